Background: an optimization exercise with open tools, aiming at small area, a short achievable clock period and few clock cycles. Do not read the settings as production practice. RTL that was checked went through simulation tests only; none was proved equivalent to the original. Order is by start time. A run may have started before the one above it ended, and the first run may already hold edits. Not every run is shown, and edits may drop behaviour that the tests do not exercise. For runs 6 to 9, 13, 21 and 22, only the layout was checked, not whether the RTL still works.

==> flow/design.v <==
module tri_raster_seq #(
    parameter int CW = 12
) (
    input  logic            clk,
    input  logic            rst,
    input  logic            tri_valid,
    output logic            tri_ready,
    input  logic [CW-1:0]   ptAX,
    input  logic [CW-1:0]   ptAY,
    input  logic [CW-1:0]   ptBX,
    input  logic [CW-1:0]   ptBY,
    input  logic [CW-1:0]   pt3X,
    input  logic [CW-1:0]   pt3Y,
    output logic            pix_valid,
    input  logic            pix_ready,
    output logic [CW-1:0]   pix_x,
    output logic [CW-1:0]   pix_y,
    output logic            done,
    output logic [2*CW:0]   pix_count
);
    typedef enum logic [2:0] {IDLE, SETUP, EVAL0, EVAL1, EVAL2, EMIT, DONE} state_t;
    state_t state_q, state_d;
    logic [5:0][CW-1:0] vtx_q, vtx_d;
    logic [CW-1:0] xmin_q, xmin_d, xmax_q, xmax_d, ymin_q, ymin_d, ymax_q, ymax_d;
    logic [CW-1:0] cur_x_q, cur_x_d, cur_y_q, cur_y_d;
    logic [2*CW:0] cnt_q, cnt_d;
    logic any_neg_q, any_neg_d, any_neg_now;
    logic [CW-1:0] px, py, qx, qy;
    logic signed [CW:0] dtx, dty, dpx, dpy;
    logic signed [2*CW+1:0] prod0, prod1;
    logic signed [2*CW+2:0] e;
    logic covered, adv;
    function automatic logic [CW-1:0] min3(input logic [CW-1:0] a, b, c);
        logic [CW-1:0] m;
        m = (a < b) ? a : b;
        min3 = (m < c) ? m : c;
    endfunction
    function automatic logic [CW-1:0] max3(input logic [CW-1:0] a, b, c);
        logic [CW-1:0] m;
        m = (a > b) ? a : b;
        max3 = (m > c) ? m : c;
    endfunction
    always_comb begin
        px = (state_q == EVAL0) ? vtx_q[0] : (state_q == EVAL1) ? vtx_q[2] : vtx_q[4];
        py = (state_q == EVAL0) ? vtx_q[1] : (state_q == EVAL1) ? vtx_q[3] : vtx_q[5];
        qx = (state_q == EVAL0) ? vtx_q[2] : (state_q == EVAL1) ? vtx_q[4] : vtx_q[0];
        qy = (state_q == EVAL0) ? vtx_q[3] : (state_q == EVAL1) ? vtx_q[5] : vtx_q[1];
        dtx = $signed({1'b0, cur_x_q}) - $signed({1'b0, qx});
        dty = $signed({1'b0, cur_y_q}) - $signed({1'b0, qy});
        dpx = $signed({1'b0, px}) - $signed({1'b0, qx});
        dpy = $signed({1'b0, py}) - $signed({1'b0, qy});
        prod0 = (2*CW+2)'(dtx) * (2*CW+2)'(dpy);
        prod1 = (2*CW+2)'(dpx) * (2*CW+2)'(dty);
        e = (2*CW+3)'(prod0) - (2*CW+3)'(prod1);
        any_neg_now = e[2*CW+2] | (any_neg_q & (state_q != EVAL0));
        covered = !any_neg_now;
    end
    always_comb begin
        state_d = state_q;
        vtx_d = vtx_q;
        xmin_d = xmin_q;
        xmax_d = xmax_q;
        ymin_d = ymin_q;
        ymax_d = ymax_q;
        cur_x_d = cur_x_q;
        cur_y_d = cur_y_q;
        cnt_d = cnt_q;
        any_neg_d = any_neg_q;
        adv = 1'b0;
        if (state_q == EVAL0 || state_q == EVAL1 || state_q == EVAL2) begin
            any_neg_d = any_neg_now;
        end
        case (state_q)
            IDLE: if (tri_valid) begin
                vtx_d = {pt3Y, pt3X, ptBY, ptBX, ptAY, ptAX};
                cnt_d = '0;
                state_d = SETUP;
            end
            SETUP: begin
                xmin_d = min3(vtx_q[0], vtx_q[2], vtx_q[4]);
                xmax_d = max3(vtx_q[0], vtx_q[2], vtx_q[4]);
                ymin_d = min3(vtx_q[1], vtx_q[3], vtx_q[5]);
                ymax_d = max3(vtx_q[1], vtx_q[3], vtx_q[5]);
                cur_x_d = xmin_d;
                cur_y_d = ymin_d;
                state_d = EVAL0;
            end
            EVAL0: state_d = EVAL1;
            EVAL1: state_d = EVAL2;
            EVAL2: begin
                state_d = EMIT;
                adv = !covered;
            end
            EMIT: if (pix_ready) begin
                cnt_d = cnt_q + (2*CW+1)'(1);
                adv = 1'b1;
            end
            DONE: state_d = IDLE;
            default: state_d = IDLE;
        endcase
        if (adv) begin
            if (cur_x_q < xmax_q) begin
                cur_x_d = cur_x_q + CW'(1);
                state_d = EVAL0;
            end else if (cur_y_q < ymax_q) begin
                cur_x_d = xmin_q;
                cur_y_d = cur_y_q + CW'(1);
                state_d = EVAL0;
            end else begin
                state_d = DONE;
            end
        end
    end
    always_ff @(posedge clk) begin
        if (rst) begin
            state_q <= IDLE;
            vtx_q <= '0;
            xmin_q <= '0;
            xmax_q <= '0;
            ymin_q <= '0;
            ymax_q <= '0;
            cur_x_q <= '0;
            cur_y_q <= '0;
            cnt_q <= '0;
            any_neg_q <= 1'b0;
        end else begin
            state_q <= state_d;
            vtx_q <= vtx_d;
            xmin_q <= xmin_d;
            xmax_q <= xmax_d;
            ymin_q <= ymin_d;
            ymax_q <= ymax_d;
            cur_x_q <= cur_x_d;
            cur_y_q <= cur_y_d;
            cnt_q <= cnt_d;
            any_neg_q <= any_neg_d;
        end
    end
    assign tri_ready = (state_q == IDLE);
    assign pix_valid = (state_q == EMIT);
    assign done = (state_q == DONE);
    assign pix_x = cur_x_q;
    assign pix_y = cur_y_q;
    assign pix_count = cnt_q;
endmodule
==> flow/run.sh <==
#!/bin/bash
# synth_recipe.tcl (not shown) runs the flow's synth.tcl, then flattens the netlist and writes it again
# the make line also repeats each setting of config.mk as NAME=value (left out here)
make -C /OpenROAD-flow-scripts/flow DESIGN_CONFIG=/design/flow/config.mk WORK_HOME=/design/flow/orfs CLKGATE_MAP_FILE= SYNTH_SCRIPT=/design/flow/synth_recipe.tcl finish
==> flow/config.mk <==
export PLATFORM = sky130hd
export DESIGN_NAME = tri_raster_seq
export DESIGN_NICKNAME = tri_raster_seq
export VERILOG_FILES = /design/flow/design.v
export SDC_FILE = /design/flow/constraint.sdc
export NUM_CORES = 4
export LEC_CHECK = 0
export CAP_MARGIN = 20
export CORE_MARGIN = 2
export CORE_UTILIZATION = 40
export PLACE_DENSITY = 0.6
export SLEW_MARGIN = 20
==> flow/constraint.sdc <==
create_clock -name core_clock -period 11.0 [get_ports {clk}]
set_input_delay 2.2000 -clock core_clock [delete_from_list [all_inputs] [get_ports {clk}]]
set_output_delay 2.2000 -clock core_clock [all_outputs]
set_load 0.01 [all_outputs]
==> flow_results.org, run 1 <==
** Status
- Status :: finished clean

** Clock network
- For this design, the sink count on the clock tree is 161.
- Clock root buffer :: sky130_fd_sc_hd__clkbuf_16
- Clock latency on the worst-skew pair, taken at its later pin, is approximately 0.45 ns.
- H-tree level count :: 4
- Quantity of hold-fixing buffers added after cts :: 0
- Number of buffers on the longest clock path :: 2
- TritonCTS built the clock tree.
- The number of setup buffers added after CTS is 0.
- TritonCTS created 17 clock buffers.
- Clock-pin slew was measured on the worst setup and hold paths at 0.07 ns.
- Number of gates resized after cts :: 1

** Cells and area
- 0 antenna diodes ended up in the layout.
- Area of the multi-input gates :: 0.0204 sq mm
- Of the cells placed in the final design, the portion with a size suffix greater than 1 is 0.0617.
- At the end of the flow, the number of nets in the layout was 3885.
- Once layout is complete, the utilization of the core stands at 0.452.
- Fill cell count :: 6368
- Total area of sequential cells :: 0.00323 sq mm
- The area growth from synthesis to layout is 11.7%.

** Die
- Height of the chip :: 259 um
- Total number of placement rows :: 93
- Initial standard-cell utilization of the core :: 0.405
- approximately 130 I/O pins were placed.
- In this run the standard cell core region covers between 0.06 and 0.07 sq mm.
- The die is 259 um wide.
- Total die area :: 0.0672 sq mm

** GRT
- Fraction of met1 tracks used by global routing :: 0.305
- met2 is the most crowded layer.
- Overall global routing resource usage :: 0.221
- The number of antenna violations at the first check in global routing is 0.
- For this run, global-route usage on met2 was measured as 0.378.
- Wire length of the first global-routing pass :: ~120000 um
- Entering global routing, the biggest net connects 86 pins.
- Number of global-route vias before repair :: 21200
- For this run, global-route usage on met3 was measured as 0.0221.
- Congestion Overflow GR :: 0

** Timing
- Setup TNS Final :: 0 ns
- Transition at the pin with the smallest max-transition slack :: ~1.1 ns
- Slew margin rel. :: 0.277
- Number of setup violations in the final report :: 0
- On the final layout, the worst clock skew is 0.0108 ns.
- Dividing the final minimum period by the clock period gives 0.936.
- Setup repair after global routing missed its margin :: no
- Final Hold Fails :: 0
- Fmax :: 97.1 MHz
- Post-layout minimum cycle time :: 10.30 ns
- Max Slew Vio Count :: 0

** Critical path
- Slowest cell on crit path :: sky130_fd_sc_hd__fa_1
- Cell seen most often among critical-path stages :: sky130_fd_sc_hd__fa_1
- Critical path arrival :: approximately 11 ns
- The worst setup path is captured at a flip-flop.
- Delay of the slowest critical-path stage :: 0.62 ns
- Counting cells, the worst reg-to-reg path comes to 38.
- Crit Path Category :: reg2reg
- Critical Path RT :: 11.30 ns
- CP Max Fanout :: 27
- The worst setup path is launched from a flip-flop.

** Logic synthesis
- Number of different library cells in the post-synthesis netlist :: 77
- Yosys mapped a number of flops with a built-in enable equal to 0.
- For this run, the number of Yosys warnings is 1.
- Summed instance area of the synthesized netlist :: 0.0260 sq mm
- After technology mapping, the gate count stands at between 3000 and 4000.
- A synthesized cell averages 8.46 sq um.
- Counting flops with an async set or reset pin after synthesis yields a share of 0.
- Flip-flop and latch count after synthesis :: 161
- Most instantiated flip-flop cell in the synthesis netlist :: sky130_fd_sc_hd__dfxtp_1
- The share of the Yosys chip area taken by registers is 0.124.

** Route
- Count of nets left with antenna violations after detail routing :: 0
- The routed layout has 20900 vias.
- The first detailed-routing pass took 7 iterations.
- Post-detailed-route DRC marker count :: 0
- After the first detailed-routing iteration, the DRC count stood at roughly 1300.
- Dividing the detail-routed wire length by the instance count gives 18.0 um.
- Using the TritonRoute via totals, the vias-per-cell ratio works out to 5.18.
- Total routed wirelength :: 72800 um

** Hold path
- The worst hold path was traced through 2 stages.
- In this run the worst hold path is classified as reg2reg.

** Placed design
- Routability-driven placement finished with a final weighted congestion of 0.927.
- The wire-length estimate of the detail-placed layout is 62000 um.
- Port bufs :: 127

** Flow run
- Max-cap violations :: 0
[per-layer routing]
| layer | up-vias | wire, um |
|---|---|---|
| met1 | 10400 | 33700 |
| met2 | 489 | 34800 |
| met5 | - | 0 |
| met4 | 0 | 1180 |
| met3 | 78 | 3130 |
| li1 | 9994 | - |
[through the flow]
| stage | cells | setup WS, ns | hold WS, ns | area (sq um) |
|---|---|---|---|---|
| 2_1_floorplan | 3077 | 0.488 | 0.432 | 26000 |
| 3_5_place_dp | 4002 | 0.00834 | 0.445 | 28400 |
| 3_3_place_gp | 4002 | 0.175 | 0.439 | 28400 |
| 5_1_grt | 4034 | 0.00224 | 0.465 | 29100 |
| 4_1_cts | 4034 | 0.0718 | 0.455 | 29000 |
| 6_report | 4034 | 0.699 | 0.451 | 29100 |
[path summary, 6_finish.rpt]
path,from,slack (ns),to
worst max register to register,state_q[1],0.70,cur_y_q[5]
worst max-delay path,state_q[1],0.70,cur_y_q[5]
worst min-delay path,xmax_q[4],0.45,xmax_q[4]
worst min register to register,xmax_q[4],0.45,xmax_q[4]
[layout by cell type (no fill, tap or decap), types with 59 or more instances in the layout]
master                            count
sky130_fd_sc_hd__nand2_1            411
sky130_fd_sc_hd__fa_1               391
sky130_fd_sc_hd__inv_1              541
sky130_fd_sc_hd__mux2i_1             82
sky130_fd_sc_hd__buf_4               59
sky130_fd_sc_hd__nor2_1             225
sky130_fd_sc_hd__o21ai_0             76
sky130_fd_sc_hd__ha_1               252
sky130_fd_sc_hd__dfxtp_1            160
sky130_fd_sc_hd__a21oi_1            168
sky130_fd_sc_hd__nand2b_1            65
sky130_fd_sc_hd__clkdlybuf4s50_1    126
[final cells by class]
class | instances | area share
Sequential cell | 161 | 0.111
Clock inverter | 14 | 0.00577
Inverter | 542 | 0.0700
Tap cell | 855 | 0.0368
Timing Repair Buffer | 186 | 0.0593
Multi-Input combinational cell | 2258 | 0.702
Clock buffer | 18 | 0.0148
[worst max-delay path, delay by kind of cell (launching register included)]
| kind | cells | cell delay (ns) |
|---|---|---|
| DFF | 1 | 0.55 |
| xor gates and xnor gates | 1 | 0.23 |
| buffers and inverters | 9 | 1.11 |
| AOI/OAI and AO/OA | 12 | 2.74 |
| adders and majority gates | 10 | 4.33 |
| muxes | 1 | 0.25 |
| and+or+nand+nor | 5 | 0.92 |
[Yosys cell counts (22+ instances only)]
master / count / area share
sky130_fd_sc_hd__inv_1: 541 / 0.078
sky130_fd_sc_hd__dfxtp_1: 161 / 0.12
sky130_fd_sc_hd__nor2_1: 226 / 0.033
sky130_fd_sc_hd__o21ai_0: 76 / 0.015
sky130_fd_sc_hd__nand2_1: 411 / 0.059
sky130_fd_sc_hd__and2_1: 27 / 0.0065
sky130_fd_sc_hd__xor2_1: 44 / 0.015
sky130_fd_sc_hd__nor2b_1: 39 / 0.0094
sky130_fd_sc_hd__nand3_1: 41 / 0.0079
sky130_fd_sc_hd__a21oi_1: 171 / 0.033
sky130_fd_sc_hd__mux2_2: 56 / 0.024
sky130_fd_sc_hd__xnor2_1: 59 / 0.020
sky130_fd_sc_hd__nor3_1: 46 / 0.0088
sky130_fd_sc_hd__nand2b_1: 67 / 0.016
sky130_fd_sc_hd__ha_1: 252 / 0.12
sky130_fd_sc_hd__fa_1: 391 / 0.30
sky130_fd_sc_hd__clkbuf_1: 102 / 0.015
sky130_fd_sc_hd__mux2i_1: 82 / 0.032
sky130_fd_sc_hd__a21o_1: 22 / 0.0063
[state kept, by name (all words and copies together) (netlist names)]
name,cells
state_q,3
ymax_q,12
cur_x_q,12
any_neg_q,1
xmin_q,12
xmax_q,12
vtx_q,72
cur_y_q,12
cnt_q,25
[logic make-up after synthesis]
group | after synthesis | synth area share
AND/OR/NAND/NOR | 965 | 0.169
buffers and inverters | 658 | 0.0953
adder cells (fa/ha/maj) | 649 | 0.424
AO/OA/AOI/OAI | 400 | 0.0950
flip-flops | 161 | 0.124
multiplexers | 139 | 0.0566
XOR/XNOR | 105 | 0.0359
Testbench counts, summed over its fixed seeds: cycles 298,043.
Power of run 1 is not shown: default switching activity piles up to over one toggle a cycle in this logic, so the estimate is an artifact.
==> run 2, diff against run 1 <==
==> flow/design.v (replaced) <==
module tri_raster_seq #(
    parameter int CW = 12
) (
    input  logic            clk,
    input  logic            rst,
    input  logic            tri_valid,
    output logic            tri_ready,
    input  logic [CW-1:0]   ptAX,
    input  logic [CW-1:0]   ptAY,
    input  logic [CW-1:0]   ptBX,
    input  logic [CW-1:0]   ptBY,
    input  logic [CW-1:0]   pt3X,
    input  logic [CW-1:0]   pt3Y,
    output logic            pix_valid,
    input  logic            pix_ready,
    output logic [CW-1:0]   pix_x,
    output logic [CW-1:0]   pix_y,
    output logic            done,
    output logic [2*CW:0]   pix_count
);
    logic          v_loaded;                  
    logic [CW-1:0] tx, ty, mx, my, bx, by;    
    logic          v_even;                    
    logic          w_act, w_first, w_pendT, w_atM, w_last, w_lil;
    logic [CW-1:0] w_y;
    logic [CW-1:0] xl_q, xs_q;
    logic signed [CW:0] rl_q, rs_q;           
    logic [CW:0]   nul_q, nus_q;              
    logic          cil_q, cis_q;
    logic          dnl_q, dns_q;              
    logic [CW-1:0] dyl_q, dys_q;              
    logic          e_valid, e_last;
    logic [CW-1:0] e_x, e_r, e_y;
    logic          done_q, neg_pend;
    logic [2*CW:0] cnt_q;
    logic [2*CW-1:0] ka, kb, kc;
    logic ab, bc, ac;
    logic [CW-1:0] s_tx, s_ty, s_mx, s_my, s_bx, s_by;
    logic s_even;
    always_comb begin
        ka = {ptAY, ptAX};
        kb = {ptBY, ptBX};
        kc = {pt3Y, pt3X};
        ab = ka < kb;
        bc = kb < kc;
        ac = ka < kc;
        if (ab && bc) begin
            {s_tx, s_ty, s_mx, s_my, s_bx, s_by} = {ptAX, ptAY, ptBX, ptBY, pt3X, pt3Y}; s_even = 1'b1;
        end else if (ab && ac) begin
            {s_tx, s_ty, s_mx, s_my, s_bx, s_by} = {ptAX, ptAY, pt3X, pt3Y, ptBX, ptBY}; s_even = 1'b0;
        end else if (ab) begin
            {s_tx, s_ty, s_mx, s_my, s_bx, s_by} = {pt3X, pt3Y, ptAX, ptAY, ptBX, ptBY}; s_even = 1'b1;
        end else if (bc && ac) begin
            {s_tx, s_ty, s_mx, s_my, s_bx, s_by} = {ptBX, ptBY, ptAX, ptAY, pt3X, pt3Y}; s_even = 1'b0;
        end else if (bc) begin
            {s_tx, s_ty, s_mx, s_my, s_bx, s_by} = {ptBX, ptBY, pt3X, pt3Y, ptAX, ptAY}; s_even = 1'b1;
        end else begin
            {s_tx, s_ty, s_mx, s_my, s_bx, s_by} = {pt3X, pt3Y, ptBX, ptBY, ptAX, ptAY}; s_even = 1'b0;
        end
    end
    logic flat, horiz, use_mb;
    logic [CW-1:0] sa_x, sa_y, sb_x, sb_y;
    logic signed [CW:0] dxl, dxs;
    logic [CW-1:0] dyl_m1, dys_m1;
    logic mir_l, mir_s, lil_new;
    always_comb begin
        flat  = (ty == my);
        horiz = (ty == by);
        use_mb = v_loaded ? flat : 1'b1;
        sa_x = use_mb ? bx : mx;
        sa_y = use_mb ? by : my;
        sb_x = use_mb ? mx : tx;
        sb_y = use_mb ? my : ty;
        dxl = $signed({1'b0, bx}) - $signed({1'b0, tx});
        dyl_m1 = by + ~ty;
        dxs = $signed({1'b0, sa_x}) - $signed({1'b0, sb_x});
        dys_m1 = sa_y + ~sb_y;
        lil_new = horiz | v_even;
        mir_l = (v_even == dxl[CW]);
        mir_s = (!lil_new == dxs[CW]);
    end
    logic set_l, set_s, rdy;
    logic signed [CW:0] stl, sts, bl, bs, al, as_;
    logic [CW-1:0] xl_adj, xs_adj, xl_stp, xs_stp;
    logic signed [CW:0] rl_stp, rs_stp;
    always_comb begin
        set_l = !rl_q[CW];
        set_s = !rs_q[CW];
        stl = rl_q + $signed(nul_q) + $signed({{CW{1'b0}}, cil_q});
        sts = rs_q + $signed(nus_q) + $signed({{CW{1'b0}}, cis_q});
        bl = set_l ? stl : rl_q;
        bs = set_s ? sts : rs_q;
        al = bl + $signed({1'b0, dyl_q}) + 1;
        as_ = bs + $signed({1'b0, dys_q}) + 1;
        xl_adj = dnl_q ? xl_q - 1'b1 : xl_q + 1'b1;
        xs_adj = dns_q ? xs_q - 1'b1 : xs_q + 1'b1;
        rl_stp = bl[CW] ? al : bl;
        rs_stp = bs[CW] ? as_ : bs;
        xl_stp = bl[CW] ? xl_adj : xl_q;
        xs_stp = bs[CW] ? xs_adj : xs_q;
        rdy = w_act && (w_last || (set_l && set_s));
    end
    logic [CW-1:0] xL, xR, y_nx;
    logic ne, xfer, e_end, free, hok;
    logic tT, tW, adv, neg_now, start, accept, enter_m, enter_b;
    always_comb begin
        xL = w_lil ? xl_q : xs_q;
        xR = w_lil ? xs_q : xl_q;
        ne = (xL <= xR);
        xfer = e_valid && pix_ready;
        e_end = (e_x == e_r);
        free = !e_valid || (xfer && e_end && !e_last);
        hok = free && !neg_pend;
        tT = rdy && ne && w_pendT && !w_first && hok;
        tW = rdy && ne && !w_pendT && hok;
        neg_now = rdy && !ne && w_atM && !neg_pend;
        adv = rdy && !w_last && ((w_first && w_pendT) || (tW) || (!ne && !w_atM));
        tri_ready = !v_loaded && (!w_act || (w_last && !w_pendT));
        accept = tri_valid && tri_ready;
        start = v_loaded && (!w_act || (tW && w_last) || neg_now);
        y_nx = w_y + 1'b1;
        enter_m = (y_nx == my);
        enter_b = (y_nx == by);
    end
    always_ff @(posedge clk) begin
        if (accept) begin
            tx <= s_tx; ty <= s_ty; mx <= s_mx; my <= s_my; bx <= s_bx; by <= s_by;
            v_even <= s_even;
        end
        if (start) begin
            w_lil <= lil_new;
            w_y <= ty;
            w_first <= 1'b1;
            w_pendT <= !flat;
            w_atM <= flat;
            w_last <= horiz;
            xl_q <= tx;
            xs_q <= horiz ? bx : flat ? mx : tx;
            rl_q <= mir_l ? $signed({1'b0, dyl_m1}) : '0;
            rs_q <= mir_s ? $signed({1'b0, dys_m1}) : '0;
            nul_q <= dxl[CW] ? dxl : ~dxl;
            cil_q <= !dxl[CW];
            dnl_q <= dxl[CW];
            dyl_q <= dyl_m1;
            nus_q <= dxs[CW] ? dxs : ~dxs;
            cis_q <= !dxs[CW];
            dns_q <= dxs[CW];
            dys_q <= dys_m1;
        end else begin
            if (tT) w_pendT <= 1'b0;
            if (adv) begin
                w_y <= y_nx;
                w_first <= 1'b0;
                w_atM <= enter_m;
                w_last <= enter_b;
                rl_q <= rl_stp;
                xl_q <= enter_b ? bx : xl_stp;
                if (enter_m) begin
                    xs_q <= mx;
                    rs_q <= mir_s ? $signed({1'b0, dys_m1}) : '0;
                    nus_q <= dxs[CW] ? dxs : ~dxs;
                    cis_q <= !dxs[CW];
                    dns_q <= dxs[CW];
                    dys_q <= dys_m1;
                end else begin
                    rs_q <= rs_stp;
                    xs_q <= enter_b ? bx : xs_stp;
                end
            end else if (w_act && !w_last) begin
                if (!set_l) begin rl_q <= rl_stp; xl_q <= xl_stp; end
                if (!set_s) begin rs_q <= rs_stp; xs_q <= xs_stp; end
            end
        end
        if (tT || tW) begin
            e_x <= tT ? tx : xL;
            e_r <= tT ? tx : xR;
            e_y <= tT ? ty : w_y;
            e_last <= tW && w_last;
        end else if (xfer && !e_end) begin
            e_x <= e_x + 1'b1;
        end
        cnt_q <= done_q ? '0 : cnt_q + (2*CW+1)'(xfer);
        if (rst) begin
            v_loaded <= 1'b0;
            w_act <= 1'b0;
            e_valid <= 1'b0;
            done_q <= 1'b0;
            neg_pend <= 1'b0;
            cnt_q <= '0;
        end else begin
            v_loaded <= accept ? 1'b1 : start ? 1'b0 : v_loaded;
            w_act <= start ? 1'b1 : ((tW && w_last) || neg_now) ? 1'b0 : w_act;
            e_valid <= (tT || tW) ? 1'b1 : (xfer && e_end) ? 1'b0 : e_valid;
            done_q <= (xfer && e_end && e_last) || (neg_pend && !e_valid);
            neg_pend <= neg_now ? 1'b1 : (neg_pend && !e_valid) ? 1'b0 : neg_pend;
        end
    end
    assign pix_valid = e_valid;
    assign pix_x = e_x;
    assign pix_y = e_y;
    assign done = done_q;
    assign pix_count = cnt_q;
endmodule
==> run 2 against run 1 <==
Effect of this change:
- sequential share of layout area up 20 points
- synthesized cell count fell by 22%
- largest cell class unchanged
- highest routed layer unchanged
- count of clock-buffer cells in the layout grew 16
- hold slack gained 0.047 ns
- worst setup slack improved by 4.4 ns
- still clean
- cell area shrank 15%
- area after synthesis down 17%
- global-route usage up 0.80 points
- routed wire length is 10% lower
- first-iteration DRC count is 27% higher
==> flow_results.org, run 2 <==
** Timing
- PnR worst setup slack :: 5.09 ns
- At the pin with the least slew margin, the transition time is 1.12 ns.
- Based on the critical path, the design can be clocked at up to 169 MHz.
- In the finished design, the share of the clock period the worst path needs comes to 0.537.
- Subtracting the final worst setup slack from the clock period gives 5.91 ns.
- Number of setup violations in the final report :: 0
- Setup TNS Final :: 0 ns
- Final Hold Fails :: 0
- The clock arrives with 0.0142 ns of skew.
- Slew margin rel. :: 0.253
- The final count of pins violating max slew is 0.
- Setup repair after global routing missed its margin :: no

** Cells and area
- Fill cell count :: 5181
- Of the cells placed in the final design, the portion with a size suffix greater than 1 is 0.0577.
- Layout net count :: between 2000 and 3000
- Post-layout instance count excluding filler cells :: about 3200
- Area grow syn2layout :: 13.8%
- Commonest cells after routing, fill and taps aside :: sky130_fd_sc_hd__nor2_1 (243), sky130_fd_sc_hd__edfxtp_1 (230), sky130_fd_sc_hd__nand2_1 (219)
- 0 antenna diodes ended up in the layout.
- Number of flip-flops in the largest register :: 25
- Commonest non-fill, non-tap cell in the layout :: sky130_fd_sc_hd__nor2_1
- Largest register by flop count :: cnt_q

** Route
- DRT Pass-1 Iters :: 6
- Count of nets left with antenna violations after detail routing :: 0
- Mean routed wirelength per cell :: 20.5 um
- The routed design has 65400 um of wire.
- Drt first-iter violations :: between 1500 and 2000
- Vias per cell :: 5.78
- For this run, design rule violations remaining after detail routing come to 0.
- Via count of the routed design :: between 15000 and 20000

** Logic synthesis
- Gate count after technology mapping :: 2387
- In the post-synthesis netlist, the biggest area contributors are sky130_fd_sc_hd__edfxtp_1 (32%), sky130_fd_sc_hd__ha_1 (11%), sky130_fd_sc_hd__xnor2_1 (4.6%).
- Of the post-synthesis cell area, the dominant cell type holds 0.320.
- The largest total area in the synthesized netlist belongs to sky130_fd_sc_hd__edfxtp_1.
- Synth warnings :: 1
- After synthesis, the share of flip-flops with an asynchronous set or reset is 0.
- The mapped netlist covers around 0.022 sq mm.
- Library cell with the highest instance count after synthesis :: sky130_fd_sc_hd__nor2_1
- By count the netlist is led by sky130_fd_sc_hd__nor2_1 (243), sky130_fd_sc_hd__edfxtp_1 (230), sky130_fd_sc_hd__nand2_1 (219).
- The share of the Yosys chip area taken by registers is 0.349.
- Flip-flop and latch count after synthesis :: 261
- A synthesized cell averages just over 9 sq um.
- Number of different library cells in the post-synthesis netlist :: 90
- Among all flip-flop cells after synthesis, the most frequent one is sky130_fd_sc_hd__edfxtp_1.
- Number of enable-type register cells in the synthesized netlist :: between 200 and 250

** Die
- For this configuration, the core starts out at a cell density of 0.403.
- Total number of placement rows :: 85
- For this design the top-level I/O count stands at 128.
- The floorplan step defined a die boundary enclosing 0.0559 sq mm.
- From left edge to right edge, the die measures 236 um.
- From bottom edge to top edge, the die measures between 200 and 250 um.
- The region available for standard cell placement spans approximately 0.054 sq mm.

** Flow run
- Max-cap violations :: 0

** Clock network
- H-tree level count :: 1
- Buffers added to address setup during post-CTS repair amount to 0.
- Clock root buffer :: sky130_fd_sc_hd__clkbuf_16
- The clock drives ~260 sinks.
- Quantity of hold-fixing buffers added after cts :: 0
- Gates resized during post-CTS repair numbered 0.
- Counting along the longest clock path gives a buffer depth of 3.
- Counting the buffers created by CTS gives 30.
- CTS tree :: built
- After clock tree synthesis, the clock-pin slew on the worst setup and hold paths is 0.06 ns.
- At the later pin of the worst-skew pair, clock insertion delay measures 0.58 ns.

** Hold path
- The min-delay analysis places its worst path in the category reg2reg.
- Cell count of the worst hold path :: 2

** Placed design
- HPWL Detailed :: 50800 um
- At the end of routability-driven placement, the weighted congestion stood at 0.936.
- Counting tap cells, the placed design contains a total of 3137 instances.
- Setup Slack @ Placement :: slightly below 5 ns
- Port bufs :: 127

** Critical path
- CP Max Fanout :: 34
- Number of cells traversed by the worst register-to-register path :: 18
- STA classifies the critical path startpoint as a flip-flop.
- Critical Path RT :: 11.29 ns
- Critical path arrival :: 6.20 ns
- The critical path is of the reg2reg type.
- STA classifies the critical path endpoint as a flip-flop.

** GRT
- Congestion Overflow GR :: 0
- Overall global routing resource usage :: 0.229
- Maximum number of pins on one net before global-route repair :: 75
- Wire length of the first global-routing pass :: roughly 100000 um
- The via count of the first global-routing pass was 18000.
- Initial antenna violation count :: 0

** Status
- Status :: finished clean
-- run 2: cell count changes after synthesis, sizes merged, moves of 44 or more --
cell	delta
clkbuf	-44
dfxtp	-130
edfxtp	+230
fa	-379
ha	-65
inv	-405
nand2	-192
o21ai	+84
o22ai	+46
xnor2	+54
-- run 2: cell type report --
class,instances,area [sq um],share of cell area
timing repair buffer,148,1440,0.0584
clock inverter,21,236,0.00962
tap,696,871,0.0354
sequential,261,7530,0.306
multi-input combinational,1895,13200,0.537
inverter,137,514,0.0209
clock buffer,34,787,0.0320
-- run 2: final timing paths --
path | from | endpoint | slack [ns]
worst max-delay path | my[10] | rs_q[3] | 5.09
worst min-delay path | cnt_q[5] | cnt_q[5] | 0.50
worst max register to register | my[10] | rs_q[3] | 5.09
worst min register to register | cnt_q[5] | cnt_q[5] | 0.50
-- run 2: kinds of logic after synthesis --
family,after synthesis,synth area share
compound gates,604,0.179
xor+xnor,197,0.0839
fa+ha+maj,205,0.122
buf+inv,232,0.0428
flops,261,0.349
mux,116,0.0557
other cells,1,0.000174
simple gates,771,0.167
-- run 2: metal layers --
metal	part of all wire	up-vias	track usage
met5	0	-	0
met4	0.027	0	0.0719
met3	0.051	103	0.0238
met2	0.48	596	0.392
met1	0.45	8886	0.305
li1	-	8866	-
-- run 2: stage by stage --
| stage | cell area [sq um] | util | hold slack (ns) |
|---|---|---|---|
| 6_report | 24600 | 0.458 | 0.499 |
| 5_1_grt | 24600 | 0.458 | 0.544 |
| 3_3_place_gp | 23500 | 0.439 | 0.479 |
| 4_1_cts | 24600 | 0.458 | 0.499 |
| 2_1_floorplan | 21600 | - | 0.453 |
| 3_5_place_dp | 23600 | 0.439 | 0.489 |
-- run 2: worst max-delay path, stage by stage (launching register included) --
cell and delay (ns):
sky130_fd_sc_hd__edfxtp_1 0.50, sky130_fd_sc_hd__xnor2_1 0.22, sky130_fd_sc_hd__nand4_1 0.13, sky130_fd_sc_hd__nor3_2 0.26, sky130_fd_sc_hd__buf_4 0.31, sky130_fd_sc_hd__nand2b_2 0.49
sky130_fd_sc_hd__buf_4 0.44, sky130_fd_sc_hd__mux2_2 0.38, sky130_fd_sc_hd__ha_1 0.33, sky130_fd_sc_hd__nor2b_1 0.16, sky130_fd_sc_hd__o31a_1 0.26, sky130_fd_sc_hd__nor4_1 0.31
sky130_fd_sc_hd__o31ai_1 0.17, sky130_fd_sc_hd__nand2b_1 0.18, sky130_fd_sc_hd__a31oi_2 0.15, sky130_fd_sc_hd__buf_4 0.27, sky130_fd_sc_hd__xor2_1 0.64, sky130_fd_sc_hd__nand3_1 0.14
sky130_fd_sc_hd__o31ai_1 0.22
Testbench counts for the RTL of run 2, summed over its fixed seeds: cycles 26,562.
Power of run 2 is not shown: the default activity estimate is doubtful for this run.
==> run 3, diff against run 2 <==
==> flow/design.v (replaced) <==
module tri_raster_seq #(
    parameter int CW = 12
) (
    input  logic            clk,
    input  logic            rst,
    input  logic            tri_valid,
    output logic            tri_ready,
    input  logic [CW-1:0]   ptAX,
    input  logic [CW-1:0]   ptAY,
    input  logic [CW-1:0]   ptBX,
    input  logic [CW-1:0]   ptBY,
    input  logic [CW-1:0]   pt3X,
    input  logic [CW-1:0]   pt3Y,
    output logic            pix_valid,
    input  logic            pix_ready,
    output logic [CW-1:0]   pix_x,
    output logic [CW-1:0]   pix_y,
    output logic            done,
    output logic [2*CW:0]   pix_count
);
    logic          v_loaded;                  
    logic          v_new;                     
    logic [CW-1:0] tx, ty, mx, my, bx, by;    
    logic          v_even;                    
    logic          v_flat, v_horiz;           
    logic          w_act, w_first, w_pendT, w_atM, w_last, w_lil;
    logic [CW-1:0] w_y;
    logic [CW-1:0] xl_q, xs_q;
    logic signed [CW:0] rl_q, rs_q;           
    logic [CW:0]   nul_q, nus_q;              
    logic          cil_q, cis_q;
    logic          dnl_q, dns_q;              
    logic [CW-1:0] dyl_q, dys_q;              
    logic          e_valid, e_last;
    logic [CW-1:0] e_x, e_r, e_y;
    logic          done_q, neg_pend;
    logic [2*CW:0] cnt_q;
    logic [2*CW-1:0] ka, kb, kc;
    logic ab_q, bc_q, ac_q, eab_q, ebc_q, eac_q, cv_q;
    logic [CW-1:0] s_tx, s_ty, s_mx, s_my, s_bx, s_by;
    logic s_even, s_flat, s_horiz;
    always_comb begin
        ka = {ptAY, ptAX};
        kb = {ptBY, ptBX};
        kc = {pt3Y, pt3X};
        if (ab_q && bc_q) begin
            {s_tx, s_ty, s_mx, s_my, s_bx, s_by} = {ptAX, ptAY, ptBX, ptBY, pt3X, pt3Y}; s_even = 1'b1;
            s_flat = eab_q; s_horiz = eac_q;
        end else if (ab_q && ac_q) begin
            {s_tx, s_ty, s_mx, s_my, s_bx, s_by} = {ptAX, ptAY, pt3X, pt3Y, ptBX, ptBY}; s_even = 1'b0;
            s_flat = eac_q; s_horiz = eab_q;
        end else if (ab_q) begin
            {s_tx, s_ty, s_mx, s_my, s_bx, s_by} = {pt3X, pt3Y, ptAX, ptAY, ptBX, ptBY}; s_even = 1'b1;
            s_flat = eac_q; s_horiz = ebc_q;
        end else if (bc_q && ac_q) begin
            {s_tx, s_ty, s_mx, s_my, s_bx, s_by} = {ptBX, ptBY, ptAX, ptAY, pt3X, pt3Y}; s_even = 1'b0;
            s_flat = eab_q; s_horiz = ebc_q;
        end else if (bc_q) begin
            {s_tx, s_ty, s_mx, s_my, s_bx, s_by} = {ptBX, ptBY, pt3X, pt3Y, ptAX, ptAY}; s_even = 1'b1;
            s_flat = ebc_q; s_horiz = eab_q;
        end else begin
            {s_tx, s_ty, s_mx, s_my, s_bx, s_by} = {pt3X, pt3Y, ptBX, ptBY, ptAX, ptAY}; s_even = 1'b0;
            s_flat = ebc_q; s_horiz = eac_q;
        end
    end
    logic signed [CW:0] dx_tb, dx_tm, dx_mb;
    logic [CW-1:0] dy_tb, dy_tm, dy_mb;
    logic lil_new, mir_tb, mir_tm, mir_mb;
    always_comb begin
        dx_tb = $signed({1'b0, bx}) - $signed({1'b0, tx});
        dx_tm = $signed({1'b0, mx}) - $signed({1'b0, tx});
        dx_mb = $signed({1'b0, bx}) - $signed({1'b0, mx});
        dy_tb = by + ~ty;
        dy_tm = my + ~ty;
        dy_mb = by + ~my;
        lil_new = v_horiz | v_even;
        mir_tb = (v_even == dx_tb[CW]);
        mir_tm = (!v_even == dx_tm[CW]);
        mir_mb = (!v_even == dx_mb[CW]);
    end
    logic set_l, set_s, rdy;
    logic signed [CW:0] opl, ops, stl, sts, al, as_;
    logic cl, cs;
    logic [CW-1:0] xl_adj, xs_adj, xl_stp, xs_stp;
    logic signed [CW:0] rl_stp, rs_stp;
    always_comb begin
        set_l = !rl_q[CW];
        set_s = !rs_q[CW];
        opl = set_l ? $signed(nul_q) : '0;
        ops = set_s ? $signed(nus_q) : '0;
        cl = set_l & cil_q;
        cs = set_s & cis_q;
        stl = rl_q + opl + $signed({{CW{1'b0}}, cl});
        sts = rs_q + ops + $signed({{CW{1'b0}}, cs});
        al = rl_q + opl + $signed({1'b0, dyl_q}) + $signed({{CW{1'b0}}, cl}) + 1;
        as_ = rs_q + ops + $signed({1'b0, dys_q}) + $signed({{CW{1'b0}}, cs}) + 1;
        xl_adj = dnl_q ? xl_q - 1'b1 : xl_q + 1'b1;
        xs_adj = dns_q ? xs_q - 1'b1 : xs_q + 1'b1;
        rl_stp = stl[CW] ? al : stl;
        rs_stp = sts[CW] ? as_ : sts;
        xl_stp = stl[CW] ? xl_adj : xl_q;
        xs_stp = sts[CW] ? xs_adj : xs_q;
        rdy = w_act && (w_last || (set_l && set_s));
    end
    logic [CW-1:0] xL, xR, y_nx;
    logic ne, xfer, e_end, hok;
    logic row_ok, tT, tW, skip, adv, neg_now, start, accept, enter_m, enter_b, e_load, w_stepen;
    always_comb begin
        xL = w_lil ? xl_q : xs_q;
        xR = w_lil ? xs_q : xl_q;
        ne = (xL <= xR);
        xfer = e_valid && pix_ready;
        e_end = (e_x == e_r);
        hok = !neg_pend && (!e_valid || (pix_ready && e_end && !e_last));
        row_ok = rdy && ne;
        tT = row_ok && w_pendT && !w_first && hok;
        tW = row_ok && !w_pendT && hok;
        skip = rdy && !w_last && ((w_first && w_pendT) || (!ne && !w_atM));
        adv = skip || (tW && !w_last);
        neg_now = rdy && !ne && w_atM && !neg_pend;
        tri_ready = cv_q && !v_loaded && (!w_act || (w_last && !w_pendT));
        accept = tri_valid && tri_ready;
        start = v_loaded && (!w_act || (tW && w_last) || neg_now);
        y_nx = w_y + 1'b1;
        enter_m = (y_nx == my);
        enter_b = (y_nx == by);
        e_load = tT || tW;
        w_stepen = w_act && !w_last;
    end
    always_ff @(posedge clk) begin
        if (accept) begin
            tx <= s_tx; ty <= s_ty; mx <= s_mx; my <= s_my; bx <= s_bx; by <= s_by;
            v_even <= s_even;
            v_flat <= s_flat;
            v_horiz <= s_horiz;
        end
        ab_q <= ka < kb;
        bc_q <= kb < kc;
        ac_q <= ka < kc;
        eab_q <= (ptAY == ptBY);
        ebc_q <= (ptBY == pt3Y);
        eac_q <= (ptAY == pt3Y);
        if (v_new) begin
            nul_q <= dx_tb[CW] ? dx_tb : ~dx_tb;
            cil_q <= !dx_tb[CW];
            dnl_q <= dx_tb[CW];
            dyl_q <= dy_tb;
            rl_q <= mir_tb ? $signed({1'b0, dy_tb}) : '0;
        end else if (w_stepen && (adv || !set_l)) begin
            rl_q <= rl_stp;
        end
        if (v_new && !v_flat) begin
            nus_q <= dx_tm[CW] ? dx_tm : ~dx_tm;
            cis_q <= !dx_tm[CW];
            dns_q <= dx_tm[CW];
            dys_q <= dy_tm;
            rs_q <= mir_tm ? $signed({1'b0, dy_tm}) : '0;
        end else if (v_new || (w_stepen && adv && enter_m)) begin
            nus_q <= dx_mb[CW] ? dx_mb : ~dx_mb;
            cis_q <= !dx_mb[CW];
            dns_q <= dx_mb[CW];
            dys_q <= dy_mb;
            rs_q <= mir_mb ? $signed({1'b0, dy_mb}) : '0;
        end else if (w_stepen && (adv || !set_s)) begin
            rs_q <= rs_stp;
        end
        if (start) begin
            w_lil <= lil_new;
            w_y <= ty;
            w_first <= 1'b1;
            w_atM <= v_flat;
            w_last <= v_horiz;
            xl_q <= tx;
            xs_q <= v_horiz ? bx : v_flat ? mx : tx;
        end else if (w_stepen && adv) begin
            w_y <= y_nx;
            w_first <= 1'b0;
            w_atM <= enter_m;
            w_last <= enter_b;
            xl_q <= enter_b ? bx : xl_stp;
            xs_q <= enter_m ? mx : enter_b ? bx : xs_stp;
        end else if (w_stepen) begin
            if (!set_l) xl_q <= xl_stp;
            if (!set_s) xs_q <= xs_stp;
        end
        if (start) w_pendT <= !v_flat;
        else if (tT) w_pendT <= 1'b0;
        if (e_load) begin
            e_x <= w_pendT ? tx : xL;
            e_r <= w_pendT ? tx : xR;
            e_y <= w_pendT ? ty : w_y;
            e_last <= !w_pendT && w_last;
        end else if (xfer && !e_end) begin
            e_x <= e_x + 1'b1;
        end
        if (done_q || xfer) cnt_q <= done_q ? '0 : cnt_q + 1'b1;
        if (rst) begin
            v_loaded <= 1'b0;
            v_new <= 1'b0;
            w_act <= 1'b0;
            e_valid <= 1'b0;
            done_q <= 1'b0;
            neg_pend <= 1'b0;
            cnt_q <= '0;
            cv_q <= 1'b0;
        end else begin
            cv_q <= tri_valid && !accept;
            v_new <= accept;
            if (accept || start) v_loaded <= accept;
            if (start || (tW && w_last) || neg_now) w_act <= start;
            if (e_load || (xfer && e_end)) e_valid <= e_load;
            done_q <= (xfer && e_end && e_last) || (neg_pend && !e_valid);
            if (neg_now || !e_valid) neg_pend <= neg_now;
        end
    end
    assign pix_valid = e_valid;
    assign pix_x = e_x;
    assign pix_y = e_y;
    assign done = done_q;
    assign pix_count = cnt_q;
endmodule
==> run 3 against run 2 <==
Effect of this change:
- maximum frequency grew 12%
- clock skew shrank 0.0023 ns
- critical path type unchanged
- hold slack lost 0.014 ns
- sequential cell count grew 9
- still clean
==> flow_results.org, run 3 <==
** Status
- Status :: finished clean

** Clock network
- Clock-pin slew on the worst setup and hold paths :: 0.07 ns
- For this design, the CTS-stage hold fixing added 0 buffers.
- Counting along the longest clock path gives a buffer depth of 3.
- Number of gates resized after cts :: 0
- Once the clock tree was built, the setup fixing pass inserted 0 buffers.
- TritonCTS built the clock tree.
- Inserted Clock Buffers :: 30
- For this design, the sink count on the clock tree is 270.
- H-tree level count :: 1
- The cell sitting at the root of the clock tree is a sky130_fd_sc_hd__clkbuf_16.
- Clock latency (worst-skew pair) :: approximately 0.58 ns

** Cells and area
- Commonest non-fill, non-tap cell in the layout :: sky130_fd_sc_hd__nor2_1
- Of the cells placed in the final design, the portion with a size suffix greater than 1 is 0.0572.
- Relative to the synthesized area, the layout overhead comes to 12.8%.
- The top cell types in the final layout, fill and taps aside, are sky130_fd_sc_hd__nor2_1 (275), sky130_fd_sc_hd__a21oi_1 (248), sky130_fd_sc_hd__edfxtp_1 (231).
- cnt_q holds more flip-flops than any other register.
- For this run, the post-layout net count is 3028.
- Number of antenna repair diodes :: 0
- The register with the most flip-flops in the layout has 25 of them.

** Critical path
- Logic depth of the worst setup path including buffers :: 11
- In this design, the stage delay of the slowest critical-path cell is 0.71 ns.
- CP Max Fanout :: ~50
- The number of buffers and inverters on the critical path is 1.
- Critical Path Source :: w_lil
- Critical Path RT :: 11.22 ns
- The signal on the critical path passes through buf_4 -> mux2_2 -> ha_1 -> nand4_1 -> or4_1 -> a311o_1 -> a311oi_1 -> o21ba_2 -> o21ai_0 -> nand2_1 -> a21o_1.
- Launch point of the worst reg-to-reg path :: w_lil
- Number of cells traversed by the worst register-to-register path :: 11
- The slowest stage of the critical path belongs to the cell sky130_fd_sc_hd__nand2_1.
- STA classifies the critical path startpoint as a flip-flop.
- Sort of element at the end of the critical path :: flip-flop
- Data arrives at the worst endpoint at 5.48 ns.
- In this run the critical register-to-register path is captured at xs_q[5].
- Register-to-register setup slack :: between 5 and 6 ns
- Crit Path Category :: reg2reg
- CP top delay family :: compound AO/OA/AOI/OAI gates
- Crit path to :: xs_q[5]

** GRT
- Summed over all layers, the global routing overflow is 0.
- The via count of the first global-routing pass was between 15000 and 20000.
- For this run, the total global-route usage over all layers was measured as 0.228.
- The first global-routing pass estimated 110000 um of wire.
- Maximum number of pins on one net before global-route repair :: 78
- The number of antenna violations at the first check in global routing came to 0.

** Die
- Height of the chip :: 248 um
- The die covers 0.0613 sq mm.
- Top-level port count :: 128
- Area inside the core boundary :: 0.0588 sq mm
- Initial standard-cell utilization of the core :: 0.404
- Die extent in x :: 248 um
- Total number of placement rows :: slightly below 90

** Timing
- Setup violations remaining at the end of the flow were counted as 0.
- Post-layout minimum cycle time :: 5.26 ns
- Setup total negative slack on the finished layout was measured at 0 ns.
- The number of hold violations in the final report came to 0.
- Transition at the pin with the smallest max-transition slack :: 0.941 ns
- Slew margin rel. :: 0.370
- The final count of pins violating max slew came to 0.
- Crit share post-route :: 0.478
- Fmax :: 190 MHz
- Setup repair after global routing missed its margin :: no
- On the final layout, the worst clock skew is approximately 0.012 ns.

** Route
- Total routed wirelength :: ~70000 um
- Count of nets left with antenna violations after detail routing :: 0
- The first TritonRoute pass finished after 6 iterations.
- Using the TritonRoute via totals, the vias-per-cell ratio works out to approximately 5.8.
- Post-detailed-route DRC marker count :: 0
- Mean routed wirelength per cell :: 20.3 um
- Drt first-iter violations :: 1907
- The final route contains 20300 vias.

** Logic synthesis
- Dominant cells by area after synthesis :: sky130_fd_sc_hd__edfxtp_1 (29%), sky130_fd_sc_hd__ha_1 (11%), sky130_fd_sc_hd__xnor2_1 (5.8%)
- Number of enable-type register cells in the synthesized netlist :: approximately 230
- Library cell with the highest instance count after synthesis :: sky130_fd_sc_hd__nor2_1
- Dividing the synthesized area by the synthesized cell count gives 8.98 sq um.
- After synthesis the cells add up to 0.0237 sq mm.
- Most instantiated flip-flop cell in the synthesis netlist :: sky130_fd_sc_hd__edfxtp_1
- For this run, the register share of the synthesized area comes to 0.325.
- Of all flip-flops after synthesis, the portion carrying an async set or reset was 0.
- The commonest cells after synthesis are sky130_fd_sc_hd__nor2_1 (275), sky130_fd_sc_hd__a21oi_1 (248), sky130_fd_sc_hd__edfxtp_1 (231).
- Library cell occupying the most area in the post-synthesis netlist :: sky130_fd_sc_hd__edfxtp_1
- Synth warnings :: 1
- The number of different library cells used by synthesis comes to between 90 and 100.
- Gate count after technology mapping :: approximately 2600
- Flip-flop and latch count after synthesis :: 270
- The share of synthesized area in the top cell type comes to 0.292.

** Placed design
- The count of buffers added on input and output ports is 127.
- HPWL Detailed :: 55700 um
- The congestion estimate from routability-driven global placement came to 0.930.

** Hold path
- Path category of the worst min-delay check :: reg2reg

** Flow run
- Max-cap violations :: 0
run 3: cell type report:
cell class / count / area (sq um)
fill: 5680 / 32000
clock buffer: 45 / 913
sequential: 270 / 7720
tap: 773 / 967
timing repair buffer: 151 / 1470
multi-input combinational: 2095 / 15000
clock inverter: 10 / 114
inverter: 158 / 596
run 3: through the flow:
stage | area, sq um | hold slack [ns] | utilization | instances | worst slack (ns)
after floorplan | 23700 | 0.426 | - | 2643 | 6.23
final | 26800 | 0.485 | 0.455 | 3502 | 5.74
after detailed placement | 25700 | 0.473 | 0.438 | 3447 | 5.34
after CTS | 26800 | 0.484 | 0.455 | 3502 | 5.87
after global routing | 26800 | 0.508 | 0.455 | 3502 | 5.55
after global placement | 25700 | 0.479 | 0.437 | 3446 | 5.45
run 3: cell families (layout without fill, tap and decap cells):
logic type,after synthesis,count (layout),share of synthesized area
other,1,1,0.000158
and+or+nand+nor,758,758,0.150
AOI/OAI and AO/OA,765,765,0.210
xor gates and xnor gates,235,235,0.0867
DFF,270,270,0.325
buffers and inverters,278,364,0.0464
muxes,81,81,0.0359
adders and majority gates,255,255,0.145
run 3: layer usage:
| metal | wire [um] | track usage | vias up |
|---|---|---|---|
| li1 | - | - | 9798 |
| met1 | 32800 | 0.319 | 9748 |
| met2 | 32900 | 0.375 | 645 |
| met3 | 3870 | 0.0225 | 100 |
| met4 | 1700 | 0.0583 | 0 |
| met5 | 0 | 0 | - |
run 3: worst register-to-register path: cells and delay by family (launching register included):
kind	cells	cell delay (ns)
AND/OR/NAND/NOR	3	1.43
flip-flops	1	0.32
adder cells (fa/ha/maj)	1	0.30
multiplexers	1	0.43
buffers and inverters	1	0.42
AO/OA/AOI/OAI	5	2.02
run 3: worst min path at each step:
stage	from	end	slack, ns	cells past startpoint
3_5_place_dp	w_first	w_first	0.47	2
5_1_grt	w_first	w_first	0.51	2
6_report	w_first	w_first	0.49	2
3_3_place_gp	cnt_q[24]	cnt_q[24]	0.48	2
2_1_floorplan	w_first	w_first	0.43	2
4_1_cts	w_first	w_first	0.48	2
Testbench counts for the RTL of run 3, summed over its fixed seeds: cycles 26,570.
Power of run 3 is not shown: the default activity estimate is doubtful for this run.
==> run 4, diff against run 3 <==
==> flow/flow/run.sh (new file) <==
#!/bin/bash
# Standard layout with repair_timing aiming for extra setup slack.
bash standard.sh SETUP_SLACK_MARGIN=7 finish > standard.log 2>&1
==> flow/standard.sh (new file) <==
#!/bin/bash
# synth_recipe.tcl (not shown) runs the flow's synth.tcl, then flattens the netlist and writes it again
# the make line also repeats each setting of config.mk as NAME=value (left out here)
make -C /OpenROAD-flow-scripts/flow DESIGN_CONFIG=/design/flow/config.mk WORK_HOME=/design/flow/orfs CLKGATE_MAP_FILE= SYNTH_SCRIPT=/design/flow/synth_recipe.tcl "${@:-finish}"
removed: flow/run.sh
==> run 4 against run 3 <==
Effect of this change:
- first-iteration DRC count down 2.9%
- non-clock buffer count increased by 67
- cell count is 2.4% higher
- via count rose by 3.3%
- synthesized cell count unchanged
- critical path depth rose by 2
- sequential cell count did not move
- hold slack better by 0.0054 ns
- worst setup slack better by 1.1 ns
- area after synthesis unchanged
- register-to-register slack better by 1.1 ns
- largest cell class unchanged
==> flow_results.org, run 4 <==
** Status
- Status :: finished clean

** Route
- The routed design has 76900 um of wire.
- Mean routed wirelength per cell :: 21.4 um
- The first detailed-routing pass took 6 iterations.
- Post-detailed-route DRC marker count :: 0
- Via count of the routed design :: about 21000
- In this run, the number of DRC markers left after iteration 0 of detailed routing was 1852.
- The count of nets left with antenna violations once routing finished came out at 0.
- Dividing the detail-routed via count by the number of cells gives 5.85.

** Cells and area
- Number of flip-flops in the largest register :: 25
- Commonest cells after routing, fill and taps aside :: sky130_fd_sc_hd__nor2_1 (267), sky130_fd_sc_hd__a21oi_1 (245), sky130_fd_sc_hd__edfxtp_1 (231)
- Layout cell share with drive strength beyond 1 :: 0.108
- After the last flow step, the layout net total stands at 3108.
- Area grow syn2layout :: 19.3%
- Measured on the finished design, the core utilization comes to 0.482.
- Commonest non-fill, non-tap cell in the layout :: sky130_fd_sc_hd__nor2_1
- Largest register by flop count :: cnt_q

** Timing
- After layout, the minimum clock period comes to 4.13 ns.
- Adding up every negative setup slack in the final design gives 0 ns.
- Slew margin rel. :: 0.252
- Transition at the pin with the smallest max-transition slack :: 1.12 ns
- Setup repair after global routing could not meet its margin everywhere.
- The final count of pins violating max slew is 0.
- Max Clock Skew :: 0.0207 ns
- Dividing the final minimum period by the clock period gives 0.375.
- Final Hold Fails :: 0
- Number of setup violations in the final report :: 0
- Across all setup checks in the final design, the least slack found is 6.87 ns.
- Fmax :: 242 MHz

** GRT
- After global routing, the most crowded layer is met2.
- For met3 alone, demand over resource in global routing was 0.0349.
- Wire length of the first global-routing pass :: 114000 um
- The via count of the first global-routing pass is 20100.
- For this run, global-route usage on met1 was measured as 0.314.
- The number of antenna violations at the first check in global routing came to 1.
- Entering global routing, the biggest net connects 77 pins.
- Overall global routing resource usage :: 0.238
- Global routing finished with a remaining overflow of 0.
- Met2 global-route usage :: 0.397

** Logic synthesis
- In the post-synthesis netlist, the cell with the most instances is sky130_fd_sc_hd__nor2_1.
- The number of different library cells used by synthesis comes to 91.
- Sequential cell area fraction in the yosys report :: 0.325
- Dominant cells by area after synthesis :: sky130_fd_sc_hd__edfxtp_1 (29%), sky130_fd_sc_hd__ha_1 (11%), sky130_fd_sc_hd__xnor2_1 (5.8%)
- Library cell occupying the most area in the post-synthesis netlist :: sky130_fd_sc_hd__edfxtp_1
- Number of enable-type register cells in the synthesized netlist :: 231
- Synth warnings :: 1
- Counting flops with an async set or reset pin after synthesis yields a share of 0.
- Flip-flop and latch count after synthesis :: 270
- Area share of the largest cell type after synthesis :: 0.292
- Top cell types by occurrence after synthesis :: sky130_fd_sc_hd__nor2_1 (275), sky130_fd_sc_hd__a21oi_1 (248), sky130_fd_sc_hd__edfxtp_1 (231)
- Avg Synthesized Cell Area :: 8.98 sq um
- Gate count after technology mapping :: 2643
- The most used flip-flop cell after synthesis is sky130_fd_sc_hd__edfxtp_1.
- Summed instance area of the synthesized netlist :: 0.0237 sq mm

** Die
- The die covers between 0.06 and 0.07 sq mm.
- Initial standard-cell utilization of the core :: 0.404
- Measured along the x axis, the die boundary spans 248 um.
- Row generation in the floorplan step produced slightly below 90 rows.
- approximately 130 I/O pins were placed.
- Area inside the core boundary :: between 0.05 and 0.06 sq mm
- The floorplan step set the die height to about 250 um.

** Placed design
- Prior to clock tree synthesis, the placed netlist has a worst setup slack of about 5.6 ns.
- Port bufs :: 127
- The congestion estimate from routability-driven global placement came to 0.927.
- The HPWL after detailed placement is ~56000 um.

** Critical path
- In this run the worst path has a maximum fanout of 8.
- The critical path in this run is classified as reg2reg.
- STA classifies the critical path endpoint as a flip-flop.
- Cells traversed along the worst timing path :: buf_12 -> mux2_2 -> ha_4 -> nand4_1 -> or4_4 -> a311o_1 -> a311oi_2 -> o21ba_4 -> buf_4 -> o211ai_4 -> buf_6 -> nor4_1 -> a2111oi_2
- Critical path buffers and inverters :: 3
- CP top delay family :: compound AO/OA/AOI/OAI gates
- Data on the critical path is required at its endpoint by 11.33 ns.
- The largest single stage delay on the critical path is 0.58 ns.
- For this design, the slowest cell found on the critical path is sky130_fd_sc_hd__or4_4.
- Critical path arrival :: 4.46 ns
- STA classifies the critical path startpoint as a flip-flop.

** Hold path
- Path category of the worst min-delay check :: reg2reg

** Clock network
- The clock passes through at most 3 buffers.
- Clock root buffer :: sky130_fd_sc_hd__clkbuf_16
- In this run the number of H-tree levels came out at 1.
- TritonCTS built the clock tree.
- Clock-pin slew on the worst setup and hold paths :: about 0.070 ns
- Clock sink total :: 270
- At the later pin of the worst-skew pair, clock insertion delay measures around 0.6 ns.
- The number of clock buffers added by TritonCTS is 31.

** Flow run
- Across the run, the number of max-cap violations was 0.
## run 4: tightest hold or removal path, stage by stage, from the launching register on
cell and delay (ns):
sky130_fd_sc_hd__dfxtp_1 0.34, sky130_fd_sc_hd__nand2_1 0.07, sky130_fd_sc_hd__nand2_1 0.04
## run 4: layout make-up
cell class / count / area, sq um
clock inverter: 14 / 140
multi-input combinational: 2102 / 15600
antenna: 1 / 2.50
tap: 773 / 967
fill: 5562 / 30500
timing repair inverter: 5 / 57.6
sequential: 270 / 7720
timing repair buffer: 218 / 2270
inverter: 158 / 613
clock buffer: 44 / 910
## run 4: repair_timing
item / 4_1_cts / 5_1_grt
setup buffers: 35 / 31
pin swaps: 15 / 25
hold buffers: 0 / 0
cloned: 12 / 6
endpoints found under the setup margin: 197 / 124
resized for setup: 57 / 86
## run 4: path summary, 6_finish.rpt
| check | cells past startpoint | end | from | slack (ns) |
|---|---|---|---|---|
| setup / recovery | 13 | xs_q[6] | w_lil | 6.87 |
| hold / removal | 2 | w_first | w_first | 0.49 |
| setup reg to reg | 13 | xs_q[6] | w_lil | 6.87 |
| hold reg to reg | 2 | w_first | w_first | 0.49 |
## run 4: per-layer routing
| metal | wire length [um] | part of all wire |
|---|---|---|
| met1 | 33000 | 0.43 |
| met2 | 35600 | 0.46 |
| met3 | 5400 | 0.070 |
| met4 | 2900 | 0.038 |
| met5 | 11 | 0.00014 |
## run 4: cells by family (layout without fill, tap and decap cells)
family	after synthesis	after routing	synth area share
other	1	2	0.000158
xor gates and xnor gates	235	235	0.0867
buffers and inverters	278	439	0.0464
adders and majority gates	255	255	0.145
DFF	270	270	0.325
and+or+nand+nor	758	760	0.150
AOI/OAI and AO/OA	765	770	0.210
muxes	81	81	0.0359
## run 4: metrics by stage
stage | cell area (sq um) | hold WS (ns) | cells
6_report | 28300 | 0.490 | 3585
2_1_floorplan | 23800 | 0.426 | 2643
5_1_grt | 28300 | 0.514 | 3584
3_3_place_gp | 25700 | 0.472 | 3441
4_1_cts | 27500 | 0.484 | 3547
3_5_place_dp | 25700 | 0.474 | 3442
Power of run 4 is not shown: the default activity estimate is doubtful for this run.
==> run 5, diff against run 4 <==
--- a/flow/design.v
+++ b/flow/design.v
@@ -20,5 +20,7 @@
 );
     logic          v_loaded;                  
-    logic          v_new;                     
+    logic          v_new, v_new2;             
+    logic [CW-1:0] pax, pay, pbx, pby, pcx, pcy;   
+    logic [2:0]    ts, ms, bs;                
     logic [CW-1:0] tx, ty, mx, my, bx, by;    
     logic          v_even;                    
@@ -38,5 +40,5 @@
     logic [2*CW-1:0] ka, kb, kc;
     logic ab_q, bc_q, ac_q, eab_q, ebc_q, eac_q, cv_q;
-    logic [CW-1:0] s_tx, s_ty, s_mx, s_my, s_bx, s_by;
+    logic [2:0] s_ts, s_ms, s_bs;
     logic s_even, s_flat, s_horiz;
     always_comb begin
@@ -45,37 +47,39 @@
         kc = {pt3Y, pt3X};
         if (ab_q && bc_q) begin
-            {s_tx, s_ty, s_mx, s_my, s_bx, s_by} = {ptAX, ptAY, ptBX, ptBY, pt3X, pt3Y}; s_even = 1'b1;
-            s_flat = eab_q; s_horiz = eac_q;
+            s_ts = 3'b001; s_ms = 3'b010; s_bs = 3'b100; s_even = 1'b1; s_flat = eab_q; s_horiz = eac_q;
         end else if (ab_q && ac_q) begin
-            {s_tx, s_ty, s_mx, s_my, s_bx, s_by} = {ptAX, ptAY, pt3X, pt3Y, ptBX, ptBY}; s_even = 1'b0;
-            s_flat = eac_q; s_horiz = eab_q;
+            s_ts = 3'b001; s_ms = 3'b100; s_bs = 3'b010; s_even = 1'b0; s_flat = eac_q; s_horiz = eab_q;
         end else if (ab_q) begin
-            {s_tx, s_ty, s_mx, s_my, s_bx, s_by} = {pt3X, pt3Y, ptAX, ptAY, ptBX, ptBY}; s_even = 1'b1;
-            s_flat = eac_q; s_horiz = ebc_q;
+            s_ts = 3'b100; s_ms = 3'b001; s_bs = 3'b010; s_even = 1'b1; s_flat = eac_q; s_horiz = ebc_q;
         end else if (bc_q && ac_q) begin
-            {s_tx, s_ty, s_mx, s_my, s_bx, s_by} = {ptBX, ptBY, ptAX, ptAY, pt3X, pt3Y}; s_even = 1'b0;
-            s_flat = eab_q; s_horiz = ebc_q;
+            s_ts = 3'b010; s_ms = 3'b001; s_bs = 3'b100; s_even = 1'b0; s_flat = eab_q; s_horiz = ebc_q;
         end else if (bc_q) begin
-            {s_tx, s_ty, s_mx, s_my, s_bx, s_by} = {ptBX, ptBY, pt3X, pt3Y, ptAX, ptAY}; s_even = 1'b1;
-            s_flat = ebc_q; s_horiz = eab_q;
+            s_ts = 3'b010; s_ms = 3'b100; s_bs = 3'b001; s_even = 1'b1; s_flat = ebc_q; s_horiz = eab_q;
         end else begin
-            {s_tx, s_ty, s_mx, s_my, s_bx, s_by} = {pt3X, pt3Y, ptBX, ptBY, ptAX, ptAY}; s_even = 1'b0;
-            s_flat = ebc_q; s_horiz = eac_q;
-        end
-    end
-    logic signed [CW:0] dx_tb, dx_tm, dx_mb;
-    logic [CW-1:0] dy_tb, dy_tm, dy_mb;
-    logic lil_new, mir_tb, mir_tm, mir_mb;
-    always_comb begin
-        dx_tb = $signed({1'b0, bx}) - $signed({1'b0, tx});
-        dx_tm = $signed({1'b0, mx}) - $signed({1'b0, tx});
-        dx_mb = $signed({1'b0, bx}) - $signed({1'b0, mx});
-        dy_tb = by + ~ty;
-        dy_tm = my + ~ty;
-        dy_mb = by + ~my;
+            s_ts = 3'b100; s_ms = 3'b010; s_bs = 3'b001; s_even = 1'b0; s_flat = ebc_q; s_horiz = eac_q;
+        end
+        tx = ({CW{ts[0]}} & pax) | ({CW{ts[1]}} & pbx) | ({CW{ts[2]}} & pcx);
+        ty = ({CW{ts[0]}} & pay) | ({CW{ts[1]}} & pby) | ({CW{ts[2]}} & pcy);
+        mx = ({CW{ms[0]}} & pax) | ({CW{ms[1]}} & pbx) | ({CW{ms[2]}} & pcx);
+        my = ({CW{ms[0]}} & pay) | ({CW{ms[1]}} & pby) | ({CW{ms[2]}} & pcy);
+        bx = ({CW{bs[0]}} & pax) | ({CW{bs[1]}} & pbx) | ({CW{bs[2]}} & pcx);
+        by = ({CW{bs[0]}} & pay) | ({CW{bs[1]}} & pby) | ({CW{bs[2]}} & pcy);
+    end
+    logic sub_long, sub_tm;
+    logic [CW-1:0] sa_x, sa_y, sb_x, sb_y;
+    logic signed [CW:0] dx_c;
+    logic [CW-1:0] dy_c;
+    logic lil_new, mir_c;
+    always_comb begin
+        sub_long = v_new;
+        sub_tm = v_new2 && !v_flat;
+        sa_x = sub_tm ? mx : bx;
+        sa_y = sub_tm ? my : by;
+        sb_x = (sub_long || sub_tm) ? tx : mx;
+        sb_y = (sub_long || sub_tm) ? ty : my;
+        dx_c = $signed({1'b0, sa_x}) - $signed({1'b0, sb_x});
+        dy_c = sa_y + ~sb_y;
         lil_new = v_horiz | v_even;
-        mir_tb = (v_even == dx_tb[CW]);
-        mir_tm = (!v_even == dx_tm[CW]);
-        mir_mb = (!v_even == dx_mb[CW]);
+        mir_c = ((sub_long ? v_even : !v_even) == dx_c[CW]);
     end
     logic set_l, set_s, rdy;
@@ -105,4 +109,5 @@
     logic [CW-1:0] xL, xR, y_nx;
     logic ne, xfer, e_end, hok;
+    logic eqa, eqb, eqc;
     logic row_ok, tT, tW, skip, adv, neg_now, start, accept, enter_m, enter_b, e_load, w_stepen;
     always_comb begin
@@ -121,8 +126,11 @@
         tri_ready = cv_q && !v_loaded && (!w_act || (w_last && !w_pendT));
         accept = tri_valid && tri_ready;
-        start = v_loaded && (!w_act || (tW && w_last) || neg_now);
+        start = v_loaded && !v_new && (!w_act || (tW && w_last) || neg_now);
         y_nx = w_y + 1'b1;
-        enter_m = (y_nx == my);
-        enter_b = (y_nx == by);
+        eqa = (y_nx == pay);
+        eqb = (y_nx == pby);
+        eqc = (y_nx == pcy);
+        enter_m = |(ms & {eqc, eqb, eqa});
+        enter_b = |(bs & {eqc, eqb, eqa});
         e_load = tT || tW;
         w_stepen = w_act && !w_last;
@@ -130,5 +138,6 @@
     always_ff @(posedge clk) begin
         if (accept) begin
-            tx <= s_tx; ty <= s_ty; mx <= s_mx; my <= s_my; bx <= s_bx; by <= s_by;
+            pax <= ptAX; pay <= ptAY; pbx <= ptBX; pby <= ptBY; pcx <= pt3X; pcy <= pt3Y;
+            ts <= s_ts; ms <= s_ms; bs <= s_bs;
             v_even <= s_even;
             v_flat <= s_flat;
@@ -142,24 +151,18 @@
         eac_q <= (ptAY == pt3Y);
         if (v_new) begin
-            nul_q <= dx_tb[CW] ? dx_tb : ~dx_tb;
-            cil_q <= !dx_tb[CW];
-            dnl_q <= dx_tb[CW];
-            dyl_q <= dy_tb;
-            rl_q <= mir_tb ? $signed({1'b0, dy_tb}) : '0;
+            nul_q <= dx_c[CW] ? dx_c : ~dx_c;
+            cil_q <= !dx_c[CW];
+            dnl_q <= dx_c[CW];
+            dyl_q <= dy_c;
+            rl_q <= mir_c ? $signed({1'b0, dy_c}) : '0;
         end else if (w_stepen && (adv || !set_l)) begin
             rl_q <= rl_stp;
         end
-        if (v_new && !v_flat) begin
-            nus_q <= dx_tm[CW] ? dx_tm : ~dx_tm;
-            cis_q <= !dx_tm[CW];
-            dns_q <= dx_tm[CW];
-            dys_q <= dy_tm;
-            rs_q <= mir_tm ? $signed({1'b0, dy_tm}) : '0;
-        end else if (v_new || (w_stepen && adv && enter_m)) begin
-            nus_q <= dx_mb[CW] ? dx_mb : ~dx_mb;
-            cis_q <= !dx_mb[CW];
-            dns_q <= dx_mb[CW];
-            dys_q <= dy_mb;
-            rs_q <= mir_mb ? $signed({1'b0, dy_mb}) : '0;
+        if (v_new2 || (w_stepen && adv && enter_m)) begin
+            nus_q <= dx_c[CW] ? dx_c : ~dx_c;
+            cis_q <= !dx_c[CW];
+            dns_q <= dx_c[CW];
+            dys_q <= dy_c;
+            rs_q <= mir_c ? $signed({1'b0, dy_c}) : '0;
         end else if (w_stepen && (adv || !set_s)) begin
             rs_q <= rs_stp;
@@ -198,4 +201,5 @@
             v_loaded <= 1'b0;
             v_new <= 1'b0;
+            v_new2 <= 1'b0;
             w_act <= 1'b0;
             e_valid <= 1'b0;
@@ -207,4 +211,5 @@
             cv_q <= tri_valid && !accept;
             v_new <= accept;
+            v_new2 <= v_new;
             if (accept || start) v_loaded <= accept;
             if (start || (tW && w_last) || neg_now) w_act <= start;
==> flow/run.sh (new file) <==
#!/bin/bash
# synth_recipe.tcl (not shown) runs the flow's synth.tcl, then flattens the netlist and writes it again
# the make line also repeats each setting of config.mk as NAME=value (left out here)
make -C /OpenROAD-flow-scripts/flow DESIGN_CONFIG=/design/flow/config.mk WORK_HOME=/design/flow/orfs CLKGATE_MAP_FILE= SYNTH_SCRIPT=/design/flow/synth_recipe.tcl finish
removed: flow/flow/run.sh
removed: flow/standard.sh
==> run 5 against run 4 <==
Effect of this change:
- sequential cell count increased by 9
- first-iteration DRC count decreased by 19%
- die area decreased by 11%
- via count decreased by 19%
==> flow_results.org, run 5 <==
** Cells and area
- Layout cell share with drive strength beyond 1 :: 0.0596
- cnt_q holds more flip-flops than any other register.
- In the final design database the tool counted 2493 nets.
- Commonest cells after routing, fill and taps aside :: sky130_fd_sc_hd__edfxtp_1 (239), sky130_fd_sc_hd__nor2_1 (180), sky130_fd_sc_hd__nand2_1 (178)
- Number of flip-flops in the largest register :: 25
- The largest registers in the layout are cnt_q x25, rl_q x13, rs_q x13.
- Commonest non-fill, non-tap cell in the layout :: sky130_fd_sc_hd__edfxtp_1
- Number of antenna repair diodes :: 0
- Relative to the synthesized area, the layout overhead comes to 14.6%.

** GRT
- Number of global-route vias before repair :: about 16000
- Across every metal layer, demand over resource in global routing totals 0.227.
- Entering global routing, the biggest net connects 85 pins.
- Congestion Overflow GR :: 0
- Initial antenna violation count :: 0
- The first global-routing pass estimated 94900 um of wire.

** Timing
- After routing, the total negative slack on setup checks comes to 0 ns.
- Of the available clock period, the critical path in the final layout requires 0.517.
- After layout, the minimum clock period comes to 5.69 ns.
- Minimum hold slack :: just over 0.5 ns
- Transition at the pin with the smallest max-transition slack :: 1.25 ns
- On the final layout, the worst clock skew is ~0.022 ns.
- The final count of pins violating max slew was 0.
- Fmax :: 176 MHz
- Setup repair after global routing left no endpoint under its margin.
- Final Hold Fails :: 0
- Slew margin rel. :: 0.170
- Number of setup violations in the final report :: 0

** Die
- The initial utilization of the core area, before any placement, comes to 0.403.
- Total number of placement rows :: 84
- The floorplan step defined a die boundary enclosing 0.0544 sq mm.
- Top-level port count :: 128
- Area inside the core boundary :: 0.0522 sq mm
- From bottom edge to top edge, the die measures approximately 230 um.
- Die extent in x :: 233 um

** Clock network
- Clock-pin slew on the worst setup and hold paths :: 0.06 ns
- Once the clock tree was built, the setup fixing pass inserted 0 buffers.
- The clock reaches the later pin of the worst-skew pair after 0.54 ns.
- The H-tree generated during clock tree synthesis spans 2 levels.
- CTS tree :: built
- The number of gates resized after CTS was 0.
- Clock sink total :: 279
- Quantity of hold-fixing buffers added after cts :: 0
- In this run the deepest clock path goes through 3 buffers.
- Clock root buffer :: sky130_fd_sc_hd__clkbuf_16
- Buffers inserted during clock tree synthesis total 34.

** Logic synthesis
- Library cell occupying the most area in the post-synthesis netlist :: sky130_fd_sc_hd__edfxtp_1
- In the synthesized netlist the dominant register cell turns out to be sky130_fd_sc_hd__edfxtp_1.
- By area, the combinational part of the netlist is dominated by compound AO/OA/AOI/OAI gates.
- Ranked by total cell area, the synthesized netlist is headed by sky130_fd_sc_hd__edfxtp_1 (34%), sky130_fd_sc_hd__ha_1 (9.6%), sky130_fd_sc_hd__xnor2_1 (4.6%).
- Simple-gate share of the synthesized area :: 0.140
- Sequential cell area fraction in the yosys report :: 0.379
- After synthesis the netlist holds a flip-flop and latch count of 279.
- Library cell with the highest instance count after synthesis :: sky130_fd_sc_hd__edfxtp_1
- After synthesis, the share of cell area in mux cells is 0.0386.
- Asr flop ratio synth :: 0
- Synth warnings :: 1
- Avg Synthesized Cell Area :: 9.83 sq um
- Top cell types by occurrence after synthesis :: sky130_fd_sc_hd__edfxtp_1 (239), sky130_fd_sc_hd__nor2_1 (180), sky130_fd_sc_hd__nand2_1 (178)
- Number of different library cells in the post-synthesis netlist :: 95
- Yosys mapped a number of flops with a built-in enable equal to ~240.
- Synthesized-area fraction occupied by xor and xnor cells :: 0.0837
- Of the total synthesized cell area, the portion taken by full adders, half adders and majority gates is 0.133.
- The share of synthesized area in the top cell type comes to 0.341.
- Gate count after technology mapping :: 2139
- The synthesized-area fraction occupied by ao, oa, aoi and oai cells came to 0.185.
- The synthesized netlist occupies a cell area of 0.0210 sq mm.

** Critical path
- Cells traversed along the worst timing path :: inv_1 -> nand2_1 -> buf_4 -> mux2i_1 -> ha_1 -> inv_1 -> fa_1 -> a21o_1 -> a21oi_1 -> nor2b_1 -> o211ai_1 -> nand2_1 -> a41o_1 -> o41a_1 -> xnor2_1 -> buf_4 -> a21oi_1 -> a21oi_1
- Along the worst path, the maximum fanout reaches 45.
- Critical path launch point type :: flip-flop
- Counting stages on the worst path, the most repeated cell is sky130_fd_sc_hd__a21oi_1.
- Sort of element at the end of the critical path :: flip-flop
- Crit Path Category :: reg2reg
- On the worst path, the slowest cell contributes a delay of 1.03 ns.
- Slowest cell on crit path :: sky130_fd_sc_hd__dfxtp_2
- Critical Path RT :: 11.23 ns
- STA puts the critical path data arrival time at 5.93 ns.

** Flow run
- Max-cap violations in this run came to 0.

** Route
- The first detailed-routing pass took 10 iterations.
- Via count of the routed design :: roughly 17000
- Count of nets left with antenna violations after detail routing :: 0
- The first routing iteration left about 1500 violations.
- Vias per cell :: 5.78
- In the routed design, unresolved DRC markers number 0.
- Dividing the detail-routed wire length by the instance count gives 21.1 um.
- Total routed wirelength :: 62000 um

** Status
- The run finished with no timing, DRC or antenna violations.

** Placed design
- The count of buffers added on input and output ports is 127.
- Once detailed placement completed, the half-perimeter wirelength came to roughly 48000 um.
- Final weighted congestion of routability-driven global placement :: 0.966

** Hold path
- Path category of the worst min-delay check :: reg2reg
-- run 5: changes by cell type in the layout (fill, tap and decap cells not counted), moves of 22 or more --
cell                       before  now
sky130_fd_sc_hd__a21oi_1      245  162
sky130_fd_sc_hd__a222oi_1       0   54
sky130_fd_sc_hd__buf_4         66   21
sky130_fd_sc_hd__ha_1         206  162
sky130_fd_sc_hd__inv_1        150  103
sky130_fd_sc_hd__nand3_1       47   25
sky130_fd_sc_hd__nor2_1       267  180
sky130_fd_sc_hd__o21ai_0      139  108
sky130_fd_sc_hd__o22ai_1       67   12
sky130_fd_sc_hd__xnor2_1      154  111
-- run 5: per-layer routing --
layer  GRT usage  up-vias  share of wire
li1            -     8116              -
met1       0.297     8077           0.43
met2       0.377      630           0.47
met3      0.0337      130          0.062
met4      0.0868        0          0.039
met5           0        -              0
-- run 5: cells by family (layout without fill, tap and decap cells) --
group                    after synthesis  count (layout)
AND/OR/NAND/NOR                      612             612
AO/OA/AOI/OAI                        574             574
flip-flops                           279             279
buffers and inverters                210             318
adder cells (fa/ha/maj)              204             204
XOR/XNOR                             182             182
multiplexers                          78              78
-- run 5: path summary, 6_finish.rpt --
path / startpoint / to / slack, ns / cells after the start
worst max-delay path: v_new / rs_q[10] / 5.31 / 18
worst min-delay path: cnt_q[1] / cnt_q[1] / 0.51 / 2
worst max register to register: v_new / rs_q[10] / 5.31 / 18
worst min register to register: cnt_q[1] / cnt_q[1] / 0.51 / 2
-- run 5: layout make-up --
cell class,count,area (sq um)
fillers,4778,28100
multi-input cells,1650,12200
flip-flops and latches,279,7980
repair buffers,151,1470
clock buffers,51,1010
well taps,688,861
inverters,105,394
clock inverters,11,164
-- run 5: through the flow --
stage | instances | setup WS (ns) | area (sq um) | util
2_1_floorplan | 2139 | 5.99 | 21000 | -
3_3_place_gp | 2871 | 5.28 | 22900 | 0.438
3_5_place_dp | 2871 | 5.12 | 22900 | 0.438
4_1_cts | 2933 | 5.33 | 24100 | 0.461
5_1_grt | 2935 | 4.90 | 24100 | 0.461
6_report | 2935 | 5.31 | 24100 | 0.461
-- run 5: worst max-delay path: cells and delay by family, from the launching register on --
family                   cells  cell delay [ns]
AND/OR/NAND/NOR              3             0.36
multiplexers                 1             0.24
XOR/XNOR                     1             0.25
adder cells (fa/ha/maj)      2             0.59
flip-flops                   1             1.03
buffers and inverters        4             1.21
AO/OA/AOI/OAI                7             1.71
Testbench counts for the RTL of run 5, summed over its fixed seeds: cycles 26,927.
Power of run 5 is not shown: the default activity estimate is doubtful for this run.
==> run 6, diff against run 5 <==
--- a/flow/design.v
+++ b/flow/design.v
@@ -28,5 +28,5 @@
     logic          w_act, w_first, w_pendT, w_atM, w_last, w_lil;
     logic [CW-1:0] w_y;
-    logic [CW-1:0] xl_q, xs_q;
+    logic [CW-1:0] xl_q, xs_q;                
     logic signed [CW:0] rl_q, rs_q;           
     logic [CW:0]   nul_q, nus_q;              
@@ -70,5 +70,5 @@
     logic signed [CW:0] dx_c;
     logic [CW-1:0] dy_c;
-    logic lil_new, mir_c;
+    logic lil_new;
     always_comb begin
         sub_long = v_new;
@@ -81,5 +81,4 @@
         dy_c = sa_y + ~sb_y;
         lil_new = v_horiz | v_even;
-        mir_c = ((sub_long ? v_even : !v_even) == dx_c[CW]);
     end
     logic set_l, set_s, rdy;
@@ -109,9 +108,9 @@
     logic [CW-1:0] xL, xR, y_nx;
     logic ne, xfer, e_end, hok;
-    logic eqa, eqb, eqc;
+    logic eqa, eqb, eqc, ld_sw, ld_l, ld_r;
     logic row_ok, tT, tW, skip, adv, neg_now, start, accept, enter_m, enter_b, e_load, w_stepen;
     always_comb begin
-        xL = w_lil ? xl_q : xs_q;
-        xR = w_lil ? xs_q : xl_q;
+        xL = xl_q;
+        xR = xs_q;
         ne = (xL <= xR);
         xfer = e_valid && pix_ready;
@@ -135,4 +134,7 @@
         e_load = tT || tW;
         w_stepen = w_act && !w_last;
+        ld_sw = w_stepen && adv && enter_m;
+        ld_l = (v_new && v_even) || (v_new2 && !v_even) || (ld_sw && !w_lil);
+        ld_r = (v_new && !v_even) || (v_new2 && v_even) || (ld_sw && w_lil);
     end
     always_ff @(posedge clk) begin
@@ -150,19 +152,19 @@
         ebc_q <= (ptBY == pt3Y);
         eac_q <= (ptAY == pt3Y);
-        if (v_new) begin
+        if (ld_l) begin
             nul_q <= dx_c[CW] ? dx_c : ~dx_c;
             cil_q <= !dx_c[CW];
             dnl_q <= dx_c[CW];
             dyl_q <= dy_c;
-            rl_q <= mir_c ? $signed({1'b0, dy_c}) : '0;
+            rl_q <= dx_c[CW] ? $signed({1'b0, dy_c}) : '0;
         end else if (w_stepen && (adv || !set_l)) begin
             rl_q <= rl_stp;
         end
-        if (v_new2 || (w_stepen && adv && enter_m)) begin
+        if (ld_r) begin
             nus_q <= dx_c[CW] ? dx_c : ~dx_c;
             cis_q <= !dx_c[CW];
             dns_q <= dx_c[CW];
             dys_q <= dy_c;
-            rs_q <= mir_c ? $signed({1'b0, dy_c}) : '0;
+            rs_q <= dx_c[CW] ? '0 : $signed({1'b0, dy_c});
         end else if (w_stepen && (adv || !set_s)) begin
             rs_q <= rs_stp;
@@ -174,6 +176,6 @@
             w_atM <= v_flat;
             w_last <= v_horiz;
-            xl_q <= tx;
-            xs_q <= v_horiz ? bx : v_flat ? mx : tx;
+            xl_q <= lil_new ? tx : v_flat ? mx : tx;
+            xs_q <= v_horiz ? bx : lil_new ? (v_flat ? mx : tx) : tx;
         end else if (w_stepen && adv) begin
             w_y <= y_nx;
@@ -181,6 +183,6 @@
             w_atM <= enter_m;
             w_last <= enter_b;
-            xl_q <= enter_b ? bx : xl_stp;
-            xs_q <= enter_m ? mx : enter_b ? bx : xs_stp;
+            xl_q <= (enter_m && !w_lil) ? mx : enter_b ? bx : xl_stp;
+            xs_q <= (enter_m && w_lil) ? mx : enter_b ? bx : xs_stp;
         end else if (w_stepen) begin
             if (!set_l) xl_q <= xl_stp;
==> flow/flow/run.sh (new file) <==
#!/bin/bash
# The standard layout, with repair_timing aiming for extra setup slack
# (the clock period and the constraints stay the design's). make's output goes to standard.log;
# each ORFS step keeps its own log under orfs/logs.
bash standard.sh SETUP_SLACK_MARGIN=9 finish > standard.log 2>&1
==> flow/standard.sh (new file) <==
#!/bin/bash
# synth_recipe.tcl (not shown) runs the flow's synth.tcl, then flattens the netlist and writes it again
# the make line also repeats each setting of config.mk as NAME=value (left out here)
make -C /OpenROAD-flow-scripts/flow DESIGN_CONFIG=/design/flow/config.mk WORK_HOME=/design/flow/orfs CLKGATE_MAP_FILE= SYNTH_SCRIPT=/design/flow/synth_recipe.tcl "${@:-finish}"
removed: flow/run.sh
==> run 6 against run 5 <==
Effect of this change:
- area after synthesis rose by 3.7%
- maximum frequency is 51% higher
- count of clock-buffer cells in the layout is 9 lower
- non-clock buffer count increased by 339
- worst setup slack better by 1.9 ns
- hold slack worse by 0.018 ns
- critical path depth shrank 5
- cell count up 19%
- utilization up 13 points
- clock skew rose by 0.0028 ns
- cell area increased by 32%
- register-to-register slack better by 1.9 ns
- critical endpoint is now xl_q[7]
==> flow_results.org, run 6 <==
** Status
- Status :: finished clean

** Logic synthesis
- Of the total synthesized cell area, the portion taken by AND, OR, NAND and NOR gates is 0.167.
- Sequential cell area fraction in the yosys report :: 0.366
- Area share of the largest cell type after synthesis :: 0.329
- The synthesized design spends more area on one cell type than any other, namely sky130_fd_sc_hd__edfxtp_1.
- Yosys attributes the largest share of cell area to sky130_fd_sc_hd__edfxtp_1 (33%), sky130_fd_sc_hd__ha_1 (9.9%), sky130_fd_sc_hd__xnor2_1 (4.1%).
- Counting flops with an async set or reset pin after synthesis yields a share of 0.
- Of the total synthesized cell area, the portion taken by XOR and XNOR cells is 0.0742.
- Post-synthesis compound-gate area fraction :: 0.191
- Multiplexer share of the synthesized area :: 0.0245
- Avg Synthesized Cell Area :: 9.38 sq um
- For this run, the number of Yosys warnings is 1.
- For this run, the leading register cell type out of synthesis is sky130_fd_sc_hd__edfxtp_1.
- After synthesis the netlist holds a flip-flop and latch count of about 280.
- Adder-cell share of the synthesized area :: 0.132
- Summed instance area of the synthesized netlist :: 0.0218 sq mm
- The netlist uses 85 different library cells.
- sky130_fd_sc_hd__edfxtp_1 is the most common cell in the netlist.
- Number of enable-type register cells in the synthesized netlist :: 239
- Top cell types by occurrence after synthesis :: sky130_fd_sc_hd__edfxtp_1 (239), sky130_fd_sc_hd__nand2_1 (207), sky130_fd_sc_hd__nor2_1 (194)
- Synthesis produced a netlist whose cell count is 2325.
- Largest family of logic cells by synthesized area :: compound AO/OA/AOI/OAI gates

** Cells and area
- In the final layout, the registers with the most flip-flops are cnt_q x25, rl_q x13, rs_q x13.
- Commonest cells after routing, fill and taps aside :: sky130_fd_sc_hd__edfxtp_1 (239), sky130_fd_sc_hd__buf_4 (211), sky130_fd_sc_hd__nand2_1 (184)
- cnt_q holds more flip-flops than any other register.
- Of the cells placed in the final design, the portion with a size suffix greater than 1 is 0.343.
- Final cell area excluding filler cells :: 0.0319 sq mm
- Commonest non-fill, non-tap cell in the layout :: sky130_fd_sc_hd__edfxtp_1
- Number of antenna repair diodes :: 0
- Post-layout instance count excluding filler cells :: 3484
- The area growth from synthesis to layout is 46.3%.
- Fill cell count :: 4360
- For this run, the post-layout net count is approximately 3000.
- Number of flip-flops in the largest register :: 25

** Route
- In this run, the number of DRC markers left after iteration 0 of detailed routing was 2310.
- Across all layers, the routed design uses 21100 vias.
- Signal routing reaches up to met4.
- The detail route stage leaves a number of antenna-violating nets equal to 0.
- Total routed wirelength :: 84200 um
- Dividing the detail-routed via count by the number of cells gives 6.05.
- Dividing the detail-routed wire length by the instance count gives 24.2 um.
- Post-detailed-route DRC marker count :: 0
- The routed design uses 39400 um of met2 wire.
- Wire length on met1 :: 33200 um
- DRT Pass-1 Iters :: 9
- Summed over all nets, wire length on met3 after detailed routing comes to approximately 7200 um.

** Timing
- For this run, the top clock speed supported by timing is 265 MHz.
- Slew margin rel. :: 0.397
- For the final routed database, the setup TNS stands at 0 ns.
- Transition at the pin with the smallest max-transition slack :: roughly 0.90 ns
- Final Hold Fails :: 0
- Setup repair after global routing missed its margin :: yes
- Max Slew Vio Count :: 0
- The routed design could run at a clock period as short as 3.77 ns.
- Of the available clock period, the critical path in the final layout requires 0.343.
- Setup violations remaining at the end of the flow were counted as 0.
- Max Clock Skew :: between 0.02 and 0.025 ns

** Placed design
- Once placement completed, the tool counted placed cells totaling 3077.
- Once placement finished, the instance area stood at 0.0248 sq mm.
- Routability-driven placement finished with a final weighted congestion of 0.976.
- Buffers placed on the I/O ports in this run total between 100 and 150.
- Summed over all nets, the half-perimeter wirelength after detailed placement is 51900 um.

** Hold path
- Path category of the worst min-delay check :: reg2reg
- The startpoint identified for the worst hold timing path is neg_pend.

** Critical path
- The setup path with the least slack is of type in2reg.
- CP Max Fanout :: 7
- Sort of element at the end of the critical path :: flip-flop
- At the worst endpoint, the required time is approximately 11 ns.
- Launch point of the worst reg-to-reg path :: w_y[0]
- For the worst setup path, the data arrival time is 4.14 ns.
- Critical path launch point type :: input port
- Critical Path Source :: pix_ready

** Die
- For this configuration, the core starts out at a cell density of 0.405.
- In this run the core area contains 85 standard-cell rows.
- The die covers 0.0564 sq mm.
- Top-level port count :: 128
- The region available for standard cell placement spans 0.0538 sq mm.
- The die is 237 um wide.
- Height of the chip :: between 200 and 250 um

** Clock network
- Clock root buffer :: sky130_fd_sc_hd__clkbuf_16
- Buffers inserted to repair hold after CTS numbered 0.
- Clock sink total :: 279
- TritonCTS built the clock tree.
- H-tree level count :: 2
- No sink is reached through more buffers than the 3 on the longest clock path.
- At the later pin of the worst-skew pair, clock insertion delay measures 0.56 ns.
- Clock-pin slew on the worst setup and hold paths :: 0.06 ns
- Inserted Clock Buffers :: 37

** GRT
- Entering global routing, the biggest net connects between 40 and 50 pins.
- Global routing finished with a remaining overflow of 0.
- Wire length of the first global-routing pass :: roughly 120000 um
- For this run, the total global-route usage over all layers was measured as 0.276.
- The via count of the first global-routing pass was 20400.
- The number of antenna violations at the first check in global routing came to 2.

** Flow run
- Max-cap violations in this run came to 0.
-- run 6: cell count changes after synthesis, moves of 16 or more --
cell	before	now
sky130_fd_sc_hd__o21a_1	12	28
sky130_fd_sc_hd__nand3_1	25	76
sky130_fd_sc_hd__nor3_1	37	58
sky130_fd_sc_hd__a211oi_1	44	18
sky130_fd_sc_hd__nand2_1	178	207
sky130_fd_sc_hd__inv_1	103	129
sky130_fd_sc_hd__mux2i_1	57	41
sky130_fd_sc_hd__o21ai_1	1	23
-- run 6: worst paths after layout --
| check | cells past startpoint | slack, ns | to |
|---|---|---|---|
| setup / recovery | 13 | 7.23 | xl_q[7] |
| hold / removal | 2 | 0.50 | neg_pend |
| setup reg to reg | 11 | 7.23 | xl_q[7] |
| hold reg to reg | 2 | 0.50 | neg_pend |
-- run 6: metal layers --
layer,track usage,vias to the layer above
met3,0.0540,243
met4,0.132,0
met1,0.355,10200
met5,0,-
li1,-,9586
met2,0.448,1078
-- run 6: critical path: stages --
cell	delay (ns)
sky130_fd_sc_hd__buf_12	0.08
sky130_fd_sc_hd__nand2b_4	0.05
sky130_fd_sc_hd__o41ai_4	0.21
sky130_fd_sc_hd__nand4_1	0.16
sky130_fd_sc_hd__buf_4	0.19
sky130_fd_sc_hd__o221ai_4	0.26
sky130_fd_sc_hd__nand2_8	0.14
sky130_fd_sc_hd__inv_16	0.10
sky130_fd_sc_hd__a21oi_4	0.05
sky130_fd_sc_hd__o211ai_4	0.16
sky130_fd_sc_hd__buf_6	0.16
sky130_fd_sc_hd__nor2_4	0.03
sky130_fd_sc_hd__a2111oi_4	0.35
-- run 6: layout make-up --
type                    instances  area, sq um  area share
inverters                     132          678      0.0213
repair buffers                490         5610       0.176
flip-flops and latches        279         8060       0.253
multi-input cells            1813        15300       0.480
repair inverters                8          125     0.00392
well taps                     696          871      0.0273
clock buffers                  42          997      0.0313
clock inverters                24          248     0.00777
-- run 6: per-stage QoR --
step / util / hold WS, ns / setup slack (ns)
floorplan: - / 0.444 / 6.98
global placement: 0.460 / 0.475 / 4.64
detailed placement: 0.460 / 0.488 / 4.50
CTS: 0.556 / 0.491 / 7.18
global route: 0.593 / 0.552 / 7.12
finish: 0.593 / 0.496 / 7.23
-- run 6: cell families (layout without fill, tap and decap cells) --
family | after synthesis | count (layout)
AO/OA/AOI/OAI | 613 | 619
XOR/XNOR | 169 | 169
adder cells (fa/ha/maj) | 210 | 210
buffers and inverters | 247 | 696
flip-flops | 279 | 279
multiplexers | 52 | 52
AND/OR/NAND/NOR | 755 | 763
-- run 6: repair_timing --
item / in CTS / in global routing
cloned: 53 / 13
resized for setup: 969 / 203
setup buffers: 188 / 87
pin swaps: 110 / 123
setup endpoints to repair: 534 / 473
Power of run 6 is not shown: the default activity estimate is doubtful for this run.
==> run 7, diff against run 6 <==
--- a/flow/design.v
+++ b/flow/design.v
@@ -31,5 +31,4 @@
     logic signed [CW:0] rl_q, rs_q;           
     logic [CW:0]   nul_q, nus_q;              
-    logic          cil_q, cis_q;
     logic          dnl_q, dns_q;              
     logic [CW-1:0] dyl_q, dys_q;              
@@ -92,6 +91,6 @@
         opl = set_l ? $signed(nul_q) : '0;
         ops = set_s ? $signed(nus_q) : '0;
-        cl = set_l & cil_q;
-        cs = set_s & cis_q;
+        cl = set_l & !dnl_q;
+        cs = set_s & !dns_q;
         stl = rl_q + opl + $signed({{CW{1'b0}}, cl});
         sts = rs_q + ops + $signed({{CW{1'b0}}, cs});
@@ -154,5 +153,4 @@
         if (ld_l) begin
             nul_q <= dx_c[CW] ? dx_c : ~dx_c;
-            cil_q <= !dx_c[CW];
             dnl_q <= dx_c[CW];
             dyl_q <= dy_c;
@@ -163,5 +161,4 @@
         if (ld_r) begin
             nus_q <= dx_c[CW] ? dx_c : ~dx_c;
-            cis_q <= !dx_c[CW];
             dns_q <= dx_c[CW];
             dys_q <= dy_c;
==> flow/flow/run.sh (replaced) <==
#!/bin/bash
# The standard layout, with repair_timing aiming for extra setup slack
# (the clock period and the constraints stay the design's). make's output goes to standard.log;
# each ORFS step keeps its own log under orfs/logs.
bash standard.sh SETUP_SLACK_MARGIN=8 finish > standard.log 2>&1
==> run 7 against run 6 <==
Effect of this change:
- still clean on timing, DRC and antenna
- hold slack worse by 0.032 ns
- die area is 1.9% lower
- register-to-register slack better by 0.02 ns
- clock skew rose by 0.021 ns
- non-clock buffer count shrank 13
- count of clock-buffer cells in the layout up 1
- global-route usage grew 0.71 points
- worst setup slack got worse by 0.034 ns
- sequential cell count down 2
- area after synthesis fell by 1.9%
- cell count decreased by 2.9%
- highest routed layer unchanged
==> flow_results.org, run 7 <==
** Logic synthesis
- The netlist uses 92 different library cells.
- Counting flops with a built-in enable in the synthesized netlist gives 237.
- Summed over all instances, the cell type with the most area after synthesis is sky130_fd_sc_hd__edfxtp_1.
- In this run, synthesis produced a sequential element count of 277.
- After synthesis the cells add up to 0.0214 sq mm.
- Asr flop ratio synth :: 0
- After technology mapping, the gate count stands at 2241.
- The average instance in the mapped netlist occupies 9.54 sq um.
- Synth warnings :: 1
- Top cell types by occurrence after synthesis :: sky130_fd_sc_hd__edfxtp_1 (237), sky130_fd_sc_hd__nand2_1 (198), sky130_fd_sc_hd__nor2_1 (191)
- Sequential cell area fraction in the yosys report :: 0.370
- Most instantiated flip-flop cell in the synthesis netlist :: sky130_fd_sc_hd__edfxtp_1
- Dominant cells by area after synthesis :: sky130_fd_sc_hd__edfxtp_1 (33%), sky130_fd_sc_hd__ha_1 (10%), sky130_fd_sc_hd__xnor2_1 (4.5%)
- Library cell with the highest instance count after synthesis :: sky130_fd_sc_hd__edfxtp_1
- Area share of the largest cell type after synthesis :: 0.333

** Timing
- Measured against its own limit, the worst slew margin works out to 0.148.
- Fmax :: between 200 and 300 MHz
- Between clock sinks in the finished design, the worst skew comes to 0.0451 ns.
- In the post-route analysis, the smallest setup slack over all paths is about 7.2 ns.
- Max Slew Vio Count :: 0
- Setup TNS Final :: 0 ns
- Post-layout minimum cycle time :: 3.80 ns
- Crit share post-route :: 0.346
- Number of setup violations in the final report :: 0
- Setup repair after global routing could not meet its margin everywhere.
- Final Hold Fails :: 0
- For the pin with the worst max-slew slack, the measured transition is 1.28 ns.

** Cells and area
- The library cell used most frequently in the layout, excluding fill and tap cells, is sky130_fd_sc_hd__edfxtp_1.
- Counting flops per register, the top entry is cnt_q.
- Layout net count :: ~3000
- Commonest cells after routing, fill and taps aside :: sky130_fd_sc_hd__edfxtp_1 (237), sky130_fd_sc_hd__buf_4 (230), sky130_fd_sc_hd__nor2_1 (179)
- Post-layout instance count excluding filler cells :: 3384
- Number of flip-flops in the largest register :: 25
- In the final layout, the share of cells above drive strength 1 is 0.326.
- Once layout is done, the placed cells without fillers occupy a little over 0.03 sq mm.
- Registers with the most flip-flops :: cnt_q x25, rl_q x13, rs_q x13
- Area grow syn2layout :: 42.1%

** Route
- The routed layout has 20500 vias.
- The detail route stage leaves a number of antenna-violating nets equal to 0.
- Total routed wirelength :: 82400 um
- For this block, the initial DRC count from the detailed router was 2698.
- In the routed design, unresolved DRC markers number 0.
- DRT Pass-1 Iters :: 11
- Mean routed wirelength per cell :: 24.3 um
- In the routed layout, each cell is associated on average with a via count of 6.06.

** Critical path
- CP Max Fanout :: 7
- Number of cells traversed by the worst register-to-register path :: 14
- STA classifies the critical path endpoint as a flip-flop.
- The number of buffers and inverters on the critical path is 7.
- Delay of the slowest critical-path stage :: 0.29 ns
- Crit Path Category :: in2reg
- For the worst setup path, the data arrival time is a little over 4 ns.
- Traced cell by cell, the critical path runs through buf_8 -> nand2b_4 -> o41ai_4 -> o211ai_1 -> buf_4 -> buf_12 -> o2bb2a_4 -> o31ai_4 -> buf_4 -> buf_6 -> buf_12 -> buf_16.
- The startpoint identified for the worst register-to-register timing path is ms[2].
- In this run the register-to-register setup slack is 7.25 ns.
- The critical path crosses 12 cells after its start point.
- RR Endpoint :: nul_q[5]
- At the worst endpoint, the required time is 11.30 ns.
- CP top delay family :: compound AO/OA/AOI/OAI gates
- The slowest stage of the critical path belongs to the cell sky130_fd_sc_hd__o31ai_4.
- The worst setup path is launched from an input port.

** GRT
- Initial antenna violation count :: 1
- Wire length of the first global-routing pass :: 121000 um
- Congestion Overflow GR :: 0
- The via count of the first global-routing pass is 19900.
- Maximum number of pins on one net before global-route repair :: 52
- For this run, the total global-route usage over all layers was measured as 0.283.

** Placed design
- In this run the cell area measured after placement is 0.0236 sq mm.
- The HPWL after detailed placement is 51900 um.
- Final weighted congestion of routability-driven global placement :: 0.961
- Port bufs :: 127
- Including well taps, the total number of placed cells is 2970.
- At the placement stage, the worst setup path has a slack of 5.37 ns.

** Hold path
- Cell count of the worst hold path :: 2
- For hold timing, the worst endpoint is neg_pend.
- Worst min-delay path startpoint :: neg_pend
- Path category of the worst min-delay check :: reg2reg

** Clock network
- Clock latency (worst-skew pair) :: 0.59 ns
- The longest clock path from root to sink contains 3 buffers.
- TritonCTS built the clock tree.
- Quantity of hold-fixing buffers added after cts :: 0
- In this run, CTS created clock tree buffers numbering 34.
- The tree is rooted in a sky130_fd_sc_hd__clkbuf_16.
- The tree built by TritonCTS fans out to roughly 280 sinks.
- Clock-pin slew on the worst setup and hold paths :: 0.06 ns
- H-tree level count :: 2

** Die
- Height of the chip :: 235 um
- Total die area :: 0.0553 sq mm
- The floorplan has 84 rows.
- Die extent in x :: 235 um
- Area inside the core boundary :: 0.0527 sq mm
- approximately 130 I/O pins were placed.
- For this configuration, the core starts out at a cell density of 0.406.

** Flow run
- Max-cap violations :: 0

** Status
- The run finished with no timing, DRC or antenna violations.
## run 7: what timing repair did
action / 4_1_cts / 5_1_grt
endpoints found under the setup margin: 447 / 421
resized for setup: 737 / 220
gates cloned: 40 / 7
pin swaps: 136 / 103
setup buffers: 238 / 65
## run 7: worst max path at each step
stage              start        end  slack (ns)
4_1_cts          w_pendT  tri_ready        7.21
3_3_place_gp   pix_ready    xl_q[1]        5.43
5_1_grt            ts[2]    rl_q[3]        7.14
6_report       pix_ready   dys_q[7]        7.20
3_5_place_dp   pix_ready    xl_q[1]        5.37
2_1_floorplan  pix_ready   rs_q[10]        6.96
## run 7: per-layer routing
metal  up-vias  track usage  share of wire
met3       282       0.0586          0.090
met4         0        0.130          0.055
met1      9871        0.374           0.40
met5         -            0              0
met2      1122        0.447           0.45
li1       9228            -              -
## run 7: cell families (layout without fill, tap and decap cells)
group	Yosys count	count (layout)	share of synthesized area
AND/OR/NAND/NOR	715	723	0.163
AO/OA/AOI/OAI	597	599	0.189
flip-flops	277	277	0.370
buffers and inverters	228	671	0.0433
adder cells (fa/ha/maj)	208	208	0.134
XOR/XNOR	176	176	0.0823
multiplexers	40	40	0.0188
other	0	2	0
## run 7: through the flow
stage / hold WS, ns / util
2_1_floorplan: 0.430 / -
6_report: 0.464 / 0.577
3_5_place_dp: 0.456 / 0.448
5_1_grt: 0.500 / 0.577
3_3_place_gp: 0.448 / 0.448
4_1_cts: 0.463 / 0.545
## run 7: worst min-delay path, delay by kind of cell (launching register included)
| kind | cells | cell delay [ns] |
|---|---|---|
| and+or+nand+nor | 1 | 0.05 |
| AOI/OAI and AO/OA | 1 | 0.05 |
| DFF | 1 | 0.31 |
## run 7: area by class of cell
class                      count  area, sq um
fill                        4353        22300
multi-input combinational   1746        14800
sequential                   277         7970
timing repair buffer         477         4940
clock buffer                  43          895
tap                          688          861
inverter                     121          541
clock inverter                19          229
timing repair inverter        11          159
antenna                        2         5.00
Power of run 7 is not shown: the default activity estimate is doubtful for this run.
==> run 8, diff against run 7 <==
==> flow/flow/run.sh (replaced) <==
#!/bin/bash
# The standard layout, with repair_timing aiming for extra setup slack
# (the clock period and the constraints stay the design's). make's output goes to standard.log;
# each ORFS step keeps its own log under orfs/logs.
bash standard.sh SETUP_SLACK_MARGIN=7 finish > standard.log 2>&1
==> run 8 against run 7 <==
Effect of this change:
- cell area shrank 16%
- routed wire length shrank 16%
- cell count shrank 7.8%
- largest cell class unchanged
- global-route usage is 3.9 points lower
- still clean on timing, DRC and antenna
- critical path depth decreased by 1
- first-iteration DRC count down 22%
==> flow_results.org, run 8 <==
** Critical path
- The critical path is of the reg2reg type.
- At the worst endpoint, the arrival time is 4.25 ns.
- Grouping stages by cell kind, the critical path spends the most delay in simple AND/OR/NAND/NOR gates.
- Logic depth of the worst setup path including buffers :: 11
- Delay of the slowest critical-path stage :: 0.55 ns
- CP Max Fanout :: 33
- Critical Path RT :: approximately 11 ns
- Launch point of the worst reg-to-reg path :: w_y[1]
- Measured in cells, the most critical reg-to-reg path has a length of 11.
- Sort of element at the end of the critical path :: flip-flop
- Critical Path Source :: w_y[1]
- The signal on the critical path passes through ha_4 -> and3_4 -> xnor2_1 -> o22ai_1 -> a2111o_1 -> nor4_2 -> a222oi_1 -> buf_4 -> nor2_2 -> a211oi_1 -> or4_1.
- Among all stages on the critical path, the largest delay is contributed by sky130_fd_sc_hd__edfxtp_1.
- Together, buffers and inverters on the worst path number 1.
- STA classifies the critical path startpoint as a flip-flop.

** Cells and area
- Layout net count :: ~2700
- Area grow syn2layout :: 19.7%
- Ranked by flip-flop count, first place goes to cnt_q.
- Counting the fill cells in the layout gives between 4000 and 5000.
- The number of antenna diodes in the final layout is 0.
- Once layout is complete, the cells apart from fillers number 3119.
- Leaving out fill and tap cells, the most frequent cell in the layout is sky130_fd_sc_hd__edfxtp_1.
- After routing the design area is 0.0256 sq mm.
- Commonest cells after routing, fill and taps aside :: sky130_fd_sc_hd__edfxtp_1 (237), sky130_fd_sc_hd__nand2_1 (195), sky130_fd_sc_hd__nor2_1 (187)
- The register with the most flip-flops in the layout has 25 of them.
- Layout cell share with drive strength beyond 1 :: 0.106
- Registers with the most flip-flops :: cnt_q x25, rl_q x13, rs_q x13

** GRT
- Maximum number of pins on one net before global-route repair :: 85
- Number of global-route vias before repair :: ~18000
- Most used routing layer in global routing :: met2
- The first global-routing pass estimated 107000 um of wire.
- Fraction of met1 tracks used by global routing :: 0.338
- The number of antenna violations at the first check in global routing came to 0.
- Met2 global-route usage :: 0.394
- For this run the aggregate overflow at the end of global routing stands at 0.
- Met3 usage :: 0.0333
- In the global route stage, overall resource usage came out at 0.244.

** Die
- Initial standard-cell utilization of the core :: 0.406
- In this run the horizontal extent of the chip is 235 um.
- Top-level port count :: ~130
- Height of the chip :: about 240 um
- Total die area :: 0.0553 sq mm
- Total number of placement rows :: 84
- The core region is 0.0527 sq mm.

** Logic synthesis
- The most common cell in the synthesized netlist is sky130_fd_sc_hd__edfxtp_1.
- The synthesized design contains 237 enable-type register cells.
- Area share of the largest cell type after synthesis :: 0.333
- Ranked by total cell area, the synthesized netlist is headed by sky130_fd_sc_hd__edfxtp_1 (33%), sky130_fd_sc_hd__ha_1 (10%), sky130_fd_sc_hd__xnor2_1 (4.5%).
- The largest total area in the synthesized netlist belongs to sky130_fd_sc_hd__edfxtp_1.
- After synthesis, the netlist uses 92 different library cells.
- Gate count after technology mapping :: 2241
- The share of the Yosys chip area taken by registers is 0.370.
- Most instantiated flip-flop cell in the synthesis netlist :: sky130_fd_sc_hd__edfxtp_1
- Synth warnings :: 1
- Flip-flop and latch count after synthesis :: 277
- The mapped netlist covers 0.0214 sq mm.
- The commonest cells after synthesis are sky130_fd_sc_hd__edfxtp_1 (237), sky130_fd_sc_hd__nand2_1 (198), sky130_fd_sc_hd__nor2_1 (191).
- In the synthesized netlist the async set-or-reset flop fraction comes to 0.
- Averaged over all synthesized cells, the footprint is 9.54 sq um.

** Hold path
- The min-delay analysis places its worst path in the category reg2reg.
- Cell count of the worst hold path :: 2
- Worst min-delay path startpoint :: neg_pend

** Timing
- Setup repair after global routing left no endpoint under its margin.
- The number of hold violations in the final report was 0.
- The final count of pins violating max slew was 0.
- Number of setup violations in the final report :: 0
- Post-layout minimum cycle time :: a little under 4 ns
- Slew margin rel. :: 0.208
- Transition at the pin with the smallest max-transition slack :: 1.19 ns
- Setup TNS Final :: 0 ns
- PnR worst setup slack :: 7.06 ns
- Crit share post-route :: 0.358
- Fmax :: 254 MHz
- Clock skew on the completed layout was measured at 0.0267 ns.

** Clock network
- Clock sink total :: 277
- Clock-pin slew on the worst setup and hold paths :: 0.06 ns
- The tree is rooted in a sky130_fd_sc_hd__clkbuf_16.
- Quantity of hold-fixing buffers added after cts :: 0
- Number of buffers on the longest clock path :: 3
- Buffers inserted during clock tree synthesis total 35.
- TritonCTS built the clock tree.
- The clock reaches the later pin of the worst-skew pair after 0.56 ns.
- H-tree level count :: 2

** Route
- Count of nets left with antenna violations after detail routing :: 0
- For this block, the initial DRC count from the detailed router was 2103.
- Vias per cell :: 5.92
- Summed over all layers, the routed wires come to about 70000 um.
- Detailed routing inserted a total of 18500 vias.
- After detailed routing, the number of remaining DRC violations is 0.
- After detailed routing, the average wire length per cell comes to 22.2 um.
- Before antenna repair, the detailed router went through 9 iterations.

** Flow run
- Max-cap violations :: 0

** Placed design
- Routability-driven placement finished with a final weighted congestion of 0.942.
- Once placement finished, the instance area stood at 0.0234 sq mm.
- Detailed placement ended at an HPWL of 51200 um.
- Buffers placed on the I/O ports in this run total 127.
- In this run, placement finished with an instance count of 2984.
- Setup Slack @ Placement :: 4.76 ns

** Status
- The flow ran to the end and the layout has no timing, DRC or antenna violations.
## run 8: area by class of cell
type / instances / area (sq um) / area share
Multi-Input combinational cell: 1736 / 12900 / 0.502
Sequential cell: 277 / 7920 / 0.309
Timing Repair Buffer: 229 / 2260 / 0.0883
Clock buffer: 47 / 1020 / 0.0398
Tap cell: 688 / 861 / 0.0336
Inverter: 121 / 483 / 0.0189
Clock inverter: 17 / 165 / 0.00645
Timing Repair inverter: 4 / 32.5 / 0.00127
## run 8: path summary, 6_finish.rpt
| check | to | slack, ns |
|---|---|---|
| max | xl_q[2] | 7.06 |
| min reg2reg | neg_pend | 0.46 |
| max reg2reg | xl_q[2] | 7.06 |
| min | neg_pend | 0.46 |
## run 8: worst reg2reg max path, stage by stage, from the launching register on
cell and delay, ns:
sky130_fd_sc_hd__edfxtp_1 0.55, sky130_fd_sc_hd__ha_4 0.29, sky130_fd_sc_hd__and3_4 0.23, sky130_fd_sc_hd__xnor2_1 0.34
sky130_fd_sc_hd__o22ai_1 0.15, sky130_fd_sc_hd__a2111o_1 0.44, sky130_fd_sc_hd__nor4_2 0.37, sky130_fd_sc_hd__a222oi_1 0.15
sky130_fd_sc_hd__buf_4 0.29, sky130_fd_sc_hd__nor2_2 0.28, sky130_fd_sc_hd__a211oi_1 0.08, sky130_fd_sc_hd__or4_1 0.52
## run 8: timing repair
action                                  4_1_cts  5_1_grt
endpoints found under the setup margin      224      127
setup buffers                                36       25
resized for setup                            57       53
pin swaps                                     9       15
gates cloned                                  8        1
## run 8: per-layer routing
metal	up-vias	wire [um]
met3	123	4380
li1	8667	-
met4	0	2240
met2	700	31800
met5	-	0
met1	8965	30700
## run 8: metrics by stage
step                hold slack [ns]  utilization
floorplan                     0.430            -
global placement              0.448        0.443
detailed placement            0.456        0.444
CTS                           0.463        0.478
global route                  0.502        0.486
finish                        0.463        0.486
## run 8: logic make-up (layout without fill, tap and decap cells)
| family | Yosys count | count (layout) | share of synthesized area |
|---|---|---|---|
| adder cells (fa/ha/maj) | 208 | 208 | 0.134 |
| buffers and inverters | 228 | 418 | 0.0433 |
| flip-flops | 277 | 277 | 0.370 |
| AND/OR/NAND/NOR | 715 | 715 | 0.163 |
| multiplexers | 40 | 40 | 0.0188 |
| AO/OA/AOI/OAI | 597 | 597 | 0.189 |
| XOR/XNOR | 176 | 176 | 0.0823 |
Power of run 8 is not shown: the default activity estimate is doubtful for this run.
==> run 9, diff against run 8 <==
--- a/flow/design.v
+++ b/flow/design.v
@@ -65,5 +65,5 @@
         by = ({CW{bs[0]}} & pay) | ({CW{bs[1]}} & pby) | ({CW{bs[2]}} & pcy);
     end
-    logic sub_long, sub_tm;
+    logic sub_long, sub_tm, subtm_q;
     logic [CW-1:0] sa_x, sa_y, sb_x, sb_y;
     logic signed [CW:0] dx_c;
@@ -72,5 +72,5 @@
     always_comb begin
         sub_long = v_new;
-        sub_tm = v_new2 && !v_flat;
+        sub_tm = subtm_q;
         sa_x = sub_tm ? mx : bx;
         sa_y = sub_tm ? my : by;
@@ -107,5 +107,5 @@
     logic [CW-1:0] xL, xR, y_nx;
     logic ne, xfer, e_end, hok;
-    logic eqa, eqb, eqc, ld_sw, ld_l, ld_r;
+    logic eqa, eqb, eqc, ld_sw, ld_l, ld_r, ldd_l, ldd_r;
     logic row_ok, tT, tW, skip, adv, neg_now, start, accept, enter_m, enter_b, e_load, w_stepen;
     always_comb begin
@@ -136,4 +136,6 @@
         ld_l = (v_new && v_even) || (v_new2 && !v_even) || (ld_sw && !w_lil);
         ld_r = (v_new && !v_even) || (v_new2 && v_even) || (ld_sw && w_lil);
+        ldd_l = (v_new && v_even) || (v_new2 && !v_even) || (w_stepen && set_l && enter_m && !w_lil);
+        ldd_r = (v_new && !v_even) || (v_new2 && v_even) || (w_stepen && set_s && enter_m && w_lil);
     end
     always_ff @(posedge clk) begin
@@ -155,44 +157,34 @@
             dnl_q <= dx_c[CW];
             dyl_q <= dy_c;
-            rl_q <= dx_c[CW] ? $signed({1'b0, dy_c}) : '0;
-        end else if (w_stepen && (adv || !set_l)) begin
-            rl_q <= rl_stp;
-        end
+        end
+        if (ld_l || (w_stepen && (adv || !set_l)))
+            rl_q <= ldd_l ? (dx_c[CW] ? $signed({1'b0, dy_c}) : '0) : rl_stp;
         if (ld_r) begin
             nus_q <= dx_c[CW] ? dx_c : ~dx_c;
             dns_q <= dx_c[CW];
             dys_q <= dy_c;
-            rs_q <= dx_c[CW] ? '0 : $signed({1'b0, dy_c});
-        end else if (w_stepen && (adv || !set_s)) begin
-            rs_q <= rs_stp;
-        end
-        if (start) begin
-            w_lil <= lil_new;
-            w_y <= ty;
-            w_first <= 1'b1;
-            w_atM <= v_flat;
-            w_last <= v_horiz;
-            xl_q <= lil_new ? tx : v_flat ? mx : tx;
-            xs_q <= v_horiz ? bx : lil_new ? (v_flat ? mx : tx) : tx;
-        end else if (w_stepen && adv) begin
-            w_y <= y_nx;
-            w_first <= 1'b0;
-            w_atM <= enter_m;
-            w_last <= enter_b;
-            xl_q <= (enter_m && !w_lil) ? mx : enter_b ? bx : xl_stp;
-            xs_q <= (enter_m && w_lil) ? mx : enter_b ? bx : xs_stp;
-        end else if (w_stepen) begin
-            if (!set_l) xl_q <= xl_stp;
-            if (!set_s) xs_q <= xs_stp;
-        end
-        if (start) w_pendT <= !v_flat;
-        else if (tT) w_pendT <= 1'b0;
+        end
+        if (ld_r || (w_stepen && (adv || !set_s)))
+            rs_q <= ldd_r ? (dx_c[CW] ? '0 : $signed({1'b0, dy_c})) : rs_stp;
+        if (start || (w_stepen && (adv || !set_l)))
+            xl_q <= v_loaded ? (lil_new ? tx : v_flat ? mx : tx) :
+                    (set_l && enter_m && !w_lil) ? mx : (set_l && enter_b) ? bx : xl_stp;
+        if (start || (w_stepen && (adv || !set_s)))
+            xs_q <= v_loaded ? (v_horiz ? bx : lil_new ? (v_flat ? mx : tx) : tx) :
+                    (set_s && enter_m && w_lil) ? mx : (set_s && enter_b) ? bx : xs_stp;
+        if (start || (w_stepen && adv)) begin
+            w_y <= v_loaded ? ty : y_nx;
+            w_first <= v_loaded;
+            w_atM <= v_loaded ? v_flat : enter_m;
+            w_last <= v_loaded ? v_horiz : enter_b;
+        end
+        if (start) w_lil <= lil_new;
+        if (start || tT) w_pendT <= v_loaded && !v_flat;
+        if (e_load || (xfer && !e_end))
+            e_x <= (e_valid && !e_end) ? e_x + 1'b1 : w_pendT ? tx : xL;
         if (e_load) begin
-            e_x <= w_pendT ? tx : xL;
             e_r <= w_pendT ? tx : xR;
             e_y <= w_pendT ? ty : w_y;
             e_last <= !w_pendT && w_last;
-        end else if (xfer && !e_end) begin
-            e_x <= e_x + 1'b1;
         end
         if (done_q || xfer) cnt_q <= done_q ? '0 : cnt_q + 1'b1;
@@ -201,4 +193,5 @@
             v_new <= 1'b0;
             v_new2 <= 1'b0;
+            subtm_q <= 1'b0;
             w_act <= 1'b0;
             e_valid <= 1'b0;
@@ -211,4 +204,5 @@
             v_new <= accept;
             v_new2 <= v_new;
+            subtm_q <= v_new && !v_flat;
             if (accept || start) v_loaded <= accept;
             if (start || (tW && w_last) || neg_now) w_act <= start;
==> run 9 against run 8 <==
Effect of this change:
- sequential cell count rose by 1
- sequential share of layout area rose by 1.2 points
- hold slack improved by 0.028 ns
- first-iteration DRC count fell by 12%
- die area fell by 2.7%
- clock skew fell by 0.0015 ns
==> flow_results.org, run 9 <==
** Status
- The run finished with no timing, DRC or antenna violations.

** Die
- Total number of placement rows :: 83
- The die covers 0.0538 sq mm.
- Measured along the y axis, the die boundary spans 232 um.
- During I/O placement, the number of pins put on the boundary was approximately 130.
- The initial utilization of the core area, before any placement, comes to 0.405.
- Die extent in x :: 232 um
- Area inside the core boundary :: 0.0514 sq mm

** Placed design
- The congestion estimate from routability-driven global placement came to 0.993.
- Total cell area at the placement stage :: between 0.02 and 0.025 sq mm
- The HPWL after detailed placement is 50000 um.
- Prior to clock tree synthesis, the placed netlist has a worst setup slack of 6.08 ns.
- Port bufs :: 127

** Critical path
- RR Endpoint :: rs_q[11]
- The slowest stage of the critical path belongs to the cell sky130_fd_sc_hd__edfxtp_1.
- Cells traversed along the worst timing path :: buf_12 -> nand2b_4 -> nand2_1 -> and3_4 -> buf_6
- Critical path buffers and inverters :: 2
- Critical Path Source :: w_pendT
- Delay of the slowest critical-path stage :: 0.44 ns
- STA classifies the critical path startpoint as a flip-flop.
- For flop-to-flop paths, the worst setup slack is a little over 7 ns.
- STA puts the critical path data arrival time at ~1.7 ns.
- In this run the worst path has a maximum fanout of 4.
- Crit path to :: tri_ready
- Number of cells traversed by the worst register-to-register path :: 11
- Logic depth of the worst setup path including buffers :: 5
- In this design, the largest share of critical-path delay is due to simple AND/OR/NAND/NOR gates.
- The worst setup path is captured at a primary output.
- In this run the critical register-to-register path is launched from w_y[6].
- The critical path is of the reg2out type.
- Data on the critical path is required at its endpoint by 8.80 ns.

** Route
- Drt first-iter violations :: approximately 1800
- Count of nets left with antenna violations after detail routing :: 0
- Mean routed wirelength per cell :: 21.8 um
- The routed layout has 17500 vias.
- Vias per cell :: 5.82
- DRT Pass-1 Iters :: 12
- Summed over all layers, the routed wires come to ~66000 um.
- Post-detailed-route DRC marker count :: 0

** GRT
- Wire length of the first global-routing pass :: 99600 um
- Entering global routing, the biggest net connects 85 pins.
- Congestion Overflow GR :: 0
- The via count of the first global-routing pass came to 16900.
- Initial antenna violation count :: 0
- For this run, the total global-route usage over all layers was measured as 0.241.

** Cells and area
- Area of the multi-input gates :: 0.0124 sq mm
- Commonest non-fill, non-tap cell in the layout :: sky130_fd_sc_hd__edfxtp_1
- Relative to the synthesized area, the layout overhead comes to 19.0%.
- Number of antenna repair diodes :: 0
- Layout net count :: 2590
- Of the cells placed in the final design, the portion with a size suffix greater than 1 is 0.0945.
- In the layout the commonest cells are sky130_fd_sc_hd__edfxtp_1 (238), sky130_fd_sc_hd__nand2_1 (213), sky130_fd_sc_hd__ha_1 (172).
- Final cell area excluding filler cells :: 0.0247 sq mm
- Fill cells in the final layout number 4776.
- Largest register by flop count :: cnt_q
- Across the whole layout, storage elements account for 0.00795 sq mm.
- Number of flip-flops in the largest register :: 25
- The largest registers in the layout are cnt_q x25, rl_q x13, rs_q x13.

** Logic synthesis
- Number of enable-type register cells in the synthesized netlist :: 238
- Among all cell types in the netlist, the one instantiated most often is sky130_fd_sc_hd__edfxtp_1.
- Area share of the largest cell type after synthesis :: 0.344
- Synth warnings :: 1
- Gate count after technology mapping :: ~2100
- Flip-flop and latch count after synthesis :: 278
- Asr flop ratio synth :: 0
- The commonest cells after synthesis are sky130_fd_sc_hd__edfxtp_1 (238), sky130_fd_sc_hd__nand2_1 (217), sky130_fd_sc_hd__ha_1 (173).
- The share of the Yosys chip area taken by registers is 0.382.
- Most instantiated flip-flop cell in the synthesis netlist :: sky130_fd_sc_hd__edfxtp_1
- Dividing the synthesized area by the synthesized cell count gives approximately 9.7 sq um.
- Dominant cells by area after synthesis :: sky130_fd_sc_hd__edfxtp_1 (34%), sky130_fd_sc_hd__ha_1 (10%), sky130_fd_sc_hd__xnor2_1 (4.3%)
- Number of different library cells in the post-synthesis netlist :: 82
- The synthesized design spends more area on one cell type than any other, namely sky130_fd_sc_hd__edfxtp_1.
- In this run the cell area of the synthesized design comes to 0.0208 sq mm.

** Flow run
- Max-cap violations :: 0

** Timing
- In the final timing run, aggregate negative setup slack is 0 ns.
- Crit share post-route :: 0.357
- Max Clock Skew :: 0.0252 ns
- Counting I/O delays and the setup requirement, the final critical path takes between 3 and 4 ns.
- Slew margin rel. :: 0.239
- Setup repair after global routing could not meet its margin everywhere.
- Number of setup violations in the final report :: 0
- For the pin with the worst max-slew slack, the measured transition is 1.14 ns.
- The final count of pins violating max slew came to 0.
- PnR worst setup slack :: 7.07 ns
- Final Hold Fails :: 0
- Minimum hold slack :: 0.491 ns
- Fmax :: 254 MHz

** Clock network
- Clock-pin slew on the worst setup and hold paths :: 0.06 ns
- The clock drives around 280 sinks.
- Inserted Clock Buffers :: 31
- Number of buffers on the longest clock path :: 3
- CTS tree :: built
- Hold repair after CTS inserted 0 buffers.
- In this run the number of H-tree levels came out at 1.
- Clock latency on the worst-skew pair, taken at its later pin, is 0.59 ns.
- Clock root buffer :: sky130_fd_sc_hd__clkbuf_16

** Hold path
- The tightest min-delay check is of the reg2reg type.
==> run 9: changes by cell type after synthesis, moves of 8 or more <==
cell / change
sky130_fd_sc_hd__a211o_1: -13
sky130_fd_sc_hd__a211oi_1: -34
sky130_fd_sc_hd__a22o_1: +10
sky130_fd_sc_hd__a31oi_1: -8
sky130_fd_sc_hd__and2_1: +10
sky130_fd_sc_hd__and3_1: +9
sky130_fd_sc_hd__inv_1: -11
sky130_fd_sc_hd__nand2_1: +19
sky130_fd_sc_hd__nand3_1: -22
sky130_fd_sc_hd__nand4_1: -10
sky130_fd_sc_hd__nor2_1: -37
sky130_fd_sc_hd__o211ai_1: +12
sky130_fd_sc_hd__o21ai_1: +10
==> run 9: worst min-delay path by stage <==
stage                     startpoint       end  depth (start not counted)
after global placement      neg_pend  neg_pend                          2
after CTS                   neg_pend  neg_pend                          2
after global routing        neg_pend  neg_pend                          2
after detailed placement    neg_pend  neg_pend                          2
final                       neg_pend  neg_pend                          2
after floorplan             v_loaded   w_first                          0
==> run 9: kinds of logic after synthesis <==
logic type      Yosys count  synth area share
buf+inv                 202            0.0385
simple gates            677             0.158
fa+ha+maj               208             0.137
mux                      43            0.0207
xor+xnor                169            0.0800
flops                   278             0.382
compound gates          571             0.183
==> run 9: what timing repair did <==
action	in CTS	in global routing
setup buffers	50	16
gates cloned	4	0
pin swaps	17	14
resized for setup	37	37
setup endpoints to repair	192	184
==> run 9: worst reg2reg max path: stages, from the launching register on <==
cell	delay [ns]
sky130_fd_sc_hd__edfxtp_1	0.58
sky130_fd_sc_hd__nand2_1	0.16
sky130_fd_sc_hd__nor3_4	0.30
sky130_fd_sc_hd__xor3_1	0.35
sky130_fd_sc_hd__or4b_1	0.56
sky130_fd_sc_hd__nor4_2	0.33
sky130_fd_sc_hd__a222oi_1	0.17
sky130_fd_sc_hd__buf_4	0.23
sky130_fd_sc_hd__o41ai_4	0.27
sky130_fd_sc_hd__buf_4	0.31
sky130_fd_sc_hd__a21oi_1	0.13
sky130_fd_sc_hd__a31o_2	0.23
==> run 9: per-stage QoR <==
step,util,instances
after global placement,0.443,2881
final,0.481,3009
after CTS,0.475,2991
after floorplan,-,2148
after global routing,0.481,3009
after detailed placement,0.443,2882
==> run 9: layer usage <==
metal / global-route usage / vias up / part of all wire / wire (um)
met4: 0.0725 / 0 / 0.033 / 2140
met5: 0 / - / 0 / 0
met2: 0.403 / 753 / 0.47 / 30700
li1: - / 8266 / - / -
met3: 0.0265 / 118 / 0.070 / 4600
met1: 0.327 / 8361 / 0.43 / 28200
==> run 9: final cells by class <==
| cell class | count | share of cell area |
|---|---|---|
| clock buffers | 35 | 0.0320 |
| flip-flops and latches | 278 | 0.321 |
| well taps | 680 | 0.0344 |
| multi-input cells | 1669 | 0.500 |
| repair buffers | 217 | 0.0848 |
| repair inverters | 1 | 0.000303 |
| clock inverters | 20 | 0.0105 |
| inverters | 109 | 0.0167 |
Power of run 9 is not shown: the default activity estimate is doubtful for this run.
==> run 10, diff against run 9 <==
--- a/flow/design.v
+++ b/flow/design.v
@@ -107,4 +107,6 @@
     logic [CW-1:0] xL, xR, y_nx;
     logic ne, xfer, e_end, hok;
+    logic [CW-1:0] y_b1;
+    logic em_d, eb_d, em_q, eb_q;
     logic eqa, eqb, eqc, ld_sw, ld_l, ld_r, ldd_l, ldd_r;
     logic row_ok, tT, tW, skip, adv, neg_now, start, accept, enter_m, enter_b, e_load, w_stepen;
@@ -126,9 +128,12 @@
         start = v_loaded && !v_new && (!w_act || (tW && w_last) || neg_now);
         y_nx = w_y + 1'b1;
-        eqa = (y_nx == pay);
-        eqb = (y_nx == pby);
-        eqc = (y_nx == pcy);
-        enter_m = |(ms & {eqc, eqb, eqa});
-        enter_b = |(bs & {eqc, eqb, eqa});
+        y_b1 = (v_loaded ? ty : y_nx) + 1'b1;
+        eqa = (y_b1 == pay);
+        eqb = (y_b1 == pby);
+        eqc = (y_b1 == pcy);
+        em_d = |(ms & {eqc, eqb, eqa});
+        eb_d = |(bs & {eqc, eqb, eqa});
+        enter_m = em_q;
+        enter_b = eb_q;
         e_load = tT || tW;
         w_stepen = w_act && !w_last;
@@ -178,4 +183,6 @@
             w_atM <= v_loaded ? v_flat : enter_m;
             w_last <= v_loaded ? v_horiz : enter_b;
+            em_q <= em_d;
+            eb_q <= eb_d;
         end
         if (start) w_lil <= lil_new;
==> run 10 against run 9 <==
Effect of this change:
- non-clock buffer count up 23
- die area is 1.9% lower
- via count is 0.57% lower
- sequential cell count up 2
- synthesized cell count shrank 3.3%
- first-iteration DRC count is 2.3% lower
- global-route usage decreased by 0.55 points
- register-to-register slack got worse by 0.04 ns
- area after synthesis shrank 1.9%
- sequential share of layout area rose by 0.36 points
==> flow_results.org, run 10 <==
** Die
- For this configuration, the core starts out at a cell density of 0.406.
- The die covers 0.0528 sq mm.
- From left edge to right edge, the die measures 230 um.
- The floorplan step set the die height to 230 um.
- Top-level port count :: 128
- Area inside the core boundary :: about 0.05 sq mm
- In this run the core area contains 82 standard-cell rows.

** Cells and area
- Number of flip-flops in the largest register :: 25
- The count of cells in the finished layout, fillers not included, comes to 2969.
- Total area of sequential cells :: 0.00801 sq mm
- In the final layout, the registers with the most flip-flops are cnt_q x25, rl_q x13, rs_q x13.
- After the last flow step, the layout net total stands at 2556.
- Relative to the synthesized area, the layout overhead comes to 21.0%.
- Fill cell count :: 4648
- More flip-flops sit in one register than any other, and that register is cnt_q.
- Leaving out fill and tap cells, the most frequent cell in the layout is sky130_fd_sc_hd__edfxtp_1.
- Layout cell share with drive strength beyond 1 :: 0.108
- Number of antenna repair diodes :: 0
- In the layout the commonest cells are sky130_fd_sc_hd__edfxtp_1 (240), sky130_fd_sc_hd__nand2_1 (204), sky130_fd_sc_hd__ha_1 (173).
- Area of the multi-input gates :: 0.0120 sq mm

** Logic synthesis
- The most used flip-flop cell after synthesis is sky130_fd_sc_hd__edfxtp_1.
- Library cell occupying the most area in the post-synthesis netlist :: sky130_fd_sc_hd__edfxtp_1
- Gate count after technology mapping :: roughly 2100
- Yosys mapped a number of flops with a built-in enable equal to 240.
- For this run, the number of Yosys warnings is 1.
- Number of different library cells in the post-synthesis netlist :: 80
- In the post-synthesis netlist, the cell with the most instances is sky130_fd_sc_hd__edfxtp_1.
- The commonest cells after synthesis are sky130_fd_sc_hd__edfxtp_1 (240), sky130_fd_sc_hd__nand2_1 (206), sky130_fd_sc_hd__ha_1 (174).
- Asr flop ratio synth :: 0
- Flip-flop and latch count after synthesis :: 280
- The share of synthesized area in the top cell type comes to 0.353.
- Summed instance area of the synthesized netlist :: 0.0204 sq mm
- Dominant cells by area after synthesis :: sky130_fd_sc_hd__edfxtp_1 (35%), sky130_fd_sc_hd__ha_1 (11%), sky130_fd_sc_hd__xnor2_1 (4.5%)
- Avg Synthesized Cell Area :: 9.82 sq um
- The share of the Yosys chip area taken by registers is 0.393.

** Route
- Dividing the detail-routed wire length by the instance count gives 21.6 um.
- DRT Pass-1 Iters :: 10
- Across all layers, the routed design uses 17400 vias.
- Count of nets left with antenna violations after detail routing :: 0
- After the first detailed-routing iteration, the DRC count stood at 1802.
- Total routed wirelength :: 64200 um
- In the routed design, unresolved DRC markers number 0.
- After detailed routing, the number of vias per cell comes to 5.86.

** Critical path
- In this run the critical register-to-register path is launched from rs_q[12].
- The critical path ends at ab_q.
- The critical path in this run is classified as in2reg.
- The worst setup path is launched from an input port.
- In this run the register-to-register setup slack is 7.07 ns.
- Number of cells traversed by the worst register-to-register path :: 13
- The worst setup path is captured at a flip-flop.
- RR Endpoint :: rs_q[11]
- CP Max Fanout :: 3
- Critical path arrival :: 4.46 ns
- Critical Path Source :: ptBX[1]
- Critical Path RT :: between 10 and 15 ns

** Placed design
- Port bufs :: about 130
- Final weighted congestion of routability-driven global placement :: between 0.9 and 1
- Total instance count after detailed placement :: roughly 2800
- HPWL Detailed :: 47500 um

** Clock network
- Clock root buffer :: sky130_fd_sc_hd__clkbuf_16
- Clock latency (worst-skew pair) :: roughly 0.59 ns
- TritonCTS built the clock tree.
- Clock tree synthesis inserted a total of 31 buffers.
- In this run the number of H-tree levels came out at 1.
- Clock-pin slew on the worst setup and hold paths :: about 0.060 ns
- The clock drives 280 sinks.
- Number of buffers on the longest clock path :: 3

** Status
- The run finished with no timing, DRC or antenna violations.

** Timing
- Max Slew Vio Count :: 0
- Across the routed clock network, the largest skew measured is roughly 0.029 ns.
- Setup violations remaining at the end of the flow were counted as 0.
- Transition at the pin with the smallest max-transition slack :: 1.11 ns
- Crit share post-route :: 0.359
- For the final routed database, the setup TNS stands at 0 ns.
- Counting I/O delays and the setup requirement, the final critical path takes 3.95 ns.
- Fmax :: 253 MHz
- Final Hold Fails :: 0
- Measured against its own limit, the worst slew margin works out to 0.258.
- Setup repair after global routing missed its margin :: yes

** Hold path
- Path category of the worst min-delay check :: reg2reg

** GRT
- The via count of the first global-routing pass was ~17000.
- Overall global routing resource usage :: 0.235
- For this run the aggregate overflow at the end of global routing stands at 0.
- Entering global routing, the biggest net connects 85 pins.
- The number of antenna violations at the first check in global routing is 0.
- The first global-routing pass estimated 97400 um of wire.

** Flow run
- Across the run, the number of max-cap violations was 0.
[run 10: cell count changes in the layout (fill, tap and decap cells not counted), moves of 11 or more]
cell | before | now
sky130_fd_sc_hd__inv_1 | 108 | 123
sky130_fd_sc_hd__o31ai_1 | 1 | 12
sky130_fd_sc_hd__a22oi_1 | 26 | 13
sky130_fd_sc_hd__a21oi_1 | 132 | 103
sky130_fd_sc_hd__buf_4 | 74 | 98
sky130_fd_sc_hd__nand3_1 | 46 | 58
sky130_fd_sc_hd__o211ai_1 | 23 | 42
sky130_fd_sc_hd__a21o_1 | 44 | 74
sky130_fd_sc_hd__o21ai_0 | 131 | 108
sky130_fd_sc_hd__nor2b_1 | 56 | 37
[run 10: cells by family (layout without fill, tap and decap cells)]
group | count (synthesis) | after routing | synth area share
AOI/OAI and AO/OA | 557 | 559 | 0.187
buffers and inverters | 210 | 427 | 0.0390
xor gates and xnor gates | 167 | 167 | 0.0775
DFF | 280 | 280 | 0.393
adders and majority gates | 209 | 209 | 0.141
and+or+nand+nor | 608 | 609 | 0.140
muxes | 46 | 46 | 0.0231
[run 10: worst min path at each step]
stage | startpoint | endpoint | slack, ns | cells after the start
finish | cnt_q[24] | cnt_q[24] | 0.51 | 2
global route | cnt_q[23] | cnt_q[23] | 0.55 | 2
CTS | cnt_q[16] | cnt_q[16] | 0.52 | 2
detailed placement | cnt_q[24] | cnt_q[24] | 0.50 | 2
global placement | cnt_q[23] | cnt_q[23] | 0.48 | 2
floorplan | v_loaded | w_first | 0.43 | 0
[run 10: through the flow]
stage               hold slack [ns]  setup WS [ns]  cell area [sq um]  utilization
global route                  0.546           6.96              24700        0.491
floorplan                     0.431           6.99              20500            -
global placement              0.484           5.72              22500        0.448
detailed placement            0.505           5.55              22500        0.448
CTS                           0.517           6.95              24200        0.482
finish                        0.512           7.05              24700        0.491
[run 10: final cells by class]
cell class              instances  share of cell area
clock buffers                  42              0.0343
clock inverters                16             0.00578
inverters                     129              0.0200
multi-input cells            1590               0.486
flip-flops and latches        280               0.325
well taps                     672              0.0341
repair buffers                240              0.0947
[run 10: worst max-delay path: stages]
cell and delay [ns]:
sky130_fd_sc_hd__clkdlybuf4s50_1 0.57, sky130_fd_sc_hd__inv_1 0.07, sky130_fd_sc_hd__ha_1 0.27, sky130_fd_sc_hd__a21o_1 0.16
sky130_fd_sc_hd__a21o_1 0.17, sky130_fd_sc_hd__a21o_1 0.17, sky130_fd_sc_hd__a21o_1 0.17, sky130_fd_sc_hd__a21o_1 0.18
sky130_fd_sc_hd__a21o_1 0.17, sky130_fd_sc_hd__a21o_1 0.19, sky130_fd_sc_hd__a31oi_1 0.13
[run 10: metal layers]
layer  up-vias  share of wire  wire, um  global-route usage
li1       8123              -         -                   -
met1      8394           0.44     28100               0.328
met2       774           0.47     30000               0.391
met3       107          0.071      4570              0.0260
met4         0          0.026      1650              0.0587
met5         -              0         0                   0
[run 10: timing repair]
| item | CTS | global route |
|---|---|---|
| pin swaps | 16 | 16 |
| setup buffers | 59 | 20 |
| hold buffers | 0 | 0 |
| setup endpoints to repair | 185 | 204 |
| cloned | 5 | 3 |
| gates resized for setup | 45 | 51 |
Testbench counts for the RTL of run 10, summed over its fixed seeds: cycles 26,927.
Power of run 10 is not shown: the default activity estimate is doubtful for this run.
==> run 11, diff against run 10 <==
==> flow/flow/run.sh (replaced) <==
#!/bin/bash
# The standard layout, with repair_timing aiming for extra setup slack
# (the clock period and the constraints stay the design's). make's output goes to standard.log;
# each ORFS step keeps its own log under orfs/logs.
bash standard.sh SETUP_SLACK_MARGIN=7 ABC_AREA=1 finish > standard.log 2>&1
==> run 11 against run 10 <==
Effect of this change:
- still clean on timing, DRC and antenna
- cell area is essentially flat
- register-to-register slack gained 0.16 ns
- global-route usage grew 0.48 points
- sequential cell count is the same
- maximum frequency shrank 0.15%
- die area grew 3.9%
- critical path type is now reg2out
==> flow_results.org, run 11 <==
** Status
- The flow ran to the end and the layout has no timing, DRC or antenna violations.

** Critical path
- Critical Path RT :: 8.80 ns
- Crit Path Category :: reg2out
- Of all nets on the critical path, the largest fanout is 13.
- The worst setup path is captured at a primary output.
- Critical path launch point type :: flip-flop
- Critical path arrival :: 1.75 ns

** Logic synthesis
- Most instantiated flip-flop cell in the synthesis netlist :: sky130_fd_sc_hd__edfxtp_1
- After synthesis, the cell types taking the most area are sky130_fd_sc_hd__edfxtp_1 (34%), sky130_fd_sc_hd__nand2_1 (12%), sky130_fd_sc_hd__ha_1 (10%).
- Sequential cell area fraction in the yosys report :: 0.378
- Flip-flop and latch count after synthesis :: 280
- Summed instance area of the synthesized netlist :: 0.0212 sq mm
- Library cell with the highest instance count after synthesis :: sky130_fd_sc_hd__nand2_1
- Gate count after technology mapping :: between 2000 and 3000
- For this run, the number of Yosys warnings is 1.
- Number of enable-type register cells in the synthesized netlist :: 240
- Ranked by instance count, the synthesized netlist is headed by sky130_fd_sc_hd__nand2_1 (669), sky130_fd_sc_hd__inv_1 (300), sky130_fd_sc_hd__edfxtp_1 (240).
- Of the post-synthesis cell area, the dominant cell type holds 0.340.
- Number of different library cells in the post-synthesis netlist :: 58
- Counting flops with an async set or reset pin after synthesis yields a share of 0.
- Avg Synthesized Cell Area :: 7.98 sq um
- Library cell occupying the most area in the post-synthesis netlist :: sky130_fd_sc_hd__edfxtp_1

** GRT
- Overall global routing resource usage :: 0.240
- The via count of the first global-routing pass was 18800.
- The number of antenna violations at the first check in global routing came to 0.
- The first global-routing pass estimated 102000 um of wire.
- Entering global routing, the biggest net connects 67 pins.
- The total overflow left after global routing is 0.

** Timing
- Post-layout minimum cycle time :: between 3 and 4 ns
- Max Slew Vio Count :: 0
- Final Hold Fails :: 0
- At the pin with the least slew margin, the transition time is roughly 0.94 ns.
- Fmax :: 253 MHz
- Setup repair after global routing missed its margin :: yes
- Of the available clock period, the critical path in the final layout requires 0.359.
- The clock arrives with 0.0260 ns of skew.
- In the final timing run, aggregate negative setup slack is 0 ns.
- Setup violations remaining at the end of the flow were counted as 0.
- Slew margin rel. :: 0.371

** Route
- Mean routed wirelength per cell :: 18.8 um
- Dividing the detail-routed via count by the number of cells gives 5.50.
- Drt first-iter violations :: 1737
- In the routed design, unresolved DRC markers number 0.
- Total routed wirelength :: 66000 um
- In this run the remaining antenna-violating nets after routing total 0.
- Via count of the routed design :: 19300
- DRT Pass-1 Iters :: 6

** Die
- Top-level port count :: between 100 and 150
- Measured along the y axis, the die boundary spans around 230 um.
- Area inside the core boundary :: 0.0524 sq mm
- From left edge to right edge, the die measures roughly 230 um.
- Initial standard-cell utilization of the core :: 0.404
- The floorplan has 84 rows.
- The die covers 0.0549 sq mm.

** Placed design
- Final weighted congestion of routability-driven global placement :: 0.917
- In this run the tool buffered the top-level ports with 127 buffer cells.
- HPWL Detailed :: 50800 um

** Cells and area
- The layout has ~5000 filler cells.
- The largest registers in the layout are cnt_q x25, rl_q x13, rs_q x13.
- Area grow syn2layout :: 16.4%
- Commonest cells after routing, fill and taps aside :: sky130_fd_sc_hd__nand2_1 (665), sky130_fd_sc_hd__inv_1 (296), sky130_fd_sc_hd__edfxtp_1 (240)
- Area of the multi-input gates :: 0.0118 sq mm
- Leaving out fill and tap cells, the most frequent cell in the layout is sky130_fd_sc_hd__nand2_1.
- Number of antenna repair diodes :: 0
- The register with the most flip-flops in the layout has 25 of them.
- In the final layout, the share of cells above drive strength 1 is 0.0635.
- After the last flow step, the layout net total stands at approximately 3100.
- cnt_q holds more flip-flops than any other register.
- Total area of sequential cells :: 0.00801 sq mm

** Clock network
- The clock passes through at most 3 buffers.
- Clock latency (worst-skew pair) :: 0.55 ns
- H-tree level count :: 2
- CTS tree :: built
- The clock drives between 200 and 300 sinks.
- Inserted Clock Buffers :: 34
- For this design, the CTS-stage hold fixing added 0 buffers.
- Clock-pin slew on the worst setup and hold paths :: 0.06 ns
- The tree is rooted in a sky130_fd_sc_hd__clkbuf_16.

** Hold path
- Path category of the worst min-delay check :: reg2reg

** Flow run
- The tool flagged a number of max-cap violations equal to 0.
[run 11: cell types whose count changed after synthesis, sizes merged, moves of 24 or more]
| cell | delta |
|---|---|
| nor2b | -40 |
| nand2 | +481 |
| mux2i | -35 |
| o21ai | +100 |
| nand3 | +154 |
| a21oi | +89 |
| or3 | -24 |
| inv | +176 |
| a222oi | -59 |
| xnor2 | -58 |
| a21o | -64 |
[run 11: repair_timing]
item,in CTS,in global routing
pin swaps,1,1
endpoints found under the setup margin,147,127
setup buffers,14,13
cloned,2,0
gates resized for setup,19,18
[run 11: cells by family after synthesis]
| logic type | Yosys count | synth area share |
|---|---|---|
| simple gates | 1137 | 0.231 |
| compound gates | 546 | 0.145 |
| buf+inv | 379 | 0.0682 |
| flops | 280 | 0.378 |
| fa+ha+maj | 208 | 0.135 |
| xor+xnor | 101 | 0.0417 |
| mux | 5 | 0.00236 |
[run 11: critical path: stages (launching register included)]
cell	delay, ns
sky130_fd_sc_hd__edfxtp_1	0.44
sky130_fd_sc_hd__buf_12	0.19
sky130_fd_sc_hd__nor2_4	0.13
sky130_fd_sc_hd__o211a_1	0.20
sky130_fd_sc_hd__clkdlybuf4s15_2	0.24
[run 11: final timing paths]
check,from,to,cells after the start,slack [ns]
setup / recovery,w_pendT,tri_ready,4,7.05
hold / removal,neg_pend,neg_pend,2,0.48
setup reg to reg,rs_q[12],rs_q[10],16,7.23
hold reg to reg,neg_pend,neg_pend,2,0.48
[run 11: area by class of cell]
class | instances | share of cell area
repair buffers | 175 | 0.0693
multi-input cells | 1997 | 0.480
clock inverters | 19 | 0.00760
inverters | 309 | 0.0477
clock buffers | 40 | 0.0362
flip-flops and latches | 280 | 0.324
well taps | 688 | 0.0349
[run 11: per-layer routing]
layer	vias up	part of all wire	wire length, um	global-route usage
li1	9353	-	-	-
met1	9111	0.43	28600	0.316
met2	715	0.46	30500	0.395
met3	130	0.062	4080	0.0278
met4	0	0.043	2820	0.111
met5	-	0	0	0
[run 11: through the flow]
stage	instance area [sq um]	setup slack [ns]	instances	util	hold slack (ns)
final	24700	7.05	3508	0.471	0.482
after global routing	24700	6.99	3508	0.471	0.517
after CTS	24500	7.01	3495	0.467	0.489
after floorplan	21200	6.78	2656	-	0.445
after detailed placement	23200	6.05	3420	0.442	0.480
after global placement	23200	6.01	3420	0.442	0.480
Power of run 11 is not shown: the default activity estimate is doubtful for this run.
==> run 12, diff against run 11 <==
--- a/flow/design.v
+++ b/flow/design.v
@@ -30,5 +30,5 @@
     logic [CW-1:0] xl_q, xs_q;                
     logic signed [CW:0] rl_q, rs_q;           
-    logic [CW:0]   nul_q, nus_q;              
+    logic [CW-1:0] nul_q, nus_q;              
     logic          dnl_q, dns_q;              
     logic [CW-1:0] dyl_q, dys_q;              
@@ -66,4 +66,5 @@
     end
     logic sub_long, sub_tm, subtm_q;
+    logic [2:0] sa_s, sb_s;
     logic [CW-1:0] sa_x, sa_y, sb_x, sb_y;
     logic signed [CW:0] dx_c;
@@ -73,8 +74,10 @@
         sub_long = v_new;
         sub_tm = subtm_q;
-        sa_x = sub_tm ? mx : bx;
-        sa_y = sub_tm ? my : by;
-        sb_x = (sub_long || sub_tm) ? tx : mx;
-        sb_y = (sub_long || sub_tm) ? ty : my;
+        sa_s = sub_tm ? ms : bs;
+        sb_s = (sub_long || sub_tm) ? ts : ms;
+        sa_x = ({CW{sa_s[0]}} & pax) | ({CW{sa_s[1]}} & pbx) | ({CW{sa_s[2]}} & pcx);
+        sa_y = ({CW{sa_s[0]}} & pay) | ({CW{sa_s[1]}} & pby) | ({CW{sa_s[2]}} & pcy);
+        sb_x = ({CW{sb_s[0]}} & pax) | ({CW{sb_s[1]}} & pbx) | ({CW{sb_s[2]}} & pcx);
+        sb_y = ({CW{sb_s[0]}} & pay) | ({CW{sb_s[1]}} & pby) | ({CW{sb_s[2]}} & pcy);
         dx_c = $signed({1'b0, sa_x}) - $signed({1'b0, sb_x});
         dy_c = sa_y + ~sb_y;
@@ -89,6 +92,6 @@
         set_l = !rl_q[CW];
         set_s = !rs_q[CW];
-        opl = set_l ? $signed(nul_q) : '0;
-        ops = set_s ? $signed(nus_q) : '0;
+        opl = set_l ? $signed({1'b1, nul_q}) : '0;
+        ops = set_s ? $signed({1'b1, nus_q}) : '0;
         cl = set_l & !dnl_q;
         cs = set_s & !dns_q;
@@ -159,5 +162,5 @@
         eac_q <= (ptAY == pt3Y);
         if (ld_l) begin
-            nul_q <= dx_c[CW] ? dx_c : ~dx_c;
+            nul_q <= dx_c[CW] ? dx_c[CW-1:0] : ~dx_c[CW-1:0];
             dnl_q <= dx_c[CW];
             dyl_q <= dy_c;
@@ -166,5 +169,5 @@
             rl_q <= ldd_l ? (dx_c[CW] ? $signed({1'b0, dy_c}) : '0) : rl_stp;
         if (ld_r) begin
-            nus_q <= dx_c[CW] ? dx_c : ~dx_c;
+            nus_q <= dx_c[CW] ? dx_c[CW-1:0] : ~dx_c[CW-1:0];
             dns_q <= dx_c[CW];
             dys_q <= dy_c;
==> flow/flow/run.sh (replaced) <==
#!/bin/bash
# The standard layout, with repair_timing aiming for extra setup slack and the smallest
# buffer cell on the ports (the clock period and the constraints stay the design's).
# make's output goes to standard.log; each ORFS step keeps its own log under orfs/logs.
bash standard.sh SETUP_SLACK_MARGIN=7 'BUFFER_PORTS_ARGS=-buffer_cell sky130_fd_sc_hd__buf_1' finish > standard.log 2>&1
==> run 12 against run 11 <==
Effect of this change:
- still clean
- first-iteration DRC count grew 13%
- clock skew grew 0.0033 ns
- cell count shrank 17%
- area after synthesis shrank 3.2%
- worst setup slack gained 0.016 ns
==> flow_results.org, run 12 <==
** Critical path
- Together, buffers and inverters on the worst path number 4.
- The largest single stage delay on the critical path is 0.39 ns.
- Counting buffers and inverters, the worst setup path is 5 cells deep.
- Measured in cells, the most critical reg-to-reg path has a length of 13.
- Crit Path Category :: reg2out
- In this run the register-to-register setup slack is 7.10 ns.
- The worst register-to-register path begins at rl_q[12].
- The slowest stage of the critical path belongs to the cell sky130_fd_sc_hd__dfxtp_2.
- The worst setup path is launched from a flip-flop.
- Data on the critical path is required at its endpoint by 8.80 ns.
- Cell seen most often among critical-path stages :: sky130_fd_sc_hd__buf_12
- Walking the worst path, the cells encountered are buf_12 -> inv_2 -> buf_12 -> o211a_4 -> buf_2.
- RR Endpoint :: rl_q[12]
- Critical path arrival :: between 1.5 and 2 ns
- CP Max Fanout :: 32
- CP top delay family :: buffers and inverters
- STA classifies the critical path endpoint as a primary output.

** Cells and area
- The register with the most flip-flops in the layout has 25 of them.
- Commonest cells after routing, fill and taps aside :: sky130_fd_sc_hd__edfxtp_1 (240), sky130_fd_sc_hd__ha_1 (172), sky130_fd_sc_hd__inv_1 (163)
- In the final design database the tool counted 2500 nets.
- In the final layout, the share of cells above drive strength 1 is 0.0835.
- Area grow syn2layout :: 14.5%
- Ranked by flip-flop count, first place goes to cnt_q.
- Registers with the most flip-flops :: cnt_q x25, rl_q x13, rs_q x13
- Commonest non-fill, non-tap cell in the layout :: sky130_fd_sc_hd__edfxtp_1
- Fill cell count :: approximately 4800
- Number of antenna repair diodes :: 0

** Logic synthesis
- Most instantiated flip-flop cell in the synthesis netlist :: sky130_fd_sc_hd__edfxtp_1
- By area the synthesized netlist is led by sky130_fd_sc_hd__edfxtp_1 (35%), sky130_fd_sc_hd__ha_1 (11%), sky130_fd_sc_hd__a222oi_1 (4.2%).
- Number of enable-type register cells in the synthesized netlist :: 240
- Sequential cell area fraction in the yosys report :: 0.390
- Asr flop ratio synth :: 0
- After synthesis, the netlist uses 86 different library cells.
- For this run, the number of Yosys warnings is 1.
- Area share of the largest cell type after synthesis :: 0.351
- Flip-flop and latch count after synthesis :: 280
- In this run the cell area of the synthesized design comes to 0.0205 sq mm.
- Gate count after technology mapping :: around 2100
- Avg Synthesized Cell Area :: a little under 10 sq um
- Library cell occupying the most area in the post-synthesis netlist :: sky130_fd_sc_hd__edfxtp_1
- Top cell types by occurrence after synthesis :: sky130_fd_sc_hd__edfxtp_1 (240), sky130_fd_sc_hd__ha_1 (174), sky130_fd_sc_hd__inv_1 (165)
- Among all cell types in the netlist, the one instantiated most often is sky130_fd_sc_hd__edfxtp_1.

** Timing
- The number of hold violations in the final report came to 0.
- Fmax :: 254 MHz
- Between clock sinks in the finished design, the worst skew comes to between 0.02 and 0.03 ns.
- Setup repair after global routing missed its margin :: yes
- Transition at the pin with the smallest max-transition slack :: 1.08 ns
- Crit share post-route :: 0.358
- Post-layout minimum cycle time :: 3.94 ns
- Measured against its own limit, the worst slew margin works out to 0.278.
- Max Slew Vio Count :: 0
- Number of setup violations in the final report :: 0
- Adding up every negative setup slack in the final design gives 0 ns.

** Placed design
- Routability-driven placement finished with a final weighted congestion of 0.980.
- Port bufs :: 127
- Summed over all nets, the half-perimeter wirelength after detailed placement is 48200 um.

** Clock network
- Clock tree synthesis inserted a total of 35 buffers.
- The clock net in this run drives a total of 280 sinks.
- Clock-pin slew on the worst setup and hold paths :: 0.06 ns
- The longest clock path from root to sink contains 3 buffers.
- The clock reaches the later pin of the worst-skew pair after 0.56 ns.
- Clock root buffer :: sky130_fd_sc_hd__clkbuf_16
- TritonCTS built the clock tree.
- H-tree level count :: 2

** Die
- The floorplan step defined a core boundary enclosing 0.0510 sq mm.
- Initial standard-cell utilization of the core :: 0.402
- Top-level port count :: 128
- Height of the chip :: 230 um
- Measured along the x axis, the die boundary spans 230 um.
- The die covers roughly 0.053 sq mm.
- Row generation in the floorplan step produced 83 rows.

** GRT
- Initial antenna violation count :: 0
- The total overflow left after global routing is 0.
- Overall global routing resource usage :: 0.237
- The via count of the first global-routing pass came to 16700.
- Wire length of the first global-routing pass :: 97800 um
- Maximum number of pins on one net before global-route repair :: 82

** Hold path
- Cell count of the worst hold path :: 2
- Hold endpoint :: cnt_q[8]
- In this run the worst hold path is classified as reg2reg.
- Worst min-delay path startpoint :: cnt_q[8]

** Route
- In this run the remaining antenna-violating nets after routing total 0.
- For this run, design rule violations remaining after detail routing come to 0.
- DRT Pass-1 Iters :: 14
- After detailed routing, the number of vias per cell comes to 5.99.
- The detailed router placed 17500 vias in this run.
- Drt first-iter violations :: 1959
- Dividing the detail-routed wire length by the instance count gives 22.2 um.
- Wires add up to 64700 um.

** Status
- Status :: finished clean

** Flow run
- Max-cap violations :: 0
-- run 12: worst max-delay path by stage --
stage | start | endpoint | slack [ns]
after floorplan | pix_ready | dns_q | 6.73
after global placement | ts[0] | rl_q[11] | 5.89
after detailed placement | ts[0] | rl_q[11] | 5.84
after CTS | rl_q[12] | rl_q[11] | 7.00
after global routing | subtm_q | rs_q[10] | 6.93
final | v_loaded | tri_ready | 7.06
-- run 12: timing repair --
| item | in CTS | in global routing |
|---|---|---|
| hold buffers | 0 | 0 |
| endpoints found under the setup margin | 85 | 110 |
| setup buffers | 22 | 21 |
| pin swaps | 6 | 16 |
| resized for setup | 25 | 27 |
| gates cloned | 4 | 4 |
-- run 12: through the flow --
stage | area, sq um | instances | worst slack, ns | util | hold slack [ns]
6_report | 23500 | 2919 | 7.06 | 0.461 | 0.498
5_1_grt | 23500 | 2919 | 6.93 | 0.461 | 0.539
4_1_cts | 23200 | 2894 | 7.00 | 0.454 | 0.494
3_5_place_dp | 21700 | 2808 | 5.84 | 0.425 | 0.486
3_3_place_gp | 21700 | 2808 | 5.89 | 0.425 | 0.480
2_1_floorplan | 20600 | 2069 | 6.73 | - | 0.403
-- run 12: metal layers --
layer	wire length [um]	part of all wire	track usage
met1	27300	0.42	0.312
met2	29900	0.46	0.388
met3	4310	0.067	0.0280
met4	3220	0.050	0.114
met5	0	0	0
-- run 12: area by class of cell --
type	count	area [sq um]	share of cell area
timing repair buffer	185	1030	0.0437
inverter	167	637	0.0271
multi-input combinational	1547	11900	0.505
sequential	280	8010	0.341
tap	680	851	0.0362
clock buffer	45	997	0.0425
clock inverter	15	108	0.00458
-- run 12: cell families after synthesis --
logic type      share of synthesized area
compound gates                      0.202
simple gates                        0.130
flops                               0.390
buf+inv                            0.0470
fa+ha+maj                           0.140
xor+xnor                           0.0733
mux                                0.0176
-- run 12: worst min-delay path, stage by stage (launching register included) --
cell,delay (ns)
sky130_fd_sc_hd__dfxtp_1,0.32
sky130_fd_sc_hd__o21ai_0,0.07
sky130_fd_sc_hd__a21oi_1,0.06
Testbench counts for the RTL of run 12, summed over its fixed seeds: cycles 26,927.
Power of run 12 is not shown: the default activity estimate is doubtful for this run.
==> run 13, diff against run 12 <==
--- a/flow/design.v
+++ b/flow/design.v
@@ -71,4 +71,6 @@
     logic [CW-1:0] dy_c;
     logic lil_new;
+    logic lng_neg, lng_zero, sh_neg, sh_zero, negL, zeroL, negR, zeroR, posL, posR;
+    logic epos_d, eneg_d, epos_q, eneg_q, epos, eneg, w_eneg;
     always_comb begin
         sub_long = v_new;
@@ -83,4 +85,20 @@
         dy_c = sa_y + ~sb_y;
         lil_new = v_horiz | v_even;
+    end
+    always_comb begin
+        lng_neg = v_even ? dnl_q : dns_q;
+        lng_zero = v_even ? (&nul_q && !dnl_q) : (&nus_q && !dns_q);
+        sh_neg = dx_c[CW];
+        sh_zero = (dx_c == '0);
+        negL = v_even ? lng_neg : sh_neg;
+        zeroL = v_even ? lng_zero : sh_zero;
+        negR = v_even ? sh_neg : lng_neg;
+        zeroR = v_even ? sh_zero : lng_zero;
+        posL = !negL && !zeroL;
+        posR = !negR && !zeroR;
+        epos_d = !posL && !negR;
+        eneg_d = (posL && !posR) || (!negL && negR);
+        epos = v_new2 ? epos_d : epos_q;
+        eneg = v_new2 ? eneg_d : eneg_q;
     end
     logic set_l, set_s, rdy;
@@ -124,7 +142,7 @@
         tT = row_ok && w_pendT && !w_first && hok;
         tW = row_ok && !w_pendT && hok;
-        skip = rdy && !w_last && ((w_first && w_pendT) || (!ne && !w_atM));
+        skip = rdy && !w_last && ((w_first && w_pendT && !w_eneg) || (!ne && !w_atM));
         adv = skip || (tW && !w_last);
-        neg_now = rdy && !ne && w_atM && !neg_pend;
+        neg_now = rdy && !neg_pend && ((!ne && w_atM) || w_eneg);
         tri_ready = cv_q && !v_loaded && (!w_act || (w_last && !w_pendT));
         accept = tri_valid && tri_ready;
@@ -190,5 +208,10 @@
         end
         if (start) w_lil <= lil_new;
-        if (start || tT) w_pendT <= v_loaded && !v_flat;
+        if (start || tT) w_pendT <= v_loaded && !v_flat && !epos;
+        if (start) w_eneg <= !v_flat && eneg;
+        if (v_new2) begin
+            epos_q <= epos_d;
+            eneg_q <= eneg_d;
+        end
         if (e_load || (xfer && !e_end))
             e_x <= (e_valid && !e_end) ? e_x + 1'b1 : w_pendT ? tx : xL;
==> flow/flow/run.sh (replaced) <==
#!/bin/bash
# The standard layout, with repair_timing aiming for extra setup slack and the smallest
# buffer cell on the ports (the clock period and the constraints stay the design's).
# make's output goes to standard.log; each ORFS step keeps its own log under orfs/logs.
bash standard.sh SETUP_SLACK_MARGIN=7 ABC_AREA=1 'BUFFER_PORTS_ARGS=-buffer_cell sky130_fd_sc_hd__buf_1' finish > standard.log 2>&1
==> run 13 against run 12 <==
Effect of this change:
- cell count up 23%
- critical path type unchanged
- highest routed layer unchanged
- global-route usage is 0.28 points higher
- clock skew up 0.0047 ns
- sequential share of layout area fell by 1.1 points
- hold slack got worse by 0.041 ns
- non-clock buffer count fell by 16
- critical path depth is 2 lower
==> flow_results.org, run 13 <==
** Cells and area
- The register with the most flip-flops in the layout has 25 of them.
- Largest register by flop count :: cnt_q
- Registers with the most flip-flops :: cnt_q x25, rl_q x13, rs_q x13
- Number of antenna repair diodes :: 0
- Leaving out fill and tap cells, the most frequent cell in the layout is sky130_fd_sc_hd__nand2_1.
- In the final layout, the share of cells above drive strength 1 is 0.0658.
- Commonest cells after routing, fill and taps aside :: sky130_fd_sc_hd__nand2_1 (621), sky130_fd_sc_hd__inv_1 (346), sky130_fd_sc_hd__edfxtp_1 (241)
- After the last flow step, the layout net total stands at roughly 3100.
- From synthesis to final layout, the design area changed by 13.1%.
- The finished cells cover 0.0245 sq mm.

** Timing
- Counting I/O delays and the setup requirement, the final critical path takes ~3.9 ns.
- Crit share post-route :: 0.358
- The number of hold violations in the final report is 0.
- Timing would allow up to 254 MHz.
- PnR worst setup slack :: 7.06 ns
- Transition at the pin with the smallest max-transition slack :: 1.07 ns
- Adding up every negative setup slack in the final design gives 0 ns.
- Max Slew Vio Count :: 0
- Max Clock Skew :: about 0.034 ns
- Final hold analysis gives a worst-case slack of 0.457 ns.
- Number of setup violations in the final report :: 0
- Setup repair after global routing missed its margin :: no
- Slew margin rel. :: 0.284

** Logic synthesis
- The synthesized design contains 241 enable-type register cells.
- Flip-flop and latch count after synthesis :: ~280
- Number of different library cells in the post-synthesis netlist :: 61
- Asr flop ratio synth :: 0
- Sequential cell area fraction in the yosys report :: 0.373
- Library cell with the highest instance count after synthesis :: sky130_fd_sc_hd__nand2_1
- Most instantiated flip-flop cell in the synthesis netlist :: sky130_fd_sc_hd__edfxtp_1
- The cell area that synthesis handed to floorplanning was 0.0217 sq mm.
- Of the post-synthesis cell area, the dominant cell type holds 0.334.
- Avg Synthesized Cell Area :: around 8.0 sq um
- Synth warnings :: 1
- Sorting the synthesized cells by area gives the leading types as sky130_fd_sc_hd__edfxtp_1 (33%), sky130_fd_sc_hd__nand2_1 (11%), sky130_fd_sc_hd__ha_1 (10%).
- Top cell types by occurrence after synthesis :: sky130_fd_sc_hd__nand2_1 (623), sky130_fd_sc_hd__inv_1 (348), sky130_fd_sc_hd__edfxtp_1 (241)
- The biggest area contributor in the post-synthesis netlist is sky130_fd_sc_hd__edfxtp_1.
- Gate count after technology mapping :: 2714

** Die
- The initial utilization of the core area, before any placement, comes to 0.403.
- Height of the chip :: 237 um
- The floorplan has 85 rows.
- Die extent in x :: 237 um
- In this run the standard cell core region covers 0.0537 sq mm.
- Top-level port count :: 128
- The die covers ~0.056 sq mm.

** Hold path
- The worst hold path passes through 2 cells.
- The worst hold path begins at eneg_q.
- Path category of the worst min-delay check :: reg2reg
- Hold endpoint :: eneg_q

** Critical path
- STA classifies the critical path startpoint as a flip-flop.
- For the worst setup path, the data arrival time is 1.74 ns.
- Sort of element at the end of the critical path :: primary output
- For flop-to-flop paths, the worst setup slack is 7.17 ns.
- Measured in cells, the most critical reg-to-reg path has a length of 19.
- Crit Path Category :: reg2out
- Logic depth of the worst setup path including buffers :: 3
- RR Endpoint :: w_pendT
- The slowest stage of the critical path belongs to the cell sky130_fd_sc_hd__inv_4.
- Cells traversed along the worst timing path :: inv_4 -> o211a_1 -> buf_1
- Delay of the slowest critical-path stage :: around 0.35 ns
- CP Max Fanout :: 36
- Critical path buffers and inverters :: 2
- In this run the critical register-to-register path is launched from ms[2].
- The critical path starts at v_loaded.
- The kind of cell with the highest combined delay along the critical path is buffers and inverters.
- STA puts the critical path data required time at 8.80 ns.

** Placed design
- Setup Slack @ Placement :: 6.58 ns
- Total cell area at the placement stage :: between 0.02 and 0.025 sq mm
- Port bufs :: 127
- The wire-length estimate of the detail-placed layout is 54000 um.
- Final weighted congestion of routability-driven global placement :: 0.960

** GRT
- Number of global-route vias before repair :: 18600
- Congestion Overflow GR :: 0
- In the global route stage, overall resource usage came out at 0.239.
- Initial antenna violation count :: 0
- The first global-routing pass estimated 105000 um of wire.
- Maximum number of pins on one net before global-route repair :: between 80 and 90

** Clock network
- Clock latency (worst-skew pair) :: 0.56 ns
- No sink is reached through more buffers than the 3 on the longest clock path.
- After clock tree synthesis, the clock-pin slew on the worst setup and hold paths is 0.06 ns.
- CTS tree :: built
- Quantity of hold-fixing buffers added after cts :: 0
- Clock root buffer :: sky130_fd_sc_hd__clkbuf_16
- H-tree level count :: 2
- Inserted Clock Buffers :: 36
- Clock sink total :: 283

** Route
- For this run, design rule violations remaining after detail routing come to 0.
- DRT Pass-1 Iters :: 5
- Dividing the detail-routed wire length by the instance count gives 19.0 um.
- Wires add up to 67900 um.
- Count of nets left with antenna violations after detail routing :: 0
- In this run, the number of DRC markers left after iteration 0 of detailed routing was 1799.
- Vias per cell :: 5.50
- Via count of the routed design :: 19700

** Flow run
- The tool flagged a number of max-cap violations equal to 0.

** Status
- Status :: finished clean
==> run 13: cell count changes in the layout (fill, tap and decap cells not counted), sizes merged, moves of 21 or more <==
cell,delta
o21a,-21
a21o,-54
xnor2,-48
inv,+195
o221ai,+23
nor2b,-46
mux2i,-26
a222oi,-86
o21ai,+66
nand2,+484
a21oi,+110
nor2,+53
nand3,+142
==> run 13: cells by family (layout without fill, tap and decap cells) <==
family	count (synthesis)	in the layout	share of synthesized area
fa+ha+maj	208	208	0.132
compound gates	575	575	0.155
xor+xnor	96	96	0.0388
buf+inv	424	597	0.0749
flops	283	283	0.373
simple gates	1128	1128	0.227
==> run 13: worst max-delay path by stage <==
stage and endpoint:
6_report tri_ready, 5_1_grt tri_ready, 3_3_place_gp xs_q[10], 2_1_floorplan xl_q[0]
3_5_place_dp dyl_q[11], 4_1_cts rs_q[11]
==> run 13: metal layers <==
| metal | track usage | vias up | part of all wire |
|---|---|---|---|
| met1 | 0.333 | 9267 | 0.45 |
| met3 | 0.0360 | 115 | 0.063 |
| met5 | 0 | - | 0 |
| li1 | - | 9613 | - |
| met2 | 0.386 | 697 | 0.46 |
| met4 | 0.0704 | 0 | 0.029 |
==> run 13: tightest hold or removal path: cells and delay by family, from the launching register on <==
kind	cells	cell delay [ns]
AND/OR/NAND/NOR	2	0.12
flip-flops	1	0.31
==> run 13: cell type report <==
cell class,count,area [sq um]
sequential,283,8080
clock buffer,38,930
clock inverter,28,377
timing repair buffer,169,820
tap,696,871
inverter,362,1370
fill,5275,29200
multi-input combinational,2007,12000
==> run 13: repair_timing <==
action,CTS,global route
setup buffers,3,20
gates resized for setup,4,14
setup endpoints to repair,42,68
endpoints found under the hold margin,0,0
pin swaps,0,4
==> run 13: per-stage QoR <==
step | instances | utilization
floorplan | 2714 | -
global placement | 3492 | 0.426
detailed placement | 3492 | 0.426
CTS | 3561 | 0.451
global route | 3583 | 0.456
finish | 3583 | 0.456
Power of run 13 is not shown: the default activity estimate is doubtful for this run.
==> run 14, diff against run 13 <==
--- a/flow/design.v
+++ b/flow/design.v
@@ -71,6 +71,4 @@
     logic [CW-1:0] dy_c;
     logic lil_new;
-    logic lng_neg, lng_zero, sh_neg, sh_zero, negL, zeroL, negR, zeroR, posL, posR;
-    logic epos_d, eneg_d, epos_q, eneg_q, epos, eneg, w_eneg;
     always_comb begin
         sub_long = v_new;
@@ -85,20 +83,4 @@
         dy_c = sa_y + ~sb_y;
         lil_new = v_horiz | v_even;
-    end
-    always_comb begin
-        lng_neg = v_even ? dnl_q : dns_q;
-        lng_zero = v_even ? (&nul_q && !dnl_q) : (&nus_q && !dns_q);
-        sh_neg = dx_c[CW];
-        sh_zero = (dx_c == '0);
-        negL = v_even ? lng_neg : sh_neg;
-        zeroL = v_even ? lng_zero : sh_zero;
-        negR = v_even ? sh_neg : lng_neg;
-        zeroR = v_even ? sh_zero : lng_zero;
-        posL = !negL && !zeroL;
-        posR = !negR && !zeroR;
-        epos_d = !posL && !negR;
-        eneg_d = (posL && !posR) || (!negL && negR);
-        epos = v_new2 ? epos_d : epos_q;
-        eneg = v_new2 ? eneg_d : eneg_q;
     end
     logic set_l, set_s, rdy;
@@ -142,7 +124,7 @@
         tT = row_ok && w_pendT && !w_first && hok;
         tW = row_ok && !w_pendT && hok;
-        skip = rdy && !w_last && ((w_first && w_pendT && !w_eneg) || (!ne && !w_atM));
+        skip = rdy && !w_last && ((w_first && w_pendT) || (!ne && !w_atM));
         adv = skip || (tW && !w_last);
-        neg_now = rdy && !neg_pend && ((!ne && w_atM) || w_eneg);
+        neg_now = rdy && !ne && w_atM && !neg_pend;
         tri_ready = cv_q && !v_loaded && (!w_act || (w_last && !w_pendT));
         accept = tri_valid && tri_ready;
@@ -208,10 +190,5 @@
         end
         if (start) w_lil <= lil_new;
-        if (start || tT) w_pendT <= v_loaded && !v_flat && !epos;
-        if (start) w_eneg <= !v_flat && eneg;
-        if (v_new2) begin
-            epos_q <= epos_d;
-            eneg_q <= eneg_d;
-        end
+        if (start || tT) w_pendT <= v_loaded && !v_flat;
         if (e_load || (xfer && !e_end))
             e_x <= (e_valid && !e_end) ? e_x + 1'b1 : w_pendT ? tx : xL;
==> flow/flow/run.sh (replaced) <==
#!/bin/bash
# The standard layout, with repair_timing aiming for extra setup slack and the smallest
# buffer cell on the ports (the clock period and the constraints stay the design's).
# make's output goes to standard.log; each ORFS step keeps its own log under orfs/logs.
bash standard.sh SETUP_SLACK_MARGIN=7 ABC_AREA=1 CORE_UTILIZATION=52 PLACE_DENSITY=0.68 'BUFFER_PORTS_ARGS=-buffer_cell sky130_fd_sc_hd__buf_1' finish > standard.log 2>&1
==> run 14 against run 13 <==
Effect of this change:
- still clean on timing, DRC and antenna
- routed wire length fell by 5.8%
- maximum frequency increased by 0.56%
- first-iteration DRC count is 23% higher
- critical path depth up 1
- utilization up 13 points
- cell count fell by 6.8%
- worst setup slack improved by 0.022 ns
- sequential share of layout area up 0.91 points
==> flow_results.org, run 14 <==
** Critical path
- Delay of the slowest critical-path stage :: 0.32 ns
- Critical Path RT :: a little under 9 ns
- The kind of cell with the highest combined delay along the critical path is buffers and inverters.
- Critical path buffers and inverters :: 3
- Critical path launch point type :: flip-flop
- Slowest cell on crit path :: sky130_fd_sc_hd__buf_6
- Critical path arrival :: between 1.5 and 2 ns
- Sort of element at the end of the critical path :: primary output
- The signal on the critical path passes through inv_1 -> buf_6 -> o211a_1 -> buf_1.
- Along the worst path, the maximum fanout reaches 38.
- The setup path with the least slack is of type reg2out.

** GRT
- Congestion Overflow GR :: 0
- Entering global routing, the biggest net connects 85 pins.
- Overall global routing resource usage :: 0.299
- Wire length of the first global-routing pass :: around 99000 um
- Initial antenna violation count :: 0
- Number of global-route vias before repair :: 17800

** Timing
- The final count of pins violating max slew is 0.
- Adding up every negative setup slack in the final design gives 0 ns.
- Of the available clock period, the critical path in the final layout requires 0.356.
- Setup repair after global routing missed its margin :: yes
- Final Hold Fails :: 0
- The worst pin sits at a relative slew slack of 0.298.
- Transition at the pin with the smallest max-transition slack :: about 1.1 ns
- For this run, the top clock speed supported by timing is approximately 260 MHz.
- The worst path in the final design needs a cycle of just under 4 ns, including I/O delays and setup.
- Max Clock Skew :: 0.0348 ns
- Number of setup violations in the final report :: 0

** Die
- The initial utilization of the core area, before any placement, comes to 0.524.
- Total die area :: roughly 0.043 sq mm
- From bottom edge to top edge, the die measures slightly above 200 um.
- The floorplan has 74 rows.
- In this run the count of I/O pins placed on the die edge is 128.
- Area inside the core boundary :: just over 0.04 sq mm
- Die extent in x :: 206 um

** Cells and area
- Leaving out fill and tap cells, the most frequent cell in the layout is sky130_fd_sc_hd__nand2_1.
- Largest register by flop count :: cnt_q
- In the layout the commonest cells are sky130_fd_sc_hd__nand2_1 (623), sky130_fd_sc_hd__inv_1 (321), sky130_fd_sc_hd__edfxtp_1 (240).
- From synthesis to final layout, the design area changed by 11.2%.
- The largest registers in the layout are cnt_q x25, rl_q x13, rs_q x13.
- The filler cells instantiated in the layout total 3676.
- Of the cells placed in the final design, the portion with a size suffix greater than 1 is 0.0613.
- Layout net count :: 3069
- Number of flip-flops in the largest register :: 25
- The repair_antennas step left the layout with diodes totalling 0.

** Clock network
- Clock latency (worst-skew pair) :: 0.60 ns
- TritonCTS built the clock tree.
- Inserted Clock Buffers :: 30
- Clock sink total :: 280
- After clock tree synthesis, the clock-pin slew on the worst setup and hold paths is 0.06 ns.
- H-tree level count :: 1
- Number of buffers on the longest clock path :: 3
- Clock root buffer :: sky130_fd_sc_hd__clkbuf_16
- For this design, the CTS-stage hold fixing added 0 buffers.

** Route
- DRT Pass-1 Iters :: 6
- Total routed wirelength :: 64000 um
- Vias per cell :: 5.81
- Once detail routing completed, the nets flagged for antenna violations numbered 0.
- Post-detailed-route DRC marker count :: 0
- Mean routed wirelength per cell :: 19.2 um
- In this run the top signal layer used is met4.
- Metal3 WL :: 5020 um
- Routed met2 length :: 28500 um
- Via count of the routed design :: slightly below 20000
- Drt first-iter violations :: 2218
- For this block, wires on met1 add up to ~28000 um.

** Hold path
- The path class of the tightest hold or removal check is reg2reg.

** Logic synthesis
- For this run, the number of Yosys warnings is 1.
- Number of different library cells in the post-synthesis netlist :: 58
- Asr flop ratio synth :: 0
- Number of enable-type register cells in the synthesized netlist :: 240
- The cell area that synthesis handed to floorplanning was 0.0213 sq mm.
- Among all cell types in the netlist, the one instantiated most often is sky130_fd_sc_hd__nand2_1.
- Library cell occupying the most area in the post-synthesis netlist :: sky130_fd_sc_hd__edfxtp_1
- The most used flip-flop cell after synthesis is sky130_fd_sc_hd__edfxtp_1.
- Of the post-synthesis cell area, the dominant cell type holds 0.339.
- Top cell types by occurrence after synthesis :: sky130_fd_sc_hd__nand2_1 (624), sky130_fd_sc_hd__inv_1 (327), sky130_fd_sc_hd__edfxtp_1 (240)
- Avg Synthesized Cell Area :: 8.03 sq um
- In the synthesized netlist, the number of instances is 2645.
- Dominant cells by area after synthesis :: sky130_fd_sc_hd__edfxtp_1 (34%), sky130_fd_sc_hd__nand2_1 (11%), sky130_fd_sc_hd__ha_1 (10%)
- Counting flops and latches in the post-synthesis netlist gives 280.
- Of the synthesized area, sequential elements account for 0.377.

** Placed design
- HPWL Detailed :: 50600 um
- At the end of routability-driven placement, the weighted congestion stood at 0.979.
- Port buffering added 127 buffers.

** Status
- Status :: finished clean

** Flow run
- Max-cap violations :: 0
==> run 14: path summary, 6_finish.rpt <==
check / to / slack [ns] / start / depth (start not counted)
max: tri_ready / 7.08 / v_loaded / 4
min: cnt_q[24] / 0.46 / cnt_q[24] / 2
max reg2reg: rl_q[11] / 7.25 / ts[2] / 15
min reg2reg: cnt_q[24] / 0.46 / cnt_q[24] / 2
==> run 14: per-stage QoR <==
| stage | cells | util | hold WS (ns) | setup WS, ns | area, sq um |
|---|---|---|---|---|---|
| detailed placement | 3259 | 0.549 | 0.454 | 6.57 | 22300 |
| finish | 3339 | 0.583 | 0.459 | 7.08 | 23600 |
| global placement | 3259 | 0.549 | 0.451 | 6.60 | 22300 |
| floorplan | 2645 | - | 0.425 | 6.78 | 21300 |
| global route | 3339 | 0.583 | 0.498 | 6.96 | 23600 |
| CTS | 3315 | 0.576 | 0.466 | 7.03 | 23400 |
==> run 14: kinds of logic (layout without fill, tap and decap cells) <==
kind of cell / after synthesis / after routing / share of synthesized area
AO/OA/AOI/OAI: 555 / 555 / 0.154
adder cells (fa/ha/maj): 208 / 208 / 0.134
XOR/XNOR: 98 / 98 / 0.0404
buffers and inverters: 404 / 566 / 0.0729
multiplexers: 4 / 4 / 0.00188
flip-flops: 280 / 280 / 0.377
AND/OR/NAND/NOR: 1096 / 1096 / 0.219
==> run 14: area by class of cell <==
class	count	area, sq um	share of cell area
sequential	280	8010	0.339
clock buffer	36	773	0.0327
tap	532	666	0.0282
timing repair inverter	1	7.51	0.000318
inverter	339	1290	0.0547
multi-input combinational	1961	11800	0.498
timing repair buffer	172	837	0.0354
clock inverter	18	274	0.0116
==> run 14: repair_timing <==
| action | in CTS | in global routing |
|---|---|---|
| gates cloned | 1 | 0 |
| pin swaps | 1 | 0 |
| setup buffers | 1 | 22 |
| resized for setup | 13 | 18 |
| setup endpoints to repair | 53 | 42 |
| hold endpoints to repair | 0 | 0 |
==> run 14: per-layer routing <==
layer,up-vias,GRT usage
met1,9033,0.424
li1,9364,-
met4,0,0.110
met3,142,0.0301
met2,870,0.476
met5,-,0
==> run 14: worst register-to-register path: cells and delay by family, from the launching register on <==
kind                       cells  cell delay [ns]
buffers and inverters          5             1.07
AOI/OAI and AO/OA              4             0.90
adders and majority gates      2             0.67
and+or+nand+nor                4             0.46
DFF                            1             0.36
Testbench counts for the RTL of run 14, summed over its fixed seeds: cycles 26,927.
Power of run 14 is not shown: the default activity estimate is doubtful for this run.
==> run 15, diff against run 14 <==
==> flow/flow/run.sh (replaced) <==
#!/bin/bash
# The standard layout, with repair_timing aiming for extra setup slack and the smallest
# buffer cell on the ports (the clock period and the constraints stay the design's).
# make's output goes to standard.log; each ORFS step keeps its own log under orfs/logs.
bash standard.sh SETUP_SLACK_MARGIN=7 ABC_AREA=1 'BUFFER_PORTS_ARGS=-buffer_cell sky130_fd_sc_hd__buf_1' finish > standard.log 2>&1
==> run 15 against run 14 <==
Effect of this change:
- non-clock buffer count down 16
- cell area rose by 0.53%
- count of clock-buffer cells in the layout grew 11
- sequential cell count unchanged
- via count is 1.0% lower
- clock skew is 0.0088 ns lower
- first-iteration DRC count is 24% lower
- critical endpoint unchanged
- largest cell class unchanged
==> flow_results.org, run 15 <==
** Cells and area
- Number of antenna repair diodes :: 0
- More flip-flops sit in one register than any other, and that register is cnt_q.
- The final layout contains 3057 nets.
- Utilization after layout :: 0.452
- Final cell area excluding filler cells :: roughly 0.024 sq mm
- In the final layout, the share of cells above drive strength 1 is 0.0593.
- Registers with the most flip-flops :: cnt_q x25, rl_q x13, rs_q x13
- The area growth from synthesis to layout is 11.8%.
- Number of flip-flops in the largest register :: 25
- In the layout the commonest cells are sky130_fd_sc_hd__nand2_1 (621), sky130_fd_sc_hd__inv_1 (321), sky130_fd_sc_hd__edfxtp_1 (240).
- Commonest non-fill, non-tap cell in the layout :: sky130_fd_sc_hd__nand2_1

** Logic synthesis
- Sorting the synthesized cells by area gives the leading types as sky130_fd_sc_hd__edfxtp_1 (34%), sky130_fd_sc_hd__nand2_1 (11%), sky130_fd_sc_hd__ha_1 (10%).
- For this run, the number of Yosys warnings is 1.
- Of the post-synthesis cell area, the dominant cell type holds 0.339.
- Among all flip-flop cells after synthesis, the most frequent one is sky130_fd_sc_hd__edfxtp_1.
- Gate count after technology mapping :: 2645
- Among all cell types in the netlist, the one instantiated most often is sky130_fd_sc_hd__nand2_1.
- Ranked by instance count, the synthesized netlist is headed by sky130_fd_sc_hd__nand2_1 (624), sky130_fd_sc_hd__inv_1 (327), sky130_fd_sc_hd__edfxtp_1 (240).
- The synthesized design contains 240 enable-type register cells.
- After synthesis, the share of flip-flops with an asynchronous set or reset is 0.
- For this run, the register share of the synthesized area comes to 0.377.
- Number of different library cells in the post-synthesis netlist :: 58
- Flip-flop and latch count after synthesis :: 280
- The synthesized design spends more area on one cell type than any other, namely sky130_fd_sc_hd__edfxtp_1.
- The mapped netlist covers about 0.021 sq mm.
- Avg Synthesized Cell Area :: 8.03 sq um

** GRT
- Overall global routing resource usage :: 0.249
- Met2 global-route usage :: 0.399
- The via count of the first global-routing pass came to 18400.
- Most used routing layer in global routing :: met2
- Met3 usage :: 0.0313
- Fraction of met1 tracks used by global routing :: 0.352
- Initial antenna violation count :: 0
- Congestion Overflow GR :: 0
- The first global-routing pass estimated approximately 110000 um of wire.
- Maximum number of pins on one net before global-route repair :: 85

** Critical path
- Delay of the slowest critical-path stage :: a little under 0.4 ns
- Register-to-register setup slack :: 7.20 ns
- Data on the critical path arrives at its endpoint at ~1.6 ns.
- Along the worst path, the maximum fanout reaches 3.
- Sort of element at the end of the critical path :: primary output
- The signal on the critical path passes through inv_1 -> nor2_2 -> o211a_1 -> buf_1.
- The setup path with the least slack is of type reg2out.
- Critical Path RT :: 8.80 ns
- STA classifies the critical path startpoint as a flip-flop.
- The slowest stage of the critical path is the sky130_fd_sc_hd__edfxtp_1 cell.

** Route
- In the routed design, unresolved DRC markers number 0.
- Total routed wirelength :: 68200 um
- Mean routed wirelength per cell :: between 15 and 20 um
- Drt first-iter violations :: 1677
- Via count of the routed design :: between 15000 and 20000
- Vias per cell :: 5.51
- DRT Pass-1 Iters :: 5
- Count of nets left with antenna violations after detail routing :: 0

** Die
- For this design the top-level I/O count stands at 128.
- The die is 234 um tall.
- Die extent in x :: approximately 230 um
- The floorplan has 84 rows.
- The die covers between 0.05 and 0.06 sq mm.
- Area inside the core boundary :: 0.0526 sq mm
- Initial standard-cell utilization of the core :: 0.404

** Clock network
- Clock root buffer :: sky130_fd_sc_hd__clkbuf_16
- After clock tree synthesis, the clock-pin slew on the worst setup and hold paths is 0.06 ns.
- Clock latency (worst-skew pair) :: 0.57 ns
- TritonCTS built the clock tree.
- The longest clock path from root to sink contains 3 buffers.
- The number of hold buffers added after CTS was 0.
- H-tree level count :: 2
- The tree built by TritonCTS fans out to 280 sinks.
- Inserted Clock Buffers :: 35

** Timing
- The final count of pins violating max slew came to 0.
- Timing would allow up to 262 MHz.
- For the finished layout, the period the worst path requires is 3.81 ns.
- For the pin with the worst max-slew slack, the measured transition is 1.06 ns.
- Setup TNS Final :: 0 ns
- Setup violations remaining at the end of the flow were counted as 0.
- Setup repair after global routing missed its margin :: yes
- Measured against its own limit, the worst slew margin works out to 0.296.
- PnR worst setup slack :: 7.19 ns
- Final Hold Fails :: 0
- Max Clock Skew :: 0.0261 ns
- Dividing the final minimum period by the clock period gives 0.346.

** Flow run
- The tool flagged a number of max-cap violations equal to 0.

** Placed design
- Final weighted congestion of routability-driven global placement :: 0.964
- Total cell area at the placement stage :: 0.0225 sq mm
- Port bufs :: 127
- OpenSTA, run right after detailed placement, puts the worst setup slack at 6.49 ns.
- Detailed placement finished with a half-perimeter wire length of 53300 um.

** Status
- The run finished with no timing, DRC or antenna violations.

** Hold path
- The tightest min-delay check is of the reg2reg type.
-- run 15: worst max-delay path: cells and delay by family (launching register included) --
kind	cells	cell delay [ns]
and+or+nand+nor	1	0.15
buffers and inverters	2	0.25
DFF	1	0.39
AOI/OAI and AO/OA	1	0.26
-- run 15: repair_timing --
action | in CTS | in global routing
gates resized for setup | 10 | 17
endpoints found under the setup margin | 63 | 59
setup buffers | 1 | 9
pin swaps | 1 | 0
-- run 15: per-layer routing --
metal	share of wire	wire, um
met5	0	0
met4	0.028	1920
met3	0.062	4230
met2	0.45	30800
met1	0.46	31200
-- run 15: path summary, 6_finish.rpt --
check,cells past startpoint,end,start
max,4,tri_ready,w_last
min,2,cnt_q[24],cnt_q[24]
max reg2reg,16,rl_q[10],subtm_q
min reg2reg,2,cnt_q[24],cnt_q[24]
-- run 15: logic make-up (layout without fill, tap and decap cells) --
family          count (synthesis)  in the layout  synth area share
flops                         280            280             0.377
mux                             4              4           0.00188
fa+ha+maj                     208            208             0.134
simple gates                 1096           1096             0.219
buf+inv                       404            559            0.0729
compound gates                555            555             0.154
xor+xnor                       98             98            0.0404
-- run 15: per-stage QoR --
step	std cells	hold WS, ns
after floorplan	2645	0.425
after global placement	3413	0.452
after detailed placement	3413	0.459
after CTS	3478	0.470
after global routing	3488	0.522
final	3488	0.465
-- run 15: area by class of cell --
class                      instances  area [sq um]
fill                            5234         28800
multi-input combinational       1961         11800
sequential                       280          8010
inverter                         339          1290
clock buffer                      47           993
tap                              688           861
timing repair buffer             156           698
clock inverter                    17           133
Power of run 15 is not shown: the default activity estimate is doubtful for this run.
==> run 16, diff against run 15 <==
==> flow/flow/run.sh (replaced) <==
#!/bin/bash
# The standard layout, with repair_timing aiming for extra setup slack and the smallest
# buffer cell on the ports (the clock period and the constraints stay the design's).
# make's output goes to standard.log; each ORFS step keeps its own log under orfs/logs.
bash standard.sh SETUP_SLACK_MARGIN=7.5 ABC_AREA=1 'BUFFER_PORTS_ARGS=-buffer_cell sky130_fd_sc_hd__buf_1' finish > standard.log 2>&1
==> run 16 against run 15 <==
Effect of this change:
- die area did not move
- maximum frequency rose by 3.8%
- register-to-register slack improved by 0.41 ns
- sequential share of layout area fell by 1.0 points
- non-clock buffer count rose by 39
- worst setup slack improved by 0.14 ns
- cell area rose by 3.1%
- sequential cell count did not move
- global-route usage rose by 0.24 points
==> flow_results.org, run 16 <==
** Critical path
- Data on the critical path is required at its endpoint by 8.80 ns.
- The number of cells on the worst reg-to-reg path is 8.
- CP Max Fanout :: 3
- Traced cell by cell, the critical path runs through inv_2 -> nor2_4 -> o211a_4 -> buf_6.
- Delay of the slowest critical-path stage :: 0.42 ns
- The endpoint identified for the worst register-to-register timing path is rs_q[11].
- Crit Path Category :: reg2out
- Critical path launch point type :: flip-flop
- Grouping stages by cell kind, the critical path spends the most delay in flip-flops.
- Critical path buffers and inverters :: 2
- Register-to-register setup slack :: 7.61 ns
- Data on the critical path arrives at its endpoint at 1.47 ns.
- Launch point of the worst reg-to-reg path :: v_even
- Slowest cell on crit path :: sky130_fd_sc_hd__edfxtp_1
- Sort of element at the end of the critical path :: primary output

** Cells and area
- In the layout the commonest cells are sky130_fd_sc_hd__nand2_1 (615), sky130_fd_sc_hd__inv_1 (311), sky130_fd_sc_hd__edfxtp_1 (240).
- The largest registers in the layout are cnt_q x25, rl_q x13, rs_q x13.
- Number of flip-flops in the largest register :: 25
- In the final layout, the share of cells above drive strength 1 is 0.0927.
- More flip-flops sit in one register than any other, and that register is cnt_q.
- 0 antenna diodes ended up in the layout.
- Commonest non-fill, non-tap cell in the layout :: sky130_fd_sc_hd__nand2_1
- Area grow syn2layout :: 15.2%
- Layout net count :: 3096

** GRT
- The layer flagged by global routing as most heavily used is met2.
- Overall global routing resource usage :: 0.251
- The total overflow left after global routing is 0.
- Met2 global-route usage :: 0.400
- Initial antenna violation count :: 0
- Met3 usage :: 0.0377
- Fraction of met1 tracks used by global routing :: 0.349
- Entering global routing, the biggest net connects 79 pins.
- The via count of the first global-routing pass was 18500.
- Wire length of the first global-routing pass :: about 110000 um

** Clock network
- In this run, CTS created clock tree buffers numbering 34.
- Quantity of hold-fixing buffers added after cts :: 0
- CTS built an H-tree with a depth of 2.
- Clock latency (worst-skew pair) :: 0.56 ns
- Number of buffers on the longest clock path :: 3
- The cell sitting at the root of the clock tree is a sky130_fd_sc_hd__clkbuf_16.
- Clock-pin slew was measured on the worst setup and hold paths at 0.06 ns.
- Clock tree synthesis found a total of 280 sinks.
- CTS tree :: built

** Hold path
- The startpoint identified for the worst hold timing path is cnt_q[24].
- The worst hold path passes through 2 cells.
- Hold endpoint :: cnt_q[24]
- The tightest min-delay check is of the reg2reg type.

** Logic synthesis
- Most instantiated flip-flop cell in the synthesis netlist :: sky130_fd_sc_hd__edfxtp_1
- Asr flop ratio synth :: 0
- Avg Synthesized Cell Area :: 8.03 sq um
- The share of the Yosys chip area taken by registers is 0.377.
- Synthesis produced a netlist whose cell count is 2645.
- For this run, the number of Yosys warnings is 1.
- Yosys attributes the largest share of cell area to sky130_fd_sc_hd__edfxtp_1 (34%), sky130_fd_sc_hd__nand2_1 (11%), sky130_fd_sc_hd__ha_1 (10%).
- Among all cell types in the netlist, the one instantiated most often is sky130_fd_sc_hd__nand2_1.
- In this run the cell area of the synthesized design comes to ~0.021 sq mm.
- Number of enable-type register cells in the synthesized netlist :: 240
- By count the netlist is led by sky130_fd_sc_hd__nand2_1 (624), sky130_fd_sc_hd__inv_1 (327), sky130_fd_sc_hd__edfxtp_1 (240).
- Library cell occupying the most area in the post-synthesis netlist :: sky130_fd_sc_hd__edfxtp_1
- Flip-flop and latch count after synthesis :: 280
- Area share of the largest cell type after synthesis :: 0.339
- Number of different library cells in the post-synthesis netlist :: 58

** Placed design
- At the end of routability-driven placement, the weighted congestion stood at 0.972.
- HPWL Detailed :: 54100 um
- Port bufs :: 127

** Route
- Dividing the detail-routed wire length by the instance count gives about 20 um.
- Vias per cell :: 5.55
- DRT Pass-1 Iters :: 6
- For this run, design rule violations remaining after detail routing come to 0.
- Count of nets left with antenna violations after detail routing :: 0
- The routed design has 70200 um of wire.
- Via count of the routed design :: 19500
- The first routing iteration left 1596 violations.

** Die
- In this run the standard cell core region covers 0.0526 sq mm.
- The die is roughly 230 um wide.
- Top-level port count :: 128
- The floorplan has 84 rows.
- Height of the chip :: 234 um
- The die covers 0.0550 sq mm.
- For this configuration, the core starts out at a cell density of 0.404.

** Timing
- Fmax :: 272 MHz
- The number of hold violations in the final report is 0.
- For the final database, setup skew stands at 0.0226 ns.
- Post-layout minimum cycle time :: 3.67 ns
- Of the available clock period, the critical path in the final layout requires 0.334.
- Transition at the pin with the smallest max-transition slack :: 1.03 ns
- Summed over all failing endpoints, the final setup total negative slack is 0 ns.
- Slew margin rel. :: 0.308
- Setup violations remaining at the end of the flow were counted as 0.
- Setup repair after global routing could not meet its margin everywhere.
- The final count of pins violating max slew was 0.

** Flow run
- Max-cap violations in this run came to 0.

** Status
- The flow ran to the end and the layout has no timing, DRC or antenna violations.
## run 16: cell counts after synthesis
No cell type changed its count.
## run 16: how the worst max path moves through the flow
stage	from	to	slack, ns	cells past startpoint
5_1_grt	w_last	tri_ready	7.29	4
6_report	w_last	tri_ready	7.33	4
3_5_place_dp	bs[2]	nul_q[11]	6.63	15
4_1_cts	w_last	tri_ready	7.27	4
3_3_place_gp	bs[2]	nul_q[11]	6.71	15
2_1_floorplan	tri_valid	bs[0]	7.14	2
## run 16: cell type report
cell class | instances | area (sq um)
Inverter | 339 | 1310
Clock buffer | 40 | 905
Timing Repair inverter | 1 | 7.51
Multi-Input combinational cell | 1961 | 12100
Timing Repair Buffer | 195 | 1110
Tap cell | 688 | 861
Clock inverter | 20 | 204
Fill cell | 5170 | 28100
Sequential cell | 280 | 8010
## run 16: tightest hold or removal path, delay by kind of cell (launching register included)
| family | cells | cell delay (ns) |
|---|---|---|
| compound gates | 1 | 0.05 |
| buf+inv | 1 | 0.06 |
| flops | 1 | 0.31 |
## run 16: stage by stage
stage | cell area [sq um] | utilization | worst slack [ns] | cells | hold slack, ns
2_1_floorplan | 21300 | - | 7.14 | 2645 | 0.425
3_3_place_gp | 22500 | 0.428 | 6.71 | 3412 | 0.466
3_5_place_dp | 22500 | 0.428 | 6.63 | 3412 | 0.460
4_1_cts | 24000 | 0.457 | 7.27 | 3502 | 0.470
5_1_grt | 24500 | 0.466 | 7.29 | 3524 | 0.494
6_report | 24500 | 0.466 | 7.33 | 3524 | 0.463
## run 16: layer usage
metal  vias up  wire length (um)  share of wire
li1       9441                 -              -
met1      9131             31200           0.44
met2       814             31500           0.45
met3       162              5090          0.073
met4         0              2380          0.034
met5         -                 0              0
## run 16: kinds of logic (layout without fill, tap and decap cells)
| family | Yosys count | count (layout) | share of synthesized area |
|---|---|---|---|
| adder cells (fa/ha/maj) | 208 | 208 | 0.134 |
| AO/OA/AOI/OAI | 555 | 555 | 0.154 |
| flip-flops | 280 | 280 | 0.377 |
| multiplexers | 4 | 4 | 0.00188 |
| XOR/XNOR | 98 | 98 | 0.0404 |
| AND/OR/NAND/NOR | 1096 | 1096 | 0.219 |
| buffers and inverters | 404 | 595 | 0.0729 |
## run 16: timing repair
action | in CTS | in global routing
pin swaps | 10 | 9
setup endpoints to repair | 144 | 138
setup buffers | 29 | 21
gates resized for setup | 53 | 70
gates cloned | 1 | 1
Power of run 16 is not shown: the default activity estimate is doubtful for this run.
==> run 17, diff against run 16 <==
==> flow/flow/run.sh (replaced) <==
#!/bin/bash
# The standard layout, with repair_timing aiming for extra setup slack and the smallest
# buffer cell on the ports (the clock period and the constraints stay the design's).
# make's output goes to standard.log; each ORFS step keeps its own log under orfs/logs.
bash standard.sh SETUP_SLACK_MARGIN=8 ABC_AREA=1 'BUFFER_PORTS_ARGS=-buffer_cell sky130_fd_sc_hd__buf_1' finish > standard.log 2>&1
==> run 17 against run 16 <==
Effect of this change:
- non-clock buffer count rose by 171
- global-route usage rose by 1.5 points
- synthesized cell count stayed put
- hold slack better by 0.016 ns
- count of clock-buffer cells in the layout is 9 higher
- clock skew shrank 0.0020 ns
- die area did not move
- utilization rose by 7.9 points
- sequential share of layout area down 4.5 points
- cell area is 17% higher
- largest cell class unchanged
==> flow_results.org, run 17 <==
** Status
- The flow ran to the end and the layout has no timing, DRC or antenna violations.

** Logic synthesis
- Avg Synthesized Cell Area :: 8.03 sq um
- In this run, distinct cell masters in the synthesized netlist total 58.
- The commonest cells after synthesis are sky130_fd_sc_hd__nand2_1 (624), sky130_fd_sc_hd__inv_1 (327), sky130_fd_sc_hd__edfxtp_1 (240).
- Synth warnings :: 1
- For this run, asynchronously set or reset flops after synthesis account for 0.
- Library cell with the highest instance count after synthesis :: sky130_fd_sc_hd__nand2_1
- Library cell occupying the most area in the post-synthesis netlist :: sky130_fd_sc_hd__edfxtp_1
- For this run, the register share of the synthesized area comes to 0.377.
- Among all flip-flop cells after synthesis, the most frequent one is sky130_fd_sc_hd__edfxtp_1.
- In the post-synthesis netlist, the biggest area contributors are sky130_fd_sc_hd__edfxtp_1 (34%), sky130_fd_sc_hd__nand2_1 (11%), sky130_fd_sc_hd__ha_1 (10%).
- Counting flops and latches in the post-synthesis netlist gives between 200 and 300.
- The share of synthesized area in the top cell type comes to 0.339.
- Number of enable-type register cells in the synthesized netlist :: 240
- Summed instance area of the synthesized netlist :: 0.0213 sq mm
- In the synthesized netlist, the number of instances is 2645.

** Critical path
- Critical path launch point type :: flip-flop
- CP Max Fanout :: 2
- Critical path arrival :: between 1.5 and 2 ns
- Sort of element at the end of the critical path :: primary output
- Crit Path Category :: reg2out
- Critical Path RT :: ~8.8 ns

** Timing
- Slew margin rel. :: 0.371
- Number of setup violations in the final report :: 0
- The number of hold violations in the final report is 0.
- The smallest clock period supported by the final layout is computed as between 3 and 4 ns.
- In the post-route analysis, the smallest setup slack over all paths is 7.29 ns.
- Max Slew Vio Count :: 0
- In the finished design, the share of the clock period the worst path needs comes to 0.337.
- Setup total negative slack on the finished layout was measured at 0 ns.
- At the pin with the least slew margin, the transition time is 0.940 ns.
- Setup repair after global routing missed its margin :: yes
- Clock skew on the completed layout was measured at 0.0206 ns.
- Fmax :: about 270 MHz

** Die
- From bottom edge to top edge, the die measures between 200 and 250 um.
- The die is 234 um wide.
- Pin placement for this block handled 128 I/O pins.
- Area inside the core boundary :: 0.0526 sq mm
- Total number of placement rows :: 84
- The initial utilization of the core area, before any placement, comes to 0.404.
- The die covers 0.0550 sq mm.

** Route
- Drt first-iter violations :: 1881
- Summing over every cut layer, the via total after detailed routing is 20600.
- Total routed wirelength :: 75800 um
- Mean routed wirelength per cell :: between 20 and 25 um
- Vias per cell :: around 5.6
- The first TritonRoute pass finished after 5 iterations.
- For this run, design rule violations remaining after detail routing come to 0.
- Count of nets left with antenna violations after detail routing :: 0

** GRT
- Congestion Overflow GR :: 0
- The via count of the first global-routing pass was around 20000.
- The first global-routing pass estimated 113000 um of wire.
- Overall global routing resource usage :: 0.266
- The number of antenna violations at the first check in global routing is 0.
- Maximum number of pins on one net before global-route repair :: 76

** Hold path
- Path category of the worst min-delay check :: reg2reg

** Cells and area
- The final layout contains 3280 nets.
- Compared with the post-synthesis result, the final layout area differs by 34.9%.
- Largest register by flop count :: cnt_q
- Fill cell count :: 4767
- The finished layout holds 3711 standard cells, fillers aside.
- Number of flip-flops in the largest register :: 25
- Commonest cells after routing, fill and taps aside :: sky130_fd_sc_hd__nand2_1 (574), sky130_fd_sc_hd__inv_1 (282), sky130_fd_sc_hd__edfxtp_1 (240)
- Commonest non-fill, non-tap cell in the layout :: sky130_fd_sc_hd__nand2_1
- Number of antenna repair diodes :: 0
- In the final layout, the share of cells above drive strength 1 is 0.272.
- Registers with the most flip-flops :: cnt_q x25, rl_q x13, rs_q x13

** Placed design
- The count of buffers added on input and output ports is between 100 and 150.
- Total instance count after detailed placement :: 3408
- At the end of routability-driven placement, the weighted congestion stood at 0.998.
- Detailed placement finished with a half-perimeter wire length of 54000 um.
- Setup Slack @ Placement :: 6.90 ns

** Clock network
- Clock-pin slew on the worst setup and hold paths :: 0.05 ns
- The clock passes through at most 3 buffers.
- Clock root buffer :: sky130_fd_sc_hd__clkbuf_16
- Counting the buffers created by CTS gives 35.
- Quantity of hold-fixing buffers added after cts :: 0
- H-tree level count :: 2
- TritonCTS built the clock tree.
- Clock latency (worst-skew pair) :: 0.56 ns
- Clock sink total :: 280

** Flow run
- Max-cap violations in this run came to 0.
run 17: cell counts after synthesis:
No cell type changed its count.
run 17: logic make-up (layout without fill, tap and decap cells):
family | count (synthesis) | after routing | share of synthesized area
compound gates | 555 | 555 | 0.154
simple gates | 1096 | 1106 | 0.219
xor+xnor | 98 | 98 | 0.0404
fa+ha+maj | 208 | 208 | 0.134
mux | 4 | 4 | 0.00188
buf+inv | 404 | 772 | 0.0729
flops | 280 | 280 | 0.377
run 17: critical path, cell delays in order (launching register included):
cell and delay (ns):
sky130_fd_sc_hd__edfxtp_1 0.45, sky130_fd_sc_hd__inv_2 0.10, sky130_fd_sc_hd__nor2_4 0.05, sky130_fd_sc_hd__o211a_4 0.24, sky130_fd_sc_hd__buf_6 0.12
run 17: layer usage:
| layer | global-route usage | wire, um | vias to the layer above |
|---|---|---|---|
| met5 | 0 | 0 | - |
| met4 | 0.0794 | 2560 | 0 |
| met3 | 0.0296 | 4760 | 129 |
| met2 | 0.445 | 36000 | 749 |
| met1 | 0.364 | 32500 | 9926 |
| li1 | - | - | 9829 |
run 17: metrics by stage:
step	hold slack (ns)	util	instance area, sq um
after floorplan	0.425	-	21800
after global placement	0.469	0.436	22900
after detailed placement	0.468	0.436	22900
after CTS	0.483	0.513	26900
after global routing	0.504	0.545	28700
final	0.480	0.545	28700
run 17: layout make-up:
class | instances | area, sq um | share of cell area
clock buffers | 49 | 990 | 0.0345
clock inverters | 15 | 158 | 0.00550
inverters | 339 | 1410 | 0.0491
multi-input cells | 1971 | 14000 | 0.489
flip-flops and latches | 280 | 8080 | 0.282
well taps | 688 | 861 | 0.0300
repair buffers | 366 | 3130 | 0.109
repair inverters | 3 | 25.0 | 0.000873
run 17: repair_timing:
item / in CTS / in global routing
pin swaps: 115 / 134
resized for setup: 390 / 266
setup endpoints to repair: 372 / 279
setup buffers: 156 / 62
cloned: 10 / 10
run 17: path summary, 6_finish.rpt:
path,slack [ns],start,cells after the start,end
worst max-delay path,7.29,w_last,4,tri_ready
worst max register to register,7.70,ts[0],15,rs_q[10]
worst min-delay path,0.48,cnt_q[24],2,cnt_q[24]
worst min register to register,0.48,cnt_q[24],2,cnt_q[24]
Power of run 17 is not shown: the default activity estimate is doubtful for this run.
==> run 18, diff against run 17 <==
--- a/flow/design.v
+++ b/flow/design.v
@@ -112,4 +112,5 @@
     logic [CW-1:0] y_b1;
     logic em_d, eb_d, em_q, eb_q;
+    logic v_loaded_d, w_act_d, w_last_d, w_pendT_d, tr_d, tr_q;
     logic eqa, eqb, eqc, ld_sw, ld_l, ld_r, ldd_l, ldd_r;
     logic row_ok, tT, tW, skip, adv, neg_now, start, accept, enter_m, enter_b, e_load, w_stepen;
@@ -127,6 +128,6 @@
         adv = skip || (tW && !w_last);
         neg_now = rdy && !ne && w_atM && !neg_pend;
-        tri_ready = cv_q && !v_loaded && (!w_act || (w_last && !w_pendT));
-        accept = tri_valid && tri_ready;
+        tri_ready = tr_q;
+        accept = tri_valid && tr_q;
         start = v_loaded && !v_new && (!w_act || (tW && w_last) || neg_now);
         y_nx = w_y + 1'b1;
@@ -141,4 +142,9 @@
         e_load = tT || tW;
         w_stepen = w_act && !w_last;
+        v_loaded_d = accept || (v_loaded && !start);
+        w_act_d = start || (w_act && !((tW && w_last) || neg_now));
+        w_last_d = (start || (w_stepen && adv)) ? (v_loaded ? v_horiz : enter_b) : w_last;
+        w_pendT_d = (start || tT) ? (v_loaded && !v_flat) : w_pendT;
+        tr_d = tri_valid && !accept && !v_loaded_d && (!w_act_d || (w_last_d && !w_pendT_d));
         ld_sw = w_stepen && adv && enter_m;
         ld_l = (v_new && v_even) || (v_new2 && !v_even) || (ld_sw && !w_lil);
@@ -210,6 +216,8 @@
             cnt_q <= '0;
             cv_q <= 1'b0;
+            tr_q <= 1'b0;
         end else begin
             cv_q <= tri_valid && !accept;
+            tr_q <= tr_d;
             v_new <= accept;
             v_new2 <= v_new;
==> flow/flow/run.sh (replaced) <==
#!/bin/bash
# The standard layout, with repair_timing aiming for extra setup slack and the smallest
# buffer cell on the ports (the clock period and the constraints stay the design's).
# make's output goes to standard.log; each ORFS step keeps its own log under orfs/logs.
bash standard.sh SETUP_SLACK_MARGIN=7.5 ABC_AREA=1 'BUFFER_PORTS_ARGS=-buffer_cell sky130_fd_sc_hd__buf_1' finish > standard.log 2>&1
==> run 18 against run 17 <==
Effect of this change:
- utilization down 7.6 points
- via count down 5.1%
- non-clock buffer count down 158
- global-route usage down 2.0 points
- routed wire length down 8.9%
- sequential cell count unchanged
- first-iteration DRC count down 18%
==> flow_results.org, run 18 <==
** Status
- Status :: finished clean

** Cells and area
- Layout net count :: 3114
- Commonest non-fill, non-tap cell in the layout :: sky130_fd_sc_hd__nand2_1
- From synthesis to final layout, the design area changed by 16.3%.
- The library cells used most frequently in the layout, excluding fill and tap cells, are sky130_fd_sc_hd__nand2_1 (607), sky130_fd_sc_hd__inv_1 (333), sky130_fd_sc_hd__edfxtp_1 (238).
- The largest registers in the layout are cnt_q x25, rl_q x13, rs_q x13.
- Largest register by flop count :: cnt_q
- Number of flip-flops in the largest register :: 25
- Once layout is complete, the utilization of the core stands at 0.470.
- Of the cells placed in the final design, the portion with a size suffix greater than 1 is 0.0875.

** Clock network
- TritonCTS built the clock tree.
- The H-tree was split into 2 levels.
- Quantity of hold-fixing buffers added after cts :: 0
- Inserted Clock Buffers :: 35
- Clock latency (worst-skew pair) :: 0.57 ns
- Number of buffers on the longest clock path :: 3
- Clock tree synthesis found a total of 280 sinks.
- After clock tree synthesis, the clock-pin slew on the worst setup and hold paths is 0.06 ns.
- The cell sitting at the root of the clock tree is a sky130_fd_sc_hd__clkbuf_16.

** GRT
- Congestion Overflow GR :: 0
- Entering global routing, the biggest net connects 79 pins.
- The number of antenna violations at the first check in global routing was 2.
- The via count of the first global-routing pass is around 18000.
- For this run, the total global-route usage over all layers was measured as 0.247.
- Wire length of the first global-routing pass :: around 100000 um

** Route
- After detailed routing, the average wire length per cell comes to 19.4 um.
- Summed over all nets, wire length on met3 after detailed routing comes to 4380 um.
- Drt first-iter violations :: about 1500
- Routed met2 length :: about 32000 um
- In this run the top signal layer used is met4.
- Count of nets left with antenna violations after detail routing :: 0
- Via count of the routed design :: 19600
- For this run, design rule violations remaining after detail routing come to 0.
- Total routed wirelength :: 69000 um
- Vias per cell :: 5.52
- The detailed router put a total of 30600 um of wire on met1.
- For this run, the detailed router's first-pass iteration total came to 6.

** Critical path
- The worst setup path is launched from an input port.
- Of all nets on the critical path, the largest fanout is 4.
- Critical path buffers and inverters :: 4
- Cells traversed along the worst timing path :: buf_12 -> nand2_8 -> inv_6 -> nand2_4 -> nor2_4 -> nand2_2 -> nor3_4 -> inv_2 -> nor3_4 -> nand2_2 -> nor3_4 -> nand2_2 -> inv_4 -> nand2_2 -> o21ai_1 -> a21oi_1
- Critical path arrival :: between 3 and 4 ns
- By startpoint and endpoint, the worst setup path is classified as in2reg.
- Cell seen most often among critical-path stages :: sky130_fd_sc_hd__nand2_2
- CP top delay family :: simple AND/OR/NAND/NOR gates
- At the worst endpoint, the required time is ~11 ns.
- The worst setup path is captured at a flip-flop.
- Slowest cell on crit path :: sky130_fd_sc_hd__nor3_4
- The largest single stage delay on the critical path is between 0.2 and 0.3 ns.

** Logic synthesis
- Library cell with the highest instance count after synthesis :: sky130_fd_sc_hd__nand2_1
- Avg Synthesized Cell Area :: ~8.0 sq um
- Counting flops with a built-in enable in the synthesized netlist gives 238.
- For this run, the register share of the synthesized area comes to 0.376.
- Area share of the largest cell type after synthesis :: 0.337
- Summed instance area of the synthesized netlist :: 0.0212 sq mm
- Asr flop ratio synth :: 0
- Flip-flop and latch count after synthesis :: 280
- The synthesized design spends more area on one cell type than any other, namely sky130_fd_sc_hd__edfxtp_1.
- Most instantiated flip-flop cell in the synthesis netlist :: sky130_fd_sc_hd__edfxtp_1
- In the synthesized netlist, the number of instances is 2649.
- In the post-synthesis netlist, the biggest area contributors are sky130_fd_sc_hd__edfxtp_1 (34%), sky130_fd_sc_hd__nand2_1 (11%), sky130_fd_sc_hd__ha_1 (10%).
- For this run, the number of Yosys warnings is 1.
- Number of different library cells in the post-synthesis netlist :: 57
- Top cell types by occurrence after synthesis :: sky130_fd_sc_hd__nand2_1 (616), sky130_fd_sc_hd__inv_1 (343), sky130_fd_sc_hd__edfxtp_1 (238)

** Die
- The initial utilization of the core area, before any placement, comes to 0.404.
- Die extent in x :: 234 um
- Height of the chip :: 234 um
- Total number of placement rows :: 84
- After floorplanning, the core was sized to cover 0.0526 sq mm.
- Total die area :: 0.0549 sq mm
- Top-level port count :: about 130

** Timing
- Number of setup violations in the final report :: 0
- The clock arrives with 0.0287 ns of skew.
- Minimum hold slack :: 0.476 ns
- For the final routed database, the setup TNS stands at 0 ns.
- Transition at the pin with the smallest max-transition slack :: 1.10 ns
- The final count of pins violating max slew came to 0.
- Of the available clock period, the critical path in the final layout requires 0.315.
- Counting I/O delays and the setup requirement, the final critical path takes 3.46 ns.
- The number of hold violations in the final report came to 0.
- Setup repair after global routing could not meet its margin everywhere.
- For this run, the top clock speed supported by timing is between 200 and 300 MHz.
- Slew margin rel. :: 0.256

** Placed design
- HPWL Detailed :: 52900 um
- Port bufs :: about 130
- Final weighted congestion of routability-driven global placement :: 0.963

** Hold path
- Path category of the worst min-delay check :: reg2reg

** Flow run
- Max-cap violations :: 0
==> run 18: changes by cell type after synthesis, moves of 7 or more <==
| cell | delta |
|---|---|
| sky130_fd_sc_hd__a21boi_0 | -7 |
| sky130_fd_sc_hd__inv_1 | +16 |
| sky130_fd_sc_hd__nor3_1 | +14 |
| sky130_fd_sc_hd__nand4_1 | +7 |
| sky130_fd_sc_hd__or2_2 | -9 |
| sky130_fd_sc_hd__nand2_1 | -8 |
| sky130_fd_sc_hd__xnor2_1 | +11 |
| sky130_fd_sc_hd__nor2_1 | -7 |
| sky130_fd_sc_hd__a21oi_1 | +15 |
| sky130_fd_sc_hd__o211ai_1 | +10 |
==> run 18: path summary, 6_finish.rpt <==
| check | startpoint | end | slack, ns | cells past startpoint |
|---|---|---|---|---|
| worst max-delay path | pix_ready | cnt_q[21] | 7.54 | 16 |
| worst min-delay path | cnt_q[24] | cnt_q[24] | 0.48 | 2 |
| worst max register to register | ms[1] | rs_q[11] | 7.63 | 18 |
| worst min register to register | cnt_q[24] | cnt_q[24] | 0.48 | 2 |
==> run 18: logic make-up after synthesis <==
family,count (synthesis),share of synthesized area
XOR/XNOR,104,0.0429
AND/OR/NAND/NOR,1080,0.216
AO/OA/AOI/OAI,557,0.153
flip-flops,280,0.376
multiplexers,2,0.000944
adder cells (fa/ha/maj),208,0.135
buffers and inverters,418,0.0758
==> run 18: stage by stage <==
stage          area (sq um)  worst slack (ns)  cells
6_report              24700              7.54   3547
5_1_grt               24700              7.42   3546
4_1_cts               24200              7.50   3514
3_5_place_dp          22500              6.49   3414
3_3_place_gp          22500              6.54   3414
2_1_floorplan         21400              7.14   2649
==> run 18: final cells by class <==
class,count,area [sq um]
multi-input combinational,1954,12100
fill,5134,27900
sequential,280,7990
clock buffer,40,895
antenna,3,7.51
timing repair buffer,208,1250
tap,688,861
clock inverter,23,233
inverter,351,1370
==> run 18: worst register-to-register path: stages, from the launching register on <==
cell and delay, ns:
sky130_fd_sc_hd__edfxtp_1 0.42, sky130_fd_sc_hd__inv_2 0.14, sky130_fd_sc_hd__nand2_1 0.06, sky130_fd_sc_hd__o21ai_0 0.07, sky130_fd_sc_hd__buf_4 0.19, sky130_fd_sc_hd__clkinvlp_4 0.13
sky130_fd_sc_hd__buf_4 0.18, sky130_fd_sc_hd__nand2_1 0.06, sky130_fd_sc_hd__o221ai_1 0.14, sky130_fd_sc_hd__ha_1 0.37, sky130_fd_sc_hd__inv_1 0.09, sky130_fd_sc_hd__nor3_1 0.26
sky130_fd_sc_hd__a21oi_2 0.12, sky130_fd_sc_hd__o21ai_0 0.29, sky130_fd_sc_hd__a21o_1 0.17, sky130_fd_sc_hd__a21oi_2 0.07, sky130_fd_sc_hd__xnor2_2 0.14, sky130_fd_sc_hd__buf_4 0.16
sky130_fd_sc_hd__o21ai_1 0.06
==> run 18: layer usage <==
| layer | global-route usage | vias up |
|---|---|---|
| met5 | 0 | - |
| met4 | 0.0725 | 0 |
| met3 | 0.0263 | 98 |
| met2 | 0.409 | 751 |
| met1 | 0.340 | 9255 |
| li1 | - | 9468 |
==> run 18: repair_timing <==
action / 4_1_cts / 5_1_grt
pin swaps: 9 / 24
resized for setup: 39 / 65
setup endpoints to repair: 208 / 154
endpoints found under the hold margin: 0 / 0
setup buffers: 35 / 29
gates cloned: 2 / 1
Testbench counts for the RTL of run 18, summed over its fixed seeds: cycles 26,927.
Power of run 18 is not shown: the default activity estimate is doubtful for this run.
==> run 19, diff against run 18 <==
==> flow/flow/run.sh (replaced) <==
#!/bin/bash
# The standard layout, with repair_timing aiming for extra setup slack and the smallest
# buffer cell on the ports (the clock period and the constraints stay the design's).
# make's output goes to standard.log; each ORFS step keeps its own log under orfs/logs.
bash standard.sh SETUP_SLACK_MARGIN=7.75 ABC_AREA=1 'BUFFER_PORTS_ARGS=-buffer_cell sky130_fd_sc_hd__buf_1' finish > standard.log 2>&1
==> run 19 against run 18 <==
Effect of this change:
- critical endpoint is now xl_q[2]
- hold slack hardly changed
- critical path depth is 7 lower
- non-clock buffer count is 107 higher
==> flow_results.org, run 19 <==
** Logic synthesis
- Simple-gate share of the synthesized area :: 0.216
- The most common cell in the synthesized netlist is sky130_fd_sc_hd__nand2_1.
- Synthesis instantiated 57 different standard cells from the library.
- After synthesis the cells add up to 0.0212 sq mm.
- Yosys mapped a number of flops with a built-in enable equal to approximately 240.
- Dominant cells by area after synthesis :: sky130_fd_sc_hd__edfxtp_1 (34%), sky130_fd_sc_hd__nand2_1 (11%), sky130_fd_sc_hd__ha_1 (10%)
- Largest family of logic cells by synthesized area :: simple AND/OR/NAND/NOR gates
- Asr flop ratio synth :: 0
- Area share of the largest cell type after synthesis :: 0.337
- The synthesized-area fraction occupied by ao, oa, aoi and oai cells is 0.153.
- Top cell types by occurrence after synthesis :: sky130_fd_sc_hd__nand2_1 (616), sky130_fd_sc_hd__inv_1 (343), sky130_fd_sc_hd__edfxtp_1 (238)
- Of the post-synthesis cell area, the part taken by muxes is 0.000944.
- The cell count after synthesis came out at 2649.
- Adder-cell share of the synthesized area :: 0.135
- Counting flops and latches in the post-synthesis netlist gives 280.
- The synthesized design spends more area on one cell type than any other, namely sky130_fd_sc_hd__edfxtp_1.
- For this run, the number of Yosys warnings is 1.
- Of the total synthesized cell area, the portion taken by XOR and XNOR cells is 0.0429.
- Avg Synthesized Cell Area :: about 8.0 sq um
- Among all flip-flop cells after synthesis, the most frequent one is sky130_fd_sc_hd__edfxtp_1.
- Of the synthesized area, sequential elements account for 0.376.

** Timing
- Post-layout minimum cycle time :: 3.34 ns
- After routing, the total negative slack on setup checks comes to 0 ns.
- Max Slew Vio Count :: 0
- Slew margin rel. :: 0.213
- Transition at the pin with the smallest max-transition slack :: 1.17 ns
- Crit share post-route :: 0.303
- On the final layout, the worst clock skew is roughly 0.025 ns.
- Setup repair after global routing could not meet its margin everywhere.
- Setup violations remaining at the end of the flow were counted as 0.
- Fmax :: 300 MHz
- Final Hold Fails :: 0

** Placed design
- Total instance count after detailed placement :: around 3400
- HPWL Detailed :: 53800 um
- At the end of routability-driven placement, the weighted congestion stood at roughly 0.97.
- Port bufs :: 127
- Total cell area at the placement stage :: roughly 0.023 sq mm

** Cells and area
- The finished cells cover between 0.02 and 0.03 sq mm.
- The library cell used most frequently in the layout, excluding fill and tap cells, is sky130_fd_sc_hd__nand2_1.
- Fill cell count :: 5018
- Number of flip-flops in the largest register :: 25
- Post-layout instance count excluding filler cells :: ~3600
- The number of antenna diodes in the final layout is 0.
- Registers with the most flip-flops :: cnt_q x25, rl_q x13, rs_q x13
- Leaving out fill and tap cells, the most frequent cells in the layout are sky130_fd_sc_hd__nand2_1 (597), sky130_fd_sc_hd__inv_1 (324), sky130_fd_sc_hd__edfxtp_1 (238).
- Total area of sequential cells :: between 0.008 and 0.009 sq mm
- In the final layout, the multi-input gates occupy roughly 0.013 sq mm.
- Layout net count :: 3221
- Area grow syn2layout :: 24.7%
- Layout cell share with drive strength beyond 1 :: 0.182
- Largest register by flop count :: cnt_q

** Route
- Summing over every cut layer, the via total after detailed routing is between 20000 and 25000.
- Dividing the detail-routed via count by the number of cells gives 5.49.
- Total routed wirelength :: 71100 um
- Drt first-iter violations :: 1800
- After detailed routing, the average wire length per cell comes to 19.5 um.
- DRT Pass-1 Iters :: 6
- Post-detailed-route DRC marker count :: 0
- Count of nets left with antenna violations after detail routing :: 0

** Clock network
- Quantity of hold-fixing buffers added after cts :: 0
- CTS tree :: built
- Inserted Clock Buffers :: 34
- Clock sink total :: 280
- The longest clock path from root to sink contains 3 buffers.
- Clock root buffer :: sky130_fd_sc_hd__clkbuf_16
- After clock tree synthesis, the clock-pin slew on the worst setup and hold paths is around 0.060 ns.
- At the later pin of the worst-skew pair, clock insertion delay measures 0.55 ns.
- In this run the number of H-tree levels came out at 2.

** Hold path
- The path class of the tightest hold or removal check is reg2reg.

** Die
- Area inside the core boundary :: 0.0526 sq mm
- Total number of placement rows :: 84
- Measured along the y axis, the die boundary spans approximately 230 um.
- The floorplan step set the die width to around 230 um.
- For this configuration, the core starts out at a cell density of 0.404.
- Total die area :: 0.0549 sq mm
- Top-level port count :: between 100 and 150

** Critical path
- On the critical path the largest part of the delay comes from simple AND/OR/NAND/NOR gates.
- Critical path arrival :: 3.60 ns
- Data on the critical path is required at its endpoint by 11.26 ns.
- Sort of element at the end of the critical path :: flip-flop
- Critical path launch point type :: input port
- Crit Path Category :: in2reg
- CP Max Fanout :: 6
- The largest single stage delay on the critical path is 0.38 ns.
- Together, buffers and inverters on the worst path number 3.
- Traced cell by cell, the critical path runs through buf_12 -> buf_6 -> a21oi_4 -> nor2_2 -> nand4_1 -> nand2_2 -> nand2_8 -> a32oi_4 -> clkbuf_16.
- The slowest stage of the critical path belongs to the cell sky130_fd_sc_hd__a32oi_4.

** GRT
- Maximum number of pins on one net before global-route repair :: between 60 and 70
- Congestion Overflow GR :: 0
- Initial antenna violation count :: 0
- The via count of the first global-routing pass was 19100.
- The first global-routing pass estimated 109000 um of wire.
- For this run, the total global-route usage over all layers was measured as 0.257.

** Flow run
- Across the run, the number of max-cap violations was 0.

** Status
- Status :: finished clean
## run 19: repair_timing
action | CTS | global route
setup endpoints to repair | 337 | 246
gates cloned | 3 | 3
setup buffers | 127 | 44
gates resized for setup | 186 | 178
pin swaps | 35 | 59
## run 19: cell type report
class,count,share of cell area
multi-input cells,1954,0.482
repair inverters,1,0.000284
well taps,688,0.0325
inverters,351,0.0514
flip-flops and latches,280,0.304
clock buffers,36,0.0328
clock inverters,24,0.00917
repair buffers,315,0.0880
## run 19: cell families after synthesis
kind of cell,after synthesis
xor+xnor,104
buf+inv,418
compound gates,557
simple gates,1080
flops,280
mux,2
fa+ha+maj,208
## run 19: layer usage
layer,up-vias,share of wire,global-route usage
met4,0,0.027,0.0774
met3,104,0.058,0.0277
li1,9685,-,-
met2,688,0.47,0.417
met5,-,0,0
met1,9572,0.45,0.360
## run 19: worst paths after layout
path | start | endpoint | slack (ns) | cells past startpoint
min reg2reg | cnt_q[24] | cnt_q[24] | 0.48 | 2
min | cnt_q[24] | cnt_q[24] | 0.48 | 2
max reg2reg | rl_q[12] | rl_q[8] | 7.81 | 17
max | pix_ready | xl_q[2] | 7.66 | 9
## run 19: worst register-to-register path: cells and delay by family, from the launching register on
family | cells | cell delay, ns
buf+inv | 5 | 0.45
simple gates | 3 | 0.22
flops | 1 | 0.41
xor+xnor | 1 | 0.05
fa+ha+maj | 3 | 1.07
compound gates | 5 | 0.71
## run 19: stage by stage
stage	worst slack, ns	hold WS [ns]	utilization
6_report	7.66	0.476	0.504
3_5_place_dp	6.55	0.468	0.430
4_1_cts	7.63	0.475	0.483
3_3_place_gp	6.57	0.467	0.430
5_1_grt	7.62	0.495	0.504
2_1_floorplan	7.14	0.458	-
Power of run 19 is not shown: the default activity estimate is doubtful for this run.
==> run 20, diff against run 19 <==
==> flow/flow/run.sh (replaced) <==
#!/bin/bash
# The standard layout, with repair_timing aiming for extra setup slack and the smallest
# buffer cell on the ports (the clock period and the constraints stay the design's).
# make's output goes to standard.log; each ORFS step keeps its own log under orfs/logs.
bash standard.sh SETUP_SLACK_MARGIN=7.25 ABC_AREA=1 'BUFFER_PORTS_ARGS=-buffer_cell sky130_fd_sc_hd__buf_1' finish > standard.log 2>&1
==> run 20 against run 19 <==
Effect of this change:
- critical path depth down 2
- non-clock buffer count down 137
- area after synthesis unchanged
- cell area down 9.1%
- cell count down 3.8%
- synthesized cell count unchanged
- global-route usage down 1.2 points
- critical endpoint is now dys_q[8]
- highest routed layer is now met5
==> flow_results.org, run 20 <==
** Status
- The run finished with no timing, DRC or antenna violations.

** Critical path
- Crit Path Category :: in2reg
- The worst setup path is captured at a flip-flop.
- The signal on the critical path passes through clkbuf_2 -> a21oi_1 -> nor2_1 -> nand4_1 -> nand2_1 -> nand3_1 -> o21ai_4.
- CP Max Fanout :: 25
- The worst setup path is launched from an input port.
- Delay of the slowest critical-path stage :: between 0.7 and 0.8 ns
- Critical Path RT :: 11.18 ns
- Critical path buffers and inverters :: 1
- Slowest cell on crit path :: sky130_fd_sc_hd__o21ai_4
- Critical path arrival :: 3.79 ns
- The kind of cell with the highest combined delay along the critical path is compound AO/OA/AOI/OAI gates.

** Logic synthesis
- By instance count, the leading cell after synthesis is sky130_fd_sc_hd__nand2_1.
- For this run, the number of Yosys warnings is 1.
- Number of enable-type register cells in the synthesized netlist :: roughly 240
- The synthesized design spends more area on one cell type than any other, namely sky130_fd_sc_hd__edfxtp_1.
- Dividing the synthesized area by the synthesized cell count gives about 8 sq um.
- Top cell types by occurrence after synthesis :: sky130_fd_sc_hd__nand2_1 (616), sky130_fd_sc_hd__inv_1 (343), sky130_fd_sc_hd__edfxtp_1 (238)
- After synthesis the cells add up to 0.0212 sq mm.
- Yosys attributes the largest share of cell area to sky130_fd_sc_hd__edfxtp_1 (34%), sky130_fd_sc_hd__nand2_1 (11%), sky130_fd_sc_hd__ha_1 (10%).
- Synthesis inferred 280 register bits.
- Number of different library cells in the post-synthesis netlist :: 57
- The cell count after synthesis came out at approximately 2600.
- In the synthesized netlist the dominant register cell turns out to be sky130_fd_sc_hd__edfxtp_1.
- The share of the Yosys chip area taken by registers is 0.376.
- Asr flop ratio synth :: 0
- The share of synthesized area in the top cell type comes to 0.337.

** Cells and area
- Area grow syn2layout :: 13.4%
- Total area of sequential cells :: 0.00799 sq mm
- Layout net count :: 3081
- The finished cells cover 0.0241 sq mm.
- Leaving out fill and tap cells, the most frequent cell in the layout is sky130_fd_sc_hd__nand2_1.
- In the final layout, the share of cells above drive strength 1 is 0.0630.
- Registers with the most flip-flops :: cnt_q x25, rl_q x13, rs_q x13
- Number of antenna repair diodes :: 0
- Commonest cells after routing, fill and taps aside :: sky130_fd_sc_hd__nand2_1 (613), sky130_fd_sc_hd__inv_1 (336), sky130_fd_sc_hd__edfxtp_1 (238)
- The filler cells instantiated in the layout total 5190.
- Largest register by flop count :: cnt_q
- The multi-input combinational cells in the finished layout cover a total of roughly 0.012 sq mm.
- Number of flip-flops in the largest register :: 25

** Die
- Total die area :: around 0.055 sq mm
- The floorplan has 84 rows.
- Top-level port count :: 128
- Height of the chip :: 234 um
- For this configuration, the core starts out at a cell density of 0.404.
- Die extent in x :: 234 um
- In this run the standard cell core region covers about 0.053 sq mm.

** Timing
- Fmax :: around 280 MHz
- Dividing the final minimum period by the clock period gives 0.329.
- The final count of pins violating max slew came to 0.
- Setup repair after global routing missed its margin :: no
- Slew margin rel. :: 0.297
- Transition at the pin with the smallest max-transition slack :: 1.05 ns
- Setup violations remaining at the end of the flow were counted as 0.
- Post-layout minimum cycle time :: 3.62 ns
- Setup TNS Final :: 0 ns
- Final Hold Fails :: 0
- Across the routed clock network, the largest skew measured is 0.0270 ns.

** GRT
- The number of antenna violations at the first check in global routing is 1.
- Summed over all layers, the global routing overflow is 0.
- The via count of the first global-routing pass came to 18300.
- Entering global routing, the biggest net connects 85 pins.
- For this run, the total global-route usage over all layers was measured as 0.245.
- The first global-routing pass estimated just over 100000 um of wire.

** Placed design
- Buffers placed on the I/O ports in this run total 127.
- After legalization and detailed placement, the total HPWL measured 52900 um.
- Summing all placed instances gives a cell area of 0.0224 sq mm.
- Final weighted congestion of routability-driven global placement :: between 0.9 and 1

** Route
- Mean routed wirelength per cell :: a little under 20 um
- In the routed layout, each cell is associated on average with a via count of around 5.5.
- Count of nets left with antenna violations after detail routing :: 0
- Total routed wirelength :: 67800 um
- For this block, the via count after detailed routing is 19500.
- Post-detailed-route DRC marker count :: 0
- In this run, the number of DRC markers left after iteration 0 of detailed routing was 1576.
- The first detailed-routing pass took 7 iterations.

** Hold path
- Path category of the worst min-delay check :: reg2reg

** Clock network
- Clock root buffer :: sky130_fd_sc_hd__clkbuf_16
- At the later pin of the worst-skew pair, clock insertion delay measures 0.55 ns.
- H-tree level count :: 2
- After clock tree synthesis, the clock-pin slew on the worst setup and hold paths is 0.06 ns.
- Quantity of hold-fixing buffers added after cts :: 0
- In this run, CTS created clock tree buffers numbering 35.
- TritonCTS built the clock tree.
- Clock sink total :: 280
- Number of buffers on the longest clock path :: 3

** Flow run
- Max-cap violations :: 0
[run 20: area by class of cell]
cell class | count | area share
clock buffer | 52 | 0.0437
clock inverter | 12 | 0.00405
sequential | 280 | 0.332
timing repair buffer | 178 | 0.0368
multi-input combinational | 1951 | 0.491
tap | 688 | 0.0358
inverter | 351 | 0.0564
[run 20: stage by stage]
stage,std cells,worst slack [ns],hold slack (ns),utilization
final,3512,7.38,0.486,0.458
after global routing,3512,7.25,0.521,0.458
after CTS,3486,7.28,0.483,0.452
after detailed placement,3413,6.55,0.471,0.427
after global placement,3413,6.67,0.463,0.427
after floorplan,2649,7.10,0.457,-
[run 20: final timing paths]
check	slack [ns]	to	from	depth (start not counted)
max	7.38	dys_q[8]	pix_ready	7
min	0.49	cnt_q[24]	cnt_q[24]	2
max reg2reg	7.39	rl_q[9]	ts[1]	13
min reg2reg	0.49	cnt_q[24]	cnt_q[24]	2
[run 20: kinds of logic (layout without fill, tap and decap cells)]
logic type	Yosys count	count (layout)	share of synthesized area
adder cells (fa/ha/maj)	208	208	0.135
AO/OA/AOI/OAI	557	557	0.153
flip-flops	280	280	0.376
multiplexers	2	2	0.000944
AND/OR/NAND/NOR	1080	1080	0.216
buffers and inverters	418	593	0.0758
XOR/XNOR	104	104	0.0429
[run 20: repair_timing]
| action | in CTS | in global routing |
|---|---|---|
| pin swaps | 0 | 5 |
| endpoints found under the hold margin | 0 | 0 |
| resized for setup | 21 | 17 |
| setup endpoints to repair | 87 | 142 |
| setup buffers | 9 | 26 |
[run 20: layer usage]
metal / GRT usage / vias up / share of wire
met4: 0.0806 / 2 / 0.030
met3: 0.0342 / 129 / 0.064
li1: - / 9390 / -
met5: 0 / - / 0.00019
met2: 0.400 / 759 / 0.46
met1: 0.335 / 9187 / 0.44
[run 20: worst register-to-register path, cell delays in order, from the launching register on]
cell and delay [ns]:
sky130_fd_sc_hd__edfxtp_1 0.35, sky130_fd_sc_hd__buf_4 0.25, sky130_fd_sc_hd__o21ai_0 0.20, sky130_fd_sc_hd__buf_4 0.16, sky130_fd_sc_hd__clkinvlp_4 0.16, sky130_fd_sc_hd__buf_4 0.19, sky130_fd_sc_hd__a21oi_1 0.30, sky130_fd_sc_hd__ha_1 0.34
sky130_fd_sc_hd__a21oi_1 0.15, sky130_fd_sc_hd__o21ai_0 0.12, sky130_fd_sc_hd__a21oi_2 0.15, sky130_fd_sc_hd__o21ai_0 0.15, sky130_fd_sc_hd__xnor2_1 0.63, sky130_fd_sc_hd__o21ai_0 0.19
Power of run 20 is not shown: the default activity estimate is doubtful for this run.
==> run 21, diff against run 20 <==
--- a/flow/design.v
+++ b/flow/design.v
@@ -71,4 +71,6 @@
     logic [CW-1:0] dy_c;
     logic lil_new;
+    logic lng_neg, lng_zero, sh_neg, sh_zero, negL, zeroL, negR, zeroR, posL, posR;
+    logic epos_d, eneg_d, epos_q, eneg_q, epos, eneg, w_eneg;
     always_comb begin
         sub_long = v_new;
@@ -83,4 +85,20 @@
         dy_c = sa_y + ~sb_y;
         lil_new = v_horiz | v_even;
+    end
+    always_comb begin
+        lng_neg = v_even ? dnl_q : dns_q;
+        lng_zero = v_even ? (&nul_q && !dnl_q) : (&nus_q && !dns_q);
+        sh_neg = dx_c[CW];
+        sh_zero = (dx_c == '0);
+        negL = v_even ? lng_neg : sh_neg;
+        zeroL = v_even ? lng_zero : sh_zero;
+        negR = v_even ? sh_neg : lng_neg;
+        zeroR = v_even ? sh_zero : lng_zero;
+        posL = !negL && !zeroL;
+        posR = !negR && !zeroR;
+        epos_d = !posL && !negR;
+        eneg_d = (posL && !posR) || (!negL && negR);
+        epos = v_new2 ? epos_d : epos_q;
+        eneg = v_new2 ? eneg_d : eneg_q;
     end
     logic set_l, set_s, rdy;
@@ -125,7 +143,7 @@
         tT = row_ok && w_pendT && !w_first && hok;
         tW = row_ok && !w_pendT && hok;
-        skip = rdy && !w_last && ((w_first && w_pendT) || (!ne && !w_atM));
+        skip = rdy && !w_last && ((w_first && w_pendT && !w_eneg) || (!ne && !w_atM));
         adv = skip || (tW && !w_last);
-        neg_now = rdy && !ne && w_atM && !neg_pend;
+        neg_now = rdy && !neg_pend && ((!ne && w_atM) || w_eneg);
         tri_ready = tr_q;
         accept = tri_valid && tr_q;
@@ -145,5 +163,5 @@
         w_act_d = start || (w_act && !((tW && w_last) || neg_now));
         w_last_d = (start || (w_stepen && adv)) ? (v_loaded ? v_horiz : enter_b) : w_last;
-        w_pendT_d = (start || tT) ? (v_loaded && !v_flat) : w_pendT;
+        w_pendT_d = (start || tT) ? (v_loaded && !v_flat && !epos) : w_pendT;
         tr_d = tri_valid && !accept && !v_loaded_d && (!w_act_d || (w_last_d && !w_pendT_d));
         ld_sw = w_stepen && adv && enter_m;
@@ -196,5 +214,10 @@
         end
         if (start) w_lil <= lil_new;
-        if (start || tT) w_pendT <= v_loaded && !v_flat;
+        if (start || tT) w_pendT <= v_loaded && !v_flat && !epos;
+        if (start) w_eneg <= !v_flat && eneg;
+        if (v_new2) begin
+            epos_q <= epos_d;
+            eneg_q <= eneg_d;
+        end
         if (e_load || (xfer && !e_end))
             e_x <= (e_valid && !e_end) ? e_x + 1'b1 : w_pendT ? tx : xL;
==> flow/flow/run.sh (replaced) <==
#!/bin/bash
# The standard layout, with repair_timing aiming for extra setup slack and the smallest
# buffer cell on the ports (the clock period and the constraints stay the design's).
# make's output goes to standard.log; each ORFS step keeps its own log under orfs/logs.
bash standard.sh SETUP_SLACK_MARGIN=7.5 ABC_AREA=1 'BUFFER_PORTS_ARGS=-buffer_cell sky130_fd_sc_hd__buf_1' finish > standard.log 2>&1
==> run 21 against run 20 <==
Effect of this change:
- die area increased by 2.0%
- sequential share of layout area is 1.5 points lower
- global-route usage shrank 0.28 points
- register-to-register slack improved by 0.19 ns
- critical path depth grew 3
- cell count up 2.8%
- via count grew 2.0%
- hold slack lost 0.021 ns
- count of clock-buffer cells in the layout down 13
- critical endpoint is now ac_q
- largest cell class unchanged
==> flow_results.org, run 21 <==
** Timing
- Of the available clock period, the critical path in the final layout requires 0.313.
- Slew margin rel. :: 0.105
- The clock period could shrink to approximately 3.4 ns.
- Setup violations remaining at the end of the flow were counted as 0.
- For this run, the top clock speed supported by timing is 291 MHz.
- Hold timing on the final database bottoms out at a slack of 0.465 ns.
- Setup repair after global routing could not meet its margin everywhere.
- In the final timing run, aggregate negative setup slack is 0 ns.
- Max Clock Skew :: 0.0346 ns
- Final Hold Fails :: 0
- Max Slew Vio Count :: 0
- Transition at the pin with the smallest max-transition slack :: 1.33 ns

** Route
- Drt first-iter violations :: ~1500
- Post-detailed-route DRC marker count :: 0
- Vias per cell :: 5.50
- The detailed router placed about 20000 vias in this run.
- Mean routed wirelength per cell :: about 20 um
- The first detailed-routing pass ran for 5 iterations.
- Total routed wirelength :: 70300 um
- Once detail routing completed, the nets flagged for antenna violations numbered 0.

** Clock network
- TritonCTS built the clock tree.
- In this run, post-CTS hold repair placed 0 buffers.
- Clock root buffer :: sky130_fd_sc_hd__clkbuf_16
- At the later pin of the worst-skew pair, clock insertion delay measures 0.57 ns.
- After clock tree synthesis, the clock-pin slew on the worst setup and hold paths is 0.06 ns.
- The longest clock path from root to sink contains 3 buffers.
- The clock tree synthesis step divided the H-tree into 2 levels.
- Inserted Clock Buffers :: 34
- Clock sink total :: 283

** Logic synthesis
- Of the synthesized area, sequential elements account for 0.372.
- After synthesis the netlist holds a flip-flop and latch count of 283.
- Library cell occupying the most area in the post-synthesis netlist :: sky130_fd_sc_hd__edfxtp_1
- Most instantiated flip-flop cell in the synthesis netlist :: sky130_fd_sc_hd__edfxtp_1
- Asr flop ratio synth :: 0
- Dominant cells by area after synthesis :: sky130_fd_sc_hd__edfxtp_1 (33%), sky130_fd_sc_hd__nand2_1 (11%), sky130_fd_sc_hd__ha_1 (10%)
- Synth warnings :: 1
- The cell count after synthesis came out at ~2700.
- Summed instance area of the synthesized netlist :: 0.0217 sq mm
- Library cell with the highest instance count after synthesis :: sky130_fd_sc_hd__nand2_1
- Number of different library cells in the post-synthesis netlist :: 60
- Top cell types by occurrence after synthesis :: sky130_fd_sc_hd__nand2_1 (654), sky130_fd_sc_hd__inv_1 (351), sky130_fd_sc_hd__edfxtp_1 (239)
- Area share of the largest cell type after synthesis :: 0.331
- Avg Synthesized Cell Area :: around 8.0 sq um
- Number of enable-type register cells in the synthesized netlist :: 239

** GRT
- Initial antenna violation count :: 0
- Wire length of the first global-routing pass :: 106000 um
- Congestion Overflow GR :: 0
- Maximum number of pins on one net before global-route repair :: 69
- Overall global routing resource usage :: 0.242
- The via count of the first global-routing pass came to ~19000.

** Die
- The die is 237 um wide.
- Height of the chip :: around 240 um
- For this configuration, the core starts out at a cell density of 0.403.
- The die covers 0.0560 sq mm.
- Top-level port count :: between 100 and 150
- Total number of placement rows :: 85
- After floorplanning, the core was sized to cover roughly 0.054 sq mm.

** Critical path
- For the worst setup path, the data arrival time is 3.91 ns.
- Together, buffers and inverters on the worst path number 2.
- CP Max Fanout :: 2
- STA classifies the critical path endpoint as a flip-flop.
- In this design, the stage delay of the slowest critical-path cell is 0.32 ns.
- Critical Path RT :: 11.47 ns
- Critical path launch point type :: input port
- Grouping stages by cell kind, the critical path spends the most delay in compound AO/OA/AOI/OAI gates.
- The worst setup path is of the in2reg kind.
- Cells traversed along the worst timing path :: buf_1 -> inv_1 -> ha_1 -> a21oi_1 -> nor2_1 -> a211oi_1 -> o21ai_1 -> a221oi_2 -> o41ai_2 -> a31oi_1
- Slowest cell on crit path :: sky130_fd_sc_hd__a221oi_2

** Cells and area
- Commonest cells after routing, fill and taps aside :: sky130_fd_sc_hd__nand2_1 (629), sky130_fd_sc_hd__inv_1 (336), sky130_fd_sc_hd__edfxtp_1 (239)
- Number of flip-flops in the largest register :: 25
- After the last flow step, the layout net total stands at ~3200.
- The largest registers in the layout are cnt_q x25, rl_q x13, rs_q x13.
- Post-layout instance count excluding filler cells :: 3611
- The library cell used most frequently in the layout, excluding fill and tap cells, is sky130_fd_sc_hd__nand2_1.
- Counting flops per register, the top entry is cnt_q.
- Of the cells placed in the final design, the portion with a size suffix greater than 1 is 0.119.
- Area grow syn2layout :: 17.4%
- The repair_antennas step left the layout with diodes totalling 0.

** Status
- Status :: finished clean

** Flow run
- Max-cap violations :: 0

** Placed design
- Total instance count after detailed placement :: roughly 3500
- Port bufs :: 127
- The congestion estimate from routability-driven global placement came to between 0.9 and 1.
- After legalization and detailed placement, the total HPWL measured 54200 um.

** Hold path
- Path category of the worst min-delay check :: reg2reg
## run 21: final cells by class
cell class	instances	area (sq um)
Tap cell	696	871
Multi-Input combinational cell	1990	12700
Timing Repair Buffer	219	1280
Fill cell	5163	28300
Sequential cell	283	8060
Inverter	362	1400
Clock inverter	22	253
Clock buffer	39	891
## run 21: tightest hold or removal path: cells and delay by family, from the launching register on
family                 cells  cell delay, ns
flip-flops                 1            0.31
buffers and inverters      1            0.06
AO/OA/AOI/OAI              1            0.05
## run 21: cell families (layout without fill, tap and decap cells)
kind of cell             after synthesis  in the layout  share of synthesized area
flip-flops                           283            283                      0.372
AND/OR/NAND/NOR                     1129           1135                      0.227
buffers and inverters                427            642                     0.0753
XOR/XNOR                             102            102                     0.0432
AO/OA/AOI/OAI                        538            540                      0.148
multiplexers                           5              5                    0.00231
adder cells (fa/ha/maj)              208            208                      0.132
## run 21: routing by layer
metal / GRT usage / wire length (um) / vias up
met5: 0 / 0 / -
met4: 0.0995 / 3040 / 0
met3: 0.0345 / 4250 / 161
met2: 0.395 / 32400 / 692
met1: 0.324 / 30600 / 9363
li1: - / - / 9641
## run 21: repair_timing
| action | in CTS | in global routing |
|---|---|---|
| hold endpoints to repair | 0 | 0 |
| setup buffers | 32 | 42 |
| gates cloned | 2 | 8 |
| endpoints found under the setup margin | 96 | 233 |
| pin swaps | 7 | 53 |
| resized for setup | 40 | 126 |
## run 21: path summary, 6_finish.rpt
kind	start	end	slack, ns	cells past startpoint
worst max-delay path	pt3Y[5]	ac_q	7.56	10
worst min-delay path	cnt_q[24]	cnt_q[24]	0.46	2
worst max register to register	v_even	rl_q[5]	7.58	6
worst min register to register	cnt_q[24]	cnt_q[24]	0.46	2
## run 21: through the flow
step / setup slack (ns) / instance area (sq um) / util
6_report: 7.56 / 25400 / 0.473
5_1_grt: 7.42 / 25400 / 0.473
2_1_floorplan: 7.14 / 21800 / -
3_3_place_gp: 6.34 / 23000 / 0.428
4_1_cts: 7.50 / 24500 / 0.457
3_5_place_dp: 6.24 / 23000 / 0.428
Power of run 21 is not shown: the default activity estimate is doubtful for this run.
==> run 22, diff against run 21 <==
--- a/flow/design.v
+++ b/flow/design.v
@@ -36,5 +36,7 @@
     logic [CW-1:0] e_x, e_r, e_y;
     logic          done_q, neg_pend;
+    localparam int CNT_LO = 6;
     logic [2*CW:0] cnt_q;
+    logic          cnt_wrap;
     logic [2*CW-1:0] ka, kb, kc;
     logic ab_q, bc_q, ac_q, eab_q, ebc_q, eac_q, cv_q;
@@ -71,6 +73,4 @@
     logic [CW-1:0] dy_c;
     logic lil_new;
-    logic lng_neg, lng_zero, sh_neg, sh_zero, negL, zeroL, negR, zeroR, posL, posR;
-    logic epos_d, eneg_d, epos_q, eneg_q, epos, eneg, w_eneg;
     always_comb begin
         sub_long = v_new;
@@ -85,20 +85,4 @@
         dy_c = sa_y + ~sb_y;
         lil_new = v_horiz | v_even;
-    end
-    always_comb begin
-        lng_neg = v_even ? dnl_q : dns_q;
-        lng_zero = v_even ? (&nul_q && !dnl_q) : (&nus_q && !dns_q);
-        sh_neg = dx_c[CW];
-        sh_zero = (dx_c == '0);
-        negL = v_even ? lng_neg : sh_neg;
-        zeroL = v_even ? lng_zero : sh_zero;
-        negR = v_even ? sh_neg : lng_neg;
-        zeroR = v_even ? sh_zero : lng_zero;
-        posL = !negL && !zeroL;
-        posR = !negR && !zeroR;
-        epos_d = !posL && !negR;
-        eneg_d = (posL && !posR) || (!negL && negR);
-        epos = v_new2 ? epos_d : epos_q;
-        eneg = v_new2 ? eneg_d : eneg_q;
     end
     logic set_l, set_s, rdy;
@@ -143,7 +127,7 @@
         tT = row_ok && w_pendT && !w_first && hok;
         tW = row_ok && !w_pendT && hok;
-        skip = rdy && !w_last && ((w_first && w_pendT && !w_eneg) || (!ne && !w_atM));
+        skip = rdy && !w_last && ((w_first && w_pendT) || (!ne && !w_atM));
         adv = skip || (tW && !w_last);
-        neg_now = rdy && !neg_pend && ((!ne && w_atM) || w_eneg);
+        neg_now = rdy && !ne && w_atM && !neg_pend;
         tri_ready = tr_q;
         accept = tri_valid && tr_q;
@@ -163,5 +147,5 @@
         w_act_d = start || (w_act && !((tW && w_last) || neg_now));
         w_last_d = (start || (w_stepen && adv)) ? (v_loaded ? v_horiz : enter_b) : w_last;
-        w_pendT_d = (start || tT) ? (v_loaded && !v_flat && !epos) : w_pendT;
+        w_pendT_d = (start || tT) ? (v_loaded && !v_flat) : w_pendT;
         tr_d = tri_valid && !accept && !v_loaded_d && (!w_act_d || (w_last_d && !w_pendT_d));
         ld_sw = w_stepen && adv && enter_m;
@@ -214,10 +198,5 @@
         end
         if (start) w_lil <= lil_new;
-        if (start || tT) w_pendT <= v_loaded && !v_flat && !epos;
-        if (start) w_eneg <= !v_flat && eneg;
-        if (v_new2) begin
-            epos_q <= epos_d;
-            eneg_q <= eneg_d;
-        end
+        if (start || tT) w_pendT <= v_loaded && !v_flat;
         if (e_load || (xfer && !e_end))
             e_x <= (e_valid && !e_end) ? e_x + 1'b1 : w_pendT ? tx : xL;
@@ -227,5 +206,9 @@
             e_last <= !w_pendT && w_last;
         end
-        if (done_q || xfer) cnt_q <= done_q ? '0 : cnt_q + 1'b1;
+        if (done_q || xfer) begin
+            cnt_q[CNT_LO-1:0] <= done_q ? '0 : cnt_q[CNT_LO-1:0] + 1'b1;
+            cnt_wrap <= !done_q && (cnt_q[CNT_LO-1:0] == {{(CNT_LO-1){1'b1}}, 1'b0});
+        end
+        if (done_q || (xfer && cnt_wrap)) cnt_q[2*CW:CNT_LO] <= done_q ? '0 : cnt_q[2*CW:CNT_LO] + 1'b1;
         if (rst) begin
             v_loaded <= 1'b0;
@@ -238,4 +221,5 @@
             neg_pend <= 1'b0;
             cnt_q <= '0;
+            cnt_wrap <= 1'b0;
             cv_q <= 1'b0;
             tr_q <= 1'b0;
==> run 22 against run 21 <==
Effect of this change:
- largest cell class unchanged
- count of clock-buffer cells in the layout decreased by 2
- utilization decreased by 0.99 points
- cell count decreased by 2.7%
- still clean
==> flow_results.org, run 22 <==
** Status
- Status :: finished clean

** Timing
- Transition at the pin with the smallest max-transition slack :: around 0.91 ns
- Final Hold Fails :: 0
- Number of setup violations in the final report :: 0
- Derived from the worst setup path, the maximum achievable clock frequency is 280 MHz.
- Max Slew Vio Count :: 0
- Slew margin rel. :: 0.391
- Setup TNS Final :: 0 ns
- Crit share post-route :: 0.325
- Setup repair after global routing missed its margin :: yes
- Post-layout minimum cycle time :: 3.57 ns
- Max Clock Skew :: 0.0284 ns

** Route
- After detailed routing, the average wire length per cell comes to between 15 and 20 um.
- The routed layout has between 15000 and 20000 vias.
- For this block, the initial DRC count from the detailed router was 1690.
- Count of nets left with antenna violations after detail routing :: 0
- Total routed wirelength :: just under 70000 um
- The first detailed-routing pass ran for 9 iterations.
- Vias per cell :: 5.49
- After detailed routing, the number of remaining DRC violations is 0.

** Logic synthesis
- Counting instances in the post-synthesis netlist gives the leading cell types as sky130_fd_sc_hd__nand2_1 (603), sky130_fd_sc_hd__inv_1 (345), sky130_fd_sc_hd__edfxtp_1 (238).
- Gate count after technology mapping :: 2650
- After synthesis the cells add up to 0.0213 sq mm.
- The synthesized netlist contains 61 unique library cells.
- Library cell with the highest instance count after synthesis :: sky130_fd_sc_hd__nand2_1
- Area share of the largest cell type after synthesis :: 0.335
- Dominant cells by area after synthesis :: sky130_fd_sc_hd__edfxtp_1 (34%), sky130_fd_sc_hd__nand2_1 (11%), sky130_fd_sc_hd__ha_1 (10%)
- Counting flops and latches in the post-synthesis netlist gives 281.
- Number of enable-type register cells in the synthesized netlist :: about 240
- Avg Synthesized Cell Area :: 8.04 sq um
- In the synthesized netlist the dominant register cell turns out to be sky130_fd_sc_hd__edfxtp_1.
- Sequential cell area fraction in the yosys report :: 0.376
- Synth warnings :: 1
- Of all cell types, the one taking the most synthesized area is sky130_fd_sc_hd__edfxtp_1.
- Of all flip-flops after synthesis, the portion carrying an async set or reset was 0.

** Clock network
- In this run the deepest clock path goes through 3 buffers.
- The clock net in this run drives a total of about 280 sinks.
- The later pin in the worst-skew pair is clocked with a latency of 0.60 ns.
- In this run the number of H-tree levels came out at 1.
- The number of clock buffers added by TritonCTS is 31.
- CTS tree :: built
- Clock-pin slew on the worst setup and hold paths :: 0.06 ns
- Clock root buffer :: sky130_fd_sc_hd__clkbuf_16

** Placed design
- Port bufs :: around 130
- Detailed placement finished with a half-perimeter wire length of 53400 um.
- At the end of routability-driven placement, the weighted congestion stood at 0.985.
- In this run, placement finished with an instance count of 3412.

** Die
- Die extent in x :: 235 um
- Total die area :: 0.0552 sq mm
- The initial utilization of the core area, before any placement, comes to 0.405.
- Area inside the core boundary :: 0.0527 sq mm
- Height of the chip :: between 200 and 250 um
- During I/O placement, the number of pins put on the boundary was around 130.
- Total number of placement rows :: 84

** Critical path
- Data on the critical path arrives at its endpoint at 3.78 ns.
- The worst setup path is launched from an input port.
- Critical Path RT :: about 11 ns
- RR Endpoint :: rl_q[4]
- Measured in cells, the most critical reg-to-reg path has a length of 7.
- Register-to-register setup slack :: ~7.6 ns
- In this run the critical register-to-register path is launched from rl_q[12].
- CP Max Fanout :: 25
- The worst setup path is of the in2reg kind.
- Sort of element at the end of the critical path :: flip-flop

** Cells and area
- The area growth from synthesis to layout is 14.5%.
- Of the cells placed in the final design, the portion with a size suffix greater than 1 is 0.0898.
- Registers with the most flip-flops :: cnt_q x25, rl_q x13, rs_q x13
- Fill cell count :: a little over 5000
- Number of flip-flops in the largest register :: 25
- Layout net count :: 3088
- Commonest non-fill, non-tap cell in the layout :: sky130_fd_sc_hd__nand2_1
- 0 antenna diodes ended up in the layout.
- The top cell types in the final layout, fill and taps aside, are sky130_fd_sc_hd__nand2_1 (595), sky130_fd_sc_hd__inv_1 (335), sky130_fd_sc_hd__edfxtp_1 (238).
- Utilization after layout :: 0.464
- Largest register by flop count :: cnt_q
- After the flow finishes, the layout carries non-filler instances totaling 3515.

** Hold path
- Worst min-delay path startpoint :: cnt_q[24]
- Cell count of the worst hold path :: 2
- Hold endpoint :: cnt_q[24]
- The path class of the tightest hold or removal check is reg2reg.

** GRT
- The via count of the first global-routing pass is about 18000.
- For this run the aggregate overflow at the end of global routing stands at 0.
- The number of antenna violations at the first check in global routing came to 0.
- The first global-routing pass estimated 105000 um of wire.
- Maximum number of pins on one net before global-route repair :: 78
- Overall global routing resource usage :: 0.238

** Flow run
- The tool flagged a number of max-cap violations equal to 0.
[run 22: logic make-up (layout without fill, tap and decap cells)]
group | count (synthesis) | in the layout | synth area share
muxes | 3 | 3 | 0.00147
DFF | 281 | 281 | 0.376
buffers and inverters | 424 | 601 | 0.0761
and+or+nand+nor | 1056 | 1056 | 0.212
xor gates and xnor gates | 107 | 107 | 0.0440
AOI/OAI and AO/OA | 569 | 569 | 0.155
adders and majority gates | 210 | 210 | 0.135
[run 22: timing repair]
action / in CTS / in global routing
endpoints found under the setup margin: 164 / 143
pin swaps: 3 / 9
setup buffers: 27 / 18
resized for setup: 36 / 75
hold buffers: 0 / 0
[run 22: per-stage QoR]
stage / hold slack [ns] / setup WS [ns] / area [sq um]
5_1_grt: 0.501 / 7.32 / 24400
6_report: 0.465 / 7.43 / 24400
2_1_floorplan: 0.409 / 7.14 / 21400
3_3_place_gp: 0.458 / 6.82 / 22600
3_5_place_dp: 0.461 / 6.71 / 22600
4_1_cts: 0.469 / 7.45 / 24000
[run 22: cell type report]
class	count	area, sq um	area share
clock buffers	37	828	0.0339
clock inverters	21	208	0.00851
inverters	356	1370	0.0561
multi-input cells	1945	12100	0.498
flip-flops and latches	281	8020	0.328
well taps	688	861	0.0353
repair buffers	187	983	0.0403
[run 22: how the worst max path moves through the flow]
stage | startpoint | endpoint | slack [ns] | cells past startpoint
floorplan | tri_valid | bs[0] | 7.14 | 2
global placement | pix_ready | dys_q[9] | 6.82 | 7
detailed placement | v_new | rl_q[10] | 6.71 | 16
CTS | pix_ready | dys_q[9] | 7.45 | 7
global route | pix_ready | dyl_q[9] | 7.32 | 7
finish | pix_ready | dys_q[9] | 7.43 | 7
[run 22: critical path, cell delays in order]
cell                      delay (ns)
sky130_fd_sc_hd__buf_1          0.14
sky130_fd_sc_hd__a21oi_4        0.07
sky130_fd_sc_hd__nor2_1         0.13
sky130_fd_sc_hd__nand4_1        0.18
sky130_fd_sc_hd__nand2_1        0.19
sky130_fd_sc_hd__nand3_2        0.13
sky130_fd_sc_hd__o21ai_4        0.72
[run 22: routing by layer]
| layer | track usage | up-vias | routed length, um |
|---|---|---|---|
| li1 | - | 9412 | - |
| met1 | 0.330 | 9069 | 30400 |
| met2 | 0.380 | 686 | 30600 |
| met3 | 0.0338 | 135 | 4130 |
| met4 | 0.0853 | 0 | 2430 |
| met5 | 0 | - | 0 |
Power of run 22 is not shown: the default activity estimate is doubtful for this run.

re-timing with driven ports:
The flow's constraints put no driver on any port. The routed layouts listed below were extracted and timed again, unchanged, in two steps.
Step 1 sets driving cells, clkbuf_16 on the clock port and buf_2 on the other inputs (assumed; they add their load-dependent delay and slew).
Step 2, shift: input delay + t, output delay - t, t = (earliest + latest rising clock arrival at the registers) / 2. This alone moves slack from input paths to output paths.
Three values: ideal, step 1, step 2; two values: the first two.
| run | t (ns) | slack for setup (ns) | worst hold slack (ns) | latest minus earliest clock arrival (ns) | worst register clock-pin slew, ns |
|---|---|---|---|---|---|
| run 1 | 0.494 | 0.699 / 0.699 / 0.699 | 0.451 / 0.451 / 0.451 | 0.014 / 0.015 | 0.07 / 0.07 |
| run 2 | 0.640 | 5.091 / 5.091 / 4.864 | 0.499 / 0.499 / 0.499 | 0.014 / 0.014 | 0.06 / 0.06 |
| run 3 | 0.631 | 5.740 / 5.740 / 5.306 | 0.485 / 0.485 / 0.485 | 0.012 / 0.012 | 0.07 / 0.07 |
| run 4 | 0.641 | 6.870 / 6.870 / 6.441 | 0.490 / 0.490 / 0.490 | 0.021 / 0.020 | 0.07 / 0.07 |
| run 5 | 0.594 | 5.308 / 5.308 / 5.308 | 0.514 / 0.514 / 0.514 | 0.021 / 0.022 | 0.06 / 0.06 |
| run 6 | 0.612 | 7.229 / 7.171 / 6.592 | 0.496 / 0.496 / 0.496 | 0.025 / 0.024 | 0.07 / 0.07 |
| run 7 | 0.623 | 7.195 / 7.157 / 6.581 | 0.464 / 0.464 / 0.464 | 0.045 / 0.045 | 0.07 / 0.07 |
| run 8 | 0.611 | 7.057 / 7.033 / 6.497 | 0.463 / 0.463 / 0.463 | 0.027 / 0.027 | 0.06 / 0.06 |
| run 9 | 0.631 | 7.068 / 7.013 / 6.480 | 0.491 / 0.491 / 0.491 | 0.026 / 0.026 | 0.06 / 0.06 |
| run 10 | 0.635 | 7.053 / 7.009 / 6.439 | 0.512 / 0.512 / 0.512 | 0.029 / 0.029 | 0.07 / 0.07 |
| run 11 | 0.590 | 7.047 / 6.993 / 6.485 | 0.482 / 0.482 / 0.482 | 0.027 / 0.026 | 0.07 / 0.07 |
| run 12 | 0.603 | 7.063 / 7.004 / 6.556 | 0.498 / 0.498 / 0.498 | 0.029 / 0.029 | 0.07 / 0.07 |
| run 13 | 0.595 | 7.059 / 7.004 / 6.695 | 0.457 / 0.457 / 0.457 | 0.034 / 0.034 | 0.06 / 0.06 |
| run 14 | 0.639 | 7.081 / 7.025 / 6.694 | 0.459 / 0.459 / 0.459 | 0.035 / 0.035 | 0.07 / 0.07 |
| run 15 | 0.613 | 7.189 / 7.134 / 6.704 | 0.465 / 0.465 / 0.465 | 0.026 / 0.026 | 0.07 / 0.07 |
| run 16 | 0.608 | 7.327 / 7.269 / 7.017 | 0.463 / 0.463 / 0.463 | 0.022 / 0.022 | 0.06 / 0.06 |
| run 17 | 0.616 | 7.291 / 7.227 / 7.097 | 0.480 / 0.480 / 0.480 | 0.022 / 0.022 | 0.07 / 0.07 |
| run 18 | 0.605 | 7.536 / 7.514 / 6.920 | 0.476 / 0.476 / 0.476 | 0.030 / 0.030 | 0.07 / 0.07 |
| run 19 | 0.597 | 7.664 / 7.621 / 7.057 | 0.476 / 0.476 / 0.476 | 0.025 / 0.025 | 0.07 / 0.07 |
| run 20 | 0.595 | 7.384 / 7.395 / 6.822 | 0.486 / 0.486 / 0.486 | 0.027 / 0.027 | 0.06 / 0.06 |
| run 21 | 0.611 | 7.559 / 7.507 / 6.971 | 0.465 / 0.465 / 0.465 | 0.034 / 0.035 | 0.07 / 0.07 |
| run 22 | 0.639 | 7.426 / 7.437 / 6.798 | 0.465 / 0.465 / 0.465 | 0.029 / 0.028 | 0.07 / 0.07 |
After both steps every run listed still meets setup and hold. For run 6, which loses most, drivers alone change the setup slack by -0.058 ns; drivers and shift together by -0.637 ns.
